This design comes from an exercise in tuning for a short achievable clock period and few clock cycles on the open sky130 flow, not from production work. Where RTL was checked, it was by simulation tests only, not by an equivalence proof against the original. Order is by start time. A run may have started before the one above it ended, and the first run may already hold edits. Some runs may be left out. An edit can pass the tests and still lose a function that they never use. Function not checked in runs 2, 3, 6 and 9 to 14: the RTL went through the layout flow alone. Power figures rest on the tool's default switching activity, not on a simulated workload.

==> flow/design.v <==
package mipsPkg;
	typedef struct packed {
		logic [5:0] op;
		logic [4:0] rs;
		logic [4:0] rt;
		logic [4:0] rd;
		logic [4:0] shamt;
		logic [5:0] funct;
	} rFields;
	typedef struct packed {
		logic [5:0] op;
		logic [4:0] rs;
		logic [4:0] rt;
		logic [15:0] imm;
	} iFields;
	typedef struct packed {
		logic [5:0] op;
		logic [25:0] target;
	} jFields;
	typedef union packed {
		rFields rFmt;
		iFields iFmt;
		jFields jFmt;
	} instrWord;
	typedef logic [2:0] aluCode;
	typedef enum logic [1:0] {
		fwdReg = 2'b00,
		fwdWb  = 2'b01,
		fwdMem = 2'b10
	} fwdSel;
	typedef struct packed {
		logic regWrite;
		logic memToReg;
		logic memWrite;
		logic aluSrc;
		logic regDst;
		logic branch;
		logic jump;
		aluCode aluCtl;
	} ctrlSig;
	typedef struct packed {
		logic stallF;
		logic stallD;
		logic flushD;
		logic flushE;
		logic fwdAD;
		logic fwdBD;
		fwdSel fwdAE;
		fwdSel fwdBE;
	} hazardCtl;
	typedef struct packed {
		logic [32-1:0] addr;
		logic [32-1:0] wdata;
		logic we;
	} memReq;
	typedef struct packed {
		instrWord instr;
		logic [32-1:0] pcPlus4;
	} ifIdReg;
	typedef struct packed {
		ctrlSig ctrl;
		logic [32-1:0] srcA;
		logic [32-1:0] srcB;
		logic [32-1:0] signImm;
		logic [4:0] rs;
		logic [4:0] rt;
		logic [4:0] rd;
	} idExReg;
	typedef struct packed {
		ctrlSig ctrl;
		logic [32-1:0] aluOut;
		logic [32-1:0] writeData;
		logic [4:0] writeReg;
	} exMemReg;
	typedef struct packed {
		ctrlSig ctrl;
		logic [32-1:0] readData;
		logic [32-1:0] aluOut;
		logic [4:0] writeReg;
	} memWbReg;
endpackage
`timescale 1ns/10ps
module regFile (
	input  logic clk,
	input  logic writeEn,
	input  logic [4:0] readAddrA,
	input  logic [4:0] readAddrB,
	input  logic [4:0] writeAddr,
	input  logic [32-1:0] writeData,
	output logic [32-1:0] readDataA,
	output logic [32-1:0] readDataB
);
	logic [32-1:0] regs [32];
	always_ff @(posedge clk) begin
		if (writeEn) begin
			regs[writeAddr] <= writeData;
		end
	end
	assign readDataA = (readAddrA == 5'd0) ? '0 :
		(writeEn && writeAddr == readAddrA) ? writeData : regs[readAddrA];
	assign readDataB = (readAddrB == 5'd0) ? '0 :
		(writeEn && writeAddr == readAddrB) ? writeData : regs[readAddrB];
endmodule
`timescale 1ns/10ps
module controlUnit (
	input  mipsPkg::instrWord instr,
	output mipsPkg::ctrlSig ctrl
);
	mipsPkg::aluCode aluSel;
	logic functOk;
	assign functOk = (instr.rFmt.funct == 6'b100000) || (instr.rFmt.funct == 6'b100010) ||
		(instr.rFmt.funct == 6'b100100) || (instr.rFmt.funct == 6'b100101) ||
		(instr.rFmt.funct == 6'b101010);
	always_comb begin : aluDecoder
		case (instr.rFmt.op)
			6'b000000: begin
				case (instr.rFmt.funct)
					6'b100010: aluSel = 3'b110;
					6'b100100: aluSel = 3'b000;
					6'b100101:  aluSel = 3'b001;
					6'b101010: aluSel = 3'b111;
					default:      aluSel = 3'b010;
				endcase
			end
			6'b000100: aluSel = 3'b110;
			default: aluSel = 3'b010;
		endcase
	end
	always_comb begin : mainDecoder
		ctrl = '0;
		case (instr.iFmt.op)
			6'b000000: begin
				ctrl.regWrite = functOk;
				ctrl.regDst = 1'b1;
				ctrl.aluCtl = aluSel;
			end
			6'b100011: begin
				ctrl.regWrite = 1'b1;
				ctrl.memToReg = 1'b1;
				ctrl.aluSrc = 1'b1;
				ctrl.aluCtl = aluSel;
			end
			6'b101011: begin
				ctrl.memWrite = 1'b1;
				ctrl.aluSrc = 1'b1;
				ctrl.aluCtl = aluSel;
			end
			6'b000100: begin
				ctrl.branch = 1'b1;
				ctrl.aluCtl = aluSel;
			end
			6'b001000: begin
				ctrl.regWrite = 1'b1;
				ctrl.aluSrc = 1'b1;
				ctrl.aluCtl = aluSel;
			end
			6'b000010: ctrl.jump = 1'b1;
			default: ctrl = '0;
		endcase
	end
endmodule
`timescale 1ns/10ps
module hazardUnit (
	input  logic [4:0] rsD,
	input  logic [4:0] rtD,
	input  logic [4:0] rsE,
	input  logic [4:0] rtE,
	input  logic [4:0] writeRegE,
	input  logic [4:0] writeRegM,
	input  logic [4:0] writeRegW,
	input  mipsPkg::ctrlSig ctrlE,
	input  mipsPkg::ctrlSig ctrlM,
	input  mipsPkg::ctrlSig ctrlW,
	input  logic branchD,
	input  logic jumpD,
	input  logic taken,
	output mipsPkg::hazardCtl hz
);
	logic loadStall;
	logic branchStall;
	logic stall;
	function automatic logic hits(input logic [4:0] dst, input logic [4:0] a,
		input logic [4:0] b);
		hits = (dst != 5'd0) && ((dst == a) || (dst == b));
	endfunction
	function automatic mipsPkg::fwdSel pickFwd(input logic [4:0] src);
		if (src != 5'd0 && ctrlM.regWrite && src == writeRegM) begin
			pickFwd = mipsPkg::fwdMem;
		end else if (src != 5'd0 && ctrlW.regWrite && src == writeRegW) begin
			pickFwd = mipsPkg::fwdWb;
		end else begin
			pickFwd = mipsPkg::fwdReg;
		end
	endfunction
	assign loadStall = ctrlE.memToReg && !jumpD && hits(rtE, rsD, rtD);
	assign branchStall = branchD &&
		((ctrlE.regWrite && hits(writeRegE, rsD, rtD)) ||
		(ctrlM.memToReg && hits(writeRegM, rsD, rtD)));
	assign stall = loadStall || branchStall;
	always_comb begin
		hz.stallF = stall;
		hz.stallD = stall;
		hz.flushD = taken && !stall;
		hz.flushE = stall;
		hz.fwdAD = rsD != 5'd0 && ctrlM.regWrite && !ctrlM.memToReg && rsD == writeRegM;
		hz.fwdBD = rtD != 5'd0 && ctrlM.regWrite && !ctrlM.memToReg && rtD == writeRegM;
		hz.fwdAE = pickFwd(rsE);
		hz.fwdBE = pickFwd(rtE);
	end
endmodule
`timescale 1ns/10ps
module decodeStage (
	input  logic clk,
	input  mipsPkg::ifIdReg ifId,
	input  logic fwdAD,
	input  logic fwdBD,
	input  logic [32-1:0] aluOutM,
	input  logic [4:0] writeRegW,
	input  logic regWriteW,
	input  logic [32-1:0] resultW,
	output logic [32-1:0] srcA,
	output logic [32-1:0] srcB,
	output logic [32-1:0] signImm,
	output logic [32-1:0] branchTarget,
	output logic [32-1:0] jumpTarget,
	output logic equal
);
	logic [32-1:0] regA;
	logic [32-1:0] regB;
	regFile rf (
		.clk(clk),
		.writeEn(regWriteW),
		.readAddrA(ifId.instr.rFmt.rs),
		.readAddrB(ifId.instr.rFmt.rt),
		.writeAddr(writeRegW),
		.writeData(resultW),
		.readDataA(regA),
		.readDataB(regB)
	);
	assign srcA = fwdAD ? aluOutM : regA;
	assign srcB = fwdBD ? aluOutM : regB;
	assign equal = (srcA == srcB);
	assign signImm = {{(32-16){ifId.instr.iFmt.imm[15]}}, ifId.instr.iFmt.imm};
	assign branchTarget = ifId.pcPlus4 + {signImm[32-3:0], 2'b00};
	assign jumpTarget = {ifId.pcPlus4[31:28], ifId.instr.jFmt.target, 2'b00};
endmodule
`timescale 1ns/10ps
module aluUnit (
	input  logic [32-1:0] a,
	input  logic [32-1:0] b,
	input  mipsPkg::aluCode op,
	output logic [32-1:0] y
);
	always_comb begin
		case (op)
			3'b000:  y = a & b;
			3'b001:   y = a | b;
			3'b010:  y = a + b;
			3'b100: y = a & ~b;
			3'b101:  y = a | ~b;
			3'b110:  y = a - b;
			3'b111:  y = ($signed(a) < $signed(b)) ? 32'd1 : 32'd0;
			default:        y = '0;
		endcase
	end
endmodule
`timescale 1ns/10ps
module executeStage (
	input  mipsPkg::idExReg idEx,
	input  mipsPkg::fwdSel fwdAE,
	input  mipsPkg::fwdSel fwdBE,
	input  logic [32-1:0] resultW,
	input  logic [32-1:0] aluOutM,
	output logic [32-1:0] aluOut,
	output logic [32-1:0] writeData,
	output logic [4:0] writeReg
);
	logic [32-1:0] srcA;
	logic [32-1:0] srcB;
	function automatic logic [32-1:0] pickSrc(input mipsPkg::fwdSel sel,
		input logic [32-1:0] regVal);
		case (sel)
			mipsPkg::fwdWb:  pickSrc = resultW;
			mipsPkg::fwdMem: pickSrc = aluOutM;
			default:         pickSrc = regVal;
		endcase
	endfunction
	assign srcA = pickSrc(fwdAE, idEx.srcA);
	assign writeData = pickSrc(fwdBE, idEx.srcB);
	assign srcB = idEx.ctrl.aluSrc ? idEx.signImm : writeData;
	assign writeReg = idEx.ctrl.regDst ? idEx.rd : idEx.rt;
	aluUnit alu (
		.a(srcA),
		.b(srcB),
		.op(idEx.ctrl.aluCtl),
		.y(aluOut)
	);
endmodule
`timescale 1ns/10ps
module mipsPipe (
	input  logic clk,
	input  logic reset,
	output logic [32-1:0] imemAddr,
	input  logic [32-1:0] imemData,
	output logic [32-1:0] dmemAddr,
	output logic [32-1:0] dmemWdata,
	output logic dmemWe,
	input  logic [32-1:0] dmemRdata
);
	logic [32-1:0] pc;
	logic [32-1:0] pcPlus4F;
	logic [32-1:0] pcNext;
	mipsPkg::ifIdReg ifId;
	mipsPkg::idExReg idEx;
	mipsPkg::exMemReg exMem;
	mipsPkg::memWbReg memWb;
	mipsPkg::ctrlSig ctrlD;
	mipsPkg::hazardCtl hz;
	logic [32-1:0] srcAD;
	logic [32-1:0] srcBD;
	logic [32-1:0] signImmD;
	logic [32-1:0] branchTargetD;
	logic [32-1:0] jumpTargetD;
	logic equalD;
	logic taken;
	logic [32-1:0] aluOutE;
	logic [32-1:0] writeDataE;
	logic [4:0] writeRegE;
	logic [32-1:0] resultW;
	assign imemAddr = pc;
	assign pcPlus4F = pc + 32'd4;
	assign taken = ctrlD.jump || (ctrlD.branch && equalD);
	always_comb begin
		if (ctrlD.jump) begin
			pcNext = jumpTargetD;
		end else if (ctrlD.branch && equalD) begin
			pcNext = branchTargetD;
		end else begin
			pcNext = pcPlus4F;
		end
	end
	always_ff @(posedge clk) begin
		if (reset) begin
			pc <= '0;
		end else if (!hz.stallF) begin
			pc <= pcNext;
		end
	end
	always_ff @(posedge clk) begin
		if (reset || hz.flushD) begin
			ifId <= '0;
		end else if (!hz.stallD) begin
			ifId.instr <= imemData;
			ifId.pcPlus4 <= pcPlus4F;
		end
	end
	controlUnit ctl (
		.instr(ifId.instr),
		.ctrl(ctrlD)
	);
	decodeStage dec (
		.clk(clk),
		.ifId(ifId),
		.fwdAD(hz.fwdAD),
		.fwdBD(hz.fwdBD),
		.aluOutM(exMem.aluOut),
		.writeRegW(memWb.writeReg),
		.regWriteW(memWb.ctrl.regWrite),
		.resultW(resultW),
		.srcA(srcAD),
		.srcB(srcBD),
		.signImm(signImmD),
		.branchTarget(branchTargetD),
		.jumpTarget(jumpTargetD),
		.equal(equalD)
	);
	hazardUnit hzu (
		.rsD(ifId.instr.rFmt.rs),
		.rtD(ifId.instr.rFmt.rt),
		.rsE(idEx.rs),
		.rtE(idEx.rt),
		.writeRegE(writeRegE),
		.writeRegM(exMem.writeReg),
		.writeRegW(memWb.writeReg),
		.ctrlE(idEx.ctrl),
		.ctrlM(exMem.ctrl),
		.ctrlW(memWb.ctrl),
		.branchD(ctrlD.branch),
		.jumpD(ctrlD.jump),
		.taken(taken),
		.hz(hz)
	);
	always_ff @(posedge clk) begin
		if (reset || hz.flushE) begin
			idEx <= '0;
		end else begin
			idEx.ctrl <= ctrlD;
			idEx.srcA <= srcAD;
			idEx.srcB <= srcBD;
			idEx.signImm <= signImmD;
			idEx.rs <= ifId.instr.rFmt.rs;
			idEx.rt <= ifId.instr.rFmt.rt;
			idEx.rd <= ifId.instr.rFmt.rd;
		end
	end
	executeStage exe (
		.idEx(idEx),
		.fwdAE(hz.fwdAE),
		.fwdBE(hz.fwdBE),
		.resultW(resultW),
		.aluOutM(exMem.aluOut),
		.aluOut(aluOutE),
		.writeData(writeDataE),
		.writeReg(writeRegE)
	);
	always_ff @(posedge clk) begin
		if (reset) begin
			exMem <= '0;
		end else begin
			exMem.ctrl <= idEx.ctrl;
			exMem.aluOut <= aluOutE;
			exMem.writeData <= writeDataE;
			exMem.writeReg <= writeRegE;
		end
	end
	assign dmemAddr = exMem.aluOut;
	assign dmemWdata = exMem.writeData;
	assign dmemWe = exMem.ctrl.memWrite;
	always_ff @(posedge clk) begin
		if (reset) begin
			memWb <= '0;
		end else begin
			memWb.ctrl <= exMem.ctrl;
			memWb.readData <= dmemRdata;
			memWb.aluOut <= exMem.aluOut;
			memWb.writeReg <= exMem.writeReg;
		end
	end
	assign resultW = memWb.ctrl.memToReg ? memWb.readData : memWb.aluOut;
endmodule
==> flow/run.sh <==
#!/bin/bash
# synth_recipe.tcl (not shown) runs the flow's synth.tcl, then flattens the netlist and writes it again
# the make line also repeats each setting of config.mk as NAME=value (left out here)
make -C /OpenROAD-flow-scripts/flow DESIGN_CONFIG=/design/flow/config.mk WORK_HOME=/design/flow/orfs CLKGATE_MAP_FILE= SYNTH_SCRIPT=/design/flow/synth_recipe.tcl finish
==> flow/config.mk <==
export PLATFORM = sky130hd
export DESIGN_NAME = mipsPipe
export DESIGN_NICKNAME = mipsPipe
export VERILOG_FILES = /design/flow/design.v
export SDC_FILE = /design/flow/constraint.sdc
export NUM_CORES = 4
export LEC_CHECK = 0
export CAP_MARGIN = 20
export CORE_MARGIN = 2
export CORE_UTILIZATION = 40
export SLEW_MARGIN = 20
==> flow/constraint.sdc <==
create_clock -name core_clock -period 7.0 [get_ports {clk}]
set_input_delay 1.4000 -clock core_clock [delete_from_list [all_inputs] [get_ports {clk}]]
set_output_delay 1.4000 -clock core_clock [all_outputs]
set_load 0.01 [all_outputs]
==> results of run 1 <==
## worst register-to-register path, cell delays in order, from the launching register on
cell	delay, ns
dfxtp_1	0.59
xnor2_1	0.17
nand4_1	0.15
nor4_2	0.55
buf_4	0.54
mux2i_1	0.19
o21ai_0	0.55
mux2i_1	0.25
ha_1	0.47
o21bai_1	0.14
a21oi_1	0.11
a311oi_1	0.30
o21bai_1	0.14
a221oi_1	0.50
o41ai_1	0.14
buf_4	0.17
a211oi_1	0.32
o21bai_1	0.16
a2111oi_0	0.43
a31oi_1	0.08
o31ai_1	0.20
## cells in the final DEF (no fill, tap or decap), drive strengths merged, types with 28 or more instances in the layout
| cell | instances |
|---|---|
| edfxtp | 1024 |
| mux2i | 512 |
| dfxtp | 347 |
| mux4 | 340 |
| nor2 | 309 |
| nand2 | 258 |
| a22oi | 220 |
| clkbuf | 195 |
| buf | 189 |
| o21ai | 187 |
| a21oi | 172 |
| clkdlybuf4s50 | 161 |
| nand3 | 145 |
| xnor2 | 122 |
| inv | 112 |
| nor2b | 97 |
| ha | 93 |
| and3 | 71 |
| xor2 | 70 |
| a211oi | 62 |
| nor3 | 55 |
| and2 | 54 |
| clkinv | 51 |
| a221oi | 50 |
| nand4 | 45 |
| a22o | 44 |
| a31oi | 32 |
| o21a | 32 |
| a21o | 28 |
| mux2 | 28 |
## routing by layer
metal  track usage  wire [microns]
met1         0.365           97900
met2         0.417          111000
met3        0.0505           23400
met4         0.109           11000
met5             0              63
## flip-flops by register name, indices dropped and copies added, names as in the netlist, named ones only
name and cells:
ifId 64, exMem 72, pc 32, memWb 71, dec.rf.regs 1024, idEx 98
## worst max path at each step
stage / slack (ns) / to / cells after the start / from
after floorplan: 1.77 / exMem[65]$_SDFF_PP0_ / 24 / memWb[4]$_SDFF_PP0_
after global placement: 0.98 / exMem[65]$_SDFF_PP0_ / 21 / memWb[3]$_SDFF_PP0_
after detailed placement: 0.96 / exMem[65]$_SDFF_PP0_ / 21 / memWb[4]$_SDFF_PP0_
after CTS: 0.94 / exMem[65]$_SDFF_PP0_ / 21 / memWb[4]$_SDFF_PP0_
after global routing: 0.47 / exMem[65]$_SDFF_PP0_ / 21 / memWb[4]$_SDFF_PP0_
final: 0.80 / exMem[65]$_SDFF_PP0_ / 20 / memWb[4]$_SDFF_PP0_
## layout make-up
class                   count  share of cell area
diodes                      1           0.0000319
clock buffers             195              0.0519
clock inverters            71             0.00944
inverters                 109             0.00521
multi-input cells        3346               0.373
flip-flops and latches   1371               0.481
well taps                2325              0.0371
repair buffers            350              0.0422
## power by group through the flow
stage | clock network (mW) | logic (mW) | registers [mW]
3_3_place_gp | 0 | 2.33 | 9.14
5_1_grt | 8.28 | 2.53 | 8.98
2_1_floorplan | 0 | 1.62 | 9.01
6_report | 7.89 | 2.39 | 8.97
3_5_place_dp | 0 | 2.33 | 9.14
4_1_cts | 7.97 | 2.34 | 8.97
## kinds of logic (layout without fill, tap and decap cells)
kind of cell | after synthesis | after routing
AND/OR/NAND/NOR | 1145 | 1145
buffers and inverters | 564 | 725
adder cells (fa/ha/maj) | 123 | 123
multiplexers | 880 | 880
AO/OA/AOI/OAI | 1006 | 1006
flip-flops | 1371 | 1371
XOR/XNOR | 192 | 192
other | 0 | 1
## through the flow
stage	cell area [sq um]	util	setup slack, ns
after floorplan	69600	-	1.77
after global placement	73500	0.424	0.979
after detailed placement	73600	0.424	0.959
after CTS	78400	0.452	0.940
after global routing	78500	0.452	0.471
final	78500	0.452	0.802
==> out/results.ini, run 1 <==
[status]
status=complete, no violations

[route]
vias_per_cell=6.23
first_pass_iters=7
first_iter_violations=6226
wirelength_microns=243000
drcViolationCount=0
wire_per_inst_microns=31.3
vias=48400
ant_nets=0

[worst_setup_path]
critPathKind=flop to flop
cp_top_family=compound AO/OA/AOI/OAI gates
cp_num_buf_inv=2
rrSetupSlack_ns=0.80
worstPathMaxFanout=42
cp.arrival_ns=6.94
crit_chain=xnor2_1 > nand4_1 > nor4_2 > buf_4 > mux2i_1 > o21ai_0 > mux2i_1 > ha_1 > o21bai_1 > a21oi_1 > a311oi_1 > o21bai_1 > a221oi_1 > o41ai_1 > buf_4 > a211oi_1 > o21bai_1 > a2111oi_0 > a31oi_1 > o31ai_1
slowest_delay_ns=0.59
crit_top_cell=o21bai_1
end_kind=flop
r2r_start=memWb[4]$_SDFF_PP0_
startpoint_type=flop
reg2regPathDepth=20
r2r-end=exMem[65]$_SDFF_PP0_
critPathRequiredTime_ns=7.74
cpMaxStageDelayCell=dfxtp_1

[sta]
fmax_mhz=161
slew_headroom=0.198
drv_slew=0
tightestPinTransition_ns=1.20
grt_setup_unrepaired=false
post-route-period-util=0.885
setup_viol=0
hold_viol=0
hold_ws_ns=0.467
finClkSkew_ns=0.0390
setup_tns_ns=0
min_period_ns=6.20

[global_routing]
grt_max_degree=78
grt_usage=0.267
antenna_found_initial=10
grt_pass1_vias=46600
grt_overflow=0
grt_pass1_wl_microns=343000

[yosys]
synth_area_leaders=edfxtp_1 44%, mux4_2 11%, dfxtp_1 10%, mux2i_1 7.4%, a22oi_1 2.3%
synth_comb_area_leader=multiplexers
synth_warnings=6
synth_top_area_frac=0.442
synth_seq_cells=1371
synth-xor-area-share=0.0242
synth_common_cells=1,024 x edfxtp_1, 512 x mux2i_1, 347 x dfxtp_1
synth_edf_count=1024
yosys.area_share.adder=0.0215
yosysSeqAreaShare=0.541
synth_area_sq_mm=0.0696
yosys.area_share.simple=0.0808
synthMostInstantiatedCell=edfxtp_1
ys.flop_type=edfxtp_1
syn_inst=5281
synth_compound_area_frac=0.100
async_reset_ff_frac=0
ys_types=103
yosysTopAreaCell=edfxtp_1
synth_mux_area_frac=0.188
postSynthAreaPerCell_sq_um=13.2

[layout]
areaGrowthSynthToFinish_pct=12.7
drive_gt1_frac=0.162
layout.area.seq_sq_mm=0.0377
layout.filler_cells=15500
fin_nets=5488
multi_input_area_sq_mm=0.0293
finalNonFillerCells=7768

[pwr]
seqPwrFrac=0.466
switching_power_mw=4.98
cellLeakagePower_nw=26.5
p_int_mw=14.3
irDropWorstVdd_mv=0.199
p_clk_frac=0.410
power_per_cell_area_mw_per_mm2=245
p_total_mw=19.3
p_sw_frac=0.259
power_frac_comb=0.124

[worst_hold_path]
hold_path.startpoint=ifId[1]$_SDFFE_PP0N_
min_path_cells=2
hold_end=pc[1]$_SDFFE_PP0P_
holdCritPathClass=flop to flop

[cts]
cts_tree=done
cts_num_sinks=1371
cts_buffer_depth=3
h-tree-depth=4
cts_root_buffer=clkbuf_16
cts_made_buffers=148
clk_pin_slew_worst_paths_ns=0.07
ctsHoldBuffers=0
ctsResizeCount=0
clk-insertion-delay-late_ns=0.83
post-cts-setup-buffer-count=0

[place]
io_buffer_count=162
dp_hpwl_microns=155000
dp.cells=7499
globalplace.congestion=0.952

[floorplan]
rows=153
start_util=0.401
die_area_sq_mm=0.177
core_area_sq_mm=0.173
ios=163
die_w_microns=421
die_h_microns=421

[job]
cap_violations=0

Testbench counts, summed over its fixed seeds: cycles 149,330.
==> inputs of run 2 (changes only) <==
==> flow/design.v (replaced) <==
package mipsPkg;
	typedef struct packed {
		logic [5:0] op;
		logic [4:0] rs;
		logic [4:0] rt;
		logic [4:0] rd;
		logic [4:0] shamt;
		logic [5:0] funct;
	} rFields;
	typedef struct packed {
		logic [5:0] op;
		logic [4:0] rs;
		logic [4:0] rt;
		logic [15:0] imm;
	} iFields;
	typedef struct packed {
		logic [5:0] op;
		logic [25:0] target;
	} jFields;
	typedef union packed {
		rFields rFmt;
		iFields iFmt;
		jFields jFmt;
	} instrWord;
	typedef logic [2:0] aluCode;
	typedef enum logic [1:0] {
		fwdReg = 2'b00,
		fwdWb  = 2'b01,
		fwdMem = 2'b10
	} fwdSel;
	typedef struct packed {
		logic regWrite;
		logic memToReg;
		logic memWrite;
		logic aluSrc;
		logic regDst;
		logic branch;
		logic jump;
		aluCode aluCtl;
	} ctrlSig;
	typedef struct packed {
		logic stallF;
		logic stallD;
		logic flushD;
		logic flushE;
		logic fwdAD;
		logic fwdBD;
		fwdSel fwdAE;
		fwdSel fwdBE;
	} hazardCtl;
	typedef struct packed {
		logic [32-1:0] addr;
		logic [32-1:0] wdata;
		logic we;
	} memReq;
	typedef struct packed {
		instrWord instr;
		logic [32-1:0] pcPlus4;
	} ifIdReg;
	typedef struct packed {
		ctrlSig ctrl;
		logic [32-1:0] srcA;
		logic [32-1:0] srcB;
		logic [32-1:0] signImm;
		logic [4:0] rs;
		logic [4:0] rt;
		logic [4:0] rd;
	} idExReg;
	typedef struct packed {
		ctrlSig ctrl;
		logic [32-1:0] aluOut;
		logic [32-1:0] writeData;
		logic [4:0] writeReg;
	} exMemReg;
	typedef struct packed {
		ctrlSig ctrl;
		logic [32-1:0] readData;
		logic [32-1:0] aluOut;
		logic [4:0] writeReg;
	} memWbReg;
endpackage
`timescale 1ns/10ps
module regFile (
	input  logic clk,
	input  logic writeEn,
	input  logic [4:0] readAddrA,
	input  logic [4:0] readAddrB,
	input  logic [4:0] writeAddr,
	input  logic [32-1:0] writeData,
	output logic [32-1:0] readDataA,
	output logic [32-1:0] readDataB
);
	logic [32-1:0] regs [1:32-1];
	always_ff @(posedge clk) begin
		if (writeEn) begin
			regs[writeAddr] <= writeData;
		end
	end
	assign readDataA = (readAddrA == 5'd0) ? '0 : regs[readAddrA];
	assign readDataB = (readAddrB == 5'd0) ? '0 : regs[readAddrB];
endmodule
`timescale 1ns/10ps
module controlUnit (
	input  logic [31:0] instr,
	input  logic valid,
	output logic regWrite,
	output logic memToReg,
	output logic memWrite,
	output logic branch,
	output logic aluSrc,
	output logic sub,
	output logic selArith,
	output logic selAnd,
	output logic selOr,
	output logic selSlt,
	output logic usesRt,
	output logic [4:0] writeReg
);
	logic [5:0] op;
	logic [5:0] funct;
	logic isR, isLw, isSw, isBeq, isAddi;
	logic fAdd, fSub, fAnd, fOr, fSlt, functOk;
	assign op = instr[31:26];
	assign funct = instr[5:0];
	assign isR = op == 6'b000000;
	assign isLw = op == 6'b100011;
	assign isSw = op == 6'b101011;
	assign isBeq = op == 6'b000100;
	assign isAddi = op == 6'b001000;
	assign fAdd = funct == 6'b100000;
	assign fSub = funct == 6'b100010;
	assign fAnd = funct == 6'b100100;
	assign fOr = funct == 6'b100101;
	assign fSlt = funct == 6'b101010;
	assign functOk = fAdd || fSub || fAnd || fOr || fSlt;
	assign writeReg = isR ? instr[15:11] : instr[20:16];
	assign regWrite = valid && ((isR && functOk) || isLw || isAddi) && (writeReg != 5'd0);
	assign memToReg = valid && isLw && (writeReg != 5'd0);
	assign memWrite = valid && isSw;
	assign branch = valid && isBeq;
	assign aluSrc = !isR;
	assign sub = isR && (fSub || fSlt);
	assign selAnd = isR && fAnd;
	assign selOr = isR && fOr;
	assign selSlt = isR && fSlt;
	assign selArith = !(isR && (fAnd || fOr || fSlt));
	assign usesRt = isR || isSw || isBeq;
endmodule
`timescale 1ns/10ps
module aluUnit (
	input  logic [32-1:0] a,
	input  logic [32-1:0] b,
	input  logic sub,
	input  logic selArith,
	input  logic selAnd,
	input  logic selOr,
	input  logic selSlt,
	output logic [32-1:0] y
);
	logic [32-1:0] sum;
	logic lt;
	assign sum = a + (sub ? ~b : b) + {31'd0, sub};
	assign lt = (a[31] != b[31]) ? a[31] : sum[31];
	assign y = ({32{selArith}} & sum) | ({32{selAnd}} & (a & b)) |
		({32{selOr}} & (a | b)) | {31'd0, selSlt & lt};
endmodule
`timescale 1ns/10ps
module mipsPipe (
	input  logic clk,
	input  logic reset,
	output logic [32-1:0] imemAddr,
	input  logic [32-1:0] imemData,
	output logic [32-1:0] dmemAddr,
	output logic [32-1:0] dmemWdata,
	output logic dmemWe,
	input  logic [32-1:0] dmemRdata
);
	logic [31:0] pc;
	logic [31:0] pcPlus4F;
	logic jumpF;
	logic dValid;
	logic [31:0] dInstr;
	logic [31:0] dPcPlus4;
	logic eRegWrite, eMemToReg, eMemWrite, eBranch;
	logic eAluSrc, eSub, eSelArith, eSelAnd, eSelOr, eSelSlt;
	logic eFwdA, eFwdB;
	logic [31:0] eA, eB, eImm, eBrTarget;
	logic [4:0] eWReg;
	logic mRegWrite, mMemToReg, mMemWrite;
	logic [31:0] mAlu, mWData;
	logic [4:0] mWReg;
	logic loadStall;
	logic redirectE;
	assign imemAddr = pc;
	assign pcPlus4F = pc + 32'd4;
	assign jumpF = imemData[31:26] == 6'b000010;
	always_ff @(posedge clk) begin
		if (reset) begin
			pc <= '0;
		end else if (redirectE) begin
			pc <= eBrTarget;
		end else if (!loadStall) begin
			pc <= jumpF ? {pcPlus4F[31:28], imemData[25:0], 2'b00} : pcPlus4F;
		end
	end
	always_ff @(posedge clk) begin
		if (reset || redirectE) begin
			dValid <= 1'b0;
		end else if (!loadStall) begin
			dValid <= !jumpF;
		end
	end
	always_ff @(posedge clk) begin
		if (!loadStall) begin
			dInstr <= imemData;
			dPcPlus4 <= pcPlus4F;
		end
	end
	logic [4:0] rsD, rtD, wRegD;
	logic regWriteD, memToRegD, memWriteD, branchD, aluSrcD, subD;
	logic selArithD, selAndD, selOrD, selSltD, usesRtD;
	logic [31:0] rfA, rfB, srcAD, srcBD, immD, resultM;
	assign rsD = dInstr[25:21];
	assign rtD = dInstr[20:16];
	controlUnit ctl (
		.instr(dInstr),
		.valid(dValid),
		.regWrite(regWriteD),
		.memToReg(memToRegD),
		.memWrite(memWriteD),
		.branch(branchD),
		.aluSrc(aluSrcD),
		.sub(subD),
		.selArith(selArithD),
		.selAnd(selAndD),
		.selOr(selOrD),
		.selSlt(selSltD),
		.usesRt(usesRtD),
		.writeReg(wRegD)
	);
	assign resultM = mMemToReg ? dmemRdata : mAlu;
	regFile rf (
		.clk(clk),
		.writeEn(mRegWrite),
		.readAddrA(rsD),
		.readAddrB(rtD),
		.writeAddr(mWReg),
		.writeData(resultM),
		.readDataA(rfA),
		.readDataB(rfB)
	);
	assign srcAD = (mRegWrite && mWReg == rsD) ? resultM : rfA;
	assign srcBD = (mRegWrite && mWReg == rtD) ? resultM : rfB;
	assign immD = {{16{dInstr[15]}}, dInstr[15:0]};
	assign loadStall = dValid && eMemToReg &&
		((eWReg == rsD) || (usesRtD && eWReg == rtD));
	always_ff @(posedge clk) begin
		if (reset || redirectE || loadStall) begin
			eRegWrite <= 1'b0;
			eMemToReg <= 1'b0;
			eMemWrite <= 1'b0;
			eBranch <= 1'b0;
		end else begin
			eRegWrite <= regWriteD;
			eMemToReg <= memToRegD;
			eMemWrite <= memWriteD;
			eBranch <= branchD;
		end
	end
	always_ff @(posedge clk) begin
		eAluSrc <= aluSrcD;
		eSub <= subD;
		eSelArith <= selArithD;
		eSelAnd <= selAndD;
		eSelOr <= selOrD;
		eSelSlt <= selSltD;
		eFwdA <= eRegWrite && eWReg == rsD;
		eFwdB <= eRegWrite && eWReg == rtD;
		eA <= srcAD;
		eB <= srcBD;
		eImm <= immD;
		eBrTarget <= dPcPlus4 + {immD[29:0], 2'b00};
		eWReg <= wRegD;
	end
	logic [31:0] aE, bE, opBE, aluE;
	assign aE = eFwdA ? mAlu : eA;
	assign bE = eFwdB ? mAlu : eB;
	assign opBE = eAluSrc ? eImm : bE;
	aluUnit alu (
		.a(aE),
		.b(opBE),
		.sub(eSub),
		.selArith(eSelArith),
		.selAnd(eSelAnd),
		.selOr(eSelOr),
		.selSlt(eSelSlt),
		.y(aluE)
	);
	assign redirectE = eBranch && (aE == bE);
	always_ff @(posedge clk) begin
		if (reset) begin
			mRegWrite <= 1'b0;
			mMemToReg <= 1'b0;
			mMemWrite <= 1'b0;
		end else begin
			mRegWrite <= eRegWrite;
			mMemToReg <= eMemToReg;
			mMemWrite <= eMemWrite;
		end
	end
	always_ff @(posedge clk) begin
		mAlu <= aluE;
		mWData <= bE;
		mWReg <= eWReg;
	end
	assign dmemAddr = mAlu;
	assign dmemWdata = mWData;
	assign dmemWe = mMemWrite;
endmodule
==> run 2 against run 1 <==
Net effect:
- clock skew shrank 0.011 ns
- global-route usage fell by 3.8 points
- register-to-register slack better by 1.4 ns
- hold slack got worse by 0.12 ns
- non-clock buffer count fell by 111
- critical path depth is 6 lower
- first-iteration DRC count decreased by 39%
- clock power is 6.8% lower
- combinational power up 11%
- total power up 1.4%
- utilization rose by 0.84 points
- setup slack better by 1.4 ns
- largest cell class unchanged
==> out/results.ini, run 2 <==
[status]
status=complete, no violations

[layout]
finalNonFillerCells=5994  ; -23%
final_cell_area_sq_mm=0.0702  ; -11%
fin_nets=3983  ; -27%
top_register=rf.regs
drive_gt1_frac=0.249  ; +0.0867
layout_common_cells=1,056 x edfxtp_1, 554 x mux4_2, 230 x dfxtp_1
post-route-util=0.461  ; +0.00842
areaGrowthSynthToFinish_pct=14.1
layout.filler_cells=13000  ; -16%
final_common_cell=edfxtp_1
largest_reg_flops=992  ; -3.1%

[yosys]
yosysTopAreaCell=edfxtp_1
ys.flop_type=edfxtp_1
synth_area_leaders=edfxtp_1 52%, mux4_2 20%, dfxtp_1 7.9%, mux2i_1 3.6%, xnor2_1 1.4%
ys_types=81  ; -21%
synth_common_cells=1,056 x edfxtp_1, 554 x mux4_2, 244 x dfxtp_1
synth_top_area_frac=0.516  ; +0.0740
synthMostInstantiatedCell=edfxtp_1
synth_seq_cells=1300  ; -5.2%
async_reset_ff_frac=0  ; unchanged
yosysSeqAreaShare=0.595  ; +0.0536
synth_warnings=2  ; -4
syn_inst=3715  ; -30%
postSynthAreaPerCell_sq_um=16.6  ; +26%
synth_area_sq_mm=0.0615  ; -12%
synth_edf_count=1056  ; +3.1%

[cts]
ctsResizeCount=0  ; unchanged
clk-insertion-delay-late_ns=0.78  ; -0.05 ns
cts_root_buffer=clkbuf_16
cts_num_sinks=1300  ; -5.2%
post-cts-setup-buffer-count=0  ; unchanged
clk_pin_slew_worst_paths_ns=0.06  ; about the same
cts_tree=done
ctsHoldBuffers=0  ; unchanged
cts_buffer_depth=3  ; unchanged
cts_made_buffers=141  ; -4.7%
h-tree-depth=4  ; unchanged

[sta]
setup_viol=0  ; unchanged
post-route-period-util=0.687  ; -0.198
hold_viol=0  ; unchanged
tightestPinTransition_ns=1.19  ; -0.0119 ns
min_period_ns=4.81  ; -1.39 ns
fmax_mhz=208  ; +29%
finClkSkew_ns=0.0277  ; -0.0113 ns
drv_slew=0  ; unchanged
grt_setup_unrepaired=false
slew_headroom=0.187  ; -0.0111
setup_tns_ns=0  ; unchanged

[pwr]
cellLeakagePower_nw=23.2  ; -12%
power_per_cell_area_mw_per_mm2=278  ; +13%
irDropWorstVdd_mv=0.217  ; +9.1%

[floorplan]
ios=163  ; unchanged
rows=143  ; -6.5%
core_area_sq_mm=0.152  ; -12%
die_area_sq_mm=0.157  ; -12%
start_util=0.404  ; +0.00247
die_w_microns=396  ; -6.0%
die_h_microns=396  ; -6.0%

[worst_setup_path]
endpoint=mAlu[28]$_DFF_P_
critPathRequiredTime_ns=7.65  ; -0.09 ns
crit_chain=mux2_2 > mux2i_1 > xnor2_1 > inv_1 > fa_1 > nand2b_1 > a21oi_1 > o211a_1 > o21ai_2 > o311ai_2 > a31oi_1 > o21ai_0 > nor2_1 > or4_1
critPathKind=flop to flop
startpoint=eFwdB$_DFF_P_
cpMaxStageDelayCell=dfxtp_2
reg2regPathDepth=14  ; -30%
startpoint_type=flop
end_kind=flop
worstPathMaxFanout=36  ; -14%
r2r-end=mAlu[28]$_DFF_P_
rrSetupSlack_ns=2.19  ; +1.39 ns
slowest_delay_ns=1.03  ; +0.44 ns
cp.arrival_ns=5.46  ; -1.48 ns
r2r_start=eFwdB$_DFF_P_

[global_routing]
antenna_found_initial=2  ; -8
grt_overflow=0  ; unchanged
grt_usage=0.229  ; -0.0377
grt_pass1_wl_microns=260000  ; -24%
grt_pass1_vias=36200  ; -22%
grt_max_degree=126  ; +62%

[route]
drcViolationCount=0  ; unchanged
first_iter_violations=3784  ; -39%
vias=36300  ; -25%
vias_per_cell=6.05  ; -2.9%
first_pass_iters=5  ; -2
ant_nets=0  ; unchanged
wire_per_inst_microns=30.2  ; -3.6%
wirelength_microns=181000  ; -26%

[place]
dp.cells=5735  ; -24%
dp_hpwl_microns=106000  ; -32%
globalplace.congestion=0.911  ; -4.3%
placed_area_sq_mm=0.0656  ; -11%
io_buffer_count=162  ; unchanged

[job]
cap_violations=0  ; unchanged

[worst_hold_path]
holdCritPathClass=flop to flop

-- run 2: cell types whose count changed after synthesis, moves of 83 or more --
cell / change
mux2i_1: -290
a22oi_1: -216
mux4_2: +215
nand2_1: -158
nor2_1: -118
buf_4: -107
dfxtp_1: -103
nand3_1: -101
nor2b_1: -86
o21ai_0: -83
-- run 2: worst min path at each step --
stage                     depth (start not counted)                    to  slack, ns                   from
final                                             0  eBrTarget[1]$_DFF_P_       0.35  dPcPlus4[1]$_DFFE_PN_
after CTS                                         0  eBrTarget[1]$_DFF_P_       0.35  dPcPlus4[1]$_DFFE_PN_
after floorplan                                   0  eBrTarget[0]$_DFF_P_       0.32  dPcPlus4[0]$_DFFE_PN_
after detailed placement                          0  eBrTarget[0]$_DFF_P_       0.34  dPcPlus4[0]$_DFFE_PN_
after global placement                            0  eBrTarget[1]$_DFF_P_       0.33  dPcPlus4[1]$_DFFE_PN_
after global routing                              0  eBrTarget[0]$_DFF_P_       0.35  dPcPlus4[0]$_DFFE_PN_
-- run 2: routing by layer --
layer | track usage | vias up | wire, microns
met5 | 0 | - | 0
met3 | 0.0493 | 274 | 15200
li1 | - | 15400 | -
met2 | 0.362 | 1592 | 85600
met1 | 0.317 | 19000 | 75300
met4 | 0.0699 | 0 | 4750
-- run 2: kinds of logic (layout without fill, tap and decap cells) --
family | count (synthesis) | after routing | share of synthesized area
compound gates | 524 | 524 | 0.0549
fa+ha+maj | 69 | 69 | 0.0143
buf+inv | 334 | 582 | 0.0226
xor+xnor | 171 | 171 | 0.0244
other cells | 0 | 1 | 0
simple gates | 467 | 467 | 0.0358
mux | 850 | 850 | 0.253
flops | 1300 | 1300 | 0.595
-- run 2: through the flow --
stage,worst slack (ns),power (mW),hold slack [ns]
5_1_grt,1.90,20.2,0.352
2_1_floorplan,3.04,11.1,0.323
3_3_place_gp,2.30,12.3,0.330
4_1_cts,2.25,19.6,0.350
3_5_place_dp,2.29,12.3,0.336
6_report,2.19,19.5,0.350
-- run 2: critical path: cells and delay by family (launching register included) --
kind | cells | cell delay [ns]
buf+inv | 1 | 0.09
flops | 1 | 1.03
xor+xnor | 1 | 0.19
mux | 2 | 0.71
fa+ha+maj | 1 | 0.43
simple gates | 3 | 0.76
compound gates | 6 | 1.44
-- run 2: area by class of cell --
type                       instances  area [sq um]  share of cell area
sequential                      1300         36600               0.522
multi-input combinational       2081         23800               0.339
clock buffer                     183          3860              0.0551
tap                             2030          2540              0.0362
timing repair buffer             239          2350              0.0335
clock inverter                    75           661             0.00942
inverter                          85           319             0.00455
antenna                            1          2.50           0.0000357
-- run 2: power breakdown --
group          internal [mW]  switching, mW  total (mW)
registers               9.22          0.309        9.53
clock network           4.21           3.13        7.35
logic                  0.944           1.71        2.65
==> inputs of run 3 (changes only) <==
--- a/flow/design.v
+++ b/flow/design.v
@@ -184,25 +184,91 @@
 	logic eRegWrite, eMemToReg, eMemWrite, eBranch;
 	logic eAluSrc, eSub, eSelArith, eSelAnd, eSelOr, eSelSlt;
 	logic eFwdA, eFwdB;
-	logic [31:0] eA, eB, eImm, eBrTarget;
+	logic [31:0] eA, eB, eImm;
 	logic [4:0] eWReg;
 	logic mRegWrite, mMemToReg, mMemWrite;
 	logic [31:0] mAlu, mWData;
 	logic [4:0] mWReg;
 	logic loadStall;
 	logic redirectE;
+	localparam int BHT_BITS = 6;
+	localparam int FST_BITS = 4;
+	logic beqF;
+	logic predF;
+	logic [31:0] jTargetF;
+	logic [31:0] bTargetF;
+	logic [31:0] immF;
+	logic [BHT_BITS-1:0] bhtIdxF;
+	logic [1:0] bht [1 << BHT_BITS];
+	logic ePred;
+	logic [BHT_BITS-1:0] eBhtIdx;
+	logic [31:0] eRecover;
+	logic takenE;
+	logic fstValid [1 << FST_BITS];
+	logic [31:FST_BITS+2] fstTag [1 << FST_BITS];
+	logic [31:2] fstTarget [1 << FST_BITS];
+	logic [FST_BITS-1:0] fstIdxF;
+	logic [FST_BITS-1:0] fstWIdx;
+	logic fstHitF;
 	assign imemAddr = pc;
 	assign pcPlus4F = pc + 32'd4;
 	assign jumpF = imemData[31:26] == 6'b000010;
+	assign beqF = imemData[31:26] == 6'b000100;
+	assign immF = {{16{imemData[15]}}, imemData[15:0]};
+	assign jTargetF = {pcPlus4F[31:28], imemData[25:0], 2'b00};
+	assign bTargetF = pcPlus4F + {immF[29:0], 2'b00};
+	assign bhtIdxF = pc[BHT_BITS+1:2];
+	assign predF = beqF && ((imemData[25:21] == imemData[20:16]) || bht[bhtIdxF][1]);
+	assign fstIdxF = pcPlus4F[FST_BITS+1:2];
+	assign fstHitF = fstValid[fstIdxF] && fstTag[fstIdxF] == pcPlus4F[31:FST_BITS+2];
 	always_ff @(posedge clk) begin
 		if (reset) begin
 			pc <= '0;
 		end else if (redirectE) begin
-			pc <= eBrTarget;
+			pc <= eRecover;
 		end else if (!loadStall) begin
-			pc <= jumpF ? {pcPlus4F[31:28], imemData[25:0], 2'b00} : pcPlus4F;
+			if (jumpF) begin
+				pc <= jTargetF;
+			end else if (predF) begin
+				pc <= bTargetF;
+			end else if (fstHitF) begin
+				pc <= {fstTarget[fstIdxF], 2'b00};
+			end else begin
+				pc <= pcPlus4F;
+			end
 		end
 	end
+	assign fstWIdx = pc[FST_BITS+1:2];
+	always_ff @(posedge clk) begin
+		if (reset) begin
+			for (int i = 0; i < (1 << FST_BITS); i++) begin
+				fstValid[i] <= 1'b0;
+			end
+		end else if (jumpF) begin
+			fstValid[fstWIdx] <= 1'b1;
+		end
+	end
+	always_ff @(posedge clk) begin
+		if (jumpF) begin
+			fstTag[fstWIdx] <= pc[31:FST_BITS+2];
+			fstTarget[fstWIdx] <= jTargetF[31:2];
+		end
+	end
+	always_ff @(posedge clk) begin
+		if (reset) begin
+			for (int i = 0; i < (1 << BHT_BITS); i++) begin
+				bht[i] <= 2'b01;
+			end
+		end else if (eBranch) begin
+			if (takenE && bht[eBhtIdx] != 2'b11) begin
+				bht[eBhtIdx] <= bht[eBhtIdx] + 2'd1;
+			end else if (!takenE && bht[eBhtIdx] != 2'b00) begin
+				bht[eBhtIdx] <= bht[eBhtIdx] - 2'd1;
+			end
+		end
+	end
+	logic dPred;
+	logic [BHT_BITS-1:0] dBhtIdx;
 	always_ff @(posedge clk) begin
 		if (reset || redirectE) begin
 			dValid <= 1'b0;
@@ -214,6 +280,8 @@
 		if (!loadStall) begin
 			dInstr <= imemData;
 			dPcPlus4 <= pcPlus4F;
+			dPred <= predF;
+			dBhtIdx <= bhtIdxF;
 		end
 	end
 	logic [4:0] rsD, rtD, wRegD;
@@ -279,7 +347,9 @@
 		eA <= srcAD;
 		eB <= srcBD;
 		eImm <= immD;
-		eBrTarget <= dPcPlus4 + {immD[29:0], 2'b00};
+		eRecover <= dPred ? dPcPlus4 : dPcPlus4 + {immD[29:0], 2'b00};
+		ePred <= dPred;
+		eBhtIdx <= dBhtIdx;
 		eWReg <= wRegD;
 	end
 	logic [31:0] aE, bE, opBE, aluE;
@@ -296,7 +366,8 @@
 		.selSlt(eSelSlt),
 		.y(aluE)
 	);
-	assign redirectE = eBranch && (aE == bE);
+	assign takenE = aE == bE;
+	assign redirectE = eBranch && (takenE != ePred);
 	always_ff @(posedge clk) begin
 		if (reset) begin
 			mRegWrite <= 1'b0;
--- a/flow/config.mk
+++ b/flow/config.mk
@@ -5,7 +5,9 @@
 export SDC_FILE = /design/flow/constraint.sdc
 export NUM_CORES = 4
 export LEC_CHECK = 0
+export ABC_CLOCK_PERIOD_IN_PS = 2500
 export CAP_MARGIN = 20
 export CORE_MARGIN = 2
 export CORE_UTILIZATION = 40
+export SETUP_SLACK_MARGIN = 4.3
 export SLEW_MARGIN = 20
==> run 3 against run 2 <==
Net effect:
- largest cell class unchanged
- synthesized cell count rose by 70%
- hold slack lost 0.083 ns
- critical endpoint is now pc[0]$_SDFFE_PP0P_
- still clean
- die area increased by 72%
- total power up 81%
==> out/results.ini, run 3 <==
[status]
status=complete, no violations

[sta]
setup_tns_ns=0  ; unchanged
fmax_mhz=207  ; -0.22%
slew_headroom=0.0969  ; -0.0902
hold_ws_ns=0.267  ; -0.0827 ns
setup_viol=0  ; unchanged
worst_slack_ns=2.18  ; -0.0106 ns
min_period_ns=4.82  ; +0.0106 ns
hold_viol=0  ; unchanged
drv_slew=0  ; unchanged
grt_setup_unrepaired=true
finClkSkew_ns=0.128  ; +0.0998 ns
tightestPinTransition_ns=1.35  ; +0.165 ns
post-route-period-util=0.689  ; +0.00152

[floorplan]
core_area_sq_mm=0.265  ; +74%
start_util=0.402  ; -0.00194
ios=163  ; unchanged
die_h_microns=520  ; +31%
die_w_microns=520  ; +31%
die_area_sq_mm=0.270  ; +72%
rows=189  ; +32%

[layout]
layout_common_cells=2,087 x edfxtp_1, 806 x mux4_2, 410 x buf_4
final_cell_area_sq_mm=0.138  ; +97%
post-route-util=0.521  ; +0.0600
reg_top3=rf.regs x992, fstTarget x480, fstTag x416
final_common_cell=edfxtp_1
largest_reg_flops=992  ; unchanged
finalNonFillerCells=11100  ; +85%
areaGrowthSynthToFinish_pct=29.6
drive_gt1_frac=0.425  ; +0.176
top_register=rf.regs
fin_nets=7512  ; +89%

[global_routing]
grt_pass1_vias=67500  ; +86%
grt_overflow=0  ; unchanged
grt_max_degree=75  ; -40%
grt_usage=0.272  ; +0.0431
antenna_found_initial=25  ; +23
grt_pass1_wl_microns=523000  ; +100%

[yosys]
yosysSeqAreaShare=0.640  ; +0.0450
synth_edf_count=2087  ; +98%
async_reset_ff_frac=0  ; unchanged
synthMostInstantiatedCell=edfxtp_1
ys.flop_type=edfxtp_1
yosysTopAreaCell=edfxtp_1
synth_area_sq_mm=0.106  ; +73%
synth_seq_cells=2360  ; +82%
synth_common_cells=2,087 x edfxtp_1, 803 x mux4_2, 377 x nand2_1
synth_area_leaders=edfxtp_1 59%, mux4_2 17%, dfxtp_1 5.1%, mux2i_1 2.3%, nand2_1 1.3%
synth_top_area_frac=0.589  ; +0.0731
ys_types=89  ; +9.9%
postSynthAreaPerCell_sq_um=16.8  ; +1.6%
syn_inst=6331  ; +70%
synth_warnings=2  ; unchanged

[worst_setup_path]
crit_chain=buf_12 > nand4_1 > buf_4 > buf_4 > nor3_1 > nand3b_1 > xnor2_2 > xnor2_1 > nor4_1 > nor4b_4 > nand3_4 > buf_4 > buf_6 > o21ai_2 > a21oi_2 > a22o_1
end_kind=flop
cp.arrival_ns=5.63  ; +0.17 ns
cpMaxStageDelayCell=nor3_1
slowest_delay_ns=0.80  ; -0.23 ns
critPathKind=flop to flop
crit_top_cell=buf_4
rrSetupSlack_ns=2.18  ; about the same
startpoint_type=flop
critPathRequiredTime_ns=7.80  ; +0.15 ns
worstPathMaxFanout=5  ; -86%

[route]
wirelength_microns=391000  ; +120%
wire_per_inst_microns=35.2  ; +17%
first_iter_violations=9763  ; +160%
ant_nets=0  ; unchanged
vias_per_cell=6.30  ; +4.2%
first_pass_iters=7  ; +2
vias=69900  ; +93%
drcViolationCount=0  ; unchanged

[pwr]
power_per_cell_area_mw_per_mm2=256  ; -8.2%
irDropWorstVdd_mv=0.294  ; +36%
cellLeakagePower_nw=46.2  ; +99%
p_total_mw=35.3  ; +81%

[cts]
cts_tree=done
h-tree-depth=4  ; unchanged
clk-insertion-delay-late_ns=0.96  ; +0.18 ns
cts_buffer_depth=3  ; unchanged
clk_pin_slew_worst_paths_ns=0.07  ; about the same
cts_made_buffers=241  ; +71%
cts_root_buffer=clkbuf_16
cts_num_sinks=2360  ; +82%

[place]
placed_area_sq_mm=0.113  ; +73%
globalplace.congestion=0.971  ; +6.6%
dp_hpwl_microns=204000  ; +93%
dp.cells=9804  ; +71%
place_ws_ns=1.44  ; -0.852 ns
io_buffer_count=162  ; unchanged

[worst_hold_path]
holdCritPathClass=flop to flop

[job]
cap_violations=0  ; unchanged

[run 3: per-layer routing]
| layer | vias to the layer above | global-route usage | routed length, microns |
|---|---|---|---|
| li1 | 27800 | - | - |
| met1 | 36700 | 0.362 | 145000 |
| met2 | 4360 | 0.427 | 182000 |
| met3 | 1043 | 0.0545 | 39400 |
| met4 | 20 | 0.135 | 23900 |
| met5 | - | 0 | 134 |
[run 3: layout make-up]
class,count,area [sq um]
inverter,111,514
antenna,9,22.5
clock inverter,158,1710
fill,20700,127000
timing repair inverter,7,48.8
tap,3533,4420
clock buffer,292,6370
multi-input combinational,3492,41400
sequential,2360,68500
timing repair buffer,1130,15000
[run 3: worst paths after layout]
kind,end,start,depth (start not counted)
worst max register to register,pc[0]$_SDFFE_PP0P_,pc[15]$_SDFFE_PP0N_,16
worst min-delay path,eBhtIdx[5]$_DFF_P_,dBhtIdx[5]$_DFFE_PN_,0
worst max-delay path,pc[0]$_SDFFE_PP0P_,pc[15]$_SDFFE_PP0N_,16
worst min register to register,eBhtIdx[5]$_DFF_P_,dBhtIdx[5]$_DFFE_PN_,0
[run 3: repair_timing]
item / CTS / global route
endpoints found under the setup margin: 2418 / 1868
resized for setup: 1485 / 646
hold buffers: 0 / 0
gates cloned: 97 / 58
pin swaps: 133 / 142
setup buffers: 508 / 166
[run 3: where the power goes]
part	total (mW)	internal, mW	switching [mW]
registers	16.5	16.2	0.333
clock network	13.1	7.36	5.78
logic	5.61	2.26	3.34
[run 3: worst max-delay path: cells and delay by family, from the launching register on]
| family | cells | cell delay (ns) |
|---|---|---|
| simple gates | 6 | 2.17 |
| flops | 1 | 0.36 |
| buf+inv | 5 | 0.80 |
| xor+xnor | 2 | 0.62 |
| compound gates | 3 | 0.70 |
[run 3: kinds of logic after synthesis]
family	share of synthesized area
flip-flops	0.640
multiplexers	0.208
AND/OR/NAND/NOR	0.0491
AO/OA/AOI/OAI	0.0514
buffers and inverters	0.0194
XOR/XNOR	0.0201
adder cells (fa/ha/maj)	0.0123
==> inputs of run 4 (changes only) <==
--- a/flow/design.v
+++ b/flow/design.v
@@ -149,7 +149,7 @@
 `timescale 1ns/10ps
 module aluUnit (
 	input  logic [32-1:0] a,
-	input  logic [32-1:0] b,
+	input  logic [32-1:0] bx,
 	input  logic sub,
 	input  logic selArith,
 	input  logic selAnd,
@@ -159,10 +159,38 @@
 );
 	logic [32-1:0] sum;
 	logic lt;
-	assign sum = a + (sub ? ~b : b) + {31'd0, sub};
-	assign lt = (a[31] != b[31]) ? a[31] : sum[31];
-	assign y = ({32{selArith}} & sum) | ({32{selAnd}} & (a & b)) |
-		({32{selOr}} & (a | b)) | {31'd0, selSlt & lt};
+	prefixAdd #(.W(32)) adder (.a(a), .b(bx), .cin(sub), .s(sum));
+	assign lt = (a[31] == bx[31]) ? a[31] : sum[31];
+	assign y = ({32{selArith}} & sum) | ({32{selAnd}} & (a & bx)) |
+		({32{selOr}} & (a | bx)) | {31'd0, selSlt & lt};
+endmodule
+module prefixAdd #(
+	parameter int W = 30,
+	parameter int L = 5
+) (
+	input  logic [W-1:0] a,
+	input  logic [W-1:0] b,
+	input  logic cin,
+	output logic [W-1:0] s
+);
+	logic [W-1:0] p0;
+	logic [W-1:0] gl [L+1];
+	logic [W-1:0] pl [L+1];
+	assign p0 = a ^ b;
+	assign gl[0] = {a[W-1:1] & b[W-1:1], (a[0] & b[0]) | (p0[0] & cin)};
+	assign pl[0] = p0;
+	for (genvar k = 0; k < L; k++) begin : level
+		for (genvar i = 0; i < W; i++) begin : bitPos
+			if (i >= (1 << k)) begin : combine
+				assign gl[k+1][i] = gl[k][i] | (pl[k][i] & gl[k][i - (1 << k)]);
+				assign pl[k+1][i] = pl[k][i] & pl[k][i - (1 << k)];
+			end else begin : pass
+				assign gl[k+1][i] = gl[k][i];
+				assign pl[k+1][i] = pl[k][i];
+			end
+		end
+	end
+	assign s = p0 ^ {gl[L][W-2:0], cin};
 endmodule
 `timescale 1ns/10ps
 module mipsPipe (
@@ -175,52 +203,53 @@
 	output logic dmemWe,
 	input  logic [32-1:0] dmemRdata
 );
-	logic [31:0] pc;
-	logic [31:0] pcPlus4F;
-	logic jumpF;
+	localparam int FST_LOG = 3;
+	localparam int FST_N = 1 << FST_LOG;
+	logic [31:2] pc;
+	logic seqF;
 	logic dValid;
 	logic [31:0] dInstr;
-	logic [31:0] dPcPlus4;
+	logic [31:2] dPcPlus4;
+	logic [31:2] dBTarget;
+	logic dPred;
 	logic eRegWrite, eMemToReg, eMemWrite, eBranch;
-	logic eAluSrc, eSub, eSelArith, eSelAnd, eSelOr, eSelSlt;
-	logic eFwdA, eFwdB;
-	logic [31:0] eA, eB, eImm;
+	logic eSub, eSelArith, eSelAnd, eSelOr, eSelSlt;
+	logic ePred;
+	logic [31:0] eA, eB, eOpBx;
+	logic [31:2] eRecover;
 	logic [4:0] eWReg;
 	logic mRegWrite, mMemToReg, mMemWrite;
 	logic [31:0] mAlu, mWData;
 	logic [4:0] mWReg;
 	logic loadStall;
 	logic redirectE;
-	localparam int BHT_BITS = 6;
-	localparam int FST_BITS = 4;
-	logic beqF;
-	logic predF;
-	logic [31:0] jTargetF;
-	logic [31:0] bTargetF;
+	logic [31:0] aluE;
+	logic [31:2] pcPlus4F, pcMinus4F, jTargetF, bTargetF, seqNextF, fstTargetF;
+	logic jumpF, beqF, predF, fstHitF;
 	logic [31:0] immF;
-	logic [BHT_BITS-1:0] bhtIdxF;
-	logic [1:0] bht [1 << BHT_BITS];
-	logic ePred;
-	logic [BHT_BITS-1:0] eBhtIdx;
-	logic [31:0] eRecover;
-	logic takenE;
-	logic fstValid [1 << FST_BITS];
-	logic [31:FST_BITS+2] fstTag [1 << FST_BITS];
-	logic [31:2] fstTarget [1 << FST_BITS];
-	logic [FST_BITS-1:0] fstIdxF;
-	logic [FST_BITS-1:0] fstWIdx;
-	logic fstHitF;
-	assign imemAddr = pc;
-	assign pcPlus4F = pc + 32'd4;
+	assign imemAddr = {pc, 2'b00};
 	assign jumpF = imemData[31:26] == 6'b000010;
 	assign beqF = imemData[31:26] == 6'b000100;
 	assign immF = {{16{imemData[15]}}, imemData[15:0]};
-	assign jTargetF = {pcPlus4F[31:28], imemData[25:0], 2'b00};
-	assign bTargetF = pcPlus4F + {immF[29:0], 2'b00};
-	assign bhtIdxF = pc[BHT_BITS+1:2];
-	assign predF = beqF && ((imemData[25:21] == imemData[20:16]) || bht[bhtIdxF][1]);
-	assign fstIdxF = pcPlus4F[FST_BITS+1:2];
-	assign fstHitF = fstValid[fstIdxF] && fstTag[fstIdxF] == pcPlus4F[31:FST_BITS+2];
+	prefixAdd #(.W(30)) incF (.a(pc), .b(30'd0), .cin(1'b1), .s(pcPlus4F));
+	prefixAdd #(.W(30)) brAddF (.a(pc), .b(immF[29:0]), .cin(1'b1), .s(bTargetF));
+	prefixAdd #(.W(30)) decF (.a(pc), .b('1), .cin(1'b0), .s(pcMinus4F));
+	assign jTargetF = {pcPlus4F[31:28], imemData[25:0]};
+	assign predF = beqF && ((imemData[25:21] == imemData[20:16]) || imemData[15]);
+	logic fstValid [FST_N];
+	logic [31:2] fstKey [FST_N];
+	logic [31:2] fstTarget [FST_N];
+	logic [FST_LOG-1:0] fstPtr;
+	logic [FST_N-1:0] fstHitVec;
+	always_comb begin
+		fstTargetF = '0;
+		for (int i = 0; i < FST_N; i++) begin
+			fstHitVec[i] = fstValid[i] && fstKey[i] == pc;
+			fstTargetF = fstTargetF | ({30{fstHitVec[i]}} & fstTarget[i]);
+		end
+	end
+	assign fstHitF = |fstHitVec;
+	assign seqNextF = fstHitF ? fstTargetF : pcPlus4F;
 	always_ff @(posedge clk) begin
 		if (reset) begin
 			pc <= '0;
@@ -231,44 +260,35 @@
 				pc <= jTargetF;
 			end else if (predF) begin
 				pc <= bTargetF;
-			end else if (fstHitF) begin
-				pc <= {fstTarget[fstIdxF], 2'b00};
 			end else begin
-				pc <= pcPlus4F;
+				pc <= seqNextF;
 			end
 		end
 	end
-	assign fstWIdx = pc[FST_BITS+1:2];
 	always_ff @(posedge clk) begin
-		if (reset) begin
-			for (int i = 0; i < (1 << FST_BITS); i++) begin
-				fstValid[i] <= 1'b0;
-			end
-		end else if (jumpF) begin
-			fstValid[fstWIdx] <= 1'b1;
+		if (reset || redirectE) begin
+			seqF <= 1'b0;
+		end else if (!loadStall) begin
+			seqF <= !jumpF && !predF && !fstHitF;
 		end
 	end
 	always_ff @(posedge clk) begin
-		if (jumpF) begin
-			fstTag[fstWIdx] <= pc[31:FST_BITS+2];
-			fstTarget[fstWIdx] <= jTargetF[31:2];
+		if (reset) begin
+			fstPtr <= '0;
+			for (int i = 0; i < FST_N; i++) begin
+				fstValid[i] <= 1'b0;
+			end
+		end else if (jumpF && seqF && !loadStall) begin
+			fstValid[fstPtr] <= 1'b1;
+			fstPtr <= fstPtr + 1'b1;
 		end
 	end
 	always_ff @(posedge clk) begin
-		if (reset) begin
-			for (int i = 0; i < (1 << BHT_BITS); i++) begin
-				bht[i] <= 2'b01;
-			end
-		end else if (eBranch) begin
-			if (takenE && bht[eBhtIdx] != 2'b11) begin
-				bht[eBhtIdx] <= bht[eBhtIdx] + 2'd1;
-			end else if (!takenE && bht[eBhtIdx] != 2'b00) begin
-				bht[eBhtIdx] <= bht[eBhtIdx] - 2'd1;
-			end
+		if (jumpF && seqF && !loadStall) begin
+			fstKey[fstPtr] <= pcMinus4F;
+			fstTarget[fstPtr] <= jTargetF;
 		end
 	end
-	logic dPred;
-	logic [BHT_BITS-1:0] dBhtIdx;
 	always_ff @(posedge clk) begin
 		if (reset || redirectE) begin
 			dValid <= 1'b0;
@@ -280,14 +300,15 @@
 		if (!loadStall) begin
 			dInstr <= imemData;
 			dPcPlus4 <= pcPlus4F;
+			dBTarget <= bTargetF;
 			dPred <= predF;
-			dBhtIdx <= bhtIdxF;
 		end
 	end
 	logic [4:0] rsD, rtD, wRegD;
 	logic regWriteD, memToRegD, memWriteD, branchD, aluSrcD, subD;
 	logic selArithD, selAndD, selOrD, selSltD, usesRtD;
-	logic [31:0] rfA, rfB, srcAD, srcBD, immD, resultM;
+	logic [31:0] rfA, rfB, srcAD, srcBD, immD, resultM, opBD;
+	logic fwdAE, fwdBE;
 	assign rsD = dInstr[25:21];
 	assign rtD = dInstr[20:16];
 	controlUnit ctl (
@@ -320,8 +341,10 @@
 	assign srcAD = (mRegWrite && mWReg == rsD) ? resultM : rfA;
 	assign srcBD = (mRegWrite && mWReg == rtD) ? resultM : rfB;
 	assign immD = {{16{dInstr[15]}}, dInstr[15:0]};
-	assign loadStall = dValid && eMemToReg &&
-		((eWReg == rsD) || (usesRtD && eWReg == rtD));
+	assign opBD = aluSrcD ? immD : (subD ? ~srcBD : srcBD);
+	assign fwdAE = eRegWrite && eWReg == rsD;
+	assign fwdBE = eRegWrite && eWReg == rtD;
+	assign loadStall = dValid && eMemToReg && ((eWReg == rsD) || (usesRtD && eWReg == rtD));
 	always_ff @(posedge clk) begin
 		if (reset || redirectE || loadStall) begin
 			eRegWrite <= 1'b0;
@@ -336,29 +359,25 @@
 		end
 	end
 	always_ff @(posedge clk) begin
-		eAluSrc <= aluSrcD;
 		eSub <= subD;
 		eSelArith <= selArithD;
 		eSelAnd <= selAndD;
 		eSelOr <= selOrD;
 		eSelSlt <= selSltD;
-		eFwdA <= eRegWrite && eWReg == rsD;
-		eFwdB <= eRegWrite && eWReg == rtD;
-		eA <= srcAD;
-		eB <= srcBD;
-		eImm <= immD;
-		eRecover <= dPred ? dPcPlus4 : dPcPlus4 + {immD[29:0], 2'b00};
-		ePred <= dPred;
-		eBhtIdx <= dBhtIdx;
 		eWReg <= wRegD;
+		ePred <= dPred;
+		eRecover <= dPred ? dPcPlus4 : dBTarget;
+		eA <= fwdAE ? aluE : srcAD;
+		eB <= fwdBE ? aluE : srcBD;
+		if (fwdBE && !aluSrcD) begin
+			eOpBx <= subD ? ~aluE : aluE;
+		end else begin
+			eOpBx <= opBD;
+		end
 	end
-	logic [31:0] aE, bE, opBE, aluE;
-	assign aE = eFwdA ? mAlu : eA;
-	assign bE = eFwdB ? mAlu : eB;
-	assign opBE = eAluSrc ? eImm : bE;
 	aluUnit alu (
-		.a(aE),
-		.b(opBE),
+		.a(eA),
+		.bx(eOpBx),
 		.sub(eSub),
 		.selArith(eSelArith),
 		.selAnd(eSelAnd),
@@ -366,8 +385,7 @@
 		.selSlt(eSelSlt),
 		.y(aluE)
 	);
-	assign takenE = aE == bE;
-	assign redirectE = eBranch && (takenE != ePred);
+	assign redirectE = eBranch && ((eA == eB) != ePred);
 	always_ff @(posedge clk) begin
 		if (reset) begin
 			mRegWrite <= 1'b0;
@@ -381,7 +399,7 @@
 	end
 	always_ff @(posedge clk) begin
 		mAlu <= aluE;
-		mWData <= bE;
+		mWData <= eB;
 		mWReg <= eWReg;
 	end
 	assign dmemAddr = mAlu;
==> run 4 against run 3 <==
Net effect:
- the layout now fails its checks (capacitance limit, slew limit)
- clock power shrank 19%
- register-to-register slack gained 0.75 ns
- routed wire length shrank 13%
- clock skew shrank 0.058 ns
- combinational power is 21% lower
- sequential power shrank 21%
- via count shrank 16%
- hold slack better by 0.085 ns
- non-clock buffer count decreased by 23
- cell area is 20% lower
==> out/results.ini, run 4 <==
[cts]
cts_root_buffer=clkbuf_16
cts_tree=done
cts_made_buffers=192  ; -20%
cts_buffer_depth=3  ; unchanged
cts_num_sinks=1831  ; -22%
ctsHoldBuffers=0  ; unchanged
clk-insertion-delay-late_ns=0.90  ; -0.06 ns
h-tree-depth=4  ; unchanged
clk_pin_slew_worst_paths_ns=0.07  ; about the same

[sta]
tightestPinTransition_ns=1.77  ; +0.418 ns
hold_ws_ns=0.352  ; +0.0853 ns
drv_slew=3  ; +3
setup_tns_ns=0  ; unchanged
finClkSkew_ns=0.0694  ; -0.0582 ns
fmax_mhz=246  ; +18%
grt_setup_unrepaired=true
setup_viol=0  ; unchanged
hold_viol=0  ; unchanged
min_period_ns=4.07  ; -0.749 ns
slew_headroom=-0.190  ; -0.287
worst_slack_ns=2.93  ; +0.749 ns
post-route-period-util=0.582  ; -0.107

[yosys]
ys_types=92  ; +3.4%
synth_comb_area_leader=multiplexers
yosysSeqAreaShare=0.629  ; -0.0109
yosys.area_share.adder=0.0152  ; +0.00285
synth_common_cells=1,565 x edfxtp_1, 550 x mux4_2, 266 x dfxtp_1
yosys.area_share.simple=0.0473  ; -0.00174
synth_edf_count=1565  ; -25%
synth_area_sq_mm=0.0832  ; -22%
postSynthAreaPerCell_sq_um=16.1  ; -4.4%
syn_inst=5174  ; -18%
synth_compound_area_frac=0.0643  ; +0.0129
yosysTopAreaCell=edfxtp_1
synth_top_area_frac=0.565  ; -0.0236
synth_seq_cells=1831  ; -22%
synth_warnings=8  ; +6
ys.flop_type=edfxtp_1
synth_mux_area_frac=0.175  ; -0.0329
synthMostInstantiatedCell=edfxtp_1
async_reset_ff_frac=0  ; unchanged
synth-xor-area-share=0.0431  ; +0.0229
synth_area_leaders=edfxtp_1 57%, mux4_2 15%, dfxtp_1 6.4%, xnor2_1 2.5%, mux2i_1 1.8%

[status]
check-failures=capacitance limit, slew limit
status=finished with violations

[global_routing]
grt_max_degree=120  ; +60%
grt_pass1_vias=56000  ; -17%
antenna_found_initial=16  ; -36%
grt_pass1_wl_microns=442000  ; -15%
grt_overflow=0  ; unchanged
grt_usage=0.301  ; +0.0288

[place]
io_buffer_count=160  ; -1.2%
globalplace.congestion=0.941  ; -3.2%
dp_hpwl_microns=166000  ; -19%
place_ws_ns=1.67  ; +0.234 ns

[floorplan]
die_h_microns=460  ; -12%
ios=163  ; unchanged
rows=167  ; -12%
die_area_sq_mm=0.212  ; -22%
core_area_sq_mm=0.207  ; -22%
die_w_microns=460  ; -12%
start_util=0.402  ; about the same

[layout]
reg_top3=rf.regs x992, fstKey x240, fstTarget x240
drive_gt1_frac=0.428  ; +0.00250
final_common_cell=edfxtp_1
top_register=rf.regs
areaGrowthSynthToFinish_pct=33.0
layout_common_cells=1,565 x edfxtp_1, 550 x mux4_2, 421 x buf_4
fin_nets=6307  ; -16%
largest_reg_flops=992  ; unchanged

[worst_hold_path]
min_path_cells=0  ; unchanged
holdCritPathClass=flop to flop

[worst_setup_path]
critPathRequiredTime_ns=7.78  ; -0.02 ns
critPathKind=flop to flop
startpoint_type=flop
cp.arrival_ns=4.86  ; -0.77 ns
reg2regPathDepth=16  ; unchanged
worstPathMaxFanout=5  ; unchanged
end_kind=flop

[pwr]
p_clk_frac=0.378  ; +0.005
cellLeakagePower_nw=38.1  ; -17%
seqPwrFrac=0.464  ; -0.004
p_int_mw=20.4  ; -21%
power_frac_comb=0.159  ; about the same
p_sw_frac=0.272  ; +0.00384
switching_power_mw=7.64  ; -19%
p_total_mw=28.1  ; -20%
irDropWorstVdd_mv=0.210  ; -29%
power_per_cell_area_mw_per_mm2=254  ; -0.68%

[route]
ant_nets=0  ; unchanged
drcViolationCount=0  ; unchanged
first_pass_iters=9  ; +2
wirelength_microns=339000  ; -13%
wire_per_inst_microns=37.6  ; +6.8%
vias_per_cell=6.51  ; +3.3%
vias=58800  ; -16%
first_iter_violations=9319  ; -4.5%

[job]
cap_violations=1  ; +1

-- run 4: what timing repair did --
item / CTS / global route
setup buffers: 522 / 148
gates cloned: 98 / 31
pin swaps: 271 / 204
gates resized for setup: 1672 / 408
setup endpoints to repair: 2076 / 1120
-- run 4: logic make-up after synthesis --
logic type	Yosys count
mux	757
flops	1831
simple gates	800
other cells	1
buf+inv	489
fa+ha+maj	99
xor+xnor	407
compound gates	790
-- run 4: worst paths after layout --
check / slack [ns] / startpoint / to
setup reg to reg: 2.93 / pc[11]$_SDFFE_PP0P_ / pc[17]$_SDFFE_PP0P_
hold / removal: 0.35 / eB[22]$_DFF_P_ / mWData[22]$_DFF_P_
setup / recovery: 2.93 / pc[11]$_SDFFE_PP0P_ / pc[17]$_SDFFE_PP0P_
hold reg to reg: 0.35 / eB[22]$_DFF_P_ / mWData[22]$_DFF_P_
-- run 4: worst max-delay path, cell delays in order, from the launching register on --
cell       delay [ns]
dfxtp_2          0.34
buf_6            0.11
buf_8            0.11
buf_6            0.13
ha_4             0.30
and3_4           0.19
buf_4            0.11
o2111ai_2        0.12
a21oi_2          0.16
buf_4            0.13
nor2_2           0.05
o21ai_1          0.19
xor2_1           1.09
o21ai_0          0.26
nor2_1           0.29
a21oi_1          0.11
o22ai_1          0.26
-- run 4: final cells by class --
class                      instances  area, sq um
multi-input combinational       2861        32900
inverter                         135          596
fill                           15800        96300
timing repair inverter            14         95.1
antenna                           10         25.0
clock inverter                   126         1330
timing repair buffer            1107        14500
sequential                      1831        52600
clock buffer                     235         5170
tap                             2704         3380
-- run 4: power groups by stage --
| stage | sequential [mW] | combinational [mW] | clock (mW) |
|---|---|---|---|
| final | 13.0 | 4.45 | 10.6 |
| after global routing | 13.0 | 4.59 | 11.0 |
| after CTS | 13.0 | 3.95 | 10.6 |
| after detailed placement | 13.2 | 3.07 | 0 |
| after global placement | 13.2 | 3.02 | 0 |
| after floorplan | 13.1 | 1.71 | 0 |
-- run 4: per-stage QoR --
stage / utilization / std cells / instance area [sq um]
6_report: 0.535 / 9023 / 111000
5_1_grt: 0.535 / 9016 / 111000
4_1_cts: 0.516 / 8834 / 107000
3_5_place_dp: 0.428 / 7853 / 88600
3_3_place_gp: 0.428 / 7853 / 88600
2_1_floorplan: - / 5175 / 83500
-- run 4: routing by layer --
layer,part of all wire,vias up,track usage
met4,0.090,14,0.207
met2,0.45,4640,0.474
met3,0.13,1407,0.0800
met5,0.00074,-,0
li1,-,22700,-
met1,0.33,30100,0.361
Testbench counts for the RTL of run 4, summed over its fixed seeds: cycles 113,996.
==> inputs of run 5 (changes only) <==
--- a/flow/design.v
+++ b/flow/design.v
@@ -203,7 +203,7 @@
 	output logic dmemWe,
 	input  logic [32-1:0] dmemRdata
 );
-	localparam int FST_LOG = 3;
+	localparam int FST_LOG = 2;
 	localparam int FST_N = 1 << FST_LOG;
 	logic [31:2] pc;
 	logic seqF;
--- a/flow/config.mk
+++ b/flow/config.mk
@@ -6,8 +6,8 @@
 export NUM_CORES = 4
 export LEC_CHECK = 0
 export ABC_CLOCK_PERIOD_IN_PS = 2500
-export CAP_MARGIN = 20
+export CAP_MARGIN = 35
 export CORE_MARGIN = 2
 export CORE_UTILIZATION = 40
 export SETUP_SLACK_MARGIN = 4.3
-export SLEW_MARGIN = 20
+export SLEW_MARGIN = 35
==> run 5 against run 4 <==
Net effect:
- now clean on timing, DRC and antenna
- cell count shrank 12%
- register-to-register slack better by 0.62 ns
- clock skew decreased by 0.0026 ns
- cell area is 13% lower
- routed wire length down 20%
- clock power is 16% lower
==> out/results.ini, run 5 <==
[status]
status=complete, no violations

[worst_setup_path]
cp.arrival_ns=4.33  ; -0.53 ns
crit_chain=buf_12 > inv_12 > ha_4 > inv_2 > fa_2 > a211oi_2 > nor2_2 > o211ai_1 > buf_4 > or3b_4 > a41oi_4 > buf_6 > o21ai_4 > xor2_2 > nand2_1 > and3_1 > a2111oi_4
critPathRequiredTime_ns=7.72  ; -0.06 ns
startpoint_type=primary input
cp_num_buf_inv=5  ; unchanged
critPathKind=primary input to flop
worstPathMaxFanout=3  ; -2
end_kind=flop
cpMaxStageDelayCell=or3b_4
cp_top_family=compound AO/OA/AOI/OAI gates
rrSetupSlack_ns=3.55  ; +0.62 ns
slowest_delay_ns=0.41  ; -0.68 ns

[pwr]
irDropWorstVdd_mv=0.270  ; +29%
cellLeakagePower_nw=33.5  ; -12%
power_per_cell_area_mw_per_mm2=257  ; +1.1%

[floorplan]
rows=157  ; -6.0%
die_w_microns=434  ; -5.6%
die_area_sq_mm=0.188  ; -11%
core_area_sq_mm=0.183  ; -11%
die_h_microns=434  ; -5.6%
ios=163  ; unchanged
start_util=0.403  ; +0.00118

[yosys]
synthMostInstantiatedCell=edfxtp_1
synth_common_cells=1,329 x edfxtp_1, 554 x mux4_2, 257 x dfxtp_1
ys_types=94  ; +2.2%
synth_edf_count=1329  ; -15%
synth_top_area_frac=0.540  ; -0.0256
ys.flop_type=edfxtp_1
postSynthAreaPerCell_sq_um=16.0  ; -0.29%
synth_warnings=8  ; unchanged
syn_inst=4616  ; -11%
yosysTopAreaCell=edfxtp_1
async_reset_ff_frac=0  ; unchanged
synth_area_sq_mm=0.0740  ; -11%
synth_seq_cells=1586  ; -13%
synth_area_leaders=edfxtp_1 54%, mux4_2 17%, dfxtp_1 7.0%, xnor2_1 2.5%, mux2i_1 2.1%
yosysSeqAreaShare=0.609  ; -0.0201

[global_routing]
grt_pass1_vias=47800  ; -15%
grt_overflow=0  ; unchanged
grt_usage=0.278  ; -0.0232
grt_pass1_wl_microns=367000  ; -17%
antenna_found_initial=6  ; -10
grt_max_degree=83  ; -31%

[layout]
drive_gt1_frac=0.435  ; +0.00684
layout.filler_cells=14400  ; -8.6%
final_common_cell=edfxtp_1
top_register=rf.regs
layout_common_cells=1,329 x edfxtp_1, 554 x mux4_2, 301 x buf_4
layout.area.seq_sq_mm=0.0454  ; -14%
reg_top3=rf.regs x992, fstKey x120, fstTarget x120
areaGrowthSynthToFinish_pct=30.5
fin_nets=5498  ; -13%
largest_reg_flops=992  ; unchanged
multi_input_area_sq_mm=0.0309  ; -6.1%

[place]
dp_hpwl_microns=143000  ; -14%
place_ws_ns=1.94  ; +0.274 ns
globalplace.congestion=0.896  ; -4.7%
io_buffer_count=160  ; unchanged

[route]
drcViolationCount=0  ; unchanged
first_pass_iters=8  ; -1
vias=50200  ; -15%
first_iter_violations=7383  ; -21%
wire_per_inst_microns=34.4  ; -8.7%
vias_per_cell=6.33  ; -2.9%
wirelength_microns=272000  ; -20%
ant_nets=0  ; unchanged

[cts]
clk-insertion-delay-late_ns=0.84  ; -0.06 ns
cts_made_buffers=167  ; -13%
cts_num_sinks=1586  ; -13%
ctsHoldBuffers=0  ; unchanged
h-tree-depth=4  ; unchanged
cts_tree=done
clk_pin_slew_worst_paths_ns=0.06  ; about the same
cts_root_buffer=clkbuf_16
cts_buffer_depth=3  ; unchanged

[sta]
setup_viol=0  ; unchanged
grt_setup_unrepaired=true
hold_viol=0  ; unchanged
min_period_ns=3.61  ; -0.460 ns
finClkSkew_ns=0.0667  ; -0.00263 ns
drv_slew=0  ; -3
hold_ws_ns=0.369  ; +0.0166 ns
tightestPinTransition_ns=0.995  ; -0.774 ns
worst_slack_ns=3.39  ; +0.460 ns
post-route-period-util=0.516  ; -0.0657
slew_headroom=0.337  ; +0.527
fmax_mhz=277  ; +13%
setup_tns_ns=0  ; unchanged

[worst_hold_path]
holdCritPathClass=flop to flop

[job]
cap_violations=0  ; -1

==> run 5: changes by cell type in the layout (fill, tap and decap cells not counted), sizes merged, moves of 20 or more <==
cell	previous run	this run
a211oi	112	92
a21oi	221	173
a222oi	30	3
buf	1034	764
clkinv	89	58
edfxtp	1565	1329
nand4	85	41
nor3	47	25
o21ai	114	82
xnor2	243	211
xor2	164	94
==> run 5: path summary, 6_finish.rpt <==
check | from | to | depth (start not counted)
max | imemData[0] | pc[24]$_SDFFE_PP0P_ | 17
min | eB[25]$_DFF_P_ | mWData[25]$_DFF_P_ | 0
max reg2reg | pc[2]$_SDFFE_PP0P_ | pc[24]$_SDFFE_PP0P_ | 17
min reg2reg | eB[25]$_DFF_P_ | mWData[25]$_DFF_P_ | 0
==> run 5: cell families after synthesis <==
| family | after synthesis | share of synthesized area |
|---|---|---|
| and+or+nand+nor | 720 | 0.0469 |
| AOI/OAI and AO/OA | 691 | 0.0660 |
| DFF | 1586 | 0.609 |
| xor gates and xnor gates | 305 | 0.0363 |
| buffers and inverters | 463 | 0.0284 |
| adders and majority gates | 102 | 0.0176 |
| muxes | 748 | 0.196 |
| other | 1 | 0.0000507 |
==> run 5: timing repair <==
action	in CTS	in global routing
gates cloned	62	32
setup buffers	327	143
resized for setup	1459	396
pin swaps	154	211
hold endpoints to repair	0	0
setup endpoints to repair	1063	797
==> run 5: report_power, final <==
part           internal [mW]  switching, mW
Clock                   5.00           3.86
Sequential              11.2          0.351
Combinational           1.76           2.59
Total                   18.0           6.81
==> run 5: final cells by class <==
class / count / share of cell area
clock buffer: 224 / 0.0473
antenna: 3 / 0.0000777
sequential: 1586 / 0.470
tap: 2464 / 0.0319
timing repair inverter: 8 / 0.000816
inverter: 147 / 0.00649
clock inverter: 77 / 0.00846
multi-input combinational: 2572 / 0.320
timing repair buffer: 848 / 0.115
==> run 5: metrics by stage <==
step,utilization,cells,total power [mW],cell area (sq um)
after CTS,0.506,7744,24.4,92800
after floorplan,-,4617,13.3,74400
after detailed placement,0.430,7054,14.8,79000
after global placement,0.430,7047,14.7,78800
after global routing,0.526,7927,25.4,96600
final,0.526,7929,24.8,96600
==> run 5: metal layers <==
layer	global-route usage	vias to the layer above	wire length (microns)
li1	-	19900	-
met1	0.373	26200	102000
met2	0.435	3287	126000
met3	0.0539	716	27900
met4	0.133	4	16700
met5	0	-	21
==> run 5: worst register-to-register path: stages, from the launching register on <==
cell and delay, ns:
dfxtp_2 0.33, buf_12 0.12, clkinvlp_4 0.10, ha_4 0.16, inv_2 0.04, fa_2 0.35, a211oi_2 0.21, nor2_2 0.09
o211ai_1 0.22, buf_4 0.18, or3b_4 0.41, a41oi_4 0.27, buf_6 0.15, o21ai_4 0.06, xor2_2 0.17, nand2_1 0.08
and3_1 0.20, a2111oi_4 0.21
Testbench counts for the RTL of run 5, summed over its fixed seeds: cycles 114,023.
==> inputs of run 6 (changes only) <==
--- a/flow/design.v
+++ b/flow/design.v
@@ -203,15 +203,18 @@
 	output logic dmemWe,
 	input  logic [32-1:0] dmemRdata
 );
-	localparam int FST_LOG = 2;
+	localparam int FST_LOG = 3;
 	localparam int FST_N = 1 << FST_LOG;
 	logic [31:2] pc;
 	logic seqF;
 	logic dValid;
 	logic [31:0] dInstr;
 	logic [31:2] dPcPlus4;
-	logic [31:2] dBTarget;
+	logic [31:2] bTargetD;
+	logic [31:2] dPc;
+	logic dFetchedTaken;
 	logic dPred;
+	logic redirectD;
 	logic eRegWrite, eMemToReg, eMemWrite, eBranch;
 	logic eSub, eSelArith, eSelAnd, eSelOr, eSelSlt;
 	logic ePred;
@@ -224,28 +227,28 @@
 	logic loadStall;
 	logic redirectE;
 	logic [31:0] aluE;
-	logic [31:2] pcPlus4F, pcMinus4F, jTargetF, bTargetF, seqNextF, fstTargetF;
-	logic jumpF, beqF, predF, fstHitF;
-	logic [31:0] immF;
+	logic [31:2] pcPlus4F, pcMinus4F, jTargetF, seqNextF, fstTargetF;
+	logic jumpF, fstHitF;
 	assign imemAddr = {pc, 2'b00};
 	assign jumpF = imemData[31:26] == 6'b000010;
-	assign beqF = imemData[31:26] == 6'b000100;
-	assign immF = {{16{imemData[15]}}, imemData[15:0]};
 	prefixAdd #(.W(30)) incF (.a(pc), .b(30'd0), .cin(1'b1), .s(pcPlus4F));
-	prefixAdd #(.W(30)) brAddF (.a(pc), .b(immF[29:0]), .cin(1'b1), .s(bTargetF));
 	prefixAdd #(.W(30)) decF (.a(pc), .b('1), .cin(1'b0), .s(pcMinus4F));
 	assign jTargetF = {pcPlus4F[31:28], imemData[25:0]};
-	assign predF = beqF && ((imemData[25:21] == imemData[20:16]) || imemData[15]);
 	logic fstValid [FST_N];
+	logic fstTaken [FST_N];
 	logic [31:2] fstKey [FST_N];
 	logic [31:2] fstTarget [FST_N];
 	logic [FST_LOG-1:0] fstPtr;
 	logic [FST_N-1:0] fstHitVec;
+	logic fstTakenF;
+	logic installFold, installTaken;
 	always_comb begin
 		fstTargetF = '0;
+		fstTakenF = 1'b0;
 		for (int i = 0; i < FST_N; i++) begin
 			fstHitVec[i] = fstValid[i] && fstKey[i] == pc;
 			fstTargetF = fstTargetF | ({30{fstHitVec[i]}} & fstTarget[i]);
+			fstTakenF = fstTakenF | (fstHitVec[i] & fstTaken[i]);
 		end
 	end
 	assign fstHitF = |fstHitVec;
@@ -256,10 +259,10 @@
 		end else if (redirectE) begin
 			pc <= eRecover;
 		end else if (!loadStall) begin
-			if (jumpF) begin
+			if (redirectD) begin
+				pc <= bTargetD;
+			end else if (jumpF) begin
 				pc <= jTargetF;
-			end else if (predF) begin
-				pc <= bTargetF;
 			end else begin
 				pc <= seqNextF;
 			end
@@ -269,39 +272,46 @@
 		if (reset || redirectE) begin
 			seqF <= 1'b0;
 		end else if (!loadStall) begin
-			seqF <= !jumpF && !predF && !fstHitF;
+			seqF <= !redirectD && !jumpF && !fstHitF;
 		end
 	end
+	assign installFold = jumpF && seqF && !loadStall && !(dValid && dPred);
+	assign installTaken = redirectD && !redirectE;
 	always_ff @(posedge clk) begin
 		if (reset) begin
 			fstPtr <= '0;
 			for (int i = 0; i < FST_N; i++) begin
 				fstValid[i] <= 1'b0;
 			end
-		end else if (jumpF && seqF && !loadStall) begin
+		end else if (installFold || installTaken) begin
 			fstValid[fstPtr] <= 1'b1;
 			fstPtr <= fstPtr + 1'b1;
 		end
 	end
 	always_ff @(posedge clk) begin
-		if (jumpF && seqF && !loadStall) begin
+		if (installTaken) begin
+			fstKey[fstPtr] <= dPc;
+			fstTarget[fstPtr] <= bTargetD;
+			fstTaken[fstPtr] <= 1'b1;
+		end else if (installFold) begin
 			fstKey[fstPtr] <= pcMinus4F;
 			fstTarget[fstPtr] <= jTargetF;
+			fstTaken[fstPtr] <= 1'b0;
 		end
 	end
 	always_ff @(posedge clk) begin
 		if (reset || redirectE) begin
 			dValid <= 1'b0;
 		end else if (!loadStall) begin
-			dValid <= !jumpF;
+			dValid <= !jumpF && !redirectD;
 		end
 	end
 	always_ff @(posedge clk) begin
 		if (!loadStall) begin
 			dInstr <= imemData;
 			dPcPlus4 <= pcPlus4F;
-			dBTarget <= bTargetF;
-			dPred <= predF;
+			dPc <= pc;
+			dFetchedTaken <= fstTakenF;
 		end
 	end
 	logic [4:0] rsD, rtD, wRegD;
@@ -342,6 +352,9 @@
 	assign srcBD = (mRegWrite && mWReg == rtD) ? resultM : rfB;
 	assign immD = {{16{dInstr[15]}}, dInstr[15:0]};
 	assign opBD = aluSrcD ? immD : (subD ? ~srcBD : srcBD);
+	prefixAdd #(.W(30)) brAddD (.a(dPcPlus4), .b(immD[29:0]), .cin(1'b0), .s(bTargetD));
+	assign dPred = branchD && ((rsD == rtD) || dInstr[15]);
+	assign redirectD = dPred && !dFetchedTaken && !loadStall;
 	assign fwdAE = eRegWrite && eWReg == rsD;
 	assign fwdBE = eRegWrite && eWReg == rtD;
 	assign loadStall = dValid && eMemToReg && ((eWReg == rsD) || (usesRtD && eWReg == rtD));
@@ -366,7 +379,7 @@
 		eSelSlt <= selSltD;
 		eWReg <= wRegD;
 		ePred <= dPred;
-		eRecover <= dPred ? dPcPlus4 : dBTarget;
+		eRecover <= dPred ? dPcPlus4 : bTargetD;
 		eA <= fwdAE ? aluE : srcAD;
 		eB <= fwdBE ? aluE : srcBD;
 		if (fwdBE && !aluSrcD) begin
--- a/flow/config.mk
+++ b/flow/config.mk
@@ -8,6 +8,6 @@
 export ABC_CLOCK_PERIOD_IN_PS = 2500
 export CAP_MARGIN = 35
 export CORE_MARGIN = 2
-export CORE_UTILIZATION = 40
-export SETUP_SLACK_MARGIN = 4.3
+export CORE_UTILIZATION = 55
+export SETUP_SLACK_MARGIN = 4.0
 export SLEW_MARGIN = 35
==> run 6 against run 5 <==
Net effect:
- cell count is 5.9% higher
- sequential share of layout area increased by 1.9 points
- sequential cell count rose by 253
- highest routed layer unchanged
==> out/results.ini, run 6 <==
[yosys]
synth_area_leaders=edfxtp_1 56%, mux4_2 15%, dfxtp_1 6.3%, xnor2_1 3.1%, mux2i_1 1.6%
ys_types=89  ; -5.3%
synth_edf_count=1573  ; +18%
yosysTopAreaCell=edfxtp_1
yosysSeqAreaShare=0.623  ; +0.0136
synth_warnings=8  ; unchanged
synth_top_area_frac=0.560  ; +0.0201
synth_area_sq_mm=0.0844  ; +14%
ys.flop_type=edfxtp_1
postSynthAreaPerCell_sq_um=15.6  ; -2.7%
synth_common_cells=1,573 x edfxtp_1, 548 x mux4_2, 320 x nand2_1
synthMostInstantiatedCell=edfxtp_1
async_reset_ff_frac=0  ; unchanged
synth_seq_cells=1839  ; +16%
syn_inst=5416  ; +17%

[pwr]
p_clk_frac=0.373  ; +0.015
cellLeakagePower_nw=37.1  ; +11%
irDropWorstVdd_mv=0.260  ; -3.6%
power_per_cell_area_mw_per_mm2=246  ; -4.1%
p_int_mw=19.6  ; +9.1%
p_sw_frac=0.260  ; -0.0144
switching_power_mw=6.90  ; +1.4%
power_frac_comb=0.142  ; -0.034
seqPwrFrac=0.485  ; +0.019

[route]
wl_met2_microns=142000  ; +13%
first_iter_violations=8922  ; +21%
ant_nets=0  ; unchanged
drcViolationCount=0  ; unchanged
first_pass_iters=8  ; unchanged
vias=58700  ; +17%
wire_per_inst_microns=37.7  ; +9.8%
vias_per_cell=6.99  ; +10%
highest_layer=met5
wl_met3_microns=38700  ; +39%
wl_met1_microns=112000  ; +9.8%
wirelength_microns=317000  ; +16%

[layout]
post-route-util=0.708  ; +0.182
fin_nets=6376  ; +16%
top_register=rf.regs
final_common_cell=edfxtp_1
drive_gt1_frac=0.362  ; -0.0724
layout_common_cells=1,573 x edfxtp_1, 548 x mux4_2, 428 x buf_4
largest_reg_flops=992  ; unchanged
reg_top3=rf.regs x992, fstKey x240, fstTarget x240
finalNonFillerCells=8397  ; +5.9%
areaGrowthSynthToFinish_pct=27.6

[sta]
finClkSkew_ns=0.0444  ; -0.0223 ns
post-route-period-util=0.529  ; +0.0129
drv_slew=0  ; unchanged
fmax_mhz=270  ; -2.4%
hold_viol=0  ; unchanged
setup_tns_ns=0  ; unchanged
min_period_ns=3.70  ; +0.0900 ns
grt_setup_unrepaired=true
setup_viol=0  ; unchanged
tightestPinTransition_ns=1.07  ; +0.0795 ns
slew_headroom=0.281  ; -0.0555

[cts]
cts_buffer_depth=3  ; unchanged
cts_root_buffer=clkbuf_16
h-tree-depth=4  ; unchanged
ctsHoldBuffers=0  ; unchanged
cts_made_buffers=188  ; +13%
cts_num_sinks=1839  ; +16%
clk-insertion-delay-late_ns=0.87  ; +0.03 ns
cts_tree=done
clk_pin_slew_worst_paths_ns=0.06  ; about the same

[worst_setup_path]
critPathKind=flop to flop
end_kind=flop
startpoint=pc[9]$_SDFFE_PP0P_
startpoint_type=flop
worstPathMaxFanout=10  ; +7
critPathRequiredTime_ns=7.73  ; about the same
rrSetupSlack_ns=3.30  ; -0.25 ns
cp.arrival_ns=4.44  ; +0.11 ns
endpoint=pc[19]$_SDFFE_PP0P_
r2r_start=pc[9]$_SDFFE_PP0P_
reg2regPathDepth=16  ; -1
r2r-end=pc[19]$_SDFFE_PP0P_

[floorplan]
ios=163  ; unchanged
rows=143  ; -8.9%
start_util=0.555  ; +0.152
die_h_microns=396  ; -8.8%
die_w_microns=396  ; -8.8%
die_area_sq_mm=0.157  ; -17%
core_area_sq_mm=0.152  ; -17%

[global_routing]
grt_max_degree=98  ; +18%
grt_usage=0.385  ; +0.107
grt_pass1_vias=54900  ; +15%
grt_overflow=0  ; unchanged
grt_pass1_wl_microns=419000  ; +14%
antenna_found_initial=9  ; +3

[status]
status=complete, no violations

[worst_hold_path]
holdCritPathClass=flop to flop
hold_path.startpoint=eB[17]$_DFF_P_

[place]
dp.cells=7393  ; +4.8%
dp_hpwl_microns=178000  ; +24%
globalplace.congestion=0.955  ; +6.6%
io_buffer_count=160  ; unchanged

[job]
cap_violations=0  ; unchanged

run 6: timing repair:
action,in CTS,in global routing
pin swaps,187,176
setup endpoints to repair,1765,1045
setup buffers,385,159
gates cloned,64,45
resized for setup,990,341
run 6: cells by family after synthesis:
kind of cell | share of synthesized area
and+or+nand+nor | 0.0547
other | 0.0000444
AOI/OAI and AO/OA | 0.0701
xor gates and xnor gates | 0.0411
buffers and inverters | 0.0264
DFF | 0.623
adders and majority gates | 0.0149
muxes | 0.170
run 6: layer usage:
metal / vias to the layer above / global-route usage
met5: - / 0
met4: 10 / 0.202
met3: 1084 / 0.0843
met2: 4442 / 0.591
met1: 30000 / 0.519
li1: 23200 / -
run 6: worst min-delay path by stage:
stage	depth (start not counted)	end
5_1_grt	0	mWData[29]$_DFF_P_
6_report	0	mWData[17]$_DFF_P_
3_5_place_dp	0	mWData[17]$_DFF_P_
2_1_floorplan	0	mWData[0]$_DFF_P_
3_3_place_gp	0	mWData[17]$_DFF_P_
4_1_cts	0	mWData[17]$_DFF_P_
run 6: area by class of cell:
| type | count | area, sq um |
|---|---|---|
| fillers | 9690 | 44400 |
| repair buffers | 980 | 12400 |
| well taps | 2030 | 2540 |
| multi-input cells | 3058 | 33500 |
| clock inverters | 90 | 826 |
| diodes | 7 | 17.5 |
| clock buffers | 249 | 5150 |
| flip-flops and latches | 1839 | 52700 |
| repair inverters | 2 | 17.5 |
| inverters | 142 | 574 |
run 6: metrics by stage:
stage          power (mW)  worst slack [ns]  area [sq um]  hold slack, ns
4_1_cts              26.2              3.57        104000           0.361
3_5_place_dp         16.2              2.02         89000           0.354
5_1_grt              27.1              3.29        108000           0.364
2_1_floorplan        14.7              2.28         84500           0.349
3_3_place_gp         16.1              2.05         88700           0.355
6_report             26.5              3.30        108000           0.360
run 6: critical path, stage by stage (launching register included):
cell and delay (ns):
dfxtp_4 0.39, buf_12 0.14, xnor2_2 0.14, nand4_1 0.19, or4_4 0.59, nor4_4 0.50
buf_12 0.20, buf_4 0.12, buf_8 0.12, or4_4 0.14, nor2_4 0.05, buf_12 0.13
buf_6 0.14, a211oi_4 0.25, o21a_1 0.17, a221oi_2 0.07, buf_4 0.23
run 6: power groups by stage:
stage	Sequential, mW	Clock [mW]	Combinational (mW)
2_1_floorplan	13.0	0	1.70
3_3_place_gp	13.1	0	2.99
6_report	12.9	9.89	3.76
5_1_grt	12.9	10.4	3.91
3_5_place_dp	13.1	0	3.03
4_1_cts	12.9	9.90	3.40
==> inputs of run 7 (changes only) <==
==> flow/design.v: back to that of run 5 <==
==> run 7 against run 6 <==
Net effect:
- sequential cell count down 253
- cell area fell by 16%
- total power down 9.7%
- critical path depth unchanged
- clock skew down 0.018 ns
- count of clock-buffer cells in the layout decreased by 25
- sequential share of layout area up 0.95 points
- fmax is 3.9% higher
- global-route usage shrank 2.2 points
- non-clock buffer count down 348
==> out/results.ini, run 7 <==
[status]
status=complete, no violations

[sta]
post-route-period-util=0.509  ; -0.0197
slew_headroom=0.287  ; +0.00548
grt_setup_unrepaired=true
setup_viol=0  ; unchanged
min_period_ns=3.57  ; -0.138 ns
drv_slew=0  ; unchanged
setup_tns_ns=0  ; unchanged
worst_slack_ns=3.43  ; +0.138 ns
tightestPinTransition_ns=1.04  ; -0.0343 ns
fmax_mhz=280  ; +3.9%
finClkSkew_ns=0.0261  ; -0.0183 ns
hold_viol=0  ; unchanged

[floorplan]
start_util=0.554  ; -0.000772
core_area_sq_mm=0.133  ; -12%
rows=134  ; -6.3%
die_h_microns=371  ; -6.3%
ios=163  ; unchanged
die_w_microns=371  ; -6.3%
die_area_sq_mm=0.137  ; -12%

[global_routing]
antenna_found_initial=15  ; +6
grt_overflow=0  ; unchanged
grt_max_degree=84  ; -14%
grt_usage=0.362  ; -0.0224
grt_pass1_vias=45800  ; -17%
grt_pass1_wl_microns=348000  ; -17%

[pwr]
irDropWorstVdd_mv=0.261  ; +0.41%
p_clk_frac=0.367  ; -0.006
p_sw_frac=0.269  ; +0.00827
cellLeakagePower_nw=31.5  ; -15%
power_frac_comb=0.158  ; +0.016
switching_power_mw=6.43  ; -6.8%
seqPwrFrac=0.476  ; -0.009
p_int_mw=17.5  ; -11%
power_per_cell_area_mw_per_mm2=264  ; +7.4%

[layout]
layout_common_cells=1,329 x edfxtp_1, 554 x mux4_2, 272 x buf_4
top_register=rf.regs
final_common_cell=edfxtp_1
fin_nets=5283  ; -17%
drive_gt1_frac=0.348  ; -0.0142
areaGrowthSynthToFinish_pct=22.5
reg_top3=rf.regs x992, fstKey x120, fstTarget x120
finalNonFillerCells=7031  ; -16%
final_cell_area_sq_mm=0.0906  ; -16%
largest_reg_flops=992  ; unchanged

[worst_hold_path]
hold_path.startpoint=eB[5]$_DFF_P_
holdCritPathClass=flop to flop

[job]
cap_violations=0  ; unchanged

[worst_setup_path]
critPathRequiredTime_ns=7.66  ; -0.07 ns
startpoint=imemData[0]
critPathKind=primary input to flop
worstPathMaxFanout=2  ; -8
startpoint_type=primary input
cp.arrival_ns=4.22  ; -0.22 ns
r2r_start=pc[2]$_SDFFE_PP0P_
end_kind=flop

[cts]
ctsHoldBuffers=0  ; unchanged
clk-insertion-delay-late_ns=0.81  ; -0.06 ns
cts_buffer_depth=3  ; unchanged
clk_pin_slew_worst_paths_ns=0.06  ; about the same
cts_root_buffer=clkbuf_16
cts_num_sinks=1586  ; -14%
cts_made_buffers=167  ; -11%
h-tree-depth=4  ; unchanged
cts_tree=done

[yosys]
synth_common_cells=1,329 x edfxtp_1, 554 x mux4_2, 257 x dfxtp_1
synth_warnings=8  ; unchanged
synthMostInstantiatedCell=edfxtp_1
async_reset_ff_frac=0  ; unchanged
ys.flop_type=edfxtp_1
synth_top_area_frac=0.540  ; -0.0201
postSynthAreaPerCell_sq_um=16.0  ; +2.8%
syn_inst=4616  ; -15%
yosysSeqAreaShare=0.609  ; -0.0136
ys_types=94  ; +5.6%
synth_edf_count=1329  ; -16%
synth_area_leaders=edfxtp_1 54%, mux4_2 17%, dfxtp_1 7.0%, xnor2_1 2.5%, mux2i_1 2.1%
synth_area_sq_mm=0.0740  ; -12%
yosysTopAreaCell=edfxtp_1
synth_seq_cells=1586  ; -14%

[route]
first_iter_violations=7123  ; -20%
vias_per_cell=6.83  ; -2.2%
vias=48000  ; -18%
first_pass_iters=9  ; +1
ant_nets=0  ; unchanged
drcViolationCount=0  ; unchanged
wire_per_inst_microns=36.0  ; -4.5%
wirelength_microns=253000  ; -20%

[place]
placed_area_sq_mm=0.0782  ; -12%
dp_hpwl_microns=139000  ; -22%
globalplace.congestion=0.884  ; -7.4%
dp.cells=6360  ; -14%
place_ws_ns=1.98  ; -0.0367 ns
io_buffer_count=160  ; unchanged

[run 7: cell types whose count changed after synthesis, sizes merged, moves of 50 or more]
cell,change
clkbuf,-50
o21ai,-63
xnor2,-83
nand4,-54
edfxtp,-244
nand2,-116
[run 7: logic make-up (layout without fill, tap and decap cells)]
family	after synthesis	count (layout)	share of synthesized area
AND/OR/NAND/NOR	720	728	0.0469
adder cells (fa/ha/maj)	102	102	0.0176
other	1	8	0.0000507
buffers and inverters	463	1093	0.0284
multiplexers	748	748	0.196
XOR/XNOR	305	305	0.0363
AO/OA/AOI/OAI	691	693	0.0660
flip-flops	1586	1586	0.609
[run 7: final timing paths]
kind,slack (ns),depth (start not counted),end
max,3.43,16,pc[30]$_SDFFE_PP0P_
max reg2reg,3.55,16,pc[30]$_SDFFE_PP0P_
min reg2reg,0.36,0,mWData[5]$_DFF_P_
min,0.36,0,mWData[5]$_DFF_P_
[run 7: metrics by stage]
step	utilization	total power, mW	hold WS (ns)
after global placement	0.583	14.7	0.361
after CTS	0.659	23.7	0.364
after floorplan	-	13.2	0.350
after detailed placement	0.586	14.7	0.356
final	0.679	23.9	0.363
after global routing	0.679	24.6	0.369
[run 7: timing repair]
item                                    4_1_cts  5_1_grt
cloned                                       34       29
pin swaps                                    79      132
endpoints found under the setup margin      741      427
setup buffers                               174      114
resized for setup                           637      272
[run 7: power by group through the flow]
| stage | Sequential, mW | Combinational (mW) | Clock [mW] |
|---|---|---|---|
| global route | 11.4 | 3.96 | 9.20 |
| detailed placement | 11.6 | 3.09 | 0 |
| global placement | 11.6 | 3.05 | 0 |
| finish | 11.4 | 3.78 | 8.78 |
| floorplan | 11.5 | 1.73 | 0 |
| CTS | 11.4 | 3.45 | 8.82 |
[run 7: final cells by class]
type / count / area, sq um
multi-input cells: 2578 / 29700
clock inverters: 87 / 704
inverters: 147 / 597
well taps: 1768 / 2210
flip-flops and latches: 1586 / 45200
clock buffers: 224 / 4640
repair buffers: 632 / 7510
diodes: 6 / 15.0
repair inverters: 3 / 30.0
fillers: 9137 / 42900
[run 7: metal layers]
metal / wire, microns / vias up / GRT usage
met1: 96800 / 25000 / 0.511
met4: 12600 / 4 / 0.143
met5: 23 / - / 0
met2: 115000 / 2969 / 0.553
met3: 28500 / 563 / 0.0813
li1: - / 19500 / -
[run 7: critical path, cell delays in order]
cell and delay [ns]:
buf_12 0.11, inv_12 0.04, ha_4 0.13, inv_2 0.04, fa_2 0.36, a211oi_2 0.22, nor2_2 0.07, o211ai_1 0.21
buf_4 0.16, or3b_4 0.40, a41oi_2 0.25, o2111a_1 0.28, o41ai_2 0.08, xor2_1 0.19, o221ai_1 0.20, a21oi_1 0.08
Testbench counts for the RTL of run 7, summed over its fixed seeds: cycles 114,023.
==> inputs of run 8 (changes only) <==
--- a/flow/design.v
+++ b/flow/design.v
@@ -203,15 +203,18 @@
 	output logic dmemWe,
 	input  logic [32-1:0] dmemRdata
 );
-	localparam int FST_LOG = 2;
+	localparam int FST_LOG = 3;
 	localparam int FST_N = 1 << FST_LOG;
 	logic [31:2] pc;
 	logic seqF;
 	logic dValid;
 	logic [31:0] dInstr;
 	logic [31:2] dPcPlus4;
-	logic [31:2] dBTarget;
+	logic [31:2] bTargetD;
+	logic [31:2] dPc;
+	logic dFetchedTaken;
 	logic dPred;
+	logic redirectD;
 	logic eRegWrite, eMemToReg, eMemWrite, eBranch;
 	logic eSub, eSelArith, eSelAnd, eSelOr, eSelSlt;
 	logic ePred;
@@ -224,28 +227,27 @@
 	logic loadStall;
 	logic redirectE;
 	logic [31:0] aluE;
-	logic [31:2] pcPlus4F, pcMinus4F, jTargetF, bTargetF, seqNextF, fstTargetF;
-	logic jumpF, beqF, predF, fstHitF;
-	logic [31:0] immF;
+	logic [31:2] pcPlus4F, jTargetF, seqNextF, fstTargetF;
+	logic jumpF, fstHitF;
 	assign imemAddr = {pc, 2'b00};
 	assign jumpF = imemData[31:26] == 6'b000010;
-	assign beqF = imemData[31:26] == 6'b000100;
-	assign immF = {{16{imemData[15]}}, imemData[15:0]};
 	prefixAdd #(.W(30)) incF (.a(pc), .b(30'd0), .cin(1'b1), .s(pcPlus4F));
-	prefixAdd #(.W(30)) brAddF (.a(pc), .b(immF[29:0]), .cin(1'b1), .s(bTargetF));
-	prefixAdd #(.W(30)) decF (.a(pc), .b('1), .cin(1'b0), .s(pcMinus4F));
 	assign jTargetF = {pcPlus4F[31:28], imemData[25:0]};
-	assign predF = beqF && ((imemData[25:21] == imemData[20:16]) || imemData[15]);
 	logic fstValid [FST_N];
+	logic fstTaken [FST_N];
 	logic [31:2] fstKey [FST_N];
 	logic [31:2] fstTarget [FST_N];
 	logic [FST_LOG-1:0] fstPtr;
 	logic [FST_N-1:0] fstHitVec;
+	logic fstTakenF;
+	logic installFold, installTaken;
 	always_comb begin
 		fstTargetF = '0;
+		fstTakenF = 1'b0;
 		for (int i = 0; i < FST_N; i++) begin
 			fstHitVec[i] = fstValid[i] && fstKey[i] == pc;
 			fstTargetF = fstTargetF | ({30{fstHitVec[i]}} & fstTarget[i]);
+			fstTakenF = fstTakenF | (fstHitVec[i] & fstTaken[i]);
 		end
 	end
 	assign fstHitF = |fstHitVec;
@@ -256,10 +258,10 @@
 		end else if (redirectE) begin
 			pc <= eRecover;
 		end else if (!loadStall) begin
-			if (jumpF) begin
+			if (redirectD) begin
+				pc <= bTargetD;
+			end else if (jumpF) begin
 				pc <= jTargetF;
-			end else if (predF) begin
-				pc <= bTargetF;
 			end else begin
 				pc <= seqNextF;
 			end
@@ -269,39 +271,46 @@
 		if (reset || redirectE) begin
 			seqF <= 1'b0;
 		end else if (!loadStall) begin
-			seqF <= !jumpF && !predF && !fstHitF;
+			seqF <= !redirectD && !jumpF && !fstHitF;
 		end
 	end
+	assign installFold = jumpF && seqF && !loadStall && !(dValid && dPred);
+	assign installTaken = redirectD && !redirectE;
 	always_ff @(posedge clk) begin
 		if (reset) begin
 			fstPtr <= '0;
 			for (int i = 0; i < FST_N; i++) begin
 				fstValid[i] <= 1'b0;
 			end
-		end else if (jumpF && seqF && !loadStall) begin
+		end else if (installFold || installTaken) begin
 			fstValid[fstPtr] <= 1'b1;
 			fstPtr <= fstPtr + 1'b1;
 		end
 	end
 	always_ff @(posedge clk) begin
-		if (jumpF && seqF && !loadStall) begin
-			fstKey[fstPtr] <= pcMinus4F;
+		if (installTaken) begin
+			fstKey[fstPtr] <= dPc;
+			fstTarget[fstPtr] <= bTargetD;
+			fstTaken[fstPtr] <= 1'b1;
+		end else if (installFold) begin
+			fstKey[fstPtr] <= dPc;
 			fstTarget[fstPtr] <= jTargetF;
+			fstTaken[fstPtr] <= 1'b0;
 		end
 	end
 	always_ff @(posedge clk) begin
 		if (reset || redirectE) begin
 			dValid <= 1'b0;
 		end else if (!loadStall) begin
-			dValid <= !jumpF;
+			dValid <= !jumpF && !redirectD;
 		end
 	end
 	always_ff @(posedge clk) begin
 		if (!loadStall) begin
 			dInstr <= imemData;
 			dPcPlus4 <= pcPlus4F;
-			dBTarget <= bTargetF;
-			dPred <= predF;
+			dPc <= pc;
+			dFetchedTaken <= fstTakenF;
 		end
 	end
 	logic [4:0] rsD, rtD, wRegD;
@@ -342,6 +351,9 @@
 	assign srcBD = (mRegWrite && mWReg == rtD) ? resultM : rfB;
 	assign immD = {{16{dInstr[15]}}, dInstr[15:0]};
 	assign opBD = aluSrcD ? immD : (subD ? ~srcBD : srcBD);
+	prefixAdd #(.W(30)) brAddD (.a(dPcPlus4), .b(immD[29:0]), .cin(1'b0), .s(bTargetD));
+	assign dPred = branchD && ((rsD == rtD) || dInstr[15]);
+	assign redirectD = dPred && !dFetchedTaken && !loadStall;
 	assign fwdAE = eRegWrite && eWReg == rsD;
 	assign fwdBE = eRegWrite && eWReg == rtD;
 	assign loadStall = dValid && eMemToReg && ((eWReg == rsD) || (usesRtD && eWReg == rtD));
@@ -366,7 +378,7 @@
 		eSelSlt <= selSltD;
 		eWReg <= wRegD;
 		ePred <= dPred;
-		eRecover <= dPred ? dPcPlus4 : dBTarget;
+		eRecover <= dPred ? dPcPlus4 : bTargetD;
 		eA <= fwdAE ? aluE : srcAD;
 		eB <= fwdBE ? aluE : srcBD;
 		if (fwdBE && !aluSrcD) begin
==> flow/flow/run.sh (new file) <==
#!/bin/bash
# The standard layout, with extra rounds of timing repair after global routing
# (flow/post_grt.tcl). The whole make output goes to flow_make.log here.
set -euo pipefail
export POST_GLOBAL_ROUTE_TCL="$PWD/flow/post_grt.tcl"
bash standard.sh finish > flow_make.log 2>&1
==> flow/flow/post_grt.tcl (new file) <==
# More timing repair on global-route parasitics before detailed routing: each round repairs,
# legalizes the placement and reroutes what changed, as global_route.tcl does once.
set rounds 3
if {[info exists ::env(EXTRA_REPAIR_ROUNDS)]} { set rounds $::env(EXTRA_REPAIR_ROUNDS) }
for {set i 0} {$i < $rounds} {incr i} {
  log_cmd estimate_parasitics -global_routing
  puts "extra repair round $i: worst slack [sta::worst_slack_cmd max]"
  repair_timing_helper
  log_cmd global_route -start_incremental
  log_cmd detailed_placement
  log_cmd global_route -end_incremental
}
log_cmd estimate_parasitics -global_routing
puts "after extra repair rounds: worst slack [sta::worst_slack_cmd max]"
==> flow/standard.sh (new file) <==
#!/bin/bash
# synth_recipe.tcl (not shown) runs the flow's synth.tcl, then flattens the netlist and writes it again
# the make line also repeats each setting of config.mk as NAME=value (left out here)
make -C /OpenROAD-flow-scripts/flow DESIGN_CONFIG=/design/flow/config.mk WORK_HOME=/design/flow/orfs CLKGATE_MAP_FILE= SYNTH_SCRIPT=/design/flow/synth_recipe.tcl "${@:-finish}"
removed: flow/run.sh
==> run 8 against run 7 <==
Net effect:
- routed wire length grew 19%
- setup slack improved by 0.32 ns
- clock power is 15% higher
- register-to-register slack improved by 0.24 ns
- critical endpoint is now fstKey[4][17]$_DFFE_PP_
- largest cell class unchanged
- highest routed layer is now met4
==> out/results.ini, run 8 <==
[route]
first_pass_iters=6  ; -3
first_iter_violations=7889  ; +11%
wirelength_microns=301000  ; +19%
ant_nets=0  ; unchanged
drcViolationCount=0  ; unchanged
vias=55600  ; +16%
vias_per_cell=6.89  ; +0.79%
wire_per_inst_microns=37.3  ; +3.4%

[worst_setup_path]
cp.arrival_ns=3.78  ; -0.44 ns
critPathRequiredTime_ns=7.54  ; -0.12 ns
crit_top_cell=buf_6
critPathKind=primary input to flop
startpoint_type=primary input
slowest_delay_ns=0.38  ; -0.02 ns
end_kind=flop
crit_chain=buf_6 > nor4_4 > and3b_2 > nand2_2 > nor3_4 > buf_6 > buf_12 > buf_12 > a21oi_4 > buf_6 > buf_6 > nor3_4 > buf_6 > buf_8 > buf_12
worstPathMaxFanout=5  ; +3
cp_top_family=simple AND/OR/NAND/NOR gates
cpMaxStageDelayCell=and3b_2
cp_num_buf_inv=9  ; +5

[cts]
cts_buffer_depth=3  ; unchanged
cts_made_buffers=191  ; +14%
clk-insertion-delay-late_ns=0.84  ; +0.03 ns
clk_pin_slew_worst_paths_ns=0.06  ; about the same
ctsResizeCount=752  ; +18%
cts_tree=done
ctsHoldBuffers=0  ; unchanged
cts_num_sinks=1839  ; +16%
h-tree-depth=4  ; unchanged
post-cts-setup-buffer-count=288  ; +66%
cts_root_buffer=clkbuf_16

[pwr]
power_per_cell_area_mw_per_mm2=255  ; -3.6%
cellLeakagePower_nw=35.7  ; +14%
power_frac_comb=0.138  ; -0.020
irDropWorstVdd_mv=0.256  ; -2.2%
p_total_mw=26.8  ; +12%
p_int_mw=19.8  ; +13%
seqPwrFrac=0.483  ; +0.007
p_sw_frac=0.259  ; -0.00955
p_clk_frac=0.379  ; +0.012
switching_power_mw=6.94  ; +7.8%

[yosys]
synth_common_cells=1,573 x edfxtp_1, 554 x mux4_2, 302 x xnor2_1
synth_comb_area_leader=multiplexers
synth_area_leaders=edfxtp_1 57%, mux4_2 15%, dfxtp_1 6.4%, xnor2_1 3.2%, mux2i_1 1.7%
synth_top_area_frac=0.567  ; +0.0270
postSynthAreaPerCell_sq_um=16.1  ; +0.25%
yosysTopAreaCell=edfxtp_1
syn_inst=5190  ; +12%
yosys.area_share.simple=0.0477  ; +0.000804
synth_warnings=8  ; unchanged
synth_edf_count=1573  ; +18%
ys.flop_type=edfxtp_1
synth_mux_area_frac=0.174  ; -0.0214
async_reset_ff_frac=0  ; unchanged
ys_types=89  ; -5.3%
synth-xor-area-share=0.0392  ; +0.00287
synth_seq_cells=1839  ; +16%
synth_compound_area_frac=0.0693  ; +0.00325
yosysSeqAreaShare=0.630  ; +0.0213
synthMostInstantiatedCell=edfxtp_1
synth_area_sq_mm=0.0834  ; +13%
yosys.area_share.adder=0.0150  ; -0.00258

[sta]
setup_tns_ns=0  ; unchanged
finClkSkew_ns=0.0277  ; +0.00160 ns
setup_viol=0  ; unchanged
drv_slew=0  ; unchanged
tightestPinTransition_ns=1.03  ; -0.0113 ns
min_period_ns=3.24  ; -0.324 ns
hold_ws_ns=0.368  ; +0.00421 ns
slew_headroom=0.314  ; +0.0274
post-route-period-util=0.463  ; -0.0463
hold_viol=0  ; unchanged
fmax_mhz=308  ; +10%
worst_slack_ns=3.76  ; +0.324 ns

[job]
cap_violations=0  ; unchanged

[floorplan]
die_area_sq_mm=0.155  ; +13%
core_area_sq_mm=0.150  ; +12%
rows=142  ; +6.0%
die_h_microns=393  ; +6.1%
start_util=0.555  ; +0.00111
die_w_microns=393  ; +6.1%
ios=163  ; unchanged

[status]
status=complete, no violations

[worst_hold_path]
holdCritPathClass=flop to flop

[layout]
drive_gt1_frac=0.351  ; +0.00328
final_common_cell=edfxtp_1
layout.filler_cells=9786  ; +7.1%
areaGrowthSynthToFinish_pct=26.0
largest_reg_flops=992  ; unchanged
top_register=rf.regs
layout_common_cells=1,573 x edfxtp_1, 554 x mux4_2, 355 x buf_4
fin_nets=6061  ; +15%
reg_top3=rf.regs x992, fstKey x240, fstTarget x240

[global_routing]
grt_pass1_vias=52600  ; +15%
antenna_found_initial=9  ; -6
grt_max_degree=99  ; +18%
grt_overflow=0  ; unchanged
grt_usage=0.372  ; +0.00954
grt_pass1_wl_microns=404000  ; +16%

[place]
dp_hpwl_microns=170000  ; +23%
globalplace.congestion=0.934  ; +5.7%
io_buffer_count=160  ; unchanged
place_ws_ns=2.28  ; +0.301 ns

## run 8: layer usage
metal / GRT usage / vias to the layer above / share of wire
met2: 0.569 / 3755 / 0.46
li1: - / 22300 / -
met1: 0.515 / 28900 / 0.37
met5: 0 / - / 0
met4: 0.173 / 0 / 0.061
met3: 0.0783 / 723 / 0.11
## run 8: path summary, 6_finish.rpt
check / slack, ns / to / cells after the start / from
setup / recovery: 3.76 / fstKey[4][17]$_DFFE_PP_ / 15 / imemData[31]
hold / removal: 0.37 / mWData[24]$_DFF_P_ / 0 / eB[24]$_DFF_P_
setup reg to reg: 3.79 / fstTarget[5][15]$_DFFE_PP_ / 15 / eB[3]$_DFF_P_
hold reg to reg: 0.37 / mWData[24]$_DFF_P_ / 0 / eB[24]$_DFF_P_
## run 8: logic make-up after synthesis
kind of cell | Yosys count
compound gates | 829
xor+xnor | 373
fa+ha+maj | 98
buf+inv | 476
flops | 1839
mux | 752
other cells | 1
simple gates | 822
## run 8: layout make-up
| class | instances | area [sq um] | area share |
|---|---|---|---|
| antenna | 5 | 12.5 | 0.000119 |
| sequential | 1839 | 52800 | 0.502 |
| multi-input combinational | 2877 | 32100 | 0.305 |
| clock inverter | 112 | 1020 | 0.00973 |
| tap | 2016 | 2520 | 0.0240 |
| timing repair buffer | 862 | 11000 | 0.105 |
| clock buffer | 240 | 5160 | 0.0491 |
| timing repair inverter | 2 | 22.5 | 0.000214 |
| inverter | 124 | 497 | 0.00473 |
## run 8: power groups by stage
stage / combinational (mW) / sequential (mW) / clock, mW
after detailed placement: 2.98 / 13.2 / 0
after CTS: 3.35 / 12.9 / 10.2
after floorplan: 1.64 / 13.0 / 0
after global placement: 2.92 / 13.2 / 0
final: 3.71 / 12.9 / 10.1
## run 8: worst reg2reg max path: cells and delay by family (launching register included)
family,cells,cell delay [ns]
AO/OA/AOI/OAI,2,0.50
flip-flops,1,0.42
buffers and inverters,6,0.95
AND/OR/NAND/NOR,6,0.85
XOR/XNOR,1,0.18
## run 8: through the flow
step / util / area [sq um] / std cells
after detailed placement: 0.587 / 88100 / 7187
after CTS: 0.671 / 101000 / 7877
final: 0.700 / 105000 / 8077
after floorplan: - / 83500 / 5191
after global placement: 0.585 / 87800 / 7176
Testbench counts for the RTL of run 8, summed over its fixed seeds: cycles 114,657.
==> inputs of run 9 (changes only) <==
--- a/flow/design.v
+++ b/flow/design.v
@@ -275,27 +275,37 @@
 		end
 	end
 	assign installFold = jumpF && seqF && !loadStall && !(dValid && dPred);
-	assign installTaken = redirectD && !redirectE;
+	assign installTaken = redirectD;
+	logic instR, instTakenR;
+	logic [31:2] instKeyR, instTargetR;
+	always_ff @(posedge clk) begin
+		if (reset) begin
+			instR <= 1'b0;
+		end else begin
+			instR <= installFold || installTaken;
+		end
+	end
+	always_ff @(posedge clk) begin
+		instTakenR <= installTaken;
+		instKeyR <= dPc;
+		instTargetR <= installTaken ? bTargetD : jTargetF;
+	end
 	always_ff @(posedge clk) begin
 		if (reset) begin
 			fstPtr <= '0;
 			for (int i = 0; i < FST_N; i++) begin
 				fstValid[i] <= 1'b0;
 			end
-		end else if (installFold || installTaken) begin
+		end else if (instR) begin
 			fstValid[fstPtr] <= 1'b1;
 			fstPtr <= fstPtr + 1'b1;
 		end
 	end
 	always_ff @(posedge clk) begin
-		if (installTaken) begin
-			fstKey[fstPtr] <= dPc;
-			fstTarget[fstPtr] <= bTargetD;
-			fstTaken[fstPtr] <= 1'b1;
-		end else if (installFold) begin
-			fstKey[fstPtr] <= dPc;
-			fstTarget[fstPtr] <= jTargetF;
-			fstTaken[fstPtr] <= 1'b0;
+		if (instR) begin
+			fstKey[fstPtr] <= instKeyR;
+			fstTarget[fstPtr] <= instTargetR;
+			fstTaken[fstPtr] <= instTakenR;
 		end
 	end
 	always_ff @(posedge clk) begin
==> run 9 against run 8 <==
Net effect:
- critical path depth down 1
- utilization down 0.79 points
- synthesized cell count up 2.0%
- sequential power about the same
- critical endpoint is now pc[21]$_SDFFE_PP0P_
- largest cell class unchanged
- largest power group unchanged
- highest routed layer is now met5
==> out/results.ini, run 9 <==
[worst_setup_path]
cp.arrival_ns=4.01  ; +0.23 ns
critPathKind=flop to flop
startpoint_type=flop
end_kind=flop
critPathRequiredTime_ns=7.68  ; +0.14 ns
r2r_start=pc[16]$_SDFFE_PP0P_
worstPathMaxFanout=5  ; unchanged
reg2regPathDepth=14  ; -1
rrSetupSlack_ns=3.66  ; -0.13 ns
r2r-end=pc[21]$_SDFFE_PP0P_

[yosys]
synthMostInstantiatedCell=edfxtp_1
ys_types=89  ; unchanged
yosysTopAreaCell=edfxtp_1
ys.flop_type=edfxtp_1
synth_top_area_frac=0.555  ; -0.0116
yosysSeqAreaShare=0.632  ; +0.00164
syn_inst=5296  ; +2.0%
synth_edf_count=1573  ; unchanged
synth_area_sq_mm=0.0851  ; +2.1%
synth_area_leaders=edfxtp_1 55%, mux4_2 15%, dfxtp_1 7.7%, xnor2_1 3.1%, mux2i_1 1.9%
postSynthAreaPerCell_sq_um=16.1  ; about the same
synth_seq_cells=1901  ; +3.4%
synth_common_cells=1,573 x edfxtp_1, 556 x mux4_2, 328 x dfxtp_1
async_reset_ff_frac=0  ; unchanged
synth_warnings=8  ; unchanged

[pwr]
p_total_mw=27.6  ; +3.1%
cellLeakagePower_nw=37.1  ; +3.8%
power_per_cell_area_mw_per_mm2=259  ; +1.8%
irDropWorstVdd_mv=0.253  ; -1.2%

[place]
dp_hpwl_microns=171000  ; +0.57%
globalplace.congestion=0.965  ; +3.3%
dp.cells=7309  ; +1.7%
placed_area_sq_mm=0.0896  ; +1.7%
io_buffer_count=160  ; unchanged

[global_routing]
grt_pass1_wl_microns=404000  ; +0.13%
grt_max_degree=89  ; -10%
grt_usage=0.368  ; -0.00345
grt_pass1_vias=52800  ; +0.26%
antenna_found_initial=11  ; +2
grt_overflow=0  ; unchanged

[route]
wirelength_microns=299000  ; -0.47%
vias_per_cell=6.82  ; -1.0%
vias=55900  ; +0.53%
ant_nets=0  ; unchanged
first_pass_iters=6  ; unchanged
drcViolationCount=0  ; unchanged
first_iter_violations=8298  ; +5.2%
wire_per_inst_microns=36.5  ; -2.0%

[cts]
clk_pin_slew_worst_paths_ns=0.07  ; about the same
cts_buffer_depth=3  ; unchanged
cts_root_buffer=clkbuf_16
clk-insertion-delay-late_ns=0.84  ; about the same
cts_tree=done
cts_num_sinks=1901  ; +3.4%
ctsHoldBuffers=0  ; unchanged
post-cts-setup-buffer-count=280  ; -2.8%
cts_made_buffers=196  ; +2.6%
h-tree-depth=4  ; unchanged
ctsResizeCount=791  ; +5.2%

[layout]
layout_common_cells=1,573 x edfxtp_1, 556 x mux4_2, 390 x buf_4
largest_reg_flops=992  ; unchanged
finalNonFillerCells=8202  ; +1.5%
reg_top3=rf.regs x992, fstKey x240, fstTarget x240
fin_nets=6145  ; +1.4%
final_common_cell=edfxtp_1
final_cell_area_sq_mm=0.106  ; +1.3%
drive_gt1_frac=0.354  ; +0.00231
layout.filler_cells=10200  ; +4.5%
areaGrowthSynthToFinish_pct=25.1
top_register=rf.regs

[sta]
setup_viol=0  ; unchanged
post-route-period-util=0.477  ; +0.0135
slew_headroom=0.328  ; +0.0135
finClkSkew_ns=0.0539  ; +0.0261 ns
drv_slew=0  ; unchanged
fmax_mhz=300  ; -2.8%
tightestPinTransition_ns=0.998  ; -0.0308 ns
setup_tns_ns=0  ; unchanged
min_period_ns=3.34  ; +0.0948 ns
hold_viol=0  ; unchanged

[floorplan]
die_w_microns=397  ; +1.0%
start_util=0.553  ; -0.00212
ios=163  ; unchanged
die_h_microns=397  ; +1.0%
rows=144  ; +1.4%
core_area_sq_mm=0.154  ; +2.5%
die_area_sq_mm=0.158  ; +2.1%

[worst_hold_path]
hold_path.startpoint=dPc[27]$_DFFE_PN_
holdCritPathClass=flop to flop
min_path_cells=0  ; unchanged
hold_end=instKeyR[27]$_DFF_P_

[job]
cap_violations=0  ; unchanged

[status]
status=complete, no violations

## run 9: critical path, stage by stage, from the launching register on
cell	delay, ns
dfxtp_4	0.46
buf_6	0.16
xnor2_2	0.12
nand3_1	0.11
or4b_4	0.51
nor4_4	0.44
buf_12	0.17
or4_4	0.14
nor2_4	0.06
buf_12	0.13
buf_16	0.13
nor3_4	0.35
nor3_1	0.08
a211oi_1	0.18
o22ai_1	0.11
## run 9: how the worst max path moves through the flow
stage | start | to | slack [ns] | cells past startpoint
floorplan | fstPtr[0]$_SDFFE_PP0P_ | fstKey[2][0]$_DFFE_PP_ | 3.38 | 2
global placement | pc[24]$_SDFFE_PP0P_ | pc[14]$_SDFFE_PP0P_ | 2.22 | 11
detailed placement | pc[5]$_SDFFE_PP0P_ | pc[21]$_SDFFE_PP0P_ | 2.42 | 13
CTS | pc[31]$_SDFFE_PP0P_ | pc[21]$_SDFFE_PP0P_ | 3.76 | 14
finish | pc[16]$_SDFFE_PP0P_ | pc[21]$_SDFFE_PP0P_ | 3.66 | 14
## run 9: layout make-up
cell class	instances	area, sq um	share of cell area
Clock buffer	273	5520	0.0519
Multi-Input combinational cell	2918	32900	0.309
Timing Repair Buffer	818	9720	0.0913
Inverter	141	589	0.00554
Clock inverter	99	1170	0.0110
Antenna cell	3	7.51	0.0000705
Timing Repair inverter	5	36.3	0.000341
Sequential cell	1901	54000	0.507
Tap cell	2044	2560	0.0240
## run 9: per-layer routing
metal / up-vias / global-route usage / share of wire
met5: - / 0 / 0.00019
met4: 8 / 0.113 / 0.038
met3: 628 / 0.108 / 0.13
met2: 3808 / 0.528 / 0.43
met1: 29000 / 0.548 / 0.39
li1: 22500 / - / -
## run 9: logic make-up after synthesis
logic type	after synthesis	share of synthesized area
fa+ha+maj	98	0.0147
buf+inv	480	0.0259
compound gates	743	0.0596
flops	1901	0.632
mux	758	0.171
xor+xnor	400	0.0419
other cells	1	0.0000441
simple gates	915	0.0545
## run 9: stage by stage
step,setup WS [ns],hold slack [ns],utilization
2_1_floorplan,3.38,0.323,-
3_3_place_gp,2.22,0.324,0.580
3_5_place_dp,2.42,0.327,0.582
4_1_cts,3.76,0.310,0.667
6_report,3.66,0.327,0.692
## run 9: power by group
group	total [mW]	switching [mW]	internal (mW)
Combinational	3.57	2.25	1.33
Sequential	13.2	0.215	13.0
Clock	10.8	4.65	6.13
==> inputs of run 10 (changes only) <==
--- a/flow/config.mk
+++ b/flow/config.mk
@@ -8,6 +8,6 @@
 export ABC_CLOCK_PERIOD_IN_PS = 2500
 export CAP_MARGIN = 35
 export CORE_MARGIN = 2
-export CORE_UTILIZATION = 55
-export SETUP_SLACK_MARGIN = 4.0
+export CORE_UTILIZATION = 50
+export SETUP_SLACK_MARGIN = 4.2
 export SLEW_MARGIN = 35
==> run 10 against run 9 <==
Net effect:
- still clean on timing, DRC and antenna
- combinational power rose by 9.2%
- setup slack better by 0.068 ns
- synthesized area did not move
- routed wire length rose by 4.0%
- largest cell class unchanged
- largest power group unchanged
==> out/results.ini, run 10 <==
[sta]
finClkSkew_ns=0.0358  ; -0.0181 ns
setup_tns_ns=0  ; unchanged
setup_viol=0  ; unchanged
tightestPinTransition_ns=0.983  ; -0.0151 ns
drv_slew=0  ; unchanged
worst_slack_ns=3.73  ; +0.0682 ns
hold_viol=0  ; unchanged
slew_headroom=0.345  ; +0.0171
post-route-period-util=0.467  ; -0.00974
fmax_mhz=306  ; +2.1%
min_period_ns=3.27  ; -0.0682 ns

[yosys]
ys_types=89  ; unchanged
postSynthAreaPerCell_sq_um=16.1  ; unchanged
yosysTopAreaCell=edfxtp_1
synth_seq_cells=1901  ; unchanged
async_reset_ff_frac=0  ; unchanged
synth_common_cells=1,573 x edfxtp_1, 556 x mux4_2, 328 x dfxtp_1
synth_area_sq_mm=0.0851  ; unchanged
synthMostInstantiatedCell=edfxtp_1
synth_edf_count=1573  ; unchanged
syn_inst=5296  ; unchanged
synth_warnings=8  ; unchanged
synth_top_area_frac=0.555  ; unchanged
synth_area_leaders=edfxtp_1 55%, mux4_2 15%, dfxtp_1 7.7%, xnor2_1 3.1%, mux2i_1 1.9%
ys.flop_type=edfxtp_1
yosysSeqAreaShare=0.632  ; unchanged

[worst_setup_path]
critPathRequiredTime_ns=7.78  ; +0.10 ns
critPathKind=flop to flop
startpoint_type=flop
cp.arrival_ns=4.05  ; +0.04 ns
end_kind=flop
worstPathMaxFanout=5  ; unchanged

[pwr]
power_per_cell_area_mw_per_mm2=260  ; +0.44%
cellLeakagePower_nw=37.4  ; +0.92%
irDropWorstVdd_mv=0.326  ; +29%

[layout]
largest_reg_flops=992  ; unchanged
top_register=rf.regs
drive_gt1_frac=0.388  ; +0.0346
layout_common_cells=1,573 x edfxtp_1, 556 x mux4_2, 377 x buf_4
post-route-util=0.638  ; -0.0538
areaGrowthSynthToFinish_pct=26.9
reg_top3=rf.regs x992, fstKey x240, fstTarget x240
layout.filler_cells=11800  ; +16%
fin_nets=6202  ; +0.93%
final_common_cell=edfxtp_1

[floorplan]
die_area_sq_mm=0.174  ; +9.9%
rows=151  ; +4.9%
die_h_microns=417  ; +4.8%
start_util=0.503  ; -0.0504
core_area_sq_mm=0.169  ; +10%
die_w_microns=417  ; +4.8%
ios=163  ; unchanged

[worst_hold_path]
holdCritPathClass=flop to flop

[cts]
cts_made_buffers=197  ; +0.51%
ctsResizeCount=1079  ; +36%
cts_root_buffer=clkbuf_16
cts_num_sinks=1901  ; unchanged
clk_pin_slew_worst_paths_ns=0.07  ; about the same
ctsHoldBuffers=0  ; unchanged
cts_tree=done
cts_buffer_depth=3  ; unchanged
post-cts-setup-buffer-count=299  ; +6.8%
h-tree-depth=4  ; unchanged
clk-insertion-delay-late_ns=0.87  ; +0.03 ns

[route]
wl_met3_microns=42300  ; +4.7%
first_iter_violations=8848  ; +6.6%
vias_per_cell=6.79  ; -0.38%
highest_layer=met5
wire_per_inst_microns=36.9  ; +1.2%
vias=57200  ; +2.4%
ant_nets=0  ; unchanged
drcViolationCount=0  ; unchanged
wirelength_microns=311000  ; +4.0%
wl_met2_microns=134000  ; +3.1%
wl_met1_microns=119000  ; +0.70%
first_pass_iters=9  ; +3

[place]
io_buffer_count=160  ; unchanged
place_ws_ns=2.53  ; +0.113 ns
globalplace.congestion=0.959  ; -0.67%
dp_hpwl_microns=169000  ; -1.5%

[global_routing]
grt_usage=0.345  ; -0.0237
grt_pass1_vias=53400  ; +1.1%
grt_pass1_wl_microns=417000  ; +3.1%
grt_overflow=0  ; unchanged
antenna_found_initial=7  ; -4
grt_max_degree=65  ; -27%

[job]
cap_violations=0  ; unchanged

[status]
status=complete, no violations

-- run 10: cell counts after synthesis --
Identical to the previous run, type by type.
-- run 10: per-stage QoR --
step | hold WS, ns | area [sq um] | power, mW | std cells
after detailed placement | 0.327 | 89700 | 16.4 | 7479
final | 0.340 | 108000 | 28.1 | 8431
after global placement | 0.325 | 89600 | 16.4 | 7476
after floorplan | 0.323 | 85300 | 15.0 | 5297
after CTS | 0.338 | 103000 | 27.6 | 8201
-- run 10: cells by family after synthesis --
family,share of synthesized area
flip-flops,0.632
AND/OR/NAND/NOR,0.0545
multiplexers,0.171
AO/OA/AOI/OAI,0.0596
buffers and inverters,0.0259
XOR/XNOR,0.0419
adder cells (fa/ha/maj),0.0147
other,0.0000441
-- run 10: path summary, 6_finish.rpt --
check | from | endpoint | slack [ns] | cells past startpoint
worst max-delay path | dInstr[15]$_DFFE_PN_ | pc[28]$_SDFFE_PP0P_ | 3.73 | 11
worst min register to register | dPc[22]$_DFFE_PN_ | instKeyR[22]$_DFF_P_ | 0.34 | 0
worst min-delay path | dPc[22]$_DFFE_PN_ | instKeyR[22]$_DFF_P_ | 0.34 | 0
worst max register to register | dInstr[15]$_DFFE_PN_ | pc[28]$_SDFFE_PP0P_ | 3.73 | 11
-- run 10: power by group --
part	internal [mW]	switching, mW
sequential	13.0	0.251
combinational	1.51	2.40
clock	6.32	4.61
total	20.9	7.26
-- run 10: worst max-delay path: stages, from the launching register on --
cell and delay (ns):
edfxtp_1 0.50, buf_12 0.20, ha_4 0.31, nand4_1 0.19
or3b_4 0.47, o41ai_4 0.34, buf_4 0.19, a21oi_4 0.07
a211oi_4 0.29, xor2_1 0.23, nand2_1 0.13, a221oi_2 0.25
-- run 10: area by class of cell --
| type | instances | area [sq um] | area share |
|---|---|---|---|
| repair buffers | 872 | 10400 | 0.0960 |
| clock inverters | 125 | 1390 | 0.0128 |
| multi-input cells | 2919 | 33500 | 0.310 |
| well taps | 2218 | 2780 | 0.0257 |
| inverters | 141 | 571 | 0.00528 |
| flip-flops and latches | 1901 | 54000 | 0.500 |
| repair inverters | 6 | 37.5 | 0.000348 |
| diodes | 2 | 5.00 | 0.0000463 |
| clock buffers | 247 | 5340 | 0.0494 |
-- run 10: layer usage --
layer / track usage / vias to the layer above
li1: - / 22600
met1: 0.496 / 29600
met2: 0.493 / 4178
met3: 0.0943 / 876
met4: 0.151 / 4
met5: 0 / -
==> inputs of run 11 (changes only) <==
--- a/flow/design.v
+++ b/flow/design.v
@@ -236,21 +236,46 @@
 	logic fstValid [FST_N];
 	logic fstTaken [FST_N];
 	logic [31:2] fstKey [FST_N];
+	logic [31:2] fstKeyM4 [FST_N];
 	logic [31:2] fstTarget [FST_N];
 	logic [FST_LOG-1:0] fstPtr;
-	logic [FST_N-1:0] fstHitVec;
 	logic fstTakenF;
 	logic installFold, installTaken;
+	logic [FST_N-1:0] seqHitR, tgtHitR, hitVecF;
+	logic luValidR, luSeqR;
+	always_ff @(posedge clk) begin
+		for (int i = 0; i < FST_N; i++) begin
+			if (instR && fstPtr == i) begin
+				seqHitR[i] <= 1'b0;
+				tgtHitR[i] <= 1'b0;
+			end else if (!loadStall) begin
+				seqHitR[i] <= fstValid[i] && fstKeyM4[i] == pc;
+				tgtHitR[i] <= fstValid[i] && fstKey[i] == fstTargetF;
+			end
+		end
+	end
+	always_ff @(posedge clk) begin
+		if (!loadStall) begin
+			luSeqR <= !fstHitF;
+		end
+	end
+	always_ff @(posedge clk) begin
+		if (reset || redirectE) begin
+			luValidR <= 1'b0;
+		end else if (!loadStall) begin
+			luValidR <= !redirectD && !jumpF;
+		end
+	end
+	assign hitVecF = luSeqR ? seqHitR : tgtHitR;
 	always_comb begin
 		fstTargetF = '0;
 		fstTakenF = 1'b0;
 		for (int i = 0; i < FST_N; i++) begin
-			fstHitVec[i] = fstValid[i] && fstKey[i] == pc;
-			fstTargetF = fstTargetF | ({30{fstHitVec[i]}} & fstTarget[i]);
-			fstTakenF = fstTakenF | (fstHitVec[i] & fstTaken[i]);
+			fstTargetF = fstTargetF | ({30{hitVecF[i]}} & fstTarget[i]);
+			fstTakenF = fstTakenF | (hitVecF[i] & fstTaken[i]);
 		end
 	end
-	assign fstHitF = |fstHitVec;
+	assign fstHitF = luValidR && (|hitVecF);
 	assign seqNextF = fstHitF ? fstTargetF : pcPlus4F;
 	always_ff @(posedge clk) begin
 		if (reset) begin
@@ -276,8 +301,9 @@
 	end
 	assign installFold = jumpF && seqF && !loadStall && !(dValid && dPred);
 	assign installTaken = redirectD;
+	prefixAdd #(.W(30)) decD (.a(dPc), .b('1), .cin(1'b0), .s(dPcMinus4));
 	logic instR, instTakenR;
-	logic [31:2] instKeyR, instTargetR;
+	logic [31:2] instKeyR, instKeyM4R, instTargetR, dPcMinus4;
 	always_ff @(posedge clk) begin
 		if (reset) begin
 			instR <= 1'b0;
@@ -288,6 +314,7 @@
 	always_ff @(posedge clk) begin
 		instTakenR <= installTaken;
 		instKeyR <= dPc;
+		instKeyM4R <= dPcMinus4;
 		instTargetR <= installTaken ? bTargetD : jTargetF;
 	end
 	always_ff @(posedge clk) begin
@@ -304,6 +331,7 @@
 	always_ff @(posedge clk) begin
 		if (instR) begin
 			fstKey[fstPtr] <= instKeyR;
+			fstKeyM4[fstPtr] <= instKeyM4R;
 			fstTarget[fstPtr] <= instTargetR;
 			fstTaken[fstPtr] <= instTakenR;
 		end
@@ -320,7 +348,7 @@
 			dInstr <= imemData;
 			dPcPlus4 <= pcPlus4F;
 			dPc <= pc;
-			dFetchedTaken <= fstTakenF;
+			dFetchedTaken <= fstHitF && fstTakenF;
 		end
 	end
 	logic [4:0] rsD, rtD, wRegD;
--- a/flow/config.mk
+++ b/flow/config.mk
@@ -8,6 +8,6 @@
 export ABC_CLOCK_PERIOD_IN_PS = 2500
 export CAP_MARGIN = 35
 export CORE_MARGIN = 2
-export CORE_UTILIZATION = 50
-export SETUP_SLACK_MARGIN = 4.2
+export CORE_UTILIZATION = 55
+export SETUP_SLACK_MARGIN = 4.0
 export SLEW_MARGIN = 35
==> run 11 against run 10 <==
Net effect:
- sequential share of layout area grew 2.2 points
- count of clock-buffer cells in the layout up 67
- fmax shrank 1.6%
- cell area is 10% higher
- clock skew down 0.010 ns
- critical path type unchanged
==> out/results.ini, run 11 <==
[status]
status=complete, no violations

[worst_setup_path]
cp_top_family=compound AO/OA/AOI/OAI gates
startpoint=eSub$_DFF_P_
end_kind=flop
cp_num_buf_inv=1  ; -1
slowest_delay_ns=0.42  ; -0.08 ns
r2r_start=eSub$_DFF_P_
rrSetupSlack_ns=3.68  ; -0.05 ns
r2r-end=eOpBx[30]$_DFF_P_
crit_chain=fa_2 > fa_2 > a211o_1 > a211oi_4 > buf_6 > o21ai_4 > a311oi_4 > nor3_2 > mux2i_1 > o31ai_2 > xnor2_1 > a21oi_1
worstPathMaxFanout=4  ; -1
critPathKind=flop to flop
crit_top_cell=fa_2
cpMaxStageDelayCell=fa_2
startpoint_type=flop
cp.arrival_ns=4.06  ; about the same
reg2regPathDepth=12  ; +1
critPathRequiredTime_ns=7.74  ; -0.04 ns

[floorplan]
die_area_sq_mm=0.179  ; +3.4%
rows=154  ; +2.0%
die_h_microns=424  ; +1.7%
start_util=0.552  ; +0.0490
ios=163  ; unchanged
die_w_microns=424  ; +1.7%
core_area_sq_mm=0.176  ; +3.7%

[yosys]
synth_warnings=8  ; unchanged
yosysTopAreaCell=edfxtp_1
yosysSeqAreaShare=0.640  ; +0.00761
synth_seq_cells=2188  ; +15%
ys_types=92  ; +3.4%
async_reset_ff_frac=0  ; unchanged
syn_inst=6081  ; +15%
synthMostInstantiatedCell=edfxtp_1
synth_common_cells=1,814 x edfxtp_1, 526 x mux4_2, 408 x xor2_1
synth_area_sq_mm=0.0969  ; +14%
ys.flop_type=edfxtp_1
postSynthAreaPerCell_sq_um=15.9  ; -0.90%
synth_edf_count=1814  ; +15%
synth_top_area_frac=0.562  ; +0.00745
synth_area_leaders=edfxtp_1 56%, mux4_2 12%, dfxtp_1 7.7%, xor2_1 3.7%, xnor2_1 2.3%

[route]
wire_per_inst_microns=37.0  ; +0.15%
first_iter_violations=9540  ; +7.8%
drcViolationCount=0  ; unchanged
vias_per_cell=6.79  ; about the same
ant_nets=0  ; unchanged
wirelength_microns=344000  ; +11%
first_pass_iters=6  ; -3
vias=63200  ; +10%

[layout]
layout.filler_cells=11900  ; +0.22%
multi_input_area_sq_mm=0.0361  ; +7.7%
largest_reg_flops=992  ; unchanged
layout_common_cells=1,814 x edfxtp_1, 526 x mux4_2, 391 x buf_4
top_register=rf.regs
finalNonFillerCells=9308  ; +10%
drive_gt1_frac=0.316  ; -0.0727
areaGrowthSynthToFinish_pct=22.8
fin_nets=6936  ; +12%
layout.area.seq_sq_mm=0.0621  ; +15%
final_cell_area_sq_mm=0.119  ; +10%
final_common_cell=edfxtp_1

[worst_hold_path]
hold_end=mWData[13]$_DFF_P_
holdCritPathClass=flop to flop
hold_path.startpoint=eB[13]$_DFF_P_
min_path_cells=0  ; unchanged

[sta]
slew_headroom=0.300  ; -0.0446
finClkSkew_ns=0.0257  ; -0.0101 ns
setup_viol=0  ; unchanged
setup_tns_ns=0  ; unchanged
min_period_ns=3.32  ; +0.0528 ns
post-route-period-util=0.474  ; +0.00755
drv_slew=0  ; unchanged
tightestPinTransition_ns=1.05  ; +0.0668 ns
worst_slack_ns=3.68  ; -0.0528 ns
hold_viol=0  ; unchanged
fmax_mhz=301  ; -1.6%

[global_routing]
antenna_found_initial=12  ; +5
grt_usage=0.371  ; +0.0260
grt_pass1_vias=59400  ; +11%
grt_pass1_wl_microns=463000  ; +11%
grt_overflow=0  ; unchanged
grt_max_degree=76  ; +17%

[place]
io_buffer_count=160  ; unchanged
dp_hpwl_microns=196000  ; +16%
globalplace.congestion=0.963  ; +0.39%
place_ws_ns=2.67  ; +0.140 ns
dp.cells=8382  ; +12%
placed_area_sq_mm=0.102  ; +14%

[cts]
cts_buffer_depth=3  ; unchanged
cts_root_buffer=clkbuf_16
cts_made_buffers=224  ; +14%
cts_num_sinks=2188  ; +15%
cts_tree=done
post-cts-setup-buffer-count=211  ; -29%
ctsResizeCount=685  ; -37%
clk_pin_slew_worst_paths_ns=0.07  ; about the same
h-tree-depth=4  ; unchanged
clk-insertion-delay-late_ns=0.88  ; about the same
ctsHoldBuffers=0  ; unchanged

[pwr]
p_sw_frac=0.250  ; -0.00774
p_clk_frac=0.393  ; +0.004
irDropWorstVdd_mv=0.310  ; -4.7%
seqPwrFrac=0.491  ; +0.018
power_per_cell_area_mw_per_mm2=264  ; +1.2%
p_total_mw=31.4  ; +11%
switching_power_mw=7.85  ; +8.1%
p_int_mw=23.5  ; +13%
power_frac_comb=0.116  ; -0.023
cellLeakagePower_nw=41.0  ; +9.5%

[job]
cap_violations=0  ; unchanged

[run 11: cell types whose count changed in the layout (fill, tap and decap cells not counted), sizes merged, moves of 33 or more]
cell	delta
edfxtp	+241
xnor2	-55
a21oi	+47
dfxtp	+46
mux2	+68
o221ai	-37
a211oi	+37
xor2	+315
nor2	+33
nor4	+34
clkbuf	+64
dlygate4sd2	+64
buf	-123
[run 11: worst register-to-register path, cell delays in order, from the launching register on]
cell and delay [ns]:
dfxtp_2 0.33, fa_2 0.42, fa_2 0.39, a211o_1 0.31
a211oi_4 0.23, buf_6 0.16, o21ai_4 0.10, a311oi_4 0.37
nor3_2 0.11, mux2i_1 0.19, o31ai_2 0.33, xnor2_1 0.16
a21oi_1 0.08
[run 11: metrics by stage]
stage,hold WS (ns),utilization
6_report,0.357,0.678
4_1_cts,0.351,0.653
3_5_place_dp,0.355,0.580
3_3_place_gp,0.354,0.578
2_1_floorplan,0.349,-
[run 11: kinds of logic (layout without fill, tap and decap cells)]
family,Yosys count,after routing,synth area share
compound gates,863,863,0.0615
xor+xnor,661,661,0.0599
buf+inv,534,1403,0.0257
flops,2188,2188,0.640
other cells,1,4,0.0000387
mux,784,798,0.152
fa+ha+maj,104,104,0.0137
simple gates,946,947,0.0473
[run 11: cell type report]
class	instances	area share
Sequential cell	2188	0.522
Multi-Input combinational cell	3375	0.303
Timing Repair Buffer	829	0.0812
Clock buffer	314	0.0529
Tap cell	2340	0.0246
Clock inverter	112	0.0107
Inverter	144	0.00506
Timing Repair inverter	4	0.000305
Antenna cell	2	0.0000421
[run 11: worst max-delay path by stage]
stage | endpoint | slack, ns | depth (start not counted)
after floorplan | fstKeyM4[7][0]$_DFFE_PP_ | 3.74 | 3
after global placement | pc[21]$_SDFFE_PP0P_ | 2.68 | 9
after detailed placement | pc[11]$_SDFFE_PP0P_ | 2.67 | 8
after CTS | eOpBx[28]$_DFF_P_ | 3.61 | 11
final | eOpBx[30]$_DFF_P_ | 3.68 | 12
[run 11: metal layers]
metal	track usage	vias up	wire, microns
li1	-	25300	-
met1	0.529	32700	131000
met2	0.550	4400	153000
met3	0.0849	734	41900
met4	0.162	4	17800
met5	0	-	32
[run 11: power by group through the flow]
stage	Combinational [mW]	Clock [mW]	Sequential (mW)
after floorplan	1.70	0	15.5
after CTS	3.25	12.4	15.4
final	3.64	12.3	15.4
after global placement	2.87	0	15.7
after detailed placement	2.92	0	15.7
==> inputs of run 12 (changes only) <==
--- a/flow/design.v
+++ b/flow/design.v
@@ -227,12 +227,14 @@
 	logic loadStall;
 	logic redirectE;
 	logic [31:0] aluE;
-	logic [31:2] pcPlus4F, jTargetF, seqNextF, fstTargetF;
+	logic [31:2] pcPlus4F, bTargetF, jTargetF, seqNextF, fstTargetF;
 	logic jumpF, fstHitF;
 	assign imemAddr = {pc, 2'b00};
 	assign jumpF = imemData[31:26] == 6'b000010;
 	prefixAdd #(.W(30)) incF (.a(pc), .b(30'd0), .cin(1'b1), .s(pcPlus4F));
 	assign jTargetF = {pcPlus4F[31:28], imemData[25:0]};
+	prefixAdd #(.W(30)) brAddF (.a(pc), .b({{14{imemData[15]}}, imemData[15:0]}), .cin(1'b1),
+		.s(bTargetF));
 	logic fstValid [FST_N];
 	logic fstTaken [FST_N];
 	logic [31:2] fstKey [FST_N];
@@ -348,13 +350,15 @@
 			dInstr <= imemData;
 			dPcPlus4 <= pcPlus4F;
 			dPc <= pc;
+			bTargetD <= bTargetF;
 			dFetchedTaken <= fstHitF && fstTakenF;
 		end
 	end
 	logic [4:0] rsD, rtD, wRegD;
 	logic regWriteD, memToRegD, memWriteD, branchD, aluSrcD, subD;
 	logic selArithD, selAndD, selOrD, selSltD, usesRtD;
-	logic [31:0] rfA, rfB, srcAD, srcBD, immD, resultM, opBD;
+	logic [31:0] rfA, rfB, dA, dB, srcAD, srcBD, immD, resultM, opBD;
+	logic [4:0] rsF, rtF;
 	logic fwdAE, fwdBE;
 	assign rsD = dInstr[25:21];
 	assign rtD = dInstr[20:16];
@@ -378,18 +382,40 @@
 	regFile rf (
 		.clk(clk),
 		.writeEn(mRegWrite),
-		.readAddrA(rsD),
-		.readAddrB(rtD),
+		.readAddrA(rsF),
+		.readAddrB(rtF),
 		.writeAddr(mWReg),
 		.writeData(resultM),
 		.readDataA(rfA),
 		.readDataB(rfB)
 	);
-	assign srcAD = (mRegWrite && mWReg == rsD) ? resultM : rfA;
-	assign srcBD = (mRegWrite && mWReg == rtD) ? resultM : rfB;
+	assign rsF = imemData[25:21];
+	assign rtF = imemData[20:16];
+	always_ff @(posedge clk) begin
+		if (loadStall) begin
+			dA <= srcAD;
+			dB <= srcBD;
+		end else begin
+			if (eRegWrite && !eMemToReg && eWReg == rsF) begin
+				dA <= aluE;
+			end else if (mRegWrite && mWReg == rsF) begin
+				dA <= resultM;
+			end else begin
+				dA <= rfA;
+			end
+			if (eRegWrite && !eMemToReg && eWReg == rtF) begin
+				dB <= aluE;
+			end else if (mRegWrite && mWReg == rtF) begin
+				dB <= resultM;
+			end else begin
+				dB <= rfB;
+			end
+		end
+	end
+	assign srcAD = (mRegWrite && mWReg == rsD) ? resultM : dA;
+	assign srcBD = (mRegWrite && mWReg == rtD) ? resultM : dB;
 	assign immD = {{16{dInstr[15]}}, dInstr[15:0]};
 	assign opBD = aluSrcD ? immD : (subD ? ~srcBD : srcBD);
-	prefixAdd #(.W(30)) brAddD (.a(dPcPlus4), .b(immD[29:0]), .cin(1'b0), .s(bTargetD));
 	assign dPred = branchD && ((rsD == rtD) || dInstr[15]);
 	assign redirectD = dPred && !dFetchedTaken && !loadStall;
 	assign fwdAE = eRegWrite && eWReg == rsD;
==> run 12 against run 11 <==
Net effect:
- register-to-register slack lost 0.03 ns
- critical endpoint is now tgtHitR[6]$_SDFFE_PP0N_
- cell area grew 2.6%
- non-clock buffer count fell by 49
- routed wire length up 6.0%
- synthesized cell count grew 6.5%
- sequential cell count grew 84
- total power rose by 5.6%
- clock skew rose by 0.0063 ns
- die area rose by 3.5%
- sequential share of layout area rose by 0.32 points
- largest power group unchanged
==> out/results.ini, run 12 <==
[route]
wire_per_inst_microns=37.7  ; +1.9%
drcViolationCount=0  ; unchanged
wirelength_microns=365000  ; +6.0%
ant_nets=0  ; unchanged
vias_per_cell=6.78  ; -0.11%
first_pass_iters=9  ; +3
vias=65600  ; +3.9%
first_iter_violations=8640  ; -9.4%

[yosys]
yosysTopAreaCell=edfxtp_1
yosys.area_share.simple=0.0508  ; +0.00346
ys.flop_type=edfxtp_1
yosysSeqAreaShare=0.638  ; -0.00192
yosys.area_share.adder=0.0132  ; -0.000463
synth_mux_area_frac=0.149  ; -0.00293
synth_top_area_frac=0.552  ; -0.0101
synth_area_sq_mm=0.100  ; +3.5%
synth_seq_cells=2272  ; +3.8%
synth_warnings=8  ; unchanged
postSynthAreaPerCell_sq_um=15.5  ; -2.8%
ys_types=88  ; -4.3%
synth_area_leaders=edfxtp_1 55%, mux4_2 12%, dfxtp_1 8.5%, xor2_1 3.4%, xnor2_1 2.5%
synth_compound_area_frac=0.0669  ; +0.00535
synth_common_cells=1,844 x edfxtp_1, 532 x mux4_2, 428 x dfxtp_1
synth-xor-area-share=0.0588  ; -0.00112
synthMostInstantiatedCell=edfxtp_1
synth_comb_area_leader=multiplexers
synth_edf_count=1844  ; +1.7%
async_reset_ff_frac=0  ; unchanged
syn_inst=6476  ; +6.5%

[global_routing]
grt_max_degree=73  ; -3.9%
grt_pass1_vias=62700  ; +5.6%
grt_usage=0.387  ; +0.0162
antenna_found_initial=25  ; +13
grt_overflow=0  ; unchanged
grt_pass1_wl_microns=495000  ; +7.0%

[cts]
ctsResizeCount=779  ; +14%
cts_num_sinks=2272  ; +3.8%
clk-insertion-delay-late_ns=0.90  ; +0.02 ns
cts_root_buffer=clkbuf_16
post-cts-setup-buffer-count=203  ; -3.8%
cts_buffer_depth=3  ; unchanged
cts_tree=done
clk_pin_slew_worst_paths_ns=0.06  ; about the same
cts_made_buffers=229  ; +2.2%
ctsHoldBuffers=0  ; unchanged
h-tree-depth=4  ; unchanged

[sta]
fmax_mhz=299  ; -0.86%
setup_viol=0  ; unchanged
finClkSkew_ns=0.0320  ; +0.00635 ns
post-route-period-util=0.479  ; +0.00411
hold_viol=0  ; unchanged
setup_tns_ns=0  ; unchanged
min_period_ns=3.35  ; +0.0288 ns
tightestPinTransition_ns=1.19  ; +0.140 ns
drv_slew=0  ; unchanged
slew_headroom=0.199  ; -0.102

[pwr]
cellLeakagePower_nw=42.3  ; +3.1%
p_total_mw=33.1  ; +5.6%
power_per_cell_area_mw_per_mm2=271  ; +2.9%
irDropWorstVdd_mv=0.351  ; +13%

[worst_setup_path]
end_kind=flop
critPathKind=flop to flop
startpoint_type=flop
critPathRequiredTime_ns=7.83  ; +0.09 ns
worstPathMaxFanout=8  ; +4
rrSetupSlack_ns=3.65  ; -0.03 ns
cp.arrival_ns=4.18  ; +0.12 ns

[layout]
final_common_cell=edfxtp_1
top_register=rf.regs
layout_common_cells=1,844 x edfxtp_1, 532 x mux4_2, 376 x xor2_1
areaGrowthSynthToFinish_pct=21.7
fin_nets=7267  ; +4.8%
drive_gt1_frac=0.296  ; -0.0200
largest_reg_flops=992  ; unchanged

[place]
globalplace.congestion=0.932  ; -3.2%
io_buffer_count=160  ; unchanged
dp_hpwl_microns=205000  ; +4.9%

[job]
cap_violations=0  ; unchanged

[floorplan]
ios=163  ; unchanged
die_w_microns=431  ; +1.7%
core_area_sq_mm=0.181  ; +3.1%
rows=156  ; +1.3%
die_h_microns=431  ; +1.7%
start_util=0.554  ; +0.00231
die_area_sq_mm=0.186  ; +3.5%

[worst_hold_path]
holdCritPathClass=flop to flop

[status]
status=complete, no violations

==> run 12: changes by cell type in the layout (fill, tap and decap cells not counted), sizes merged, moves of 54 or more <==
| cell | before | now |
|---|---|---|
| a211oi | 127 | 50 |
| dfxtp | 374 | 428 |
| mux2i | 156 | 226 |
| nand2 | 244 | 328 |
| o211ai | 34 | 92 |
| o21ai | 103 | 243 |
| o221ai | 12 | 83 |
==> run 12: per-stage QoR <==
stage / hold slack (ns) / instance area [sq um] / util / std cells / setup WS, ns
floorplan: 0.350 / 101000 / - / 6477 / 3.30
global placement: 0.362 / 105000 / 0.581 / 8806 / 2.13
detailed placement: 0.359 / 106000 / 0.585 / 8827 / 2.23
CTS: 0.367 / 119000 / 0.656 / 9507 / 3.68
finish: 0.366 / 122000 / 0.674 / 9685 / 3.65
==> run 12: routing by layer <==
metal / wire [microns] / track usage / up-vias
met4: 32500 / 0.278 / 6
li1: - / - / 26700
met1: 130000 / 0.488 / 33900
met5: 44 / 0 / -
met3: 32500 / 0.0662 / 1057
met2: 170000 / 0.611 / 3999
==> run 12: worst paths after layout <==
kind                                       start  cells after the start                       to
worst max-delay path            luSeqR$_DFFE_PN_                     12  tgtHitR[6]$_SDFFE_PP0N_
worst min-delay path              eB[24]$_DFF_P_                      0       mWData[24]$_DFF_P_
worst max register to register  luSeqR$_DFFE_PN_                     12  tgtHitR[6]$_SDFFE_PP0N_
worst min register to register    eB[24]$_DFF_P_                      0       mWData[24]$_DFF_P_
==> run 12: cell type report <==
type	instances	area [sq um]
clock buffers	313	6390
clock inverters	126	1480
well taps	2370	2970
multi-input cells	3670	37400
repair buffers	780	9090
diodes	10	25.0
fillers	12400	58900
inverters	144	577
flip-flops and latches	2272	64100
==> run 12: cells by family (layout without fill, tap and decap cells) <==
group | Yosys count | in the layout
other | 1 | 12
and+or+nand+nor | 1062 | 1065
AOI/OAI and AO/OA | 995 | 995
xor gates and xnor gates | 673 | 673
DFF | 2272 | 2272
buffers and inverters | 549 | 1363
adders and majority gates | 104 | 104
muxes | 820 | 831
==> run 12: critical path, cell delays in order, from the launching register on <==
cell      delay, ns
edfxtp_1       0.44
buf_8          0.17
buf_12         0.13
buf_12         0.14
mux2_4         0.47
a22oi_1        0.20
nand4_1        0.26
buf_4          0.30
xnor2_2        0.22
nand4_1        0.22
nor4_4         0.46
a22oi_1        0.12
a21oi_1        0.15
==> run 12: power breakdown <==
group | leakage, nW | total, mW | switching [mW] | internal [mW]
Clock | 3.85 | 12.8 | 5.38 | 7.44
Combinational | 17.9 | 4.25 | 2.61 | 1.64
Sequential | 20.5 | 16.0 | 0.432 | 15.6
==> inputs of run 13 (changes only) <==
--- a/flow/design.v
+++ b/flow/design.v
@@ -159,7 +159,7 @@
 );
 	logic [32-1:0] sum;
 	logic lt;
-	prefixAdd #(.W(32)) adder (.a(a), .b(bx), .cin(sub), .s(sum));
+	prefixAddLateCin #(.W(32)) adder (.a(a), .b(bx), .cin(sub), .s(sum));
 	assign lt = (a[31] == bx[31]) ? a[31] : sum[31];
 	assign y = ({32{selArith}} & sum) | ({32{selAnd}} & (a & bx)) |
 		({32{selOr}} & (a | bx)) | {31'd0, selSlt & lt};
@@ -192,6 +192,36 @@
 	end
 	assign s = p0 ^ {gl[L][W-2:0], cin};
 endmodule
+module prefixAddLateCin #(
+	parameter int W = 32,
+	parameter int L = 5
+) (
+	input  logic [W-1:0] a,
+	input  logic [W-1:0] b,
+	input  logic cin,
+	output logic [W-1:0] s
+);
+	logic [W-1:0] p0;
+	logic [W-1:0] carry;
+	logic [W-1:0] gl [L+1];
+	logic [W-1:0] pl [L+1];
+	assign p0 = a ^ b;
+	assign gl[0] = a & b;
+	assign pl[0] = p0;
+	for (genvar k = 0; k < L; k++) begin : level
+		for (genvar i = 0; i < W; i++) begin : bitPos
+			if (i >= (1 << k)) begin : combine
+				assign gl[k+1][i] = gl[k][i] | (pl[k][i] & gl[k][i - (1 << k)]);
+				assign pl[k+1][i] = pl[k][i] & pl[k][i - (1 << k)];
+			end else begin : pass
+				assign gl[k+1][i] = gl[k][i];
+				assign pl[k+1][i] = pl[k][i];
+			end
+		end
+	end
+	assign carry = {gl[L][W-2:0] | (pl[L][W-2:0] & {(W-1){cin}}), cin};
+	assign s = p0 ^ carry;
+endmodule
 `timescale 1ns/10ps
 module mipsPipe (
 	input  logic clk,
==> run 13 against run 12 <==
Net effect:
- still clean
- clock power is 3% lower
- via count is 0.88% higher
- global-route usage hardly changed
- register-to-register slack hardly changed
- fmax is 0.38% higher
- non-clock buffer count is 18 higher
- critical path depth stayed put
- total power is 2.1% lower
- synthesized area hardly changed
- synthesized cell count is 2.2% higher
- cell area is 0.37% higher
- critical path type unchanged
- largest cell class unchanged
==> out/results.ini, run 13 <==
[worst_setup_path]
end_kind=flop
startpoint=luSeqR$_DFFE_PN_
startpoint_type=flop
cp.arrival_ns=4.14  ; -0.04 ns
r2r-end=tgtHitR[7]$_SDFFE_PP0N_
reg2regPathDepth=12  ; unchanged
critPathRequiredTime_ns=7.80  ; -0.03 ns
rrSetupSlack_ns=3.66  ; about the same
critPathKind=flop to flop
worstPathMaxFanout=6  ; -2
r2r_start=luSeqR$_DFFE_PN_

[global_routing]
grt_pass1_wl_microns=497000  ; +0.27%
antenna_found_initial=15  ; -40%
grt_usage=0.387  ; +0.000493
grt_overflow=0  ; unchanged
grt_pass1_vias=62900  ; +0.37%
grt_max_degree=70  ; -4.1%

[yosys]
synth_common_cells=1,844 x edfxtp_1, 516 x mux4_2, 428 x dfxtp_1
synthMostInstantiatedCell=edfxtp_1
synth_edf_count=1844  ; unchanged
synth_seq_cells=2272  ; unchanged
async_reset_ff_frac=0  ; unchanged
synth_area_leaders=edfxtp_1 55%, mux4_2 12%, dfxtp_1 8.5%, xor2_1 3.5%, xnor2_1 2.3%
ys.flop_type=edfxtp_1
syn_inst=6619  ; +2.2%
synth_top_area_frac=0.552  ; about the same
postSynthAreaPerCell_sq_um=15.2  ; -2.1%
yosysTopAreaCell=edfxtp_1
synth_area_sq_mm=0.100  ; about the same
yosysSeqAreaShare=0.637  ; about the same
ys_types=86  ; -2.3%
synth_warnings=8  ; unchanged

[floorplan]
die_h_microns=431  ; about the same
ios=163  ; unchanged
rows=156  ; unchanged
core_area_sq_mm=0.181  ; unchanged
die_area_sq_mm=0.186  ; about the same
die_w_microns=431  ; about the same
start_util=0.555  ; about the same

[pwr]
p_total_mw=32.4  ; -2.1%
irDropWorstVdd_mv=0.240  ; -32%
cellLeakagePower_nw=42.4  ; +0.26%
power_per_cell_area_mw_per_mm2=265  ; -2.4%

[status]
status=complete, no violations

[route]
drcViolationCount=0  ; unchanged
vias_per_cell=6.74  ; -0.55%
vias=66200  ; +0.88%
ant_nets=0  ; unchanged
first_iter_violations=8699  ; +0.68%
first_pass_iters=6  ; -3
wire_per_inst_microns=37.2  ; -1.4%
wirelength_microns=365000  ; about the same

[cts]
cts_buffer_depth=3  ; unchanged
clk_pin_slew_worst_paths_ns=0.06  ; about the same
cts_made_buffers=228  ; -0.44%
post-cts-setup-buffer-count=240  ; +18%
cts_num_sinks=2272  ; unchanged
cts_root_buffer=clkbuf_16
ctsHoldBuffers=0  ; unchanged
cts_tree=done
ctsResizeCount=911  ; +17%
h-tree-depth=4  ; unchanged
clk-insertion-delay-late_ns=0.89  ; about the same

[place]
globalplace.congestion=0.946  ; +1.4%
dp_hpwl_microns=205000  ; -0.25%
io_buffer_count=160  ; unchanged
placed_area_sq_mm=0.106  ; +0.11%
dp.cells=8945  ; +1.3%

[sta]
setup_tns_ns=0  ; unchanged
slew_headroom=0.267  ; +0.0681
setup_viol=0  ; unchanged
fmax_mhz=300  ; +0.38%
hold_viol=0  ; unchanged
tightestPinTransition_ns=1.09  ; -0.101 ns
drv_slew=0  ; unchanged
post-route-period-util=0.477  ; -0.00181
min_period_ns=3.34  ; -0.0126 ns
finClkSkew_ns=0.0301  ; -0.00198 ns

[worst_hold_path]
hold_path.startpoint=eB[12]$_DFF_P_
hold_end=mWData[12]$_DFF_P_
min_path_cells=0  ; unchanged
holdCritPathClass=flop to flop

[layout]
final_common_cell=edfxtp_1
top_register=rf.regs
layout_common_cells=1,844 x edfxtp_1, 516 x mux4_2, 384 x xor2_1
final_cell_area_sq_mm=0.122  ; +0.37%
largest_reg_flops=992  ; unchanged
layout.filler_cells=12400  ; +0.44%
drive_gt1_frac=0.296  ; +0.000579
finalNonFillerCells=9824  ; +1.4%
areaGrowthSynthToFinish_pct=22.0
fin_nets=7416  ; +2.1%

[job]
cap_violations=0  ; unchanged

## run 13: cell count changes after synthesis, moves of 13 or more
cell / before / now
a211o_1: 20 / 4
a211oi_1: 47 / 90
a21oi_1: 188 / 267
buf_1: 62 / 88
buf_4: 27 / 6
clkbuf_1: 218 / 234
mux2i_1: 226 / 213
mux4_2: 532 / 516
nand2_1: 328 / 341
nor2_1: 279 / 310
o211ai_1: 92 / 68
o221ai_1: 83 / 49
xnor2_1: 284 / 268
## run 13: routing by layer
layer,vias up,routed length [microns],part of all wire,global-route usage
met2,3967,173000,0.47,0.623
li1,27200,-,-,-
met1,34000,128000,0.35,0.478
met4,6,31900,0.087,0.274
met3,1049,32600,0.089,0.0681
met5,-,46,0.00013,0
## run 13: worst max-delay path, cell delays in order (launching register included)
cell and delay [ns]:
edfxtp_1 0.44, buf_6 0.16, mux2_4 0.43, buf_12 0.20, buf_4 0.13, a221oi_2 0.38, and3_4 0.32, buf_4 0.14
xor2_1 0.14, nand4_1 0.31, nor4_4 0.33, a22oi_1 0.12, a21oi_1 0.13
## run 13: layout make-up
cell class / instances / area (sq um) / area share
clock buffer: 314 / 6570 / 0.0536
clock inverter: 116 / 1050 / 0.00859
inverter: 153 / 657 / 0.00536
multi-input combinational: 3789 / 37800 / 0.308
timing repair buffer: 798 / 9310 / 0.0761
timing repair inverter: 4 / 31.3 / 0.000255
antenna: 8 / 20.0 / 0.000163
tap: 2370 / 2970 / 0.0242
sequential: 2272 / 64100 / 0.523
## run 13: worst max-delay path by stage
stage                                          to  cells after the start  slack (ns)
after global placement     bTargetD[31]$_DFFE_PN_                     11        2.07
final                     tgtHitR[7]$_SDFFE_PP0N_                     12        3.66
after CTS                 tgtHitR[3]$_SDFFE_PP0N_                     14        3.79
after floorplan            bTargetD[31]$_DFFE_PN_                     10        3.27
after detailed placement   bTargetD[31]$_DFFE_PN_                     11        2.17
## run 13: kinds of logic after synthesis
family / after synthesis / synth area share
XOR/XNOR: 667 / 0.0582
buffers and inverters: 571 / 0.0227
AND/OR/NAND/NOR: 1132 / 0.0540
other: 1 / 0.0000374
flip-flops: 2272 / 0.637
multiplexers: 786 / 0.143
AO/OA/AOI/OAI: 1086 / 0.0711
adder cells (fa/ha/maj): 104 / 0.0131
## run 13: where the power goes
group          internal (mW)  switching, mW  leakage [nW]  total (mW)
clock                   7.11           5.31          3.75        12.4
sequential              15.5          0.410          20.5        15.9
combinational           1.47           2.58          18.1        4.05
## run 13: through the flow
stage          setup WS (ns)  hold WS (ns)   util
6_report                3.66         0.364  0.677
4_1_cts                 3.79         0.364  0.661
3_5_place_dp            2.17         0.356  0.585
3_3_place_gp            2.07         0.358  0.582
2_1_floorplan           3.27         0.350      -
==> inputs of run 14 (changes only) <==
--- a/flow/design.v
+++ b/flow/design.v
@@ -242,6 +242,7 @@
 	logic [31:2] dPcPlus4;
 	logic [31:2] bTargetD;
 	logic [31:2] dPc;
+	logic dPredF;
 	logic dFetchedTaken;
 	logic dPred;
 	logic redirectD;
@@ -273,21 +274,37 @@
 	logic [FST_LOG-1:0] fstPtr;
 	logic fstTakenF;
 	logic installFold, installTaken;
-	logic [FST_N-1:0] seqHitR, tgtHitR, hitVecF;
-	logic luValidR, luSeqR;
-	always_ff @(posedge clk) begin
+	logic [FST_N-1:0] seqHitVec, tgtHitVec, tgtHitSeqVec, tgtHitTgtVec;
+	logic [31:2] seqLuTarget, tgtLuTarget;
+	logic seqLuTaken, tgtLuTaken;
+	logic seqLuHitR, tgtLuHitR, luValidR, luSeqR;
+	logic seqLuTakenR, tgtLuTakenR;
+	logic [31:2] seqLuTargetR, tgtLuTargetR;
+	always_comb begin
+		seqLuTarget = '0;
+		tgtLuTarget = '0;
+		seqLuTaken = 1'b0;
+		tgtLuTaken = 1'b0;
 		for (int i = 0; i < FST_N; i++) begin
-			if (instR && fstPtr == i) begin
-				seqHitR[i] <= 1'b0;
-				tgtHitR[i] <= 1'b0;
-			end else if (!loadStall) begin
-				seqHitR[i] <= fstValid[i] && fstKeyM4[i] == pc;
-				tgtHitR[i] <= fstValid[i] && fstKey[i] == fstTargetF;
-			end
+			seqHitVec[i] = fstValid[i] && fstKeyM4[i] == pc && !(instR && fstPtr == i);
+			tgtHitSeqVec[i] = fstKey[i] == seqLuTargetR;
+			tgtHitTgtVec[i] = fstKey[i] == tgtLuTargetR;
+			tgtHitVec[i] = fstValid[i] && (luSeqR ? tgtHitSeqVec[i] : tgtHitTgtVec[i]) &&
+				!(instR && fstPtr == i);
+			seqLuTarget = seqLuTarget | ({30{seqHitVec[i]}} & fstTarget[i]);
+			tgtLuTarget = tgtLuTarget | ({30{tgtHitVec[i]}} & fstTarget[i]);
+			seqLuTaken = seqLuTaken | (seqHitVec[i] & fstTaken[i]);
+			tgtLuTaken = tgtLuTaken | (tgtHitVec[i] & fstTaken[i]);
 		end
 	end
 	always_ff @(posedge clk) begin
 		if (!loadStall) begin
+			seqLuHitR <= |seqHitVec;
+			tgtLuHitR <= |tgtHitVec;
+			seqLuTakenR <= seqLuTaken;
+			tgtLuTakenR <= tgtLuTaken;
+			seqLuTargetR <= seqLuTarget;
+			tgtLuTargetR <= tgtLuTarget;
 			luSeqR <= !fstHitF;
 		end
 	end
@@ -298,16 +315,9 @@
 			luValidR <= !redirectD && !jumpF;
 		end
 	end
-	assign hitVecF = luSeqR ? seqHitR : tgtHitR;
-	always_comb begin
-		fstTargetF = '0;
-		fstTakenF = 1'b0;
-		for (int i = 0; i < FST_N; i++) begin
-			fstTargetF = fstTargetF | ({30{hitVecF[i]}} & fstTarget[i]);
-			fstTakenF = fstTakenF | (hitVecF[i] & fstTaken[i]);
-		end
-	end
-	assign fstHitF = luValidR && (|hitVecF);
+	assign fstHitF = luValidR && (luSeqR ? seqLuHitR : tgtLuHitR);
+	assign fstTargetF = luSeqR ? seqLuTargetR : tgtLuTargetR;
+	assign fstTakenF = luSeqR ? seqLuTakenR : tgtLuTakenR;
 	assign seqNextF = fstHitF ? fstTargetF : pcPlus4F;
 	always_ff @(posedge clk) begin
 		if (reset) begin
@@ -380,6 +390,8 @@
 			dInstr <= imemData;
 			dPcPlus4 <= pcPlus4F;
 			dPc <= pc;
+			dPredF <= imemData[31:26] == 6'b000100 &&
+				((imemData[25:21] == imemData[20:16]) || imemData[15]);
 			bTargetD <= bTargetF;
 			dFetchedTaken <= fstHitF && fstTakenF;
 		end
@@ -446,7 +458,7 @@
 	assign srcBD = (mRegWrite && mWReg == rtD) ? resultM : dB;
 	assign immD = {{16{dInstr[15]}}, dInstr[15:0]};
 	assign opBD = aluSrcD ? immD : (subD ? ~srcBD : srcBD);
-	assign dPred = branchD && ((rsD == rtD) || dInstr[15]);
+	assign dPred = dValid && dPredF;
 	assign redirectD = dPred && !dFetchedTaken && !loadStall;
 	assign fwdAE = eRegWrite && eWReg == rsD;
 	assign fwdBE = eRegWrite && eWReg == rtD;
==> run 14 against run 13 <==
Net effect:
- critical path depth increased by 2
- register-to-register slack improved by 0.04 ns
- synthesized cell count increased by 3.6%
- clock power increased by 4%
- sequential share of layout area decreased by 0.38 points
- critical endpoint is now tgtLuTargetR[10]$_DFFE_PN_
- cell area increased by 3.3%
- via count increased by 4.7%
- synthesized area increased by 3.9%
- die area increased by 3.8%
- non-clock buffer count decreased by 19
- hold slack improved by 0.0021 ns
- largest power group unchanged
- count of clock-buffer cells in the layout decreased by 7
- critical path type unchanged
==> out/results.ini, run 14 <==
[route]
drcViolationCount=0  ; unchanged
wire_per_inst_microns=37.5  ; +0.95%
first_iter_violations=8938  ; +2.7%
vias=69300  ; +4.7%
wirelength_microns=383000  ; +4.8%
vias_per_cell=6.80  ; +0.87%
ant_nets=0  ; unchanged
first_pass_iters=6  ; unchanged

[floorplan]
die_w_microns=439  ; +1.9%
die_h_microns=439  ; +1.9%
start_util=0.554  ; about the same
core_area_sq_mm=0.188  ; +3.9%
ios=163  ; unchanged
die_area_sq_mm=0.193  ; +3.8%
rows=159  ; +1.9%

[yosys]
synth_area_sq_mm=0.104  ; +3.9%
syn_inst=6856  ; +3.6%
yosysSeqAreaShare=0.629  ; -0.00812
synth_area_leaders=edfxtp_1 55%, mux4_2 11%, dfxtp_1 7.9%, xnor2_1 3.0%, xor2_1 2.5%
synth_top_area_frac=0.550  ; -0.00186
yosysTopAreaCell=edfxtp_1
synth_warnings=8  ; unchanged
synthMostInstantiatedCell=edfxtp_1
synth_seq_cells=2321  ; +2.2%
synth_common_cells=1,909 x edfxtp_1, 526 x mux4_2, 412 x dfxtp_1
synth_edf_count=1909  ; +3.5%
ys_types=88  ; +2.3%
async_reset_ff_frac=0  ; unchanged
ys.flop_type=edfxtp_1
postSynthAreaPerCell_sq_um=15.2  ; +0.28%

[layout]
final_cell_area_sq_mm=0.126  ; +3.3%
fin_nets=7639  ; +3.0%
largest_reg_flops=992  ; unchanged
top_register=rf.regs
areaGrowthSynthToFinish_pct=21.4
layout_common_cells=1,909 x edfxtp_1, 526 x mux4_2, 351 x nand2_1
final_common_cell=edfxtp_1
post-route-util=0.673  ; -0.00384
finalNonFillerCells=10200  ; +3.8%
drive_gt1_frac=0.285  ; -0.0117

[pwr]
switching_power_mw=8.62  ; +3.8%
irDropWorstVdd_mv=0.246  ; +2.5%
p_sw_frac=0.258  ; +0.00207
cellLeakagePower_nw=43.9  ; +3.7%
p_total_mw=33.4  ; +3.0%
power_per_cell_area_mw_per_mm2=264  ; -0.29%
seqPwrFrac=0.489  ; -0.003
p_int_mw=24.8  ; +2.7%
power_frac_comb=0.124  ; about the same
p_clk_frac=0.387  ; +0.004

[sta]
slew_headroom=0.330  ; +0.0628
hold_ws_ns=0.366  ; +0.00207 ns
hold_viol=0  ; unchanged
setup_tns_ns=0  ; unchanged
drv_slew=0  ; unchanged
setup_viol=0  ; unchanged
worst_slack_ns=3.70  ; +0.0373 ns
post-route-period-util=0.471  ; -0.00534
tightestPinTransition_ns=0.995  ; -0.0933 ns
finClkSkew_ns=0.0356  ; +0.00557 ns
min_period_ns=3.30  ; -0.0373 ns
fmax_mhz=303  ; +1.1%

[global_routing]
grt_pass1_vias=66200  ; +5.1%
grt_overflow=0  ; unchanged
antenna_found_initial=13  ; -2
grt_pass1_wl_microns=516000  ; +3.8%
grt_usage=0.385  ; -0.00208
grt_max_degree=93  ; +33%

[worst_setup_path]
cp_top_family=buffers and inverters
cp_num_buf_inv=7  ; +3
slowest_delay_ns=0.41  ; -0.03 ns
worstPathMaxFanout=8  ; +2
startpoint_type=flop
critPathKind=flop to flop
end_kind=flop
crit_chain=buf_6 > buf_16 > mux2i_4 > buf_12 > buf_6 > xnor2_2 > nor4_2 > nand4_1 > nor4_4 > buf_6 > buf_6 > buf_16 > a22oi_2 > o2111ai_2
cpMaxStageDelayCell=nand4_1
critPathRequiredTime_ns=7.72  ; -0.08 ns
crit_top_cell=buf_6
cp.arrival_ns=4.02  ; -0.12 ns

[place]
globalplace.congestion=0.968  ; +2.4%
dp_hpwl_microns=216000  ; +5.3%
io_buffer_count=160  ; unchanged
place_ws_ns=2.02  ; -0.158 ns
placed_area_sq_mm=0.110  ; +3.7%
dp.cells=9315  ; +4.1%

[cts]
cts_tree=done
cts_made_buffers=234  ; +2.6%
ctsHoldBuffers=0  ; unchanged
h-tree-depth=4  ; unchanged
clk_pin_slew_worst_paths_ns=0.06  ; about the same
post-cts-setup-buffer-count=236  ; -1.7%
ctsResizeCount=828  ; -9.1%
clk-insertion-delay-late_ns=0.90  ; about the same
cts_buffer_depth=3  ; unchanged
cts_root_buffer=clkbuf_16
cts_num_sinks=2321  ; +2.2%

[status]
status=complete, no violations

[job]
cap_violations=0  ; unchanged

[worst_hold_path]
holdCritPathClass=flop to flop

run 14: cell count changes after synthesis, moves of 34 or more:
cell / delta
xor2_1: -99
xnor2_1: +92
a21oi_1: -74
edfxtp_1: +65
nor4_1: +48
nand4_1: -43
a211oi_1: -41
o2111ai_1: +34
run 14: worst register-to-register path: stages, from the launching register on:
cell and delay [ns]:
edfxtp_1 0.38, buf_6 0.18, buf_16 0.22, mux2i_4 0.35, buf_12 0.16, buf_6 0.10, xnor2_2 0.06, nor4_2 0.29
nand4_1 0.41, nor4_4 0.30, buf_6 0.20, buf_6 0.13, buf_16 0.16, a22oi_2 0.10, o2111ai_2 0.10
run 14: cell type report:
class	instances	area (sq um)
fillers	13100	61500
clock inverters	137	1470
inverters	182	742
diodes	25	62.6
repair buffers	779	9600
multi-input cells	3945	39300
well taps	2495	3120
clock buffers	307	6400
repair inverters	6	30.0
flip-flops and latches	2321	65700
run 14: path summary, 6_finish.rpt:
| check | startpoint | to | slack [ns] | depth (start not counted) |
|---|---|---|---|---|
| setup / recovery | luSeqR$_DFFE_PN_ | tgtLuTargetR[10]$_DFFE_PN_ | 3.70 | 14 |
| setup reg to reg | luSeqR$_DFFE_PN_ | tgtLuTargetR[10]$_DFFE_PN_ | 3.70 | 14 |
| hold / removal | eB[6]$_DFF_P_ | mWData[6]$_DFF_P_ | 0.37 | 0 |
| hold reg to reg | eB[6]$_DFF_P_ | mWData[6]$_DFF_P_ | 0.37 | 0 |
run 14: cells by family (layout without fill, tap and decap cells):
family	Yosys count	after routing	synth area share
other	1	27	0.0000360
adder cells (fa/ha/maj)	104	104	0.0126
AND/OR/NAND/NOR	1212	1212	0.0560
XOR/XNOR	660	660	0.0555
buffers and inverters	591	1411	0.0233
multiplexers	843	843	0.148
AO/OA/AOI/OAI	1124	1124	0.0749
flip-flops	2321	2321	0.629
run 14: power groups by stage:
stage	logic (mW)	clock network [mW]	registers, mW
final	4.14	12.9	16.3
after CTS	3.79	13.0	16.3
after detailed placement	3.46	0	16.6
after global placement	3.41	0	16.6
after floorplan	1.91	0	16.4
run 14: routing by layer:
layer / vias to the layer above / wire [microns] / track usage
met5: - / 0 / 0
met4: 0 / 31800 / 0.254
met1: 35800 / 135000 / 0.484
li1: 28300 / - / -
met2: 4230 / 180000 / 0.614
met3: 989 / 35300 / 0.0730
==> inputs of run 15 (changes only) <==
--- a/flow/design.v
+++ b/flow/design.v
@@ -274,38 +274,26 @@
 	logic [FST_LOG-1:0] fstPtr;
 	logic fstTakenF;
 	logic installFold, installTaken;
-	logic [FST_N-1:0] seqHitVec, tgtHitVec, tgtHitSeqVec, tgtHitTgtVec;
-	logic [31:2] seqLuTarget, tgtLuTarget;
-	logic seqLuTaken, tgtLuTaken;
-	logic seqLuHitR, tgtLuHitR, luValidR, luSeqR;
-	logic seqLuTakenR, tgtLuTakenR;
-	logic [31:2] seqLuTargetR, tgtLuTargetR;
+	logic [FST_N-1:0] luHitVec;
+	logic [31:2] luTarget;
+	logic luTaken;
+	logic luHitR, luValidR, luTakenR;
+	logic [31:2] luTargetR;
 	always_comb begin
-		seqLuTarget = '0;
-		tgtLuTarget = '0;
-		seqLuTaken = 1'b0;
-		tgtLuTaken = 1'b0;
+		luTarget = '0;
+		luTaken = 1'b0;
 		for (int i = 0; i < FST_N; i++) begin
-			seqHitVec[i] = fstValid[i] && fstKeyM4[i] == pc && !(instR && fstPtr == i);
-			tgtHitSeqVec[i] = fstKey[i] == seqLuTargetR;
-			tgtHitTgtVec[i] = fstKey[i] == tgtLuTargetR;
-			tgtHitVec[i] = fstValid[i] && (luSeqR ? tgtHitSeqVec[i] : tgtHitTgtVec[i]) &&
-				!(instR && fstPtr == i);
-			seqLuTarget = seqLuTarget | ({30{seqHitVec[i]}} & fstTarget[i]);
-			tgtLuTarget = tgtLuTarget | ({30{tgtHitVec[i]}} & fstTarget[i]);
-			seqLuTaken = seqLuTaken | (seqHitVec[i] & fstTaken[i]);
-			tgtLuTaken = tgtLuTaken | (tgtHitVec[i] & fstTaken[i]);
+			luHitVec[i] = fstValid[i] && !(instR && fstPtr == i) &&
+				(fstHitF ? fstKey[i] == fstTargetF : fstKeyM4[i] == pc);
+			luTarget = luTarget | ({30{luHitVec[i]}} & fstTarget[i]);
+			luTaken = luTaken | (luHitVec[i] & fstTaken[i]);
 		end
 	end
 	always_ff @(posedge clk) begin
 		if (!loadStall) begin
-			seqLuHitR <= |seqHitVec;
-			tgtLuHitR <= |tgtHitVec;
-			seqLuTakenR <= seqLuTaken;
-			tgtLuTakenR <= tgtLuTaken;
-			seqLuTargetR <= seqLuTarget;
-			tgtLuTargetR <= tgtLuTarget;
-			luSeqR <= !fstHitF;
+			luHitR <= |luHitVec;
+			luTakenR <= luTaken;
+			luTargetR <= luTarget;
 		end
 	end
 	always_ff @(posedge clk) begin
@@ -315,9 +303,9 @@
 			luValidR <= !redirectD && !jumpF;
 		end
 	end
-	assign fstHitF = luValidR && (luSeqR ? seqLuHitR : tgtLuHitR);
-	assign fstTargetF = luSeqR ? seqLuTargetR : tgtLuTargetR;
-	assign fstTakenF = luSeqR ? seqLuTakenR : tgtLuTakenR;
+	assign fstHitF = luValidR && luHitR;
+	assign fstTargetF = luTargetR;
+	assign fstTakenF = luTakenR;
 	assign seqNextF = fstHitF ? fstTargetF : pcPlus4F;
 	always_ff @(posedge clk) begin
 		if (reset) begin
==> run 15 against run 14 <==
Net effect:
- critical path depth shrank 1
- sequential share of layout area up 0.24 points
- routed wire length down 1.7%
- largest power group unchanged
- largest cell class unchanged
- clock power fell by 3%
- highest routed layer is now met5
- utilization increased by 0.63 points
- sequential cell count down 33
- fmax grew 0.93%
- clock skew fell by 0.0042 ns
==> out/results.ini, run 15 <==
[status]
status=complete, no violations

[global_routing]
grt_pass1_vias=63600  ; -3.9%
grt_usage=0.392  ; +0.00646
grt_pass1_wl_microns=505000  ; -2.1%
grt_overflow=0  ; unchanged
grt_max_degree=63  ; -32%
antenna_found_initial=21  ; +8

[pwr]
power_per_cell_area_mw_per_mm2=265  ; +0.45%
cellLeakagePower_nw=43.4  ; -1.2%
irDropWorstVdd_mv=0.239  ; -3.0%

[floorplan]
die_w_microns=432  ; -1.6%
start_util=0.553  ; -0.00185
rows=157  ; -1.3%
die_area_sq_mm=0.187  ; -3.1%
ios=163  ; unchanged
core_area_sq_mm=0.183  ; -2.8%
die_h_microns=432  ; -1.6%

[route]
first_iter_violations=9508  ; +6.4%
vias=67000  ; -3.4%
vias_per_cell=6.83  ; +0.42%
ant_nets=0  ; unchanged
first_pass_iters=8  ; +2
drcViolationCount=0  ; unchanged
wirelength_microns=376000  ; -1.7%
wire_per_inst_microns=38.3  ; +2.2%

[yosys]
ys.flop_type=edfxtp_1
synth_area_leaders=edfxtp_1 56%, mux4_2 12%, dfxtp_1 8.2%, xnor2_1 3.4%, xor2_1 2.5%
postSynthAreaPerCell_sq_um=15.3  ; +0.96%
synth_common_cells=1,876 x edfxtp_1, 525 x mux4_2, 412 x dfxtp_1
ys_types=93  ; +5.7%
synth_warnings=8  ; unchanged
syn_inst=6577  ; -4.1%
synth_area_sq_mm=0.101  ; -3.2%
synth_seq_cells=2288  ; -1.4%
yosysTopAreaCell=edfxtp_1
synth_edf_count=1876  ; -1.7%
yosysSeqAreaShare=0.640  ; +0.0106
async_reset_ff_frac=0  ; unchanged
synth_top_area_frac=0.558  ; +0.00807
synthMostInstantiatedCell=edfxtp_1

[sta]
tightestPinTransition_ns=1.11  ; +0.117 ns
setup_tns_ns=0  ; unchanged
slew_headroom=0.255  ; -0.0748
worst_slack_ns=3.73  ; +0.0303 ns
fmax_mhz=306  ; +0.93%
drv_slew=0  ; unchanged
finClkSkew_ns=0.0314  ; -0.00420 ns
setup_viol=0  ; unchanged
hold_viol=0  ; unchanged
post-route-period-util=0.467  ; -0.00433
min_period_ns=3.27  ; -0.0303 ns

[worst_setup_path]
critPathKind=flop to flop
endpoint=dB[9]$_DFF_P_
critPathRequiredTime_ns=7.75  ; +0.03 ns
rrSetupSlack_ns=3.73  ; +0.03 ns
startpoint_type=flop
cp.arrival_ns=4.02  ; about the same
r2r_start=eWReg[2]$_DFF_P_
cp_top_family=simple AND/OR/NAND/NOR gates
reg2regPathDepth=13  ; -1
crit_chain=xnor2_1 > nand3_1 > nor3_2 > o211a_4 > buf_12 > buf_8 > buf_12 > buf_12 > buf_16 > buf_12 > buf_12 > a21oi_4 > o2bb2ai_2
cp_num_buf_inv=7  ; unchanged
r2r-end=dB[9]$_DFF_P_
worstPathMaxFanout=7  ; -1
crit_top_cell=buf_12
startpoint=eWReg[2]$_DFF_P_
cpMaxStageDelayCell=nor3_2
slowest_delay_ns=0.90  ; +0.49 ns
cp.depth=13  ; -1
end_kind=flop

[layout]
largest_reg_flops=992  ; unchanged
areaGrowthSynthToFinish_pct=22.9
layout_common_cells=1,876 x edfxtp_1, 525 x mux4_2, 372 x xnor2_1
multi_input_area_sq_mm=0.0378  ; -4.0%
drive_gt1_frac=0.306  ; +0.0214
layout.filler_cells=12400  ; -5.3%
fin_nets=7385  ; -3.3%
top_register=rf.regs
final_common_cell=edfxtp_1
layout.area.seq_sq_mm=0.0648  ; -1.5%

[job]
cap_violations=0  ; unchanged

[cts]
cts_num_sinks=2288  ; -1.4%
h-tree-depth=4  ; unchanged
ctsResizeCount=947  ; +14%
cts_made_buffers=228  ; -2.6%
cts_root_buffer=clkbuf_16
ctsHoldBuffers=0  ; unchanged
post-cts-setup-buffer-count=248  ; +5.1%
cts_buffer_depth=3  ; unchanged
clk-insertion-delay-late_ns=0.90  ; about the same
cts_tree=done
clk_pin_slew_worst_paths_ns=0.06  ; about the same

[place]
io_buffer_count=160  ; unchanged
place_ws_ns=1.97  ; -0.0498 ns
dp_hpwl_microns=217000  ; +0.71%
globalplace.congestion=1.00  ; +3.3%

[worst_hold_path]
holdCritPathClass=flop to flop

-- run 15: cell types whose count changed after synthesis, sizes merged, moves of 21 or more --
cell,previous run,this run
edfxtp,1909,1876
o2111ai,37,4
o21ai,231,193
a22o,63,32
a21oi,194,267
o211ai,80,55
o221ai,73,42
nor4,124,90
a22oi,100,66
xnor2,360,393
nand4,90,113
inv,181,143
nor3,81,60
a221oi,74,48
-- run 15: power by group --
part | internal, mW | switching [mW] | leakage [nW]
Sequential | 15.7 | 0.493 | 20.7
Combinational | 1.44 | 2.72 | 19.0
Clock | 7.10 | 5.39 | 3.72
-- run 15: logic make-up (layout without fill, tap and decap cells) --
family	Yosys count	after routing	share of synthesized area
AO/OA/AOI/OAI	972	973	0.0638
other	1	15	0.0000372
adder cells (fa/ha/maj)	104	104	0.0130
flip-flops	2288	2288	0.640
AND/OR/NAND/NOR	1155	1156	0.0547
multiplexers	820	820	0.147
buffers and inverters	560	1395	0.0227
XOR/XNOR	677	677	0.0587
-- run 15: worst min path at each step --
stage | startpoint | end | depth (start not counted)
after floorplan | eB[0]$_DFF_P_ | mWData[0]$_DFF_P_ | 0
final | eB[28]$_DFF_P_ | mWData[28]$_DFF_P_ | 0
after CTS | eB[31]$_DFF_P_ | mWData[31]$_DFF_P_ | 0
after detailed placement | eB[31]$_DFF_P_ | mWData[31]$_DFF_P_ | 0
after global placement | eB[31]$_DFF_P_ | mWData[31]$_DFF_P_ | 0
-- run 15: worst register-to-register path: stages (launching register included) --
cell and delay, ns:
dfxtp_1 0.52, xnor2_1 0.17, nand3_1 0.10, nor3_2 0.90
o211a_4 0.34, buf_12 0.11, buf_8 0.10, buf_12 0.15
buf_12 0.14, buf_16 0.14, buf_12 0.13, buf_12 0.13
a21oi_4 0.04, o2bb2ai_2 0.15
-- run 15: metrics by stage --
step / hold WS, ns / instance area, sq um / total power, mW / instances / utilization
detailed placement: 0.358 / 107000 / 20.0 / 8956 / 0.584
finish: 0.366 / 124000 / 32.9 / 9813 / 0.679
global placement: 0.360 / 106000 / 20.0 / 8931 / 0.581
CTS: 0.367 / 120000 / 32.6 / 9673 / 0.659
floorplan: 0.349 / 102000 / 18.2 / 6578 / -
-- run 15: per-layer routing --
metal | track usage | vias up | wire (microns)
met5 | 0 | - | 78
met4 | 0.273 | 12 | 33800
met3 | 0.0643 | 1221 | 34900
met2 | 0.625 | 4310 | 176000
met1 | 0.493 | 34500 | 131000
li1 | - | 27000 | -
-- run 15: final cells by class --
type,instances,area share
flip-flops and latches,2288,0.522
repair buffers,814,0.0823
inverters,146,0.00491
clock inverters,126,0.0104
repair inverters,5,0.000787
well taps,2385,0.0241
multi-input cells,3732,0.304
diodes,13,0.000262
clock buffers,304,0.0508
Testbench counts for the RTL of run 15, summed over its fixed seeds: cycles 115,014.
==> inputs of run 16 (changes only) <==
--- a/flow/config.mk
+++ b/flow/config.mk
@@ -8,6 +8,6 @@
 export ABC_CLOCK_PERIOD_IN_PS = 2500
 export CAP_MARGIN = 35
 export CORE_MARGIN = 2
-export CORE_UTILIZATION = 55
-export SETUP_SLACK_MARGIN = 4.0
+export CORE_UTILIZATION = 50
+export SETUP_SLACK_MARGIN = 4.2
 export SLEW_MARGIN = 35
==> run 16 against run 15 <==
Net effect:
- synthesized area unchanged
- non-clock buffer count increased by 265
- hold slack got worse by 0.010 ns
- global-route usage decreased by 4.3 points
- count of clock-buffer cells in the layout unchanged
- cell count increased by 5.6%
- combinational power increased by 17%
- setup slack got worse by 0.13 ns
- total power increased by 2.9%
- largest cell class unchanged
==> out/results.ini, run 16 <==
[global_routing]
busiest_layer=met2
met2_usage=0.557  ; -0.0680
grt_pass1_vias=64000  ; +0.61%
use_met3=0.0669  ; +0.00266
use_met1=0.453  ; -0.0393
grt_usage=0.349  ; -0.0428
grt_overflow=0  ; unchanged
antenna_found_initial=15  ; -29%
grt_pass1_wl_microns=500000  ; -0.92%
grt_max_degree=63  ; unchanged

[floorplan]
start_util=0.504  ; -0.0485
die_w_microns=453  ; +4.8%
core_area_sq_mm=0.200  ; +9.6%
die_area_sq_mm=0.205  ; +9.9%
ios=163  ; unchanged
die_h_microns=453  ; +4.8%
rows=164  ; +4.5%

[yosys]
yosysTopAreaCell=edfxtp_1
synth_area_leaders=edfxtp_1 56%, mux4_2 12%, dfxtp_1 8.2%, xnor2_1 3.4%, xor2_1 2.5%
synth_seq_cells=2288  ; unchanged
synth_edf_count=1876  ; unchanged
postSynthAreaPerCell_sq_um=15.3  ; unchanged
synth_area_sq_mm=0.101  ; unchanged
ys.flop_type=edfxtp_1
synth_warnings=8  ; unchanged
synth_common_cells=1,876 x edfxtp_1, 525 x mux4_2, 412 x dfxtp_1
synthMostInstantiatedCell=edfxtp_1
async_reset_ff_frac=0  ; unchanged
yosysSeqAreaShare=0.640  ; unchanged
synth_top_area_frac=0.558  ; unchanged
syn_inst=6577  ; unchanged
ys_types=93  ; unchanged

[worst_setup_path]
startpoint=imemData[0]
worstPathMaxFanout=3  ; -4
reg2regPathDepth=16  ; +3
critPathRequiredTime_ns=7.64  ; -0.11 ns
r2r_start=pc[2]$_SDFFE_PP0P_
rrSetupSlack_ns=3.65  ; -0.08 ns
cp.arrival_ns=4.04  ; +0.02 ns
critPathKind=primary input to flop
end_kind=flop
endpoint=bTargetD[30]$_DFFE_PN_
r2r-end=bTargetD[30]$_DFFE_PN_
startpoint_type=primary input

[cts]
cts_tree=done
cts_num_sinks=2288  ; unchanged
clk_pin_slew_worst_paths_ns=0.07  ; about the same
h-tree-depth=4  ; unchanged
cts_buffer_depth=3  ; unchanged
ctsResizeCount=1433  ; +51%
post-cts-setup-buffer-count=356  ; +44%
ctsHoldBuffers=0  ; unchanged
cts_made_buffers=233  ; +2.2%
cts_root_buffer=clkbuf_16
clk-insertion-delay-late_ns=0.90  ; about the same

[route]
first_iter_violations=9767  ; +2.7%
vias=69000  ; +2.9%
wire_per_inst_microns=36.7  ; -4.3%
vias_per_cell=6.65  ; -2.6%
wirelength_microns=380000  ; +1.0%
first_pass_iters=8  ; unchanged
ant_nets=0  ; unchanged
drcViolationCount=0  ; unchanged

[pwr]
p_total_mw=33.9  ; +2.9%
p_int_mw=24.9  ; +2.6%
p_sw_frac=0.264  ; +0.00262
seqPwrFrac=0.480  ; -0.014
irDropWorstVdd_mv=0.252  ; +5.7%
switching_power_mw=8.95  ; +4.0%
cellLeakagePower_nw=45.8  ; +5.5%
p_clk_frac=0.376  ; -0.004
power_per_cell_area_mw_per_mm2=260  ; -2.1%
power_frac_comb=0.144  ; +0.017

[place]
io_buffer_count=160  ; unchanged
globalplace.congestion=0.918  ; -8.3%
dp_hpwl_microns=208000  ; -4.3%

[sta]
tightestPinTransition_ns=1.05  ; -0.0643 ns
drv_slew=0  ; unchanged
min_period_ns=3.40  ; +0.131 ns
fmax_mhz=294  ; -3.9%
slew_headroom=0.294  ; +0.0395
setup_tns_ns=0  ; unchanged
post-route-period-util=0.486  ; +0.0187
finClkSkew_ns=0.0672  ; +0.0358 ns
setup_viol=0  ; unchanged
hold_viol=0  ; unchanged

[worst_hold_path]
holdCritPathClass=flop to flop
min_path_cells=0  ; unchanged

[layout]
top_register=rf.regs
final_common_cell=edfxtp_1
fin_nets=7670  ; +3.9%
layout.filler_cells=13800  ; +11%
largest_reg_flops=992  ; unchanged
post-route-util=0.651  ; -0.0279
areaGrowthSynthToFinish_pct=29.2
layout_common_cells=1,876 x edfxtp_1, 525 x mux4_2, 417 x buf_4
drive_gt1_frac=0.376  ; +0.0700

[status]
status=complete, no violations

[job]
cap_violations=0  ; unchanged

## run 16: kinds of logic (layout without fill, tap and decap cells)
logic type / Yosys count / after routing / synth area share
mux: 820 / 820 / 0.147
other cells: 1 / 5 / 0.0000372
simple gates: 1155 / 1160 / 0.0547
compound gates: 972 / 975 / 0.0638
fa+ha+maj: 104 / 104 / 0.0130
xor+xnor: 677 / 677 / 0.0587
flops: 2288 / 2288 / 0.640
buf+inv: 560 / 1679 / 0.0227
## run 16: cell type report
| type | count | area [sq um] | share of cell area |
|---|---|---|---|
| antenna | 3 | 7.51 | 0.0000576 |
| inverter | 146 | 643 | 0.00493 |
| clock buffer | 304 | 6300 | 0.0483 |
| tap | 2656 | 3320 | 0.0255 |
| timing repair inverter | 14 | 280 | 0.00215 |
| clock inverter | 136 | 1480 | 0.0113 |
| timing repair buffer | 1079 | 13600 | 0.105 |
| multi-input combinational | 3738 | 39900 | 0.306 |
| sequential | 2288 | 64800 | 0.497 |
## run 16: per-layer routing
metal,wire length [microns],up-vias
met2,177000,4578
met3,38900,1163
li1,-,27600
met4,28000,8
met5,49,-
met1,136000,35600
## run 16: worst max-delay path, stage by stage
cell and delay [ns]:
buf_12 0.11, inv_12 0.04, ha_4 0.12, inv_2 0.04, fa_2 0.41, a211oi_2 0.27, o21bai_2 0.12, nor4_2 0.13
buf_4 0.17, o31ai_4 0.07, buf_6 0.15, a211o_1 0.26, a21o_1 0.20, a41oi_2 0.22, o21ai_1 0.13, xnor2_1 0.17
## run 16: through the flow
stage	setup WS [ns]	instance area [sq um]	hold WS, ns	std cells
2_1_floorplan	3.18	102000	0.349	6578
3_3_place_gp	2.10	106000	0.356	9180
3_5_place_dp	2.11	107000	0.354	9188
4_1_cts	3.77	123000	0.355	10000
6_report	3.60	130000	0.356	10400
## run 16: power by group through the flow
stage | sequential [mW] | combinational (mW) | clock [mW]
global placement | 16.5 | 3.44 | 0
floorplan | 16.2 | 1.92 | 0
detailed placement | 16.5 | 3.50 | 0
CTS | 16.2 | 4.15 | 12.8
finish | 16.3 | 4.87 | 12.7
## run 16: worst min path at each step
stage,startpoint,endpoint
after floorplan,eB[0]$_DFF_P_,mWData[0]$_DFF_P_
after global placement,eB[27]$_DFF_P_,mWData[27]$_DFF_P_
after CTS,eB[27]$_DFF_P_,mWData[27]$_DFF_P_
after detailed placement,eB[27]$_DFF_P_,mWData[27]$_DFF_P_
final,eB[27]$_DFF_P_,mWData[27]$_DFF_P_

[port drivers added, routing unchanged]
No port has a modelled driver above. Below, the same layouts with a new extraction and two added sets of constraints.
Step 1: set_driving_cell puts a clkbuf_16 on clk and a buf_2 on each other input, an assumption about the parent block.
Step 2 adds t to the input delays and takes it off the output delays; t is the mean of the earliest and latest rising clock arrival at the registers after step 1. Input paths then give back, and output paths get back, about the clock's delay inside the block.
a / b / c = ideal ports / drivers / drivers and shift; a / b = the first two.
run	t (ns)	slack for setup (ns)	slew at the worst register clock pin (ns)	cell pins on the clock port's net
run 1	0.899	0.802 / 0.802 / 0.802	0.07 / 0.07	1
run 2	0.849	2.189 / 2.189 / 2.189	0.07 / 0.07	1
run 3	0.994	2.178 / 2.178 / 2.107	0.08 / 0.08	1
run 4	0.946	2.927 / 2.927 / 2.067	0.07 / 0.07	1
run 5	0.891	3.387 / 3.394 / 2.504	0.07 / 0.07	1
run 6	0.939	3.297 / 3.297 / 2.767	0.07 / 0.07	1
run 7	0.865	3.434 / 3.411 / 2.545	0.07 / 0.07	1
run 8	0.905	3.758 / 3.787 / 2.894	0.07 / 0.07	1
run 9	0.900	3.663 / 3.663 / 3.112	0.07 / 0.07	1
run 10	0.938	3.732 / 3.693 / 3.069	0.07 / 0.07	1
run 11	0.944	3.679 / 3.679 / 3.131	0.07 / 0.07	1
run 12	0.976	3.650 / 3.650 / 2.758	0.07 / 0.07	1
run 13	0.956	3.663 / 3.663 / 2.795	0.07 / 0.07	1
run 14	0.988	3.700 / 3.700 / 2.712	0.07 / 0.07	1
run 15	0.974	3.730 / 3.661 / 2.687	0.07 / 0.07	1
run 16	0.952	3.599 / 3.491 / 2.539	0.07 / 0.07	1
For run 16, which loses most, drivers alone change the setup slack by -0.108 ns; drivers and shift together by -1.060 ns.
